Background: an optimization exercise with open tools, aiming at a short achievable clock period and few clock cycles per item. Do not read the settings as production practice. At most, simulation tests tie the RTL to the original design; equivalence was not proved. Order is by start time. A run may have started before the one above it ended, and the first run may already hold edits. Not every run is shown, and edits may drop behaviour that the tests do not exercise. Function not checked in runs 2 and 4: the RTL went through the layout flow alone. Power figures rest on the tool's default switching activity, not on a simulated workload.

==> flow/run.sh <==
#!/bin/bash
# synth_recipe.tcl (not shown) runs the flow's synth.tcl, then flattens the netlist and writes it again
# the make line also repeats each setting of config.mk as NAME=value (left out here)
make -C /OpenROAD-flow-scripts/flow DESIGN_CONFIG=/design/flow/config.mk WORK_HOME=/design/flow/orfs CLKGATE_MAP_FILE= SYNTH_SCRIPT=/design/flow/synth_recipe.tcl finish
==> flow/config.mk <==
export PLATFORM = sky130hd
export DESIGN_NAME = segmental_snr_meter
export DESIGN_NICKNAME = segmental_snr_meter
export VERILOG_FILES = /design/flow/design.v
export SDC_FILE = /design/flow/constraint.sdc
export NUM_CORES = 4
export LEC_CHECK = 0
export CAP_MARGIN = 20
export CORE_MARGIN = 2
export CORE_UTILIZATION = 40
export SLEW_MARGIN = 20
==> flow/constraint.sdc <==
create_clock -name core_clock -period 13.0 [get_ports {clk}]
set_input_delay 2.6000 -clock core_clock [delete_from_list [all_inputs] [get_ports {clk}]]
set_output_delay 2.6000 -clock core_clock [all_outputs]
set_load 0.01 [all_outputs]
==> flow/design.v <==
package ssnr_pkg;
	localparam int unsigned DbPerLog2Q16 = 197283;
	localparam int unsigned FrameLenReset = 160;
	typedef enum logic [3:0] {
		ST_IDLE,
		ST_ACC,
		ST_FLOG_S,
		ST_FLOG_E,
		ST_FMUL,
		ST_FSUM,
		ST_TLOG_S,
		ST_TLOG_E,
		ST_TMUL,
		ST_DIV,
		ST_OUT
	} state_t;
	typedef struct packed {
		logic        start;
		logic [63:0] value;
	} log_req_t;
	typedef struct packed {
		logic        done;
		logic [21:0] result;
	} log_rsp_t;
endpackage
import ssnr_pkg::*;
module ssnr_log2
(
	input  logic     clk,
	input  logic     arst_n,
	input  ssnr_pkg::log_req_t req,
	output ssnr_pkg::log_rsp_t rsp
);
	logic [63:0] norm_q;
	logic [5:0]  msb_q;
	logic [32:0] m_q;
	logic [15:0] frac_q;
	logic [4:0]  cnt_q;
	logic [1:0]  phase_q;
	logic [65:0] sq;
	logic [34:0] sqs;
	assign sq  = {33'd0, m_q} * {33'd0, m_q};
	assign sqs = sq[65:31];
	always_ff @(posedge clk or negedge arst_n) begin
		if (!arst_n) begin
			phase_q <= 2'd0;
			cnt_q   <= 5'd0;
		end else begin
			case (phase_q)
				2'd0: if (req.start) begin
					norm_q  <= req.value;
					msb_q   <= 6'd63;
					phase_q <= 2'd1;
				end
				2'd1: begin
					if (norm_q[63] || msb_q == 6'd0) begin
						m_q     <= {1'b0, norm_q[63:32]};
						frac_q  <= 16'd0;
						cnt_q   <= 5'd0;
						phase_q <= 2'd2;
					end else begin
						norm_q <= norm_q << 1;
						msb_q  <= msb_q - 6'd1;
					end
				end
				2'd2: begin
					if (sqs[32]) begin
						m_q    <= sqs[33:1];
						frac_q <= {frac_q[14:0], 1'b1};
					end else begin
						m_q    <= sqs[32:0];
						frac_q <= {frac_q[14:0], 1'b0};
					end
					cnt_q <= cnt_q + 5'd1;
					if (cnt_q == 5'd15) phase_q <= 2'd3;
				end
				default: phase_q <= 2'd0;
			endcase
		end
	end
	assign rsp.done   = (phase_q == 2'd3);
	assign rsp.result = {msb_q, frac_q};
endmodule
import ssnr_pkg::*;
module segmental_snr_meter
#(
	parameter int MAX_FRAME_LENGTH = 4096
) (
	input  logic        clk,
	input  logic        arst_n,
	input  logic        s_axis_tvalid,
	output logic        s_axis_tready,
	input  logic [31:0] s_axis_tdata,   
	input  logic        s_axis_tlast,
	output logic        m_axis_tvalid,
	input  logic        m_axis_tready,
	output logic [31:0] m_axis_tdata,   
	output logic [1:0]  m_axis_tuser,   
	input  logic        cfg_valid,
	output logic        cfg_ready,
	input  logic [12:0] cfg_data
);
	localparam int PosW = $clog2(MAX_FRAME_LENGTH + 1);
	localparam logic [63:0] MaxLen = 64'(MAX_FRAME_LENGTH);
	ssnr_pkg::state_t state_q, state_d;
	logic [12:0] flen_q;
	logic [63:0] tse_q, tee_q;
	logic [47:0] fse_q, fee_q, dbsum_q;
	logic [PosW-1:0] pos_q;
	logic [31:0] fcnt_q;
	logic sat_q, last_q, osat_q, seg_v_q;
	logic [31:0] sx_q, se_q;
	logic [21:0] logs_q;
	logic [15:0] snr_q, seg_q;
	logic        mvalid_q;
	logic [47:0] rem_q, quo_q, dmag_q;
	logic [5:0]  dcnt_q;
	logic        dneg_q;
	logic [22:0] diff_q;
	logic [63:0] prod_s1;
	logic        rsel_q;
	logic        special_q;
	logic [15:0] special_val_q;
	ssnr_pkg::log_req_t lreq;
	ssnr_pkg::log_rsp_t lrsp;
	ssnr_log2 u_log (.clk(clk), .arst_n(arst_n), .req(lreq), .rsp(lrsp));
	logic signed [15:0] x, y;
	logic signed [16:0] err;
	logic [16:0] ax, ae;
	logic [PosW-1:0] len;
	logic [64:0] tsum_s, tsum_e;
	logic [48:0] fsum_s, fsum_e;
	assign x   = s_axis_tdata[15:0];
	assign y   = s_axis_tdata[31:16];
	assign err = 17'(x) - 17'(y);
	assign ax  = x[15] ? 17'(-(17'(x))) : 17'(x);
	assign ae  = err[16] ? 17'(-err) : 17'(err);
	always_comb begin
		if (flen_q == 13'd0) len = PosW'(1);
		else if (64'(flen_q) > MaxLen) len = PosW'(MAX_FRAME_LENGTH);
		else len = PosW'(flen_q);
	end
	assign tsum_s = {1'b0, tse_q} + 65'(sx_q);
	assign tsum_e = {1'b0, tee_q} + 65'(se_q);
	assign fsum_s = {1'b0, fse_q} + 49'(sx_q);
	assign fsum_e = {1'b0, fee_q} + 49'(se_q);
	assign s_axis_tready = (state_q == ST_IDLE) && !mvalid_q;
	assign cfg_ready     = (state_q == ST_IDLE);
	assign m_axis_tvalid = mvalid_q;
	assign m_axis_tdata  = {seg_q, snr_q};
	assign m_axis_tuser  = {osat_q, seg_v_q};
	logic [63:0] pmag;
	logic [39:0] q8;
	logic signed [40:0] rdb;
	assign pmag = prod_s1[63] ? 64'(-prod_s1) : prod_s1;
	assign q8   = 40'((pmag + 64'd8388608) >> 24);
	assign rdb  = special_q ? 41'(signed'(special_val_q))
		: (prod_s1[63] ? -(41'(q8)) : 41'(q8));
	logic signed [49:0] nsum;
	assign nsum = 50'(signed'(dbsum_q)) + 50'(rdb);
	logic [48:0] trial;
	assign trial = {rem_q, quo_q[47]} - {17'd0, fcnt_q};
	always_comb begin
		state_d     = state_q;
		lreq.start  = 1'b0;
		lreq.value  = rsel_q ? tee_q : tse_q;
		unique case (state_q)
			ST_IDLE:   if (s_axis_tvalid && s_axis_tready) state_d = ST_ACC;
			ST_ACC:    state_d = (64'(pos_q) + 64'd1 >= 64'(len)) ? ST_FLOG_S
				: (last_q ? ST_TLOG_S : ST_IDLE);
			ST_FLOG_S: begin
				lreq.value = rsel_q ? {16'd0, fee_q} : {16'd0, fse_q};
				lreq.start = !special_q;
				if (special_q) state_d = ST_FSUM;
				else if (lrsp.done) state_d = rsel_q ? ST_FMUL : ST_FLOG_S;
			end
			ST_FLOG_E: state_d = ST_FMUL;
			ST_FMUL:   state_d = ST_FSUM;
			ST_FSUM:   state_d = last_q ? ST_TLOG_S : ST_IDLE;
			ST_TLOG_S: begin
				lreq.start = !special_q;
				if (special_q) state_d = ST_DIV;
				else if (lrsp.done) state_d = rsel_q ? ST_TMUL : ST_TLOG_S;
			end
			ST_TLOG_E: state_d = ST_TMUL;
			ST_TMUL:   state_d = ST_DIV;
			ST_DIV:    if (dcnt_q == 6'd49) state_d = ST_OUT;
			ST_OUT:    state_d = ST_IDLE;
			default:   state_d = ST_IDLE;
		endcase
	end
	always_ff @(posedge clk or negedge arst_n) begin
		if (!arst_n) state_q <= ST_IDLE;
		else state_q <= state_d;
	end
	always_ff @(posedge clk or negedge arst_n) begin
		if (!arst_n) begin
			flen_q   <= 13'(ssnr_pkg::FrameLenReset);
			tse_q    <= '0; tee_q <= '0; fse_q <= '0; fee_q <= '0;
			pos_q    <= '0; dbsum_q <= '0; fcnt_q <= '0; sat_q <= 1'b0;
			mvalid_q <= 1'b0; rsel_q <= 1'b0; special_q <= 1'b0;
			last_q   <= 1'b0; dcnt_q <= '0;
		end else begin
			if (mvalid_q && m_axis_tready) mvalid_q <= 1'b0;
			if (cfg_valid && cfg_ready) flen_q <= cfg_data;
			case (state_q)
				ST_IDLE: if (s_axis_tvalid && s_axis_tready) begin
					sx_q   <= 32'(ax) * 32'(ax);
					se_q   <= 32'(ae) * 32'(ae);
					last_q <= s_axis_tlast;
				end
				ST_ACC: begin
					tse_q <= tsum_s[64] ? '1 : tsum_s[63:0];
					tee_q <= tsum_e[64] ? '1 : tsum_e[63:0];
					if (64'(pos_q) + 64'd1 >= 64'(len)) begin
						pos_q  <= '0;
						fse_q  <= fsum_s[48] ? '1 : fsum_s[47:0];
						fee_q  <= fsum_e[48] ? '1 : fsum_e[47:0];
						rsel_q <= 1'b0;
						special_q <= (fsum_s == '0) || (fsum_e == '0);
						if ((fsum_s == '0) || (fsum_e == '0)) begin
							sat_q <= 1'b1;
							special_val_q <= (fsum_s == '0 && fsum_e == '0) ? 16'd0
								: ((fsum_e == '0) ? 16'h7FFF : 16'h8000);
						end
					end else begin
						pos_q <= pos_q + PosW'(1);
						fse_q <= fsum_s[48] ? '1 : fsum_s[47:0];
						fee_q <= fsum_e[48] ? '1 : fsum_e[47:0];
						if (last_q) begin
							rsel_q <= 1'b0;
							special_q <= (tsum_s == '0) || (tsum_e == '0);
							osat_q <= sat_q || (tsum_s == '0) || (tsum_e == '0);
							special_val_q <= (tsum_s == '0 && tsum_e == '0) ? 16'd0
								: ((tsum_e == '0) ? 16'h7FFF : 16'h8000);
						end
					end
				end
				ST_FLOG_S, ST_TLOG_S: if (lrsp.done && !special_q) begin
					if (!rsel_q) begin
						logs_q <= lrsp.result;
						rsel_q <= 1'b1;
					end else begin
						diff_q <= 23'(logs_q) - 23'(lrsp.result);
					end
				end
				ST_FMUL, ST_TMUL: prod_s1 <= 64'(signed'(diff_q)) * 64'(ssnr_pkg::DbPerLog2Q16);
				default: ;
			endcase
			if (state_q == ST_FSUM) begin
				fse_q <= '0;
				fee_q <= '0;
				if (nsum > 50'sh7FFFFFFFFFFF) dbsum_q <= 48'h7FFFFFFFFFFF;
				else if (nsum < -50'sh800000000000) dbsum_q <= 48'h800000000000;
				else dbsum_q <= nsum[47:0];
				if (fcnt_q != '1) fcnt_q <= fcnt_q + 32'd1;
				if (last_q) begin
					rsel_q <= 1'b0;
					special_q <= (tse_q == '0) || (tee_q == '0);
					osat_q <= sat_q || (tse_q == '0) || (tee_q == '0);
					special_val_q <= (tse_q == '0 && tee_q == '0) ? 16'd0
						: ((tee_q == '0) ? 16'h7FFF : 16'h8000);
				end
			end
			if ((state_q == ST_TMUL) || (state_q == ST_TLOG_S && special_q)) begin
				dneg_q <= dbsum_q[47];
				dmag_q <= dbsum_q[47] ? 48'(-dbsum_q) : dbsum_q;
				dcnt_q <= '0;
			end
			if (state_q == ST_DIV) begin
				dcnt_q <= dcnt_q + 6'd1;
				if (dcnt_q == 6'd0) begin
					snr_q <= (rdb > 41'sd32767) ? 16'h7FFF
						: ((rdb < -41'sd32768) ? 16'h8000 : rdb[15:0]);
					rem_q <= '0;
					quo_q <= dmag_q + 48'(fcnt_q >> 1);
				end else if (dcnt_q <= 6'd48) begin
					if (!trial[48]) begin
						rem_q <= trial[47:0];
						quo_q <= {quo_q[46:0], 1'b1};
					end else begin
						rem_q <= {rem_q[46:0], quo_q[47]};
						quo_q <= {quo_q[46:0], 1'b0};
					end
				end
			end
			if (state_q == ST_OUT) begin
				seg_v_q <= (fcnt_q != '0);
				if (fcnt_q == '0) seg_q <= 16'd0;
				else if (quo_q > 48'd32767 && !dneg_q) seg_q <= 16'h7FFF;
				else if (quo_q > 48'd32768 && dneg_q) seg_q <= 16'h8000;
				else seg_q <= dneg_q ? 16'(-quo_q[15:0]) : quo_q[15:0];
				mvalid_q <= 1'b1;
				tse_q <= '0; tee_q <= '0; fse_q <= '0; fee_q <= '0;
				pos_q <= '0; dbsum_q <= '0; fcnt_q <= '0; sat_q <= 1'b0;
			end
		end
	end
endmodule
==> results of run 1 <==
[kinds of logic (layout without fill, tap and decap cells)]
group                      after synthesis  after routing
other                                    2             46
DFF                                    815            815
and+or+nand+nor                       3214           3214
AOI/OAI and AO/OA                     2050           2050
muxes                                  168            168
adders and majority gates             2302           2302
buffers and inverters                 2440           2412
xor gates and xnor gates               571            571
[registers in the layout, indices dropped and copies added (netlist names), 16 cells and up]
signal and flops:
se_q 31, u_log.frac_q 16, seg_q 16, sx_q 31
rem_q 48, snr_q 16, quo_q 48, tse_q 64
fee_q 48, tee_q 64, u_log.m_q 33, logs_q 22
special_val_q 16, dbsum_q 48, fse_q 48, u_log.norm_q 64
diff_q 23, fcnt_q 32, dmag_q 48, prod_s1 42
[Yosys cell counts, drive strengths merged (18+ instances only)]
| master | n |
|---|---|
| a21boi | 24 |
| nor4 | 96 |
| a22oi | 62 |
| nor3 | 189 |
| inv | 1965 |
| o21a | 74 |
| nand2b | 84 |
| mux2i | 47 |
| a211oi | 69 |
| and3 | 104 |
| o21bai | 46 |
| nor2 | 805 |
| mux2 | 73 |
| a31oi | 93 |
| a22o | 35 |
| o21ai | 480 |
| and2 | 272 |
| nor2b | 77 |
| or4 | 27 |
| buf | 51 |
| nor3b | 18 |
| clkinv | 22 |
| o22a | 18 |
| xor2 | 170 |
| o211ai | 37 |
| clkbuf | 402 |
| or3 | 95 |
| o31ai | 97 |
| fa | 1348 |
| a21oi | 543 |
| or2 | 50 |
| xnor2 | 401 |
| mux4 | 48 |
| ha | 954 |
| o41ai | 19 |
| edfxtp | 463 |
| nand3 | 198 |
| o221ai | 18 |
| a311oi | 42 |
| a21o | 191 |
| nand4 | 83 |
| nand2 | 1060 |
| dfrtp | 350 |
[worst paths after layout]
| path | endpoint | depth (start not counted) | slack, ns | from |
|---|---|---|---|---|
| hold reg to reg | logs_q[3] | 0 | 0.45 | u_log.frac_q[3] |
| setup / recovery | se_q[31] | 42 | 1.05 | s_axis_tdata[0] |
| setup reg to reg | u_log.m_q[24] | 30 | 1.40 | u_log.m_q[18] |
| max in group asynchronous | flen_q[12] | 3 | 8.91 | arst_n |
| hold / removal | logs_q[3] | 0 | 0.45 | u_log.frac_q[3] |
| min in group asynchronous | dbsum_q[3] | 1 | 1.75 | arst_n |
[placed cells by master (no fill, tap or decap), types with 198 or more instances in the layout]
| master | netlist | final |
|---|---|---|
| a21oi_1 | 529 | 529 |
| inv_1 | 1964 | 1964 |
| edfxtp_1 | 463 | 463 |
| fa_1 | 1348 | 1348 |
| nor2_1 | 805 | 792 |
| dfrtp_1 | 350 | 348 |
| o21ai_0 | 477 | 475 |
| nand2_1 | 1059 | 1058 |
| nand3_1 | 198 | 198 |
| xnor2_1 | 401 | 401 |
| and2_1 | 268 | 268 |
| ha_1 | 954 | 952 |
[per-stage QoR]
stage / setup slack [ns] / instance area, um2 / utilization [%]
after global routing: 0.2235 / 115300 / 43.45
after floorplan: 0.9921 / 106900 / -
after CTS: 1.050 / 115300 / 43.44
after detailed placement: 0.2481 / 111800 / 42.13
after global placement: 0.2323 / 111800 / 42.13
final: 1.045 / 115300 / 43.45
[layout make-up]
| cell class | instances | area [um2] | share of cell area (%) |
|---|---|---|---|
| clock inverter | 64 | 714.4 | 0.6197 |
| tap | 3533 | 4420 | 3.834 |
| sequential | 815 | 22720 | 19.71 |
| clock buffer | 126 | 2743 | 2.379 |
| antenna | 1 | 2.502 | 0.002171 |
| inverter | 1987 | 7458 | 6.469 |
| timing repair buffer | 235 | 2016 | 1.748 |
| multi-input combinational | 8350 | 75210 | 65.24 |
[layer usage]
metal	global-route usage [%]	vias up	share of wire, %
li1	-	38242	-
met1	30.19	41190	44
met2	37.44	2370	47
met3	2.715	531	5.3
met4	7.860	2	4.0
met5	0	-	0.0026
[worst max-delay path: cells and delay by family]
kind	cells	cell delay (ns)
AOI/OAI and AO/OA	17	3.37
xor gates and xnor gates	2	0.33
adders and majority gates	9	3.72
buffers and inverters	8	1.29
and+or+nand+nor	6	1.11
==> flow_metrics.env, run 1 <==
export IMPL_synth_top_area_share_pct=25.28
export IMPL_synth_avg_cell_area_um2=9.234
export IMPL_seq_area_frac_synth_pct=21.27
export IMPL_cts_tree="built"
export IMPL_htree_levels=3
export IMPL_core_area_mm2=0.2653
export IMPL_fp_dieH_um=520.6
export IMPL_holdCritPathClass="reg -> reg"
export IMPL_clock_root_buffer="clkbuf_16"
export IMPL_crit_path_max_incr_delay_ns=0.56
export IMPL_clk_pin_slew_ns=0.06
export IMPL_hold_slack_ns=0.4499
export IMPL_initial_utilization_pct=40.24
export IMPL_fillers=25811
export IMPL_place_gp_congestion=0.9446
export IMPL_synth_edf_count=463
export IMPL_clock_latency_ns=0.78
export IMPL_grt_pass1_wl_um=484300
export IMPL_slew_headroom_pct=20.64
export IMPL_ios=88
export IMPL_fin_cells=15111
export IMPL_ant_nets=0
export IMPL_synthCells=11562
export IMPL_clock_skew_ns=0.05757
export IMPL_yosys_area_share_simple_pct=14.26
export IMPL_grt_pass1_vias=85248
export IMPL_fp_dieArea_mm2=0.2711
export IMPL_grt_use_total_pct=22.49
export IMPL_setup_viol=0
export IMPL_grt_max_degree=129
export IMPL_drt_pass1_iter_count=6
export IMPL_vias_per_cell=5.449
export IMPL_crit_fanout=15
export IMPL_cts_resized=0
export IMPL_cts_sinks=815
export IMPL_fmax_ghz=0.08365
export IMPL_synth_flop_cell="edfxtp_1"
export IMPL_io_buffers=87
export IMPL_ys_seq_elements=815
export IMPL_status="complete, no violations"
export IMPL_drive_gt1_share_pct=4.993
export IMPL_finalHoldViolations=0
export IMPL_cts_buffer_depth=3
export IMPL_wl_per_cell_um=20.13
export IMPL_grt_remaining_overflow=0
export IMPL_fp_dieW_um=520.6
export IMPL_start_kind="primary input"
export IMPL_arrival_ns=12.47
export IMPL_yosys_area_share_xor_xnor_pct=4.684
export IMPL_area_delta_synth_final_pct=7.980
export IMPL_yosys_warnings=2
export IMPL_antenna_found_initial=8
export IMPL_first_iter_violations=5879
export IMPL_rows=189
export IMPL_synth_area_mux_share_pct=2.223
export IMPL_final_setup_tns_ns=0
export IMPL_tightest_slew_ns=1.190
export IMPL_synth_comb_area_leader="adder cells"
export IMPL_synth_cell_types=109
export IMPL_netlist_area_mm2=0.1068
export IMPL_drc=0
export IMPL_synth_compound_area_share_pct=12.48
export IMPL_async_flop_share_pct=43.19
export IMPL_yosysTopAreaCell="fa_1"
export IMPL_placed_cells=14918
export IMPL_finalWirelength_um=304100
export IMPL_slowest_stage="fa_1"
export IMPL_vias=82335
export IMPL_cts_hold_buf=0
export IMPL_postCtsSetupBuffers=0
export IMPL_rsz0062_at_grt="no"
export IMPL_fin_crit_sh_pct=91.96
export IMPL_nets=13843
export IMPL_place_hpwl_um=239700
export IMPL_worstSetupPathType="in -> reg"
export IMPL_numCtsBuffers=101
export IMPL_drv_cap=0
export IMPL_slew_violations=0
export IMPL_synth_area_leaders="fa_1 (25%), edfxtp_1 (13%), ha_1 (11%)"
export IMPL_post_route_min_period_ns=11.95
export IMPL_synth_adder_area_share_pct=36.46
export IMPL_end_kind="flop"
export IMPL_crit_required_ns=13.51
Testbench counts, summed over its fixed seeds: cycles 113,722, pairs 38,086.
Power of run 1 is left out: the tool's default activity adds up to more than one toggle a clock period on the data nets, which glitch-free logic cannot reach.
==> run 2: too many edits to list; what changed since run 1 <==
flow/design.v: 299 -> 2972 lines; modules unchanged: 0
  ssnr_ratio: new, 112 lines
  ssnr_lead64: new, 37 lines
  ssnr_sq32_s1: new, 1694 lines, shown in part
  ssnr_sq32_s2: new, 362 lines
  ssnr_sq16: new, 434 lines, not shown
  segmental_snr_meter: edited, 215 -> 327 lines
  removed: ssnr_log2
  code outside the modules changed too, not shown
==> module ssnr_ratio as of run 2 <==
module ssnr_ratio (
	input  logic        clk,
	input  logic        arst_n,
	input  logic        start,
	input  logic [63:0] a,
	input  logic [63:0] b,
	input  logic [6:0]  la,      
	input  logic [6:0]  lb,
	output logic        busy,
	output logic        taken,
	output logic        neg,
	output logic [16:0] mag,
	output logic        special
);
	logic [5:0]  cnt_q;
	logic [5:0]  ka_q, kb_q;
	logic        za_q, zb_q;
	logic [15:0] fa_q, fb_q;
	logic [31:0] r0_q;
	logic [21:0] ad_q;
	logic        nd_q;
	logic [41:0] cs0_q, cs1_q;
	assign taken = busy && (cnt_q == 6'd1);
	logic [63:0] nsh;
	logic [31:0] mant;
	assign nsh  = (cnt_q == 6'd0 ? a : b) << (cnt_q == 6'd0 ? ~ka_q : ~kb_q);
	assign mant = nsh[63:32];
	logic [176:0] st_d, st_q;
	logic [63:0]  row0, row1, prod;
	logic [31:0]  m_next;
	logic         sq_bit;
	ssnr_sq32_s1 u_s1 (.m(r0_q), .st(st_d));
	ssnr_sq32_s2 u_s2 (.st(st_q), .r0(row0), .r1(row1));
	assign prod   = row0 + row1;
	assign sq_bit = prod[63];
	assign m_next = sq_bit ? prod[63:32] : prod[62:31];
	function automatic logic [83:0] csa(input logic [41:0] x, input logic [41:0] y,
			input logic [41:0] z);
		logic [41:0] mj;
		mj  = (x & y) | (x & z) | (y & z);
		csa = {x ^ y ^ z, mj[40:0], 1'b0};
	endfunction
	logic [22:0] dd;
	assign dd = {1'b0, ka_q, fa_q} - {1'b0, kb_q, fb_q};
	logic [41:0] rw0, rw1, rw2, rw3, rw4, rw5, rw6, rw7;
	logic [41:0] s1, c1, s2, c2, s3, c3, s4, c4, s5, c5, s6, c6;
	always_comb begin
		rw0 = 42'(ad_q) << 17;
		rw1 = 42'(ad_q) << 16;
		rw2 = 42'(ad_q) << 9;
		rw3 = 42'(ad_q) << 7;
		rw4 = 42'(ad_q) << 5;
		rw5 = 42'(ad_q) << 1;
		rw6 = 42'(ad_q);
		rw7 = 42'd1 << 23;
		{s1, c1} = csa(rw0, rw1, rw2);
		{s2, c2} = csa(rw3, rw4, rw5);
		{s3, c3} = csa(s1, c1, s2);
		{s4, c4} = csa(c2, rw6, rw7);
		{s5, c5} = csa(s3, c3, s4);
		{s6, c6} = csa(s5, c5, c4);
	end
	logic [41:0] qsum;
	assign qsum = cs0_q + cs1_q;
	always_ff @(posedge clk or negedge arst_n) begin
		if (!arst_n) begin
			busy  <= 1'b0;
			cnt_q <= '0;
		end else if (start && !busy) begin
			busy  <= 1'b1;
			cnt_q <= '0;
		end else if (busy) begin
			cnt_q <= cnt_q + 6'd1;
			if (cnt_q == 6'd36) busy <= 1'b0;
		end
	end
	always_ff @(posedge clk) begin
		if (start && !busy) begin
			za_q <= !la[6];
			zb_q <= !lb[6];
			ka_q <= la[5:0];
			kb_q <= lb[5:0];
		end
		if (busy && cnt_q <= 6'd1) r0_q <= mant;
		else r0_q <= m_next;
		st_q <= st_d;
		if (busy && cnt_q >= 6'd2 && cnt_q <= 6'd33) begin
			if (!cnt_q[0]) fa_q <= {fa_q[14:0], sq_bit};
			else fb_q <= {fb_q[14:0], sq_bit};
		end
		nd_q  <= dd[22];
		ad_q  <= dd[22] ? 22'(-dd) : 22'(dd);
		cs0_q <= s6;
		cs1_q <= c6;
		if (busy && cnt_q == 6'd36) begin
			special <= za_q || zb_q;
			if (za_q && zb_q) begin
				neg <= 1'b0;
				mag <= 17'd0;
			end else if (zb_q) begin
				neg <= 1'b0;
				mag <= 17'd32767;
			end else if (za_q) begin
				neg <= 1'b1;
				mag <= 17'd32768;
			end else begin
				neg <= nd_q;
				mag <= qsum[40:24];
			end
		end
	end
endmodule
==> module ssnr_lead64 as of run 2 <==
module ssnr_lead64 (
	input  logic [63:0] v,
	output logic [6:0]  l
);
	logic [31:0] any1, ix1;
	logic [15:0] any2;
	logic [31:0] ix2;
	logic [7:0]  any3;
	logic [23:0] ix3;
	logic [3:0]  any4;
	logic [15:0] ix4;
	logic [1:0]  any5;
	logic [9:0]  ix5;
	always_comb begin
		for (int i = 0; i < 32; i++) begin
			any1[i] = v[2*i+1] | v[2*i];
			ix1[i]  = v[2*i+1];
		end
		for (int i = 0; i < 16; i++) begin
			any2[i] = any1[2*i+1] | any1[2*i];
			ix2[2*i+:2] = any1[2*i+1] ? {1'b1, ix1[2*i+1]} : {1'b0, ix1[2*i]};
		end
		for (int i = 0; i < 8; i++) begin
			any3[i] = any2[2*i+1] | any2[2*i];
			ix3[3*i+:3] = any2[2*i+1] ? {1'b1, ix2[2*(2*i+1)+:2]} : {1'b0, ix2[2*(2*i)+:2]};
		end
		for (int i = 0; i < 4; i++) begin
			any4[i] = any3[2*i+1] | any3[2*i];
			ix4[4*i+:4] = any3[2*i+1] ? {1'b1, ix3[3*(2*i+1)+:3]} : {1'b0, ix3[3*(2*i)+:3]};
		end
		for (int i = 0; i < 2; i++) begin
			any5[i] = any4[2*i+1] | any4[2*i];
			ix5[5*i+:5] = any4[2*i+1] ? {1'b1, ix4[4*(2*i+1)+:4]} : {1'b0, ix4[4*(2*i)+:4]};
		end
		l = {any5[1] | any5[0], any5[1] ? {1'b1, ix5[9:5]} : {1'b0, ix5[4:0]}};
	end
endmodule
==> module ssnr_sq32_s1 as of run 2, first 145 of 1694 lines <==
module ssnr_sq32_s1 (
	input  logic [31:0] m,
	output logic [176:0] st
);
	logic w1;
	logic w2;
	logic w3;
	logic w4;
	logic w5;
	logic w6;
	logic w7;
	logic w8;
	logic w9;
	logic w10;
	logic w11;
	logic w12;
	logic w13;
	logic w14;
	logic w15;
	logic w16;
	logic w17;
	logic w18;
	logic w19;
	logic w20;
	logic w21;
	logic w22;
	logic w23;
	logic w24;
	logic w25;
	logic w26;
	logic w27;
	logic w28;
	logic w29;
	logic w30;
	logic w31;
	logic w32;
	logic w33;
	logic w34;
	logic w35;
	logic w36;
	logic w37;
	logic w38;
	logic w39;
	logic w40;
	logic w41;
	logic w42;
	logic w43;
	logic w44;
	logic w45;
	logic w46;
	logic w47;
	logic w48;
	logic w49;
	logic w50;
	logic w51;
	logic w52;
	logic w53;
	logic w54;
	logic w55;
	logic w56;
	logic w57;
	logic w58;
	logic w59;
	logic w60;
	logic w61;
	logic w62;
	logic w63;
	logic w64;
	logic w65;
	logic w66;
	logic w67;
	logic w68;
	logic w69;
	logic w70;
	logic w71;
	logic w72;
	logic w73;
	logic w74;
	logic w75;
	logic w76;
	logic w77;
	logic w78;
	logic w79;
	logic w80;
	logic w81;
	logic w82;
	logic w83;
	logic w84;
	logic w85;
	logic w86;
	logic w87;
	logic w88;
	logic w89;
	logic w90;
	logic w91;
	logic w92;
	logic w93;
	logic w94;
	logic w95;
	logic w96;
	logic w97;
	logic w98;
	logic w99;
	logic w100;
	logic w101;
	logic w102;
	logic w103;
	logic w104;
	logic w105;
	logic w106;
	logic w107;
	logic w108;
	logic w109;
	logic w110;
	logic w111;
	logic w112;
	logic w113;
	logic w114;
	logic w115;
	logic w116;
	logic w117;
	logic w118;
	logic w119;
	logic w120;
	logic w121;
	logic w122;
	logic w123;
	logic w124;
	logic w125;
	logic w126;
	logic w127;
	logic w128;
	logic w129;
	logic w130;
	logic w131;
	logic w132;
	logic w133;
	logic w134;
	logic w135;
	logic w136;
	logic w137;
	logic w138;
	logic w139;
	logic w140;
	logic w141;
==> module ssnr_sq32_s2 as of run 2 <==
module ssnr_sq32_s2 (
	input  logic [176:0] st,
	output logic [63:0] r0,
	output logic [63:0] r1
);
	logic v1;
	logic v2;
	logic v3;
	logic v4;
	logic v5;
	logic v6;
	logic v7;
	logic v8;
	logic v9;
	logic v10;
	logic v11;
	logic v12;
	logic v13;
	logic v14;
	logic v15;
	logic v16;
	logic v17;
	logic v18;
	logic v19;
	logic v20;
	logic v21;
	logic v22;
	logic v23;
	logic v24;
	logic v25;
	logic v26;
	logic v27;
	logic v28;
	logic v29;
	logic v30;
	logic v31;
	logic v32;
	logic v33;
	logic v34;
	logic v35;
	logic v36;
	logic v37;
	logic v38;
	logic v39;
	logic v40;
	logic v41;
	logic v42;
	logic v43;
	logic v44;
	logic v45;
	logic v46;
	logic v47;
	logic v48;
	logic v49;
	logic v50;
	logic v51;
	logic v52;
	logic v53;
	logic v54;
	logic v55;
	logic v56;
	logic v57;
	logic v58;
	logic v59;
	logic v60;
	logic v61;
	logic v62;
	logic v63;
	logic v64;
	logic v65;
	logic v66;
	logic v67;
	logic v68;
	logic v69;
	logic v70;
	logic v71;
	logic v72;
	logic v73;
	logic v74;
	logic v75;
	logic v76;
	logic v77;
	logic v78;
	logic v79;
	logic v80;
	logic v81;
	logic v82;
	logic v83;
	logic v84;
	logic v85;
	logic v86;
	logic v87;
	logic v88;
	logic v89;
	logic v90;
	logic v91;
	logic v92;
	logic v93;
	logic v94;
	logic v95;
	logic v96;
	logic v97;
	logic v98;
	logic v99;
	logic v100;
	logic v101;
	logic v102;
	logic v103;
	logic v104;
	logic v105;
	logic v106;
	logic v107;
	logic v108;
	logic v109;
	logic v110;
	logic v111;
	logic v112;
	logic v113;
	logic v114;
	assign v1 = st[4] ^ st[5];
	assign v2 = st[4] & st[5];
	assign v3 = st[7] ^ st[8];
	assign v4 = st[7] & st[8];
	assign v5 = st[9] ^ st[10] ^ st[11];
	assign v6 = (st[9] & st[10]) | (st[9] & st[11]) | (st[10] & st[11]);
	assign v7 = st[12] ^ st[13] ^ st[14];
	assign v8 = (st[12] & st[13]) | (st[12] & st[14]) | (st[13] & st[14]);
	assign v9 = st[15] ^ st[16] ^ st[17];
	assign v10 = (st[15] & st[16]) | (st[15] & st[17]) | (st[16] & st[17]);
	assign v11 = st[18] ^ st[19] ^ st[20];
	assign v12 = (st[18] & st[19]) | (st[18] & st[20]) | (st[19] & st[20]);
	assign v13 = st[21] ^ st[22] ^ st[23];
	assign v14 = (st[21] & st[22]) | (st[21] & st[23]) | (st[22] & st[23]);
	assign v15 = st[24] ^ st[25] ^ st[26];
	assign v16 = (st[24] & st[25]) | (st[24] & st[26]) | (st[25] & st[26]);
	assign v17 = st[27] ^ st[28] ^ st[29];
	assign v18 = (st[27] & st[28]) | (st[27] & st[29]) | (st[28] & st[29]);
	assign v19 = st[30] ^ st[31] ^ st[32];
	assign v20 = (st[30] & st[31]) | (st[30] & st[32]) | (st[31] & st[32]);
	assign v21 = st[33] ^ st[34] ^ st[35];
	assign v22 = (st[33] & st[34]) | (st[33] & st[35]) | (st[34] & st[35]);
	assign v23 = st[36] ^ st[37] ^ st[38];
	assign v24 = (st[36] & st[37]) | (st[36] & st[38]) | (st[37] & st[38]);
	assign v25 = st[39] ^ st[40] ^ st[41];
	assign v26 = (st[39] & st[40]) | (st[39] & st[41]) | (st[40] & st[41]);
	assign v27 = st[42] ^ st[43] ^ st[44];
	assign v28 = (st[42] & st[43]) | (st[42] & st[44]) | (st[43] & st[44]);
	assign v29 = st[45] ^ st[46] ^ st[47];
	assign v30 = (st[45] & st[46]) | (st[45] & st[47]) | (st[46] & st[47]);
	assign v31 = st[48] ^ st[49] ^ st[50];
	assign v32 = (st[48] & st[49]) | (st[48] & st[50]) | (st[49] & st[50]);
	assign v33 = st[51] ^ st[52] ^ st[53];
	assign v34 = (st[51] & st[52]) | (st[51] & st[53]) | (st[52] & st[53]);
	assign v35 = st[54] ^ st[55] ^ st[56];
	assign v36 = (st[54] & st[55]) | (st[54] & st[56]) | (st[55] & st[56]);
	assign v37 = st[57] ^ st[58] ^ st[59];
	assign v38 = (st[57] & st[58]) | (st[57] & st[59]) | (st[58] & st[59]);
	assign v39 = st[60] ^ st[61] ^ st[62];
	assign v40 = (st[60] & st[61]) | (st[60] & st[62]) | (st[61] & st[62]);
	assign v41 = st[63] ^ st[64] ^ st[65];
	assign v42 = (st[63] & st[64]) | (st[63] & st[65]) | (st[64] & st[65]);
	assign v43 = st[66] ^ st[67] ^ st[68];
	assign v44 = (st[66] & st[67]) | (st[66] & st[68]) | (st[67] & st[68]);
	assign v45 = st[69] ^ st[70] ^ st[71];
	assign v46 = (st[69] & st[70]) | (st[69] & st[71]) | (st[70] & st[71]);
	assign v47 = st[72] ^ st[73] ^ st[74];
	assign v48 = (st[72] & st[73]) | (st[72] & st[74]) | (st[73] & st[74]);
	assign v49 = st[75] ^ st[76] ^ st[77];
	assign v50 = (st[75] & st[76]) | (st[75] & st[77]) | (st[76] & st[77]);
	assign v51 = st[78] ^ st[79] ^ st[80];
	assign v52 = (st[78] & st[79]) | (st[78] & st[80]) | (st[79] & st[80]);
	assign v53 = st[81] ^ st[82] ^ st[83];
	assign v54 = (st[81] & st[82]) | (st[81] & st[83]) | (st[82] & st[83]);
	assign v55 = st[84] ^ st[85] ^ st[86];
	assign v56 = (st[84] & st[85]) | (st[84] & st[86]) | (st[85] & st[86]);
	assign v57 = st[87] ^ st[88] ^ st[89];
	assign v58 = (st[87] & st[88]) | (st[87] & st[89]) | (st[88] & st[89]);
	assign v59 = st[90] ^ st[91] ^ st[92];
	assign v60 = (st[90] & st[91]) | (st[90] & st[92]) | (st[91] & st[92]);
	assign v61 = st[93] ^ st[94] ^ st[95];
	assign v62 = (st[93] & st[94]) | (st[93] & st[95]) | (st[94] & st[95]);
	assign v63 = st[96] ^ st[97] ^ st[98];
	assign v64 = (st[96] & st[97]) | (st[96] & st[98]) | (st[97] & st[98]);
	assign v65 = st[99] ^ st[100] ^ st[101];
	assign v66 = (st[99] & st[100]) | (st[99] & st[101]) | (st[100] & st[101]);
	assign v67 = st[102] ^ st[103] ^ st[104];
	assign v68 = (st[102] & st[103]) | (st[102] & st[104]) | (st[103] & st[104]);
	assign v69 = st[105] ^ st[106] ^ st[107];
	assign v70 = (st[105] & st[106]) | (st[105] & st[107]) | (st[106] & st[107]);
	assign v71 = st[108] ^ st[109] ^ st[110];
	assign v72 = (st[108] & st[109]) | (st[108] & st[110]) | (st[109] & st[110]);
	assign v73 = st[111] ^ st[112] ^ st[113];
	assign v74 = (st[111] & st[112]) | (st[111] & st[113]) | (st[112] & st[113]);
	assign v75 = st[114] ^ st[115] ^ st[116];
	assign v76 = (st[114] & st[115]) | (st[114] & st[116]) | (st[115] & st[116]);
	assign v77 = st[117] ^ st[118] ^ st[119];
	assign v78 = (st[117] & st[118]) | (st[117] & st[119]) | (st[118] & st[119]);
	assign v79 = st[120] ^ st[121] ^ st[122];
	assign v80 = (st[120] & st[121]) | (st[120] & st[122]) | (st[121] & st[122]);
	assign v81 = st[123] ^ st[124] ^ st[125];
	assign v82 = (st[123] & st[124]) | (st[123] & st[125]) | (st[124] & st[125]);
	assign v83 = st[126] ^ st[127] ^ st[128];
	assign v84 = (st[126] & st[127]) | (st[126] & st[128]) | (st[127] & st[128]);
	assign v85 = st[129] ^ st[130] ^ st[131];
	assign v86 = (st[129] & st[130]) | (st[129] & st[131]) | (st[130] & st[131]);
	assign v87 = st[132] ^ st[133] ^ st[134];
	assign v88 = (st[132] & st[133]) | (st[132] & st[134]) | (st[133] & st[134]);
	assign v89 = st[135] ^ st[136] ^ st[137];
	assign v90 = (st[135] & st[136]) | (st[135] & st[137]) | (st[136] & st[137]);
	assign v91 = st[138] ^ st[139] ^ st[140];
	assign v92 = (st[138] & st[139]) | (st[138] & st[140]) | (st[139] & st[140]);
	assign v93 = st[141] ^ st[142] ^ st[143];
	assign v94 = (st[141] & st[142]) | (st[141] & st[143]) | (st[142] & st[143]);
	assign v95 = st[144] ^ st[145] ^ st[146];
	assign v96 = (st[144] & st[145]) | (st[144] & st[146]) | (st[145] & st[146]);
	assign v97 = st[147] ^ st[148] ^ st[149];
	assign v98 = (st[147] & st[148]) | (st[147] & st[149]) | (st[148] & st[149]);
	assign v99 = st[150] ^ st[151] ^ st[152];
	assign v100 = (st[150] & st[151]) | (st[150] & st[152]) | (st[151] & st[152]);
	assign v101 = st[153] ^ st[154] ^ st[155];
	assign v102 = (st[153] & st[154]) | (st[153] & st[155]) | (st[154] & st[155]);
	assign v103 = st[156] ^ st[157] ^ st[158];
	assign v104 = (st[156] & st[157]) | (st[156] & st[158]) | (st[157] & st[158]);
	assign v105 = st[159] ^ st[160] ^ st[161];
	assign v106 = (st[159] & st[160]) | (st[159] & st[161]) | (st[160] & st[161]);
	assign v107 = st[162] ^ st[163] ^ st[164];
	assign v108 = (st[162] & st[163]) | (st[162] & st[164]) | (st[163] & st[164]);
	assign v109 = st[165] ^ st[166] ^ st[167];
	assign v110 = (st[165] & st[166]) | (st[165] & st[167]) | (st[166] & st[167]);
	assign v111 = st[168] ^ st[169] ^ st[170];
	assign v112 = (st[168] & st[169]) | (st[168] & st[170]) | (st[169] & st[170]);
	assign v113 = st[171] ^ st[172] ^ st[173];
	assign v114 = (st[171] & st[172]) | (st[171] & st[173]) | (st[172] & st[173]);
	assign r0[0] = st[0];
	assign r1[0] = 1'b0;
	assign r0[1] = 1'b0;
	assign r1[1] = 1'b0;
	assign r0[2] = st[1];
	assign r1[2] = st[2];
	assign r0[3] = st[3];
	assign r1[3] = 1'b0;
	assign r0[4] = v1;
	assign r1[4] = st[6];
	assign r0[5] = v2;
	assign r1[5] = v3;
	assign r0[6] = v4;
	assign r1[6] = v5;
	assign r0[7] = v6;
	assign r1[7] = v7;
	assign r0[8] = v8;
	assign r1[8] = v9;
	assign r0[9] = v10;
	assign r1[9] = v11;
	assign r0[10] = v12;
	assign r1[10] = v13;
	assign r0[11] = v14;
	assign r1[11] = v15;
	assign r0[12] = v16;
	assign r1[12] = v17;
	assign r0[13] = v18;
	assign r1[13] = v19;
	assign r0[14] = v20;
	assign r1[14] = v21;
	assign r0[15] = v22;
	assign r1[15] = v23;
	assign r0[16] = v24;
	assign r1[16] = v25;
	assign r0[17] = v26;
	assign r1[17] = v27;
	assign r0[18] = v28;
	assign r1[18] = v29;
	assign r0[19] = v30;
	assign r1[19] = v31;
	assign r0[20] = v32;
	assign r1[20] = v33;
	assign r0[21] = v34;
	assign r1[21] = v35;
	assign r0[22] = v36;
	assign r1[22] = v37;
	assign r0[23] = v38;
	assign r1[23] = v39;
	assign r0[24] = v40;
	assign r1[24] = v41;
	assign r0[25] = v42;
	assign r1[25] = v43;
	assign r0[26] = v44;
	assign r1[26] = v45;
	assign r0[27] = v46;
	assign r1[27] = v47;
	assign r0[28] = v48;
	assign r1[28] = v49;
	assign r0[29] = v50;
	assign r1[29] = v51;
	assign r0[30] = v52;
	assign r1[30] = v53;
	assign r0[31] = v54;
	assign r1[31] = v55;
	assign r0[32] = v56;
	assign r1[32] = v57;
	assign r0[33] = v58;
	assign r1[33] = v59;
	assign r0[34] = v60;
	assign r1[34] = v61;
	assign r0[35] = v62;
	assign r1[35] = v63;
	assign r0[36] = v64;
	assign r1[36] = v65;
	assign r0[37] = v66;
	assign r1[37] = v67;
	assign r0[38] = v68;
	assign r1[38] = v69;
	assign r0[39] = v70;
	assign r1[39] = v71;
	assign r0[40] = v72;
	assign r1[40] = v73;
	assign r0[41] = v74;
	assign r1[41] = v75;
	assign r0[42] = v76;
	assign r1[42] = v77;
	assign r0[43] = v78;
	assign r1[43] = v79;
	assign r0[44] = v80;
	assign r1[44] = v81;
	assign r0[45] = v82;
	assign r1[45] = v83;
	assign r0[46] = v84;
	assign r1[46] = v85;
	assign r0[47] = v86;
	assign r1[47] = v87;
	assign r0[48] = v88;
	assign r1[48] = v89;
	assign r0[49] = v90;
	assign r1[49] = v91;
	assign r0[50] = v92;
	assign r1[50] = v93;
	assign r0[51] = v94;
	assign r1[51] = v95;
	assign r0[52] = v96;
	assign r1[52] = v97;
	assign r0[53] = v98;
	assign r1[53] = v99;
	assign r0[54] = v100;
	assign r1[54] = v101;
	assign r0[55] = v102;
	assign r1[55] = v103;
	assign r0[56] = v104;
	assign r1[56] = v105;
	assign r0[57] = v106;
	assign r1[57] = v107;
	assign r0[58] = v108;
	assign r1[58] = v109;
	assign r0[59] = v110;
	assign r1[59] = v111;
	assign r0[60] = v112;
	assign r1[60] = v113;
	assign r0[61] = v114;
	assign r1[61] = st[174];
	assign r0[62] = st[175];
	assign r1[62] = st[176];
	assign r0[63] = 1'b0;
	assign r1[63] = 1'b0;
endmodule
==> module segmental_snr_meter as of run 2 <==
module segmental_snr_meter
#(
	parameter int MAX_FRAME_LENGTH = 4096
) (
	input  logic        clk,
	input  logic        arst_n,
	input  logic        s_axis_tvalid,
	output logic        s_axis_tready,
	input  logic [31:0] s_axis_tdata,   
	input  logic        s_axis_tlast,
	output logic        m_axis_tvalid,
	input  logic        m_axis_tready,
	output logic [31:0] m_axis_tdata,   
	output logic [1:0]  m_axis_tuser,   
	input  logic        cfg_valid,
	output logic        cfg_ready,
	input  logic [12:0] cfg_data
);
	logic [12:0] cfg_q, len_q, pos_q;
	logic [1:0]  cfg_hold_q;
	logic        cfg_rdy_q, rdy_q, cn_q;
	logic        acc, fres, tres, fpop, tpop;
	logic [1:0]  resf_q, rest_q, resf_d, rest_d;
	assign cfg_ready     = cfg_rdy_q;
	assign s_axis_tready = rdy_q;
	assign acc  = s_axis_tvalid && rdy_q;
	assign fres = acc && (cn_q || s_axis_tlast);
	assign tres = acc && s_axis_tlast;
	always_comb begin
		resf_d = resf_q + {1'b0, fres} - {1'b0, fpop};
		rest_d = rest_q + {1'b0, tres} - {1'b0, tpop};
	end
	always_ff @(posedge clk or negedge arst_n) begin
		if (!arst_n) begin
			cfg_rdy_q  <= 1'b0;
			cfg_hold_q <= 2'd0;
			len_q      <= 13'(ssnr_pkg::FrameLenReset);
			pos_q      <= '0;
			cn_q       <= 1'b0;
			rdy_q      <= 1'b0;
			resf_q     <= '0;
			rest_q     <= '0;
		end else begin
			cfg_rdy_q <= 1'b1;
			if (cfg_valid && cfg_rdy_q) begin
				cfg_q      <= cfg_data;
				cfg_hold_q <= 2'd2;
			end else if (cfg_hold_q != 2'd0) begin
				cfg_hold_q <= cfg_hold_q - 2'd1;
			end
			if (cfg_hold_q == 2'd2) begin
				if (cfg_q == 13'd0) len_q <= 13'd1;
				else if (cfg_q > 13'(MAX_FRAME_LENGTH)) len_q <= 13'(MAX_FRAME_LENGTH);
				else len_q <= cfg_q;
			end
			if (acc) begin
				if (cn_q || s_axis_tlast) begin
					pos_q <= '0;
					cn_q  <= (len_q == 13'd1);
				end else begin
					pos_q <= pos_q + 13'd1;
					cn_q  <= ({1'b0, pos_q} + 14'd2 >= {1'b0, len_q});
				end
			end else begin
				cn_q <= ({1'b0, pos_q} + 14'd1 >= {1'b0, len_q});
			end
			resf_q <= resf_d;
			rest_q <= rest_d;
			rdy_q  <= (resf_d <= 2'd1) && (rest_d <= 2'd1)
				&& !(cfg_valid && cfg_rdy_q) && (cfg_hold_q != 2'd2);
		end
	end
	logic        i_v, a_v, b_v, c_v;
	logic        i_close, i_last, a_close, a_last, b_close, b_last, c_close, c_last;
	logic [15:0] i_x, i_y, a_ux, a_ue;
	logic [31:0] b_x0, b_x1, b_e0, b_e1, sqx0, sqx1, sqe0, sqe1;
	logic [31:0] c_sx, c_se;
	logic [16:0] i_e;
	assign i_e = {i_x[15], i_x} - {i_y[15], i_y};
	ssnr_sq16 u_sqx (.m(a_ux), .r0(sqx0), .r1(sqx1));
	ssnr_sq16 u_sqe (.m(a_ue), .r0(sqe0), .r1(sqe1));
	always_ff @(posedge clk or negedge arst_n) begin
		if (!arst_n) begin
			i_v <= 1'b0;
			a_v <= 1'b0;
			b_v <= 1'b0;
			c_v <= 1'b0;
		end else begin
			i_v <= acc;
			a_v <= i_v;
			b_v <= a_v;
			c_v <= b_v;
		end
	end
	always_ff @(posedge clk) begin
		i_x     <= s_axis_tdata[15:0];
		i_y     <= s_axis_tdata[31:16];
		i_last  <= s_axis_tlast;
		i_close <= cn_q;
		a_close <= i_close;
		a_last  <= i_last;
		a_ux    <= i_x[15] ? 16'(-i_x) : i_x;
		a_ue    <= i_e[16] ? 16'(-i_e) : i_e[15:0];
		b_close <= a_close;
		b_last  <= a_last;
		b_x0    <= sqx0;
		b_x1    <= sqx1;
		b_e0    <= sqe0;
		b_e1    <= sqe1;
		c_close <= b_close;
		c_last  <= b_last;
		c_sx    <= b_x0 + b_x1;
		c_se    <= b_e0 + b_e1;
	end
	logic [31:0] fs_lo, fe_lo, ts_lo, te_lo;
	logic [11:0] fs_hi, fe_hi, fs_hp, fe_hp;
	logic [31:0] ts_hi, te_hi, ts_hp, te_hp;
	logic        ts_sat, te_sat, ts_max, te_max;
	logic [32:0] fs_ls, fe_ls, ts_ls, te_ls;
	logic [11:0] fs_hn, fe_hn;
	logic [31:0] ts_hn, te_hn;
	logic        ts_satn, te_satn;
	assign fs_ls   = {1'b0, fs_lo} + {1'b0, c_sx};
	assign fe_ls   = {1'b0, fe_lo} + {1'b0, c_se};
	assign ts_ls   = {1'b0, ts_lo} + {1'b0, c_sx};
	assign te_ls   = {1'b0, te_lo} + {1'b0, c_se};
	assign fs_hn   = fs_ls[32] ? fs_hp : fs_hi;
	assign fe_hn   = fe_ls[32] ? fe_hp : fe_hi;
	assign ts_hn   = ts_ls[32] ? ts_hp : ts_hi;
	assign te_hn   = te_ls[32] ? te_hp : te_hi;
	assign ts_satn = ts_sat || (ts_ls[32] && ts_max);
	assign te_satn = te_sat || (te_ls[32] && te_max);
	logic [89:0]  fq0, fq1, fnew;
	logic [129:0] tq0, tq1, tnew;
	logic [1:0]   fq_n, tq_n;
	logic         fpush, tpush;
	assign fpush = c_v && (c_close || c_last);
	assign tpush = c_v && c_last;
	assign fnew  = {c_close, c_last, fs_hn, fs_ls[31:0], fe_hn, fe_ls[31:0]};
	assign tnew  = {ts_satn, te_satn, ts_hn, ts_ls[31:0], te_hn, te_ls[31:0]};
	always_ff @(posedge clk or negedge arst_n) begin
		if (!arst_n) begin
			fs_lo <= '0; fe_lo <= '0; ts_lo <= '0; te_lo <= '0;
			fs_hi <= '0; fe_hi <= '0; ts_hi <= '0; te_hi <= '0;
			fs_hp <= 12'd1; fe_hp <= 12'd1; ts_hp <= 32'd1; te_hp <= 32'd1;
			ts_max <= 1'b0; te_max <= 1'b0;
			ts_sat <= 1'b0; te_sat <= 1'b0;
		end else if (c_v) begin
			if (c_close || c_last) begin
				fs_lo <= '0; fe_lo <= '0;
				fs_hi <= '0; fe_hi <= '0;
				fs_hp <= 12'd1; fe_hp <= 12'd1;
			end else begin
				fs_lo <= fs_ls[31:0]; fe_lo <= fe_ls[31:0];
				fs_hi <= fs_hn; fe_hi <= fe_hn;
				if (fs_ls[32]) fs_hp <= fs_hp + 12'd1;
				if (fe_ls[32]) fe_hp <= fe_hp + 12'd1;
			end
			if (c_last) begin
				ts_lo <= '0; te_lo <= '0;
				ts_hi <= '0; te_hi <= '0;
				ts_hp <= 32'd1; te_hp <= 32'd1;
				ts_max <= 1'b0; te_max <= 1'b0;
				ts_sat <= 1'b0; te_sat <= 1'b0;
			end else begin
				ts_lo <= ts_ls[31:0]; te_lo <= te_ls[31:0];
				ts_hi <= ts_hn; te_hi <= te_hn;
				if (ts_ls[32]) begin
					ts_hp  <= ts_hp + 32'd1;
					ts_max <= (&ts_hp);
				end
				if (te_ls[32]) begin
					te_hp  <= te_hp + 32'd1;
					te_max <= (&te_hp);
				end
				ts_sat <= ts_satn; te_sat <= te_satn;
			end
		end
	end
	always_ff @(posedge clk or negedge arst_n) begin
		if (!arst_n) begin
			fq_n <= '0;
			tq_n <= '0;
		end else begin
			fq_n <= fq_n + {1'b0, fpush} - {1'b0, fpop};
			tq_n <= tq_n + {1'b0, tpush} - {1'b0, tpop};
		end
	end
	always_ff @(posedge clk) begin
		if (fpop) fq0 <= (fpush && fq_n == 2'd1) ? fnew : fq1;
		else if (fpush && fq_n == 2'd0) fq0 <= fnew;
		if (fpush && (fq_n - {1'b0, fpop}) == 2'd1) fq1 <= fnew;
		if (tpop) tq0 <= (tpush && tq_n == 2'd1) ? tnew : tq1;
		else if (tpush && tq_n == 2'd0) tq0 <= tnew;
		if (tpush && (tq_n - {1'b0, tpop}) == 2'd1) tq1 <= tnew;
	end
	typedef enum logic [2:0] {E_IDLE, E_FR, E_ACC, E_EOS, E_TOT} e_state_t;
	e_state_t est_q;
	logic        fq_ne, tq_ne, cur_eos_q, tot_q;
	logic        r_start, r_busy, r_taken, r_neg, r_spec, r_tot;
	logic [16:0] r_mag;
	logic [63:0] r_a, r_b;
	logic [47:0] dsum_q;
	logic [31:0] nfr_q;
	logic        fsat_q;
	logic [48:0] s49_q;
	logic [4:0]  dv_cnt_q;
	logic        dv_neg_q, dv_big_q;
	logic [32:0] dv_rem_q;
	logic [33:0] dv_trial;
	logic        out_fire;
	logic        pend_q;
	assign fq_ne = (fq_n != 2'd0);
	assign tq_ne = (tq_n != 2'd0);
	assign r_tot = tot_q;
	assign r_start = ((est_q == E_IDLE) && fq_ne && fq0[89]) || ((est_q == E_EOS) && tq_ne);
	logic [6:0]  lfa, lfb, lta, ltb, r_la, r_lb;
	logic [63:0] tsv, tev;
	logic [6:0]  lta0, ltb0;
	assign tsv  = tq0[129] ? '1 : tq0[127:64];
	assign tev  = tq0[128] ? '1 : tq0[63:0];
	ssnr_lead64 u_lfa (.v({20'd0, fq0[87:44]}), .l(lfa));
	ssnr_lead64 u_lfb (.v({20'd0, fq0[43:0]}), .l(lfb));
	ssnr_lead64 u_lta (.v(tq0[127:64]), .l(lta0));
	ssnr_lead64 u_ltb (.v(tq0[63:0]), .l(ltb0));
	assign lta  = tq0[129] ? 7'h7F : lta0;
	assign ltb  = tq0[128] ? 7'h7F : ltb0;
	assign r_la = r_tot ? lta : lfa;
	assign r_lb = r_tot ? ltb : lfb;
	assign r_a  = r_tot ? tsv : {20'd0, fq0[87:44]};
	assign r_b  = r_tot ? tev : {20'd0, fq0[43:0]};
	ssnr_ratio u_ratio (
		.clk(clk), .arst_n(arst_n), .start(r_start), .a(r_a), .b(r_b), .la(r_la), .lb(r_lb),
		.busy(r_busy), .taken(r_taken), .neg(r_neg), .mag(r_mag), .special(r_spec)
	);
	assign fpop     = ((est_q == E_IDLE) && fq_ne && !fq0[89]) || ((est_q == E_FR) && r_taken);
	assign out_fire = (est_q == E_TOT) && !r_busy && (dv_cnt_q == 5'd0) && !m_axis_tvalid && !pend_q;
	assign tpop     = (est_q == E_TOT) && r_taken;
	assign dv_trial = {dv_rem_q, dsum_q[16]} - {2'd0, nfr_q};
	always_ff @(posedge clk or negedge arst_n) begin
		if (!arst_n) begin
			est_q     <= E_IDLE;
			cur_eos_q <= 1'b0;
			tot_q     <= 1'b0;
			dsum_q    <= '0;
			nfr_q     <= '0;
			fsat_q    <= 1'b0;
			dv_cnt_q  <= '0;
		end else begin
			if ((est_q == E_IDLE && fq_ne && !fq0[89]) || (est_q == E_ACC && cur_eos_q)) tot_q <= 1'b1;
			else if (out_fire) tot_q <= 1'b0;
			unique case (est_q)
				E_IDLE: if (fq_ne) begin
					cur_eos_q <= fq0[88];
					est_q     <= fq0[89] ? E_FR : E_EOS;
				end
				E_FR: if (!r_busy) begin
					fsat_q    <= fsat_q || r_spec;
					est_q     <= E_ACC;
				end
				E_ACC: begin
					if (s49_q[48] != s49_q[47])
						dsum_q <= s49_q[48] ? 48'h800000000000 : 48'h7FFFFFFFFFFF;
					else
						dsum_q <= s49_q[47:0];
					if (nfr_q != '1) nfr_q <= nfr_q + 32'd1;
					est_q <= cur_eos_q ? E_EOS : E_IDLE;
				end
				E_EOS: if (tq_ne) begin
					dv_cnt_q <= 5'd1;
					est_q    <= E_TOT;
				end
				E_TOT: if (out_fire) begin
					dsum_q <= '0;
					nfr_q  <= '0;
					fsat_q <= 1'b0;
					est_q  <= E_IDLE;
				end
				default: est_q <= E_IDLE;
			endcase
			if (dv_cnt_q != 5'd0) begin
				dv_cnt_q <= (dv_cnt_q == 5'd20) ? 5'd0 : dv_cnt_q + 5'd1;
				case (dv_cnt_q)
					5'd1: dsum_q <= dsum_q[47] ? 48'(-dsum_q) : dsum_q;
					5'd2: dsum_q <= dsum_q + {17'd0, nfr_q[31:1]};
					5'd3: ;
					default: dsum_q[16:0] <= {dsum_q[15:0], !dv_trial[33]};
				endcase
			end
		end
	end
	always_ff @(posedge clk) begin
		s49_q <= {dsum_q[47], dsum_q} + ({32'd0, r_mag} ^ {49{r_neg}}) + {48'd0, r_neg};
		if (dv_cnt_q == 5'd1) dv_neg_q <= dsum_q[47];
		if (dv_cnt_q == 5'd3) begin
			dv_big_q <= {1'b0, dsum_q} >= {nfr_q, 17'd0};
			dv_rem_q <= {2'd0, dsum_q[47:17]};
		end else if (dv_cnt_q >= 5'd4) begin
			if (!dv_trial[33]) dv_rem_q <= dv_trial[32:0];
			else dv_rem_q <= {dv_rem_q[31:0], dsum_q[16]};
		end
	end
	logic [15:0] seg, snr;
	always_comb begin
		if (nfr_q == '0) seg = 16'd0;
		else if (!dv_neg_q) seg = (dv_big_q || dsum_q[16:0] > 17'd32767) ? 16'h7FFF : dsum_q[15:0];
		else seg = (dv_big_q || dsum_q[16:0] > 17'd32768) ? 16'h8000 : 16'(-dsum_q[15:0]);
		if (!r_neg) snr = (r_mag > 17'd32767) ? 16'h7FFF : r_mag[15:0];
		else snr = (r_mag > 17'd32768) ? 16'h8000 : 16'(-r_mag[15:0]);
	end
	logic [33:0] res_q;
	always_ff @(posedge clk or negedge arst_n) begin
		if (!arst_n) begin
			pend_q        <= 1'b0;
			m_axis_tvalid <= 1'b0;
		end else begin
			pend_q <= out_fire;
			if (pend_q) m_axis_tvalid <= 1'b1;
			else if (m_axis_tready) m_axis_tvalid <= 1'b0;
		end
	end
	always_ff @(posedge clk) begin
		if (out_fire) res_q <= {fsat_q || r_spec, nfr_q != '0, seg, snr};
		m_axis_tdata <= res_q[31:0];
		m_axis_tuser <= res_q[33:32];
	end
endmodule
removed: flow/run.sh
==> flow/flow/run.sh (new file) <==
#!/bin/bash
# Layout: the standard flow (standard.sh) on the design's clock period and
# constraints, with the timing repair after placement, CTS and global routing aiming
# for 9.5 ns of setup slack (shortening every path longer than 3.5 ns) instead of the
# settings' at most 5 ns. ORFS's own logs stay in orfs/logs; standard.sh's output
# goes to standard.log.
set -euo pipefail
bash standard.sh SETUP_SLACK_MARGIN=9.5 finish > standard.log 2>&1
==> flow/standard.sh (new file) <==
#!/bin/bash
# synth_recipe.tcl (not shown) runs the flow's synth.tcl, then flattens the netlist and writes it again
# the make line also repeats each setting of config.mk as NAME=value (left out here)
make -C /OpenROAD-flow-scripts/flow DESIGN_CONFIG=/design/flow/config.mk WORK_HOME=/design/flow/orfs CLKGATE_MAP_FILE= SYNTH_SCRIPT=/design/flow/synth_recipe.tcl "${@:-finish}"
--- a/flow/config.mk
+++ b/flow/config.mk
@@ -7,2 +7,3 @@
 export LEC_CHECK = 0
+export ABC_CLOCK_PERIOD_IN_PS = 3500
 export CAP_MARGIN = 20
@@ -10,2 +11,4 @@
 export CORE_UTILIZATION = 40
+export CTS_CLUSTER_DIAMETER = 150
+export CTS_CLUSTER_SIZE = 20
 export SLEW_MARGIN = 20
==> run 2 against run 1 <==
Via count rose by 0.60%. Critical path type is now reg -> out. Global-route usage shrank 0.70 points. Critical path depth down 41. Highest routed layer unchanged. Critical endpoint is now s_axis_tready. First-iteration DRC count rose by 11%.
==> flow_metrics.env, run 2 <==
export IMPL_final_cell_mix="inv_1 (955), nand2_1 (902), nor2_1 (747)"
export IMPL_vias=82832
export IMPL_crit_required_ns=10.40
export IMPL_antenna_found_initial=5
export IMPL_seq_area_frac_synth_pct=38.26
export IMPL_fmax_ghz=0.2527
export IMPL_synth_area_leaders="edfxtp_1 (16%), dfxtp_1 (12%), fa_1 (11%)"
export IMPL_synth_avg_cell_area_um2=9.895
export IMPL_placed_cells=14284
export IMPL_post_route_min_period_ns=3.957
export IMPL_cts_sinks=1672
export IMPL_critical_path_cell_count=1
export IMPL_layout_commonest_cell="inv_1"
export IMPL_synthCells=10987
export IMPL_initial_utilization_pct=40.19
export IMPL_holdCritPathClass="reg -> reg"
export IMPL_largest_reg_flops=172
export IMPL_synth_edf_count=585
export IMPL_area_delta_synth_final_pct=13.46
export IMPL_path_buf_inv=1
export IMPL_crit_path_max_incr_delay_ns=0.42
export IMPL_slew_violations=0
export IMPL_slowest_stage="dfrtp_1"
export IMPL_path_delay_family="flip-flops"
export IMPL_fp_dieW_um=525.3
export IMPL_finalHoldViolations=0
export IMPL_yosysMostFrequentCell="inv_1"
export IMPL_ys_seq_elements=1672
export IMPL_first_iter_violations=6552
export IMPL_ios=88
export IMPL_clock_skew_ns=0.04026
export IMPL_io_buffers=87
export IMPL_grt_max_degree=110
export IMPL_vias_per_cell=5.612
export IMPL_start_kind="flop"
export IMPL_grt_pass1_wl_um=480200
export IMPL_yosysTopAreaCell="edfxtp_1"
export IMPL_fin_cells=14761
export IMPL_core_area_mm2=0.2705
export IMPL_crit_path_cell_trace="buf_2"
export IMPL_nets=12471
export IMPL_cts_hold_buf=0
export IMPL_hp_start="b_e0[0]"
export IMPL_netlist_area_mm2=0.1087
export IMPL_reg2reg_depth=17
export IMPL_place_hpwl_um=217600
export IMPL_top_register="u_ratio.st_q"
export IMPL_final_setup_tns_ns=0
export IMPL_async_flop_share_pct=26.97
export IMPL_cts_tree="built"
export IMPL_ys_top_cells_by_count="inv_1 (990), nand2_1 (926), nor2_1 (781)"
export IMPL_rsz0062_at_grt="yes"
export IMPL_slew_headroom_pct=24.96
export IMPL_worstSetupPathType="reg -> out"
export IMPL_startpoint="rdy_q"
export IMPL_drive_gt1_share_pct=12.83
export IMPL_clock_root_buffer="clkbuf_16"
export IMPL_end_kind="primary output"
export IMPL_wl_per_cell_um=21.22
export IMPL_synth_cell_types=102
export IMPL_yosys_warnings=3
export IMPL_place_gp_congestion=0.9314
export IMPL_synth_top_area_share_pct=16.16
export IMPL_grt_pass1_vias=83007
export IMPL_crit_fanout=2
export IMPL_synth_flop_cell="dfxtp_1"
export IMPL_clk_pin_slew_ns=0.09
export IMPL_rows=191
export IMPL_clock_latency_ns=0.79
export IMPL_reg_top3="u_ratio.st_q x172, tq0 x130, tq1 x130"
export IMPL_cts_buffer_depth=3
export IMPL_fin_crit_sh_pct=30.44
export IMPL_drc=0
export IMPL_numCtsBuffers=95
export IMPL_drv_cap=0
export IMPL_drt_pass1_iter_count=7
export IMPL_tightest_slew_ns=1.112
export IMPL_fp_dieArea_mm2=0.2760
export IMPL_htree_levels=3
export IMPL_grt_use_total_pct=21.79
export IMPL_worstHoldPathCells=0
export IMPL_ant_nets=0
export IMPL_status="complete, no violations"
export IMPL_setup_viol=0
export IMPL_grt_remaining_overflow=0
export IMPL_fp_dieH_um=525.3
export IMPL_arrival_ns=1.36
export IMPL_finalWirelength_um=313200
export IMPL_fillers=25191
export IMPL_crit_reg2reg_launch="u_ratio.st_q[36]"
==> run 2: cell count changes in the layout (fill, tap and decap cells not counted), moves of 122 or more <==
cell,delta
buf_4,+133
inv_1,-1009
mux2i_1,+176
and2_1,+193
o2bb2ai_1,+148
nand2_1,-156
ha_1,-327
fa_1,-743
edfxtp_1,+122
dfxtp_1,+593
==> run 2: through the flow <==
stage | area (um2) | utilization [%] | hold slack [ns] | worst slack, ns
after CTS | 119900 | 44.31 | 0.3265 | 8.938
after detailed placement | 113600 | 41.99 | 0.3128 | 7.402
after floorplan | 109100 | - | 0.3096 | 7.706
final | 123300 | 45.60 | 0.3254 | 9.043
after global placement | 113600 | 41.99 | 0.3117 | 7.410
after global routing | 123300 | 45.59 | 0.3332 | 8.945
==> run 2: layout make-up <==
cell class	count	area, um2	area share (%)
repair buffers	498	5340	4.329
well taps	3570	4467	3.621
flip-flops and latches	1672	41720	33.82
diodes	6	15.01	0.01217
multi-input cells	7841	65170	52.84
clock inverters	11	138.9	0.1126
clock buffers	161	2678	2.171
inverters	1002	3822	3.099
==> run 2: cell families (layout without fill, tap and decap cells) <==
kind of cell / Yosys count / after routing / share of synthesized area (%)
simple gates: 3164 / 3169 / 14.09
compound gates: 2376 / 2380 / 14.53
flops: 1672 / 1672 / 38.26
buf+inv: 1483 / 1672 / 5.178
fa+ha+maj: 1310 / 1310 / 19.34
xor+xnor: 568 / 568 / 4.583
mux: 413 / 413 / 4.028
other cells: 1 / 7 / 0.003449
==> run 2: path summary, 6_finish.rpt <==
kind	endpoint	slack, ns
max in group asynchronous	ts_lo[21]	9.69
min in group asynchronous	nfr_q[5]	1.76
worst max register to register	u_ratio.r0_q[23]	9.09
worst max-delay path	s_axis_tready	9.04
worst min-delay path	c_se[0]	0.33
worst min register to register	c_se[0]	0.33
==> run 2: repair_timing <==
action | CTS | global route
resized for setup | 655 | 530
setup buffers | 142 | 112
endpoints found under the setup margin | 1369 | 771
cloned | 23 | 20
pin swaps | 128 | 163
==> run 2: metal layers <==
layer  routed length [um]  GRT usage, %  share of wire, %  vias up
met3                17150         2.150               5.5      503
met1               133300         28.58                43    41315
met5                   13             0            0.0042        -
met4                10740         6.907               3.4        2
li1                     -             -                 -    38444
met2               152000         37.66                49     2568
Power of run 2 is not shown: the default activity estimate is doubtful for this run.
==> inputs of run 3 (changes only) <==
--- a/flow/design.v
+++ b/flow/design.v
@@ -11,4 +11,2 @@
 	input  logic [63:0] b,
-	input  logic [6:0]  la,      
-	input  logic [6:0]  lb,
 	output logic        busy,
@@ -27,3 +25,44 @@
 	logic [41:0] cs0_q, cs1_q;
+	function automatic logic [6:0] lead64(input logic [63:0] v);
+		logic [63:0] any0;
+		logic [31:0] any1;
+		logic [31:0] ix1;
+		logic [15:0] any2;
+		logic [31:0] ix2;
+		logic [7:0]  any3;
+		logic [23:0] ix3;
+		logic [3:0]  any4;
+		logic [15:0] ix4;
+		logic [1:0]  any5;
+		logic [9:0]  ix5;
+		logic        any6;
+		logic [5:0]  ix6;
+		for (int i = 0; i < 32; i++) begin
+			any1[i] = v[2*i+1] | v[2*i];
+			ix1[i]  = v[2*i+1];
+		end
+		for (int i = 0; i < 16; i++) begin
+			any2[i] = any1[2*i+1] | any1[2*i];
+			ix2[2*i+:2] = any1[2*i+1] ? {1'b1, ix1[2*i+1]} : {1'b0, ix1[2*i]};
+		end
+		for (int i = 0; i < 8; i++) begin
+			any3[i] = any2[2*i+1] | any2[2*i];
+			ix3[3*i+:3] = any2[2*i+1] ? {1'b1, ix2[2*(2*i+1)+:2]} : {1'b0, ix2[2*(2*i)+:2]};
+		end
+		for (int i = 0; i < 4; i++) begin
+			any4[i] = any3[2*i+1] | any3[2*i];
+			ix4[4*i+:4] = any3[2*i+1] ? {1'b1, ix3[3*(2*i+1)+:3]} : {1'b0, ix3[3*(2*i)+:3]};
+		end
+		for (int i = 0; i < 2; i++) begin
+			any5[i] = any4[2*i+1] | any4[2*i];
+			ix5[5*i+:5] = any4[2*i+1] ? {1'b1, ix4[4*(2*i+1)+:4]} : {1'b0, ix4[4*(2*i)+:4]};
+		end
+		any6 = any5[1] | any5[0];
+		ix6  = any5[1] ? {1'b1, ix5[9:5]} : {1'b0, ix5[4:0]};
+		lead64 = {any6, ix6};
+	endfunction
 	assign taken = busy && (cnt_q == 6'd1);
+	logic [6:0] la7, lb7;
+	assign la7 = lead64(a);
+	assign lb7 = lead64(b);
 	logic [63:0] nsh;
@@ -83,6 +122,6 @@
 		if (start && !busy) begin
-			za_q <= !la[6];
-			zb_q <= !lb[6];
-			ka_q <= la[5:0];
-			kb_q <= lb[5:0];
+			za_q <= !la7[6];
+			zb_q <= !lb7[6];
+			ka_q <= la7[5:0];
+			kb_q <= lb7[5:0];
 		end
@@ -117,39 +156,2 @@
 endmodule
-module ssnr_lead64 (
-	input  logic [63:0] v,
-	output logic [6:0]  l
-);
-	logic [31:0] any1, ix1;
-	logic [15:0] any2;
-	logic [31:0] ix2;
-	logic [7:0]  any3;
-	logic [23:0] ix3;
-	logic [3:0]  any4;
-	logic [15:0] ix4;
-	logic [1:0]  any5;
-	logic [9:0]  ix5;
-	always_comb begin
-		for (int i = 0; i < 32; i++) begin
-			any1[i] = v[2*i+1] | v[2*i];
-			ix1[i]  = v[2*i+1];
-		end
-		for (int i = 0; i < 16; i++) begin
-			any2[i] = any1[2*i+1] | any1[2*i];
-			ix2[2*i+:2] = any1[2*i+1] ? {1'b1, ix1[2*i+1]} : {1'b0, ix1[2*i]};
-		end
-		for (int i = 0; i < 8; i++) begin
-			any3[i] = any2[2*i+1] | any2[2*i];
-			ix3[3*i+:3] = any2[2*i+1] ? {1'b1, ix2[2*(2*i+1)+:2]} : {1'b0, ix2[2*(2*i)+:2]};
-		end
-		for (int i = 0; i < 4; i++) begin
-			any4[i] = any3[2*i+1] | any3[2*i];
-			ix4[4*i+:4] = any3[2*i+1] ? {1'b1, ix3[3*(2*i+1)+:3]} : {1'b0, ix3[3*(2*i)+:3]};
-		end
-		for (int i = 0; i < 2; i++) begin
-			any5[i] = any4[2*i+1] | any4[2*i];
-			ix5[5*i+:5] = any4[2*i+1] ? {1'b1, ix4[4*(2*i+1)+:4]} : {1'b0, ix4[4*(2*i)+:4]};
-		end
-		l = {any5[1] | any5[0], any5[1] ? {1'b1, ix5[9:5]} : {1'b0, ix5[4:0]}};
-	end
-endmodule
 module ssnr_sq32_s1 (
@@ -2759,64 +2761,37 @@
 	end
-	logic [31:0] fs_lo, fe_lo, ts_lo, te_lo;
-	logic [11:0] fs_hi, fe_hi, fs_hp, fe_hp;
-	logic [31:0] ts_hi, te_hi, ts_hp, te_hp;
-	logic        ts_sat, te_sat, ts_max, te_max;
-	logic [32:0] fs_ls, fe_ls, ts_ls, te_ls;
-	logic [11:0] fs_hn, fe_hn;
-	logic [31:0] ts_hn, te_hn;
-	logic        ts_satn, te_satn;
-	assign fs_ls   = {1'b0, fs_lo} + {1'b0, c_sx};
-	assign fe_ls   = {1'b0, fe_lo} + {1'b0, c_se};
-	assign ts_ls   = {1'b0, ts_lo} + {1'b0, c_sx};
-	assign te_ls   = {1'b0, te_lo} + {1'b0, c_se};
-	assign fs_hn   = fs_ls[32] ? fs_hp : fs_hi;
-	assign fe_hn   = fe_ls[32] ? fe_hp : fe_hi;
-	assign ts_hn   = ts_ls[32] ? ts_hp : ts_hi;
-	assign te_hn   = te_ls[32] ? te_hp : te_hi;
-	assign ts_satn = ts_sat || (ts_ls[32] && ts_max);
-	assign te_satn = te_sat || (te_ls[32] && te_max);
-	logic [89:0]  fq0, fq1, fnew;
-	logic [129:0] tq0, tq1, tnew;
-	logic [1:0]   fq_n, tq_n;
-	logic         fpush, tpush;
-	assign fpush = c_v && (c_close || c_last);
-	assign tpush = c_v && c_last;
-	assign fnew  = {c_close, c_last, fs_hn, fs_ls[31:0], fe_hn, fe_ls[31:0]};
-	assign tnew  = {ts_satn, te_satn, ts_hn, ts_ls[31:0], te_hn, te_ls[31:0]};
+	logic [43:0] fs_q, fe_q, fs_sum, fe_sum;
+	logic [63:0] ts_q, te_q, ts_sat, te_sat;
+	logic [64:0] ts_sum, te_sum;
+	assign fs_sum = fs_q + {12'd0, c_sx};
+	assign fe_sum = fe_q + {12'd0, c_se};
+	assign ts_sum = {1'b0, ts_q} + {33'd0, c_sx};
+	assign te_sum = {1'b0, te_q} + {33'd0, c_se};
+	assign ts_sat = ts_sum[64] ? '1 : ts_sum[63:0];
+	assign te_sat = te_sum[64] ? '1 : te_sum[63:0];
+	logic [89:0]  fq0, fq1, fhead;
+	logic [127:0] tq0, tq1, thead;
+	logic [1:0]   fq_w, fq_r, tq_w, tq_r;
+	assign fhead = fq_r[0] ? fq1 : fq0;
+	assign thead = tq_r[0] ? tq1 : tq0;
 	always_ff @(posedge clk or negedge arst_n) begin
 		if (!arst_n) begin
-			fs_lo <= '0; fe_lo <= '0; ts_lo <= '0; te_lo <= '0;
-			fs_hi <= '0; fe_hi <= '0; ts_hi <= '0; te_hi <= '0;
-			fs_hp <= 12'd1; fe_hp <= 12'd1; ts_hp <= 32'd1; te_hp <= 32'd1;
-			ts_max <= 1'b0; te_max <= 1'b0;
-			ts_sat <= 1'b0; te_sat <= 1'b0;
+			fs_q <= '0; fe_q <= '0; ts_q <= '0; te_q <= '0;
+			fq_w <= '0;
+			tq_w <= '0;
 		end else if (c_v) begin
 			if (c_close || c_last) begin
-				fs_lo <= '0; fe_lo <= '0;
-				fs_hi <= '0; fe_hi <= '0;
-				fs_hp <= 12'd1; fe_hp <= 12'd1;
+				fs_q <= '0;
+				fe_q <= '0;
+				fq_w <= fq_w + 2'd1;
 			end else begin
-				fs_lo <= fs_ls[31:0]; fe_lo <= fe_ls[31:0];
-				fs_hi <= fs_hn; fe_hi <= fe_hn;
-				if (fs_ls[32]) fs_hp <= fs_hp + 12'd1;
-				if (fe_ls[32]) fe_hp <= fe_hp + 12'd1;
+				fs_q <= fs_sum;
+				fe_q <= fe_sum;
 			end
 			if (c_last) begin
-				ts_lo <= '0; te_lo <= '0;
-				ts_hi <= '0; te_hi <= '0;
-				ts_hp <= 32'd1; te_hp <= 32'd1;
-				ts_max <= 1'b0; te_max <= 1'b0;
-				ts_sat <= 1'b0; te_sat <= 1'b0;
+				ts_q <= '0;
+				te_q <= '0;
+				tq_w <= tq_w + 2'd1;
 			end else begin
-				ts_lo <= ts_ls[31:0]; te_lo <= te_ls[31:0];
-				ts_hi <= ts_hn; te_hi <= te_hn;
-				if (ts_ls[32]) begin
-					ts_hp  <= ts_hp + 32'd1;
-					ts_max <= (&ts_hp);
-				end
-				if (te_ls[32]) begin
-					te_hp  <= te_hp + 32'd1;
-					te_max <= (&te_hp);
-				end
-				ts_sat <= ts_satn; te_sat <= te_satn;
+				ts_q <= ts_sat;
+				te_q <= te_sat;
 			end
@@ -2824,18 +2799,11 @@
 	end
-	always_ff @(posedge clk or negedge arst_n) begin
-		if (!arst_n) begin
-			fq_n <= '0;
-			tq_n <= '0;
-		end else begin
-			fq_n <= fq_n + {1'b0, fpush} - {1'b0, fpop};
-			tq_n <= tq_n + {1'b0, tpush} - {1'b0, tpop};
-		end
-	end
 	always_ff @(posedge clk) begin
-		if (fpop) fq0 <= (fpush && fq_n == 2'd1) ? fnew : fq1;
-		else if (fpush && fq_n == 2'd0) fq0 <= fnew;
-		if (fpush && (fq_n - {1'b0, fpop}) == 2'd1) fq1 <= fnew;
-		if (tpop) tq0 <= (tpush && tq_n == 2'd1) ? tnew : tq1;
-		else if (tpush && tq_n == 2'd0) tq0 <= tnew;
-		if (tpush && (tq_n - {1'b0, tpop}) == 2'd1) tq1 <= tnew;
+		if (c_v && (c_close || c_last)) begin
+			if (fq_w[0]) fq1 <= {c_close, c_last, fs_sum, fe_sum};
+			else fq0 <= {c_close, c_last, fs_sum, fe_sum};
+		end
+		if (c_v && c_last) begin
+			if (tq_w[0]) tq1 <= {ts_sat, te_sat};
+			else tq0 <= {ts_sat, te_sat};
+		end
 	end
@@ -2843,3 +2811,3 @@
 	e_state_t est_q;
-	logic        fq_ne, tq_ne, cur_eos_q, tot_q;
+	logic        fq_ne, tq_ne, cur_eos_q;
 	logic        r_start, r_busy, r_taken, r_neg, r_spec, r_tot;
@@ -2856,28 +2824,14 @@
 	logic        out_fire;
-	logic        pend_q;
-	assign fq_ne = (fq_n != 2'd0);
-	assign tq_ne = (tq_n != 2'd0);
-	assign r_tot = tot_q;
-	assign r_start = ((est_q == E_IDLE) && fq_ne && fq0[89]) || ((est_q == E_EOS) && tq_ne);
-	logic [6:0]  lfa, lfb, lta, ltb, r_la, r_lb;
-	logic [63:0] tsv, tev;
-	logic [6:0]  lta0, ltb0;
-	assign tsv  = tq0[129] ? '1 : tq0[127:64];
-	assign tev  = tq0[128] ? '1 : tq0[63:0];
-	ssnr_lead64 u_lfa (.v({20'd0, fq0[87:44]}), .l(lfa));
-	ssnr_lead64 u_lfb (.v({20'd0, fq0[43:0]}), .l(lfb));
-	ssnr_lead64 u_lta (.v(tq0[127:64]), .l(lta0));
-	ssnr_lead64 u_ltb (.v(tq0[63:0]), .l(ltb0));
-	assign lta  = tq0[129] ? 7'h7F : lta0;
-	assign ltb  = tq0[128] ? 7'h7F : ltb0;
-	assign r_la = r_tot ? lta : lfa;
-	assign r_lb = r_tot ? ltb : lfb;
-	assign r_a  = r_tot ? tsv : {20'd0, fq0[87:44]};
-	assign r_b  = r_tot ? tev : {20'd0, fq0[43:0]};
+	assign fq_ne = (fq_w != fq_r);
+	assign tq_ne = (tq_w != tq_r);
+	assign r_tot = (est_q == E_EOS) || (est_q == E_TOT);
+	assign r_a   = r_tot ? thead[127:64] : {20'd0, fhead[87:44]};
+	assign r_b   = r_tot ? thead[63:0] : {20'd0, fhead[43:0]};
+	assign r_start = ((est_q == E_IDLE) && fq_ne && fhead[89]) || ((est_q == E_EOS) && tq_ne);
 	ssnr_ratio u_ratio (
-		.clk(clk), .arst_n(arst_n), .start(r_start), .a(r_a), .b(r_b), .la(r_la), .lb(r_lb),
+		.clk(clk), .arst_n(arst_n), .start(r_start), .a(r_a), .b(r_b),
 		.busy(r_busy), .taken(r_taken), .neg(r_neg), .mag(r_mag), .special(r_spec)
 	);
-	assign fpop     = ((est_q == E_IDLE) && fq_ne && !fq0[89]) || ((est_q == E_FR) && r_taken);
-	assign out_fire = (est_q == E_TOT) && !r_busy && (dv_cnt_q == 5'd0) && !m_axis_tvalid && !pend_q;
+	assign fpop     = ((est_q == E_IDLE) && fq_ne && !fhead[89]) || ((est_q == E_FR) && r_taken);
+	assign out_fire = (est_q == E_TOT) && !r_busy && (dv_cnt_q == 5'd0) && !m_axis_tvalid;
 	assign tpop     = (est_q == E_TOT) && r_taken;
@@ -2887,4 +2841,5 @@
 			est_q     <= E_IDLE;
+			fq_r      <= '0;
+			tq_r      <= '0;
 			cur_eos_q <= 1'b0;
-			tot_q     <= 1'b0;
 			dsum_q    <= '0;
@@ -2894,8 +2849,8 @@
 		end else begin
-			if ((est_q == E_IDLE && fq_ne && !fq0[89]) || (est_q == E_ACC && cur_eos_q)) tot_q <= 1'b1;
-			else if (out_fire) tot_q <= 1'b0;
+			if (fpop) fq_r <= fq_r + 2'd1;
+			if (tpop) tq_r <= tq_r + 2'd1;
 			unique case (est_q)
 				E_IDLE: if (fq_ne) begin
-					cur_eos_q <= fq0[88];
-					est_q     <= fq0[89] ? E_FR : E_EOS;
+					cur_eos_q <= fhead[88];
+					est_q     <= fhead[89] ? E_FR : E_EOS;
 				end
@@ -2955,17 +2910,12 @@
 	end
-	logic [33:0] res_q;
 	always_ff @(posedge clk or negedge arst_n) begin
-		if (!arst_n) begin
-			pend_q        <= 1'b0;
-			m_axis_tvalid <= 1'b0;
-		end else begin
-			pend_q <= out_fire;
-			if (pend_q) m_axis_tvalid <= 1'b1;
-			else if (m_axis_tready) m_axis_tvalid <= 1'b0;
-		end
+		if (!arst_n) m_axis_tvalid <= 1'b0;
+		else if (out_fire) m_axis_tvalid <= 1'b1;
+		else if (m_axis_tready) m_axis_tvalid <= 1'b0;
 	end
 	always_ff @(posedge clk) begin
-		if (out_fire) res_q <= {fsat_q || r_spec, nfr_q != '0, seg, snr};
-		m_axis_tdata <= res_q[31:0];
-		m_axis_tuser <= res_q[33:32];
+		if (out_fire) begin
+			m_axis_tdata <= {seg, snr};
+			m_axis_tuser <= {fsat_q || r_spec, nfr_q != '0};
+		end
 	end
==> flow/flow/run.sh (replaced) <==
#!/bin/bash
# Layout: the standard flow (standard.sh) on the design's clock period and
# constraints, with the timing repair after placement, CTS and global routing aiming
# for 9 ns of setup slack (shortening every path longer than 4 ns) instead of the
# settings' at most 5 ns. ORFS's own logs stay in orfs/logs; standard.sh's output
# goes to standard.log.
set -euo pipefail
bash standard.sh SETUP_SLACK_MARGIN=9 finish > standard.log 2>&1
--- a/flow/config.mk
+++ b/flow/config.mk
@@ -11,4 +11,2 @@
 export CORE_UTILIZATION = 40
-export CTS_CLUSTER_DIAMETER = 150
-export CTS_CLUSTER_SIZE = 20
 export SLEW_MARGIN = 20
==> run 3 against run 2 <==
Still clean. Register-to-register slack worse by 0.13 ns. Core utilization fell by 0.18 points. Final area fell by 3.5%. Synthesized cell count decreased by 2.8%. Hold slack barely moved.
==> flow_metrics.env, run 3 <==
export IMPL_power_density_mw_per_mm2=117.6
export IMPL_io_buffers=87
export IMPL_p_leak_nw=52.18
export IMPL_post_route_min_period_ns=4.079
export IMPL_top_register="u_ratio.st_q"
export IMPL_crit_path_max_incr_delay_ns=0.44
export IMPL_numCtsBuffers=186
export IMPL_finalWirelength_um=317600
export IMPL_switching_share_pct=30.75
export IMPL_largest_reg_flops=172
export IMPL_synth_area_mux_share_pct=5.186
export IMPL_grt_pass1_wl_um=484200
export IMPL_setup_viol=0
export IMPL_ios=88
export IMPL_cts_hold_buf=0
export IMPL_fp_dieH_um=516.8
export IMPL_postPlaceCellArea_mm2=0.1095
export IMPL_intPower_mw=9.690
export IMPL_clk_pin_slew_ns=0.06
export IMPL_synth_area_leaders="edfxtp_1 (17%), fa_1 (12%), dfxtp_1 (11%)"
export IMPL_yosys_area_share_simple_pct=14.13
export IMPL_arrival_ns=1.48
export IMPL_clock_root_buffer="clkbuf_16"
export IMPL_core_area_mm2=0.2620
export IMPL_fp_dieArea_mm2=0.2671
export IMPL_initial_utilization_pct=40.15
export IMPL_power_switching_mw=4.302
export IMPL_synthCells=10674
export IMPL_drv_cap=0
export IMPL_finalInstanceArea_mm2=0.1190
export IMPL_vias=80908
export IMPL_slowest_stage="edfxtp_1"
export IMPL_ir_drop_uv=104.7
export IMPL_regArea_mm2=0.03859
export IMPL_yosysTopAreaCell="edfxtp_1"
export IMPL_hold_slack_ns=0.3255
export IMPL_yosysMostFrequentCell="nand2_1"
export IMPL_final_setup_tns_ns=0
export IMPL_setup_slack_ns=8.921
export IMPL_rows=188
export IMPL_synth_avg_cell_area_um2=9.856
export IMPL_ant_nets=0
export IMPL_placed_cells=13881
export IMPL_area_delta_synth_final_pct=13.13
export IMPL_worstSetupPathType="reg -> out"
export IMPL_slew_headroom_pct=24.16
export IMPL_grt_pass1_vias=80931
export IMPL_yosys_warnings=2
export IMPL_cts_sinks=1544
export IMPL_finalHoldViolations=0
export IMPL_reg_top3="u_ratio.st_q x172, tq0 x128, tq1 x128"
export IMPL_seq_area_frac_synth_pct=36.63
export IMPL_place_hpwl_um=224600
export IMPL_crit_fanout=1
export IMPL_fillers=24611
export IMPL_synth_flop_cell="dfxtp_1"
export IMPL_first_iter_violations=6776
export IMPL_tightest_slew_ns=1.134
export IMPL_layout_commonest_cell="nand2_1"
export IMPL_end_kind="primary output"
export IMPL_rsz0062_at_grt="yes"
export IMPL_slew_violations=0
export IMPL_synth_top_area_share_pct=16.58
export IMPL_fmax_ghz=0.2452
export IMPL_clockPowerShare_pct=36.8
export IMPL_place_gp_congestion=0.9084
export IMPL_fin_cells=14363
export IMPL_synth_cell_types=105
export IMPL_final_cell_mix="nand2_1 (886), inv_1 (872), ha_1 (671)"
export IMPL_synth_edf_count=581
export IMPL_synth_compound_area_share_pct=14.17
export IMPL_grt_remaining_overflow=0
export IMPL_cts_buffer_depth=4
export IMPL_status="complete, no violations"
export IMPL_drt_pass1_iter_count=8
export IMPL_synth_comb_area_leader="adder cells"
export IMPL_nets=12048
export IMPL_path_buf_inv=1
export IMPL_fin_util_pct=45.42
export IMPL_crit_path_cell_trace="buf_6"
export IMPL_ys_top_cells_by_count="nand2_1 (924), inv_1 (879), ha_1 (683)"
export IMPL_cts_tree="built"
export IMPL_htree_levels=4
export IMPL_clock_latency_ns=0.88
export IMPL_antenna_found_initial=9
export IMPL_fin_crit_sh_pct=31.38
export IMPL_async_flop_share_pct=23.38
export IMPL_wl_per_cell_um=22.11
export IMPL_fp_dieW_um=516.8
export IMPL_ys_seq_elements=1544
export IMPL_dp_slack_ns=7.227
export IMPL_start_kind="flop"
export IMPL_vias_per_cell=5.633
export IMPL_crit_required_ns=10.40
export IMPL_netlist_area_mm2=0.1052
export IMPL_clock_skew_ns=0.05991
export IMPL_drive_gt1_share_pct=10.20
export IMPL_synth_adder_area_share_pct=19.86
export IMPL_grt_use_total_pct=23.15
export IMPL_yosys_area_share_xor_xnor_pct=4.929
export IMPL_grt_max_degree=118
export IMPL_seqPwrFrac_pct=41.4
export IMPL_power_total_mw=13.99
export IMPL_drc=0
export IMPL_path_delay_family="flip-flops"
export IMPL_multi_input_area_mm2=0.06335
export IMPL_share_comb_of_total_power_pct=21.8
export IMPL_holdCritPathClass="reg -> reg"
[run 3: cell count changes after synthesis, sizes merged, moves of 108 or more]
cell     change
mux2i      +166
mux2       -108
inv        -110
nor2       -140
a21oi      +118
o2bb2ai    -144
[run 3: timing repair]
| item | 4_1_cts | 5_1_grt |
|---|---|---|
| pin swaps | 22 | 88 |
| gates cloned | 12 | 15 |
| endpoints found under the setup margin | 619 | 528 |
| resized for setup | 339 | 312 |
| setup buffers | 31 | 85 |
[run 3: cells by family after synthesis]
| logic type | count (synthesis) |
|---|---|
| multiplexers | 499 |
| buffers and inverters | 1392 |
| adder cells (fa/ha/maj) | 1300 |
| AO/OA/AOI/OAI | 2306 |
| other | 1 |
| XOR/XNOR | 592 |
| AND/OR/NAND/NOR | 3040 |
| flip-flops | 1544 |
[run 3: layout make-up]
type                            count  area share [%]
Timing Repair inverter              2         0.01156
Tap cell                         3515           3.695
Inverter                          890           2.845
Clock buffer                      249           4.379
Sequential cell                  1544           32.42
Clock inverter                     85          0.6329
Antenna cell                        5         0.01051
Multi-Input combinational cell   7745           53.23
Timing Repair Buffer              328           2.778
[run 3: worst paths after layout]
| path | from | slack, ns | depth (start not counted) | end |
|---|---|---|---|---|
| worst max-delay path | m_axis_tdata[25] | 8.92 | 1 | m_axis_tdata[25] |
| worst min-delay path | a_last | 0.33 | 0 | b_last |
| worst max register to register | ts_q[0] | 8.96 | 17 | ts_q[13] |
| worst min register to register | a_last | 0.33 | 0 | b_last |
| max in group asynchronous | arst_n | 9.49 | 3 | ts_q[1] |
| min in group asynchronous | arst_n | 1.67 | 1 | pos_q[9] |
[run 3: worst reg2reg max path, cell delays in order, from the launching register on]
cell and delay (ns):
dfrtp_1 0.40, ha_2 0.20, ha_4 0.16, a21o_1 0.15, a21o_1 0.18, a211oi_2 0.22
o22ai_2 0.15, a21o_1 0.27, a2111oi_4 0.35, buf_4 0.20, a41oi_4 0.26, o211ai_1 0.29
buf_4 0.18, or3_4 0.22, buf_12 0.16, clkbuf_16 0.24, nand2_2 0.11, a22o_1 0.20
[run 3: power by group through the flow]
stage | clock, mW | sequential, mW | combinational [mW]
floorplan | 0 | 5.67 | 2.27
global placement | 0 | 5.89 | 2.91
finish | 5.15 | 5.79 | 3.06
detailed placement | 0 | 5.89 | 3.00
global route | 5.45 | 5.82 | 3.51
CTS | 5.26 | 5.79 | 3.02
[run 3: layer usage]
layer  vias to the layer above  wire (um)  track usage, %
li1                      37310          -               -
met1                     40261     133700           30.07
met2                      2678     151900           38.74
met3                       655      18420           3.206
met4                         4      13520           9.473
met5                         -         31               0
Testbench counts for the RTL of run 3, summed over its fixed seeds: cycles 38,540, pairs 38,086.
==> inputs of run 4 (changes only) <==
--- a/flow/design.v
+++ b/flow/design.v
@@ -11,2 +11,4 @@
 	input  logic [63:0] b,
+	input  logic [6:0]  la,      
+	input  logic [6:0]  lb,
 	output logic        busy,
@@ -25,44 +27,3 @@
 	logic [41:0] cs0_q, cs1_q;
-	function automatic logic [6:0] lead64(input logic [63:0] v);
-		logic [63:0] any0;
-		logic [31:0] any1;
-		logic [31:0] ix1;
-		logic [15:0] any2;
-		logic [31:0] ix2;
-		logic [7:0]  any3;
-		logic [23:0] ix3;
-		logic [3:0]  any4;
-		logic [15:0] ix4;
-		logic [1:0]  any5;
-		logic [9:0]  ix5;
-		logic        any6;
-		logic [5:0]  ix6;
-		for (int i = 0; i < 32; i++) begin
-			any1[i] = v[2*i+1] | v[2*i];
-			ix1[i]  = v[2*i+1];
-		end
-		for (int i = 0; i < 16; i++) begin
-			any2[i] = any1[2*i+1] | any1[2*i];
-			ix2[2*i+:2] = any1[2*i+1] ? {1'b1, ix1[2*i+1]} : {1'b0, ix1[2*i]};
-		end
-		for (int i = 0; i < 8; i++) begin
-			any3[i] = any2[2*i+1] | any2[2*i];
-			ix3[3*i+:3] = any2[2*i+1] ? {1'b1, ix2[2*(2*i+1)+:2]} : {1'b0, ix2[2*(2*i)+:2]};
-		end
-		for (int i = 0; i < 4; i++) begin
-			any4[i] = any3[2*i+1] | any3[2*i];
-			ix4[4*i+:4] = any3[2*i+1] ? {1'b1, ix3[3*(2*i+1)+:3]} : {1'b0, ix3[3*(2*i)+:3]};
-		end
-		for (int i = 0; i < 2; i++) begin
-			any5[i] = any4[2*i+1] | any4[2*i];
-			ix5[5*i+:5] = any4[2*i+1] ? {1'b1, ix4[4*(2*i+1)+:4]} : {1'b0, ix4[4*(2*i)+:4]};
-		end
-		any6 = any5[1] | any5[0];
-		ix6  = any5[1] ? {1'b1, ix5[9:5]} : {1'b0, ix5[4:0]};
-		lead64 = {any6, ix6};
-	endfunction
 	assign taken = busy && (cnt_q == 6'd1);
-	logic [6:0] la7, lb7;
-	assign la7 = lead64(a);
-	assign lb7 = lead64(b);
 	logic [63:0] nsh;
@@ -71,3 +32,4 @@
 	assign mant = nsh[63:32];
-	logic [176:0] st_d, st_q;
+	localparam int ST_W = 122;   
+	logic [ST_W-1:0] st_d, st_q;
 	logic [63:0]  row0, row1, prod;
@@ -86,4 +48,9 @@
 	endfunction
-	logic [22:0] dd;
-	assign dd = {1'b0, ka_q, fa_q} - {1'b0, kb_q, fb_q};
+	logic [21:0] la_l, lb_l, d_ab, d_ba;
+	logic        a_lt_b;
+	assign la_l   = {ka_q, fa_q};
+	assign lb_l   = {kb_q, fb_q};
+	assign d_ab   = la_l - lb_l;
+	assign d_ba   = lb_l - la_l;
+	assign a_lt_b = la_l < lb_l;
 	logic [41:0] rw0, rw1, rw2, rw3, rw4, rw5, rw6, rw7;
@@ -122,6 +89,6 @@
 		if (start && !busy) begin
-			za_q <= !la7[6];
-			zb_q <= !lb7[6];
-			ka_q <= la7[5:0];
-			kb_q <= lb7[5:0];
+			za_q <= !la[6];
+			zb_q <= !lb[6];
+			ka_q <= la[5:0];
+			kb_q <= lb[5:0];
 		end
@@ -134,4 +101,4 @@
 		end
-		nd_q  <= dd[22];
-		ad_q  <= dd[22] ? 22'(-dd) : 22'(dd);
+		nd_q  <= a_lt_b;
+		ad_q  <= a_lt_b ? d_ba : d_ab;
 		cs0_q <= s6;
@@ -156,5 +123,42 @@
 endmodule
+module ssnr_lead64 (
+	input  logic [63:0] v,
+	output logic [6:0]  l
+);
+	logic [31:0] any1, ix1;
+	logic [15:0] any2;
+	logic [31:0] ix2;
+	logic [7:0]  any3;
+	logic [23:0] ix3;
+	logic [3:0]  any4;
+	logic [15:0] ix4;
+	logic [1:0]  any5;
+	logic [9:0]  ix5;
+	always_comb begin
+		for (int i = 0; i < 32; i++) begin
+			any1[i] = v[2*i+1] | v[2*i];
+			ix1[i]  = v[2*i+1];
+		end
+		for (int i = 0; i < 16; i++) begin
+			any2[i] = any1[2*i+1] | any1[2*i];
+			ix2[2*i+:2] = any1[2*i+1] ? {1'b1, ix1[2*i+1]} : {1'b0, ix1[2*i]};
+		end
+		for (int i = 0; i < 8; i++) begin
+			any3[i] = any2[2*i+1] | any2[2*i];
+			ix3[3*i+:3] = any2[2*i+1] ? {1'b1, ix2[2*(2*i+1)+:2]} : {1'b0, ix2[2*(2*i)+:2]};
+		end
+		for (int i = 0; i < 4; i++) begin
+			any4[i] = any3[2*i+1] | any3[2*i];
+			ix4[4*i+:4] = any3[2*i+1] ? {1'b1, ix3[3*(2*i+1)+:3]} : {1'b0, ix3[3*(2*i)+:3]};
+		end
+		for (int i = 0; i < 2; i++) begin
+			any5[i] = any4[2*i+1] | any4[2*i];
+			ix5[5*i+:5] = any4[2*i+1] ? {1'b1, ix4[4*(2*i+1)+:4]} : {1'b0, ix4[4*(2*i)+:4]};
+		end
+		l = {any5[1] | any5[0], any5[1] ? {1'b1, ix5[9:5]} : {1'b0, ix5[4:0]}};
+	end
+endmodule
 module ssnr_sq32_s1 (
 	input  logic [31:0] m,
-	output logic [176:0] st
+	output logic [121:0] st
 );
@@ -916,2 +920,116 @@
 	logic w756;
+	logic w757;
+	logic w758;
+	logic w759;
+	logic w760;
+	logic w761;
+	logic w762;
+	logic w763;
+	logic w764;
+	logic w765;
+	logic w766;
+	logic w767;
+	logic w768;
+	logic w769;
+	logic w770;
+	logic w771;
+	logic w772;
+	logic w773;
+	logic w774;
+	logic w775;
+	logic w776;
+	logic w777;
+	logic w778;
+	logic w779;
+	logic w780;
+	logic w781;
+	logic w782;
+	logic w783;
+	logic w784;
+	logic w785;
+	logic w786;
+	logic w787;
+	logic w788;
+	logic w789;
+	logic w790;
+	logic w791;
+	logic w792;
+	logic w793;
+	logic w794;
+	logic w795;
+	logic w796;
+	logic w797;
+	logic w798;
+	logic w799;
+	logic w800;
+	logic w801;
+	logic w802;
+	logic w803;
+	logic w804;
+	logic w805;
+	logic w806;
+	logic w807;
+	logic w808;
+	logic w809;
+	logic w810;
+	logic w811;
+	logic w812;
+	logic w813;
+	logic w814;
+	logic w815;
+	logic w816;
+	logic w817;
+	logic w818;
+	logic w819;
+	logic w820;
+	logic w821;
+	logic w822;
+	logic w823;
+	logic w824;
+	logic w825;
+	logic w826;
+	logic w827;
+	logic w828;
+	logic w829;
+	logic w830;
+	logic w831;
+	logic w832;
+	logic w833;
+	logic w834;
+	logic w835;
+	logic w836;
+	logic w837;
+	logic w838;
+	logic w839;
+	logic w840;
+	logic w841;
+	logic w842;
+	logic w843;
+	logic w844;
+	logic w845;
+	logic w846;
+	logic w847;
+	logic w848;
+	logic w849;
+	logic w850;
+	logic w851;
+	logic w852;
+	logic w853;
+	logic w854;
+	logic w855;
+	logic w856;
+	logic w857;
+	logic w858;
+	logic w859;
+	logic w860;
+	logic w861;
+	logic w862;
+	logic w863;
+	logic w864;
+	logic w865;
+	logic w866;
+	logic w867;
+	logic w868;
+	logic w869;
+	logic w870;
 	assign w1 = (m[0] & m[25]) ^ (m[1] & m[24]);
@@ -1672,2 +1790,116 @@
 	assign w756 = (m[26] & (m[27] & m[30])) | (m[26] & (m[28] & m[29])) | ((m[27] & m[30]) & (m[28] & m[29]));
+	assign w757 = (m[0] & m[3]) ^ (m[1] & m[2]);
+	assign w758 = (m[0] & m[3]) & (m[1] & m[2]);
+	assign w759 = (m[0] & m[4]) ^ (m[1] & m[3]);
+	assign w760 = (m[0] & m[4]) & (m[1] & m[3]);
+	assign w761 = w651 ^ (m[2] & m[3]) ^ m[3];
+	assign w762 = (w651 & (m[2] & m[3])) | (w651 & m[3]) | ((m[2] & m[3]) & m[3]);
+	assign w763 = w652 ^ w653 ^ (m[2] & m[4]);
+	assign w764 = (w652 & w653) | (w652 & (m[2] & m[4])) | (w653 & (m[2] & m[4]));
+	assign w765 = w654 ^ w655 ^ m[4];
+	assign w766 = (w654 & w655) | (w654 & m[4]) | (w655 & m[4]);
+	assign w767 = w656 ^ w657 ^ (m[3] & m[5]);
+	assign w768 = (w656 & w657) | (w656 & (m[3] & m[5])) | (w657 & (m[3] & m[5]));
+	assign w769 = w658 ^ w659 ^ m[5];
+	assign w770 = (w658 & w659) | (w658 & m[5]) | (w659 & m[5]);
+	assign w771 = w660 ^ w661 ^ w473;
+	assign w772 = (w660 & w661) | (w660 & w473) | (w661 & w473);
+	assign w773 = w662 ^ w663 ^ w477;
+	assign w774 = (w662 & w663) | (w662 & w477) | (w663 & w477);
+	assign w775 = w664 ^ w665 ^ w481;
+	assign w776 = (w664 & w665) | (w664 & w481) | (w665 & w481);
+	assign w777 = w666 ^ w667 ^ w485;
+	assign w778 = (w666 & w667) | (w666 & w485) | (w667 & w485);
+	assign w779 = w668 ^ w669 ^ w489;
+	assign w780 = (w668 & w669) | (w668 & w489) | (w669 & w489);
+	assign w781 = w670 ^ w671 ^ w493;
+	assign w782 = (w670 & w671) | (w670 & w493) | (w671 & w493);
+	assign w783 = w672 ^ w673 ^ w497;
+	assign w784 = (w672 & w673) | (w672 & w497) | (w673 & w497);
+	assign w785 = w674 ^ w675 ^ w501;
+	assign w786 = (w674 & w675) | (w674 & w501) | (w675 & w501);
+	assign w787 = w676 ^ w677 ^ w505;
+	assign w788 = (w676 & w677) | (w676 & w505) | (w677 & w505);
+	assign w789 = w678 ^ w679 ^ w509;
+	assign w790 = (w678 & w679) | (w678 & w509) | (w679 & w509);
+	assign w791 = w680 ^ w681 ^ w513;
+	assign w792 = (w680 & w681) | (w680 & w513) | (w681 & w513);
+	assign w793 = w682 ^ w683 ^ w517;
+	assign w794 = (w682 & w683) | (w682 & w517) | (w683 & w517);
+	assign w795 = w684 ^ w685 ^ w521;
+	assign w796 = (w684 & w685) | (w684 & w521) | (w685 & w521);
+	assign w797 = w686 ^ w687 ^ w525;
+	assign w798 = (w686 & w687) | (w686 & w525) | (w687 & w525);
+	assign w799 = w688 ^ w689 ^ w529;
+	assign w800 = (w688 & w689) | (w688 & w529) | (w689 & w529);
+	assign w801 = w690 ^ w691 ^ w533;
+	assign w802 = (w690 & w691) | (w690 & w533) | (w691 & w533);
+	assign w803 = w692 ^ w693 ^ w537;
+	assign w804 = (w692 & w693) | (w692 & w537) | (w693 & w537);
+	assign w805 = w694 ^ w695 ^ w541;
+	assign w806 = (w694 & w695) | (w694 & w541) | (w695 & w541);
+	assign w807 = w696 ^ w697 ^ w545;
+	assign w808 = (w696 & w697) | (w696 & w545) | (w697 & w545);
+	assign w809 = w698 ^ w699 ^ w549;
+	assign w810 = (w698 & w699) | (w698 & w549) | (w699 & w549);
+	assign w811 = w700 ^ w701 ^ w553;
+	assign w812 = (w700 & w701) | (w700 & w553) | (w701 & w553);
+	assign w813 = w702 ^ w703 ^ w557;
+	assign w814 = (w702 & w703) | (w702 & w557) | (w703 & w557);
+	assign w815 = w704 ^ w705 ^ w561;
+	assign w816 = (w704 & w705) | (w704 & w561) | (w705 & w561);
+	assign w817 = w706 ^ w707 ^ w565;
+	assign w818 = (w706 & w707) | (w706 & w565) | (w707 & w565);
+	assign w819 = w708 ^ w709 ^ w569;
+	assign w820 = (w708 & w709) | (w708 & w569) | (w709 & w569);
+	assign w821 = w710 ^ w711 ^ w573;
+	assign w822 = (w710 & w711) | (w710 & w573) | (w711 & w573);
+	assign w823 = w712 ^ w713 ^ w577;
+	assign w824 = (w712 & w713) | (w712 & w577) | (w713 & w577);
+	assign w825 = w714 ^ w715 ^ w581;
+	assign w826 = (w714 & w715) | (w714 & w581) | (w715 & w581);
+	assign w827 = w716 ^ w717 ^ w585;
+	assign w828 = (w716 & w717) | (w716 & w585) | (w717 & w585);
+	assign w829 = w718 ^ w719 ^ w589;
+	assign w830 = (w718 & w719) | (w718 & w589) | (w719 & w589);
+	assign w831 = w720 ^ w721 ^ w593;
+	assign w832 = (w720 & w721) | (w720 & w593) | (w721 & w593);
+	assign w833 = w722 ^ w723 ^ w597;
+	assign w834 = (w722 & w723) | (w722 & w597) | (w723 & w597);
+	assign w835 = w724 ^ w725 ^ w601;
+	assign w836 = (w724 & w725) | (w724 & w601) | (w725 & w601);
+	assign w837 = w726 ^ w727 ^ w605;
+	assign w838 = (w726 & w727) | (w726 & w605) | (w727 & w605);
+	assign w839 = w728 ^ w729 ^ w609;
+	assign w840 = (w728 & w729) | (w728 & w609) | (w729 & w609);
+	assign w841 = w730 ^ w731 ^ w613;
+	assign w842 = (w730 & w731) | (w730 & w613) | (w731 & w613);
+	assign w843 = w732 ^ w733 ^ w617;
+	assign w844 = (w732 & w733) | (w732 & w617) | (w733 & w617);
+	assign w845 = w734 ^ w735 ^ w621;
+	assign w846 = (w734 & w735) | (w734 & w621) | (w735 & w621);
+	assign w847 = w736 ^ w737 ^ w625;
+	assign w848 = (w736 & w737) | (w736 & w625) | (w737 & w625);
+	assign w849 = w738 ^ w739 ^ w629;
+	assign w850 = (w738 & w739) | (w738 & w629) | (w739 & w629);
+	assign w851 = w740 ^ w741 ^ w633;
+	assign w852 = (w740 & w741) | (w740 & w633) | (w741 & w633);
+	assign w853 = w742 ^ w743 ^ w637;
+	assign w854 = (w742 & w743) | (w742 & w637) | (w743 & w637);
+	assign w855 = w744 ^ w745 ^ w641;
+	assign w856 = (w744 & w745) | (w744 & w641) | (w745 & w641);
+	assign w857 = w746 ^ w747 ^ w645;
+	assign w858 = (w746 & w747) | (w746 & w645) | (w747 & w645);
+	assign w859 = w748 ^ w749 ^ (m[26] & m[28]);
+	assign w860 = (w748 & w749) | (w748 & (m[26] & m[28])) | (w749 & (m[26] & m[28]));
+	assign w861 = w750 ^ w751 ^ m[28];
+	assign w862 = (w750 & w751) | (w750 & m[28]) | (w751 & m[28]);
+	assign w863 = w752 ^ w753 ^ (m[27] & m[29]);
+	assign w864 = (w752 & w753) | (w752 & (m[27] & m[29])) | (w753 & (m[27] & m[29]));
+	assign w865 = w754 ^ w755 ^ m[29];
+	assign w866 = (w754 & w755) | (w754 & m[29]) | (w755 & m[29]);
+	assign w867 = w756 ^ m[27] ^ (m[28] & m[30]);
+	assign w868 = (w756 & m[27]) | (w756 & (m[28] & m[30])) | (m[27] & (m[28] & m[30]));
+	assign w869 = m[28] ^ (m[29] & m[30]) ^ m[30];
+	assign w870 = (m[28] & (m[29] & m[30])) | (m[28] & m[30]) | ((m[29] & m[30]) & m[30]);
 	assign st[0] = m[0];
@@ -1676,178 +1908,123 @@
 	assign st[3] = (m[0] & m[2]);
-	assign st[4] = (m[0] & m[3]);
-	assign st[5] = (m[1] & m[2]);
-	assign st[6] = m[2];
-	assign st[7] = (m[0] & m[4]);
-	assign st[8] = (m[1] & m[3]);
-	assign st[9] = w651;
-	assign st[10] = (m[2] & m[3]);
-	assign st[11] = m[3];
-	assign st[12] = w652;
-	assign st[13] = w653;
-	assign st[14] = (m[2] & m[4]);
-	assign st[15] = w654;
-	assign st[16] = w655;
-	assign st[17] = m[4];
-	assign st[18] = w656;
-	assign st[19] = w657;
-	assign st[20] = (m[3] & m[5]);
-	assign st[21] = w658;
-	assign st[22] = w659;
-	assign st[23] = m[5];
-	assign st[24] = w660;
-	assign st[25] = w661;
-	assign st[26] = w473;
-	assign st[27] = w662;
-	assign st[28] = w663;
-	assign st[29] = w477;
-	assign st[30] = w664;
-	assign st[31] = w665;
-	assign st[32] = w481;
-	assign st[33] = w666;
-	assign st[34] = w667;
-	assign st[35] = w485;
-	assign st[36] = w668;
-	assign st[37] = w669;
-	assign st[38] = w489;
-	assign st[39] = w670;
-	assign st[40] = w671;
-	assign st[41] = w493;
-	assign st[42] = w672;
-	assign st[43] = w673;
-	assign st[44] = w497;
-	assign st[45] = w674;
-	assign st[46] = w675;
-	assign st[47] = w501;
-	assign st[48] = w676;
-	assign st[49] = w677;
-	assign st[50] = w505;
-	assign st[51] = w678;
-	assign st[52] = w679;
-	assign st[53] = w509;
-	assign st[54] = w680;
-	assign st[55] = w681;
-	assign st[56] = w513;
-	assign st[57] = w682;
-	assign st[58] = w683;
-	assign st[59] = w517;
-	assign st[60] = w684;
-	assign st[61] = w685;
-	assign st[62] = w521;
-	assign st[63] = w686;
-	assign st[64] = w687;
-	assign st[65] = w525;
-	assign st[66] = w688;
-	assign st[67] = w689;
-	assign st[68] = w529;
-	assign st[69] = w690;
-	assign st[70] = w691;
-	assign st[71] = w533;
-	assign st[72] = w692;
-	assign st[73] = w693;
-	assign st[74] = w537;
-	assign st[75] = w694;
-	assign st[76] = w695;
-	assign st[77] = w541;
-	assign st[78] = w696;
-	assign st[79] = w697;
-	assign st[80] = w545;
-	assign st[81] = w698;
-	assign st[82] = w699;
-	assign st[83] = w549;
-	assign st[84] = w700;
-	assign st[85] = w701;
-	assign st[86] = w553;
-	assign st[87] = w702;
-	assign st[88] = w703;
-	assign st[89] = w557;
-	assign st[90] = w704;
-	assign st[91] = w705;
-	assign st[92] = w561;
-	assign st[93] = w706;
-	assign st[94] = w707;
-	assign st[95] = w565;
-	assign st[96] = w708;
-	assign st[97] = w709;
-	assign st[98] = w569;
-	assign st[99] = w710;
-	assign st[100] = w711;
-	assign st[101] = w573;
-	assign st[102] = w712;
-	assign st[103] = w713;
-	assign st[104] = w577;
-	assign st[105] = w714;
-	assign st[106] = w715;
-	assign st[107] = w581;
-	assign st[108] = w716;
-	assign st[109] = w717;
-	assign st[110] = w585;
-	assign st[111] = w718;
-	assign st[112] = w719;
-	assign st[113] = w589;
-	assign st[114] = w720;
-	assign st[115] = w721;
-	assign st[116] = w593;
-	assign st[117] = w722;
-	assign st[118] = w723;
-	assign st[119] = w597;
-	assign st[120] = w724;
-	assign st[121] = w725;
-	assign st[122] = w601;
-	assign st[123] = w726;
-	assign st[124] = w727;
-	assign st[125] = w605;
-	assign st[126] = w728;
-	assign st[127] = w729;
-	assign st[128] = w609;
-	assign st[129] = w730;
-	assign st[130] = w731;
-	assign st[131] = w613;
-	assign st[132] = w732;
-	assign st[133] = w733;
-	assign st[134] = w617;
-	assign st[135] = w734;
-	assign st[136] = w735;
-	assign st[137] = w621;
-	assign st[138] = w736;
-	assign st[139] = w737;
-	assign st[140] = w625;
-	assign st[141] = w738;
-	assign st[142] = w739;
-	assign st[143] = w629;
-	assign st[144] = w740;
-	assign st[145] = w741;
-	assign st[146] = w633;
-	assign st[147] = w742;
-	assign st[148] = w743;
-	assign st[149] = w637;
-	assign st[150] = w744;
-	assign st[151] = w745;
-	assign st[152] = w641;
-	assign st[153] = w746;
-	assign st[154] = w747;
-	assign st[155] = w645;
-	assign st[156] = w748;
-	assign st[157] = w749;
-	assign st[158] = (m[26] & m[28]);
-	assign st[159] = w750;
-	assign st[160] = w751;
-	assign st[161] = m[28];
-	assign st[162] = w752;
-	assign st[163] = w753;
-	assign st[164] = (m[27] & m[29]);
-	assign st[165] = w754;
-	assign st[166] = w755;
-	assign st[167] = m[29];
-	assign st[168] = w756;
-	assign st[169] = m[27];
-	assign st[170] = (m[28] & m[30]);
-	assign st[171] = m[28];
-	assign st[172] = (m[29] & m[30]);
-	assign st[173] = m[30];
-	assign st[174] = m[29];
-	assign st[175] = m[30];
-	assign st[176] = 1'b1;
+	assign st[4] = w757;
+	assign st[5] = m[2];
+	assign st[6] = w758;
+	assign st[7] = w759;
+	assign st[8] = w760;
+	assign st[9] = w761;
+	assign st[10] = w762;
+	assign st[11] = w763;
+	assign st[12] = w764;
+	assign st[13] = w765;
+	assign st[14] = w766;
+	assign st[15] = w767;
+	assign st[16] = w768;
+	assign st[17] = w769;
+	assign st[18] = w770;
+	assign st[19] = w771;
+	assign st[20] = w772;
+	assign st[21] = w773;
+	assign st[22] = w774;
+	assign st[23] = w775;
+	assign st[24] = w776;
+	assign st[25] = w777;
+	assign st[26] = w778;
+	assign st[27] = w779;
+	assign st[28] = w780;
+	assign st[29] = w781;
+	assign st[30] = w782;
+	assign st[31] = w783;
+	assign st[32] = w784;
+	assign st[33] = w785;
+	assign st[34] = w786;
+	assign st[35] = w787;
+	assign st[36] = w788;
+	assign st[37] = w789;
+	assign st[38] = w790;
+	assign st[39] = w791;
+	assign st[40] = w792;
+	assign st[41] = w793;
+	assign st[42] = w794;
+	assign st[43] = w795;
+	assign st[44] = w796;
+	assign st[45] = w797;
+	assign st[46] = w798;
+	assign st[47] = w799;
+	assign st[48] = w800;
+	assign st[49] = w801;
+	assign st[50] = w802;
+	assign st[51] = w803;
+	assign st[52] = w804;
+	assign st[53] = w805;
+	assign st[54] = w806;
+	assign st[55] = w807;
+	assign st[56] = w808;
+	assign st[57] = w809;
+	assign st[58] = w810;
+	assign st[59] = w811;
+	assign st[60] = w812;
+	assign st[61] = w813;
+	assign st[62] = w814;
+	assign st[63] = w815;
+	assign st[64] = w816;
+	assign st[65] = w817;
+	assign st[66] = w818;
+	assign st[67] = w819;
+	assign st[68] = w820;
+	assign st[69] = w821;
+	assign st[70] = w822;
+	assign st[71] = w823;
+	assign st[72] = w824;
+	assign st[73] = w825;
+	assign st[74] = w826;
+	assign st[75] = w827;
+	assign st[76] = w828;
+	assign st[77] = w829;
+	assign st[78] = w830;
+	assign st[79] = w831;
+	assign st[80] = w832;
+	assign st[81] = w833;
+	assign st[82] = w834;
+	assign st[83] = w835;
+	assign st[84] = w836;
+	assign st[85] = w837;
+	assign st[86] = w838;
+	assign st[87] = w839;
+	assign st[88] = w840;
+	assign st[89] = w841;
+	assign st[90] = w842;
+	assign st[91] = w843;
+	assign st[92] = w844;
+	assign st[93] = w845;
+	assign st[94] = w846;
+	assign st[95] = w847;
+	assign st[96] = w848;
+	assign st[97] = w849;
+	assign st[98] = w850;
+	assign st[99] = w851;
+	assign st[100] = w852;
+	assign st[101] = w853;
+	assign st[102] = w854;
+	assign st[103] = w855;
+	assign st[104] = w856;
+	assign st[105] = w857;
+	assign st[106] = w858;
+	assign st[107] = w859;
+	assign st[108] = w860;
+	assign st[109] = w861;
+	assign st[110] = w862;
+	assign st[111] = w863;
+	assign st[112] = w864;
+	assign st[113] = w865;
+	assign st[114] = w866;
+	assign st[115] = w867;
+	assign st[116] = w868;
+	assign st[117] = w869;
+	assign st[118] = w870;
+	assign st[119] = m[29];
+	assign st[120] = m[30];
+	assign st[121] = 1'b1;
 endmodule
 module ssnr_sq32_s2 (
-	input  logic [176:0] st,
+	input  logic [121:0] st,
 	output logic [63:0] r0,
@@ -1855,230 +2032,2 @@
 );
-	logic v1;
-	logic v2;
-	logic v3;
-	logic v4;
-	logic v5;
-	logic v6;
-	logic v7;
-	logic v8;
-	logic v9;
-	logic v10;
-	logic v11;
-	logic v12;
-	logic v13;
-	logic v14;
-	logic v15;
-	logic v16;
-	logic v17;
-	logic v18;
-	logic v19;
-	logic v20;
-	logic v21;
-	logic v22;
-	logic v23;
-	logic v24;
-	logic v25;
-	logic v26;
-	logic v27;
-	logic v28;
-	logic v29;
-	logic v30;
-	logic v31;
-	logic v32;
-	logic v33;
-	logic v34;
-	logic v35;
-	logic v36;
-	logic v37;
-	logic v38;
-	logic v39;
-	logic v40;
-	logic v41;
-	logic v42;
-	logic v43;
-	logic v44;
-	logic v45;
-	logic v46;
-	logic v47;
-	logic v48;
-	logic v49;
-	logic v50;
-	logic v51;
-	logic v52;
-	logic v53;
-	logic v54;
-	logic v55;
-	logic v56;
-	logic v57;
-	logic v58;
-	logic v59;
-	logic v60;
-	logic v61;
-	logic v62;
-	logic v63;
-	logic v64;
-	logic v65;
-	logic v66;
-	logic v67;
-	logic v68;
-	logic v69;
-	logic v70;
-	logic v71;
-	logic v72;
-	logic v73;
-	logic v74;
-	logic v75;
-	logic v76;
-	logic v77;
-	logic v78;
-	logic v79;
-	logic v80;
-	logic v81;
-	logic v82;
-	logic v83;
-	logic v84;
-	logic v85;
-	logic v86;
-	logic v87;
-	logic v88;
-	logic v89;
-	logic v90;
-	logic v91;
-	logic v92;
-	logic v93;
-	logic v94;
-	logic v95;
-	logic v96;
-	logic v97;
-	logic v98;
-	logic v99;
-	logic v100;
-	logic v101;
-	logic v102;
-	logic v103;
-	logic v104;
-	logic v105;
-	logic v106;
-	logic v107;
-	logic v108;
-	logic v109;
-	logic v110;
-	logic v111;
-	logic v112;
-	logic v113;
-	logic v114;
-	assign v1 = st[4] ^ st[5];
-	assign v2 = st[4] & st[5];
-	assign v3 = st[7] ^ st[8];
-	assign v4 = st[7] & st[8];
-	assign v5 = st[9] ^ st[10] ^ st[11];
-	assign v6 = (st[9] & st[10]) | (st[9] & st[11]) | (st[10] & st[11]);
-	assign v7 = st[12] ^ st[13] ^ st[14];
-	assign v8 = (st[12] & st[13]) | (st[12] & st[14]) | (st[13] & st[14]);
-	assign v9 = st[15] ^ st[16] ^ st[17];
-	assign v10 = (st[15] & st[16]) | (st[15] & st[17]) | (st[16] & st[17]);
-	assign v11 = st[18] ^ st[19] ^ st[20];
-	assign v12 = (st[18] & st[19]) | (st[18] & st[20]) | (st[19] & st[20]);
-	assign v13 = st[21] ^ st[22] ^ st[23];
-	assign v14 = (st[21] & st[22]) | (st[21] & st[23]) | (st[22] & st[23]);
-	assign v15 = st[24] ^ st[25] ^ st[26];
-	assign v16 = (st[24] & st[25]) | (st[24] & st[26]) | (st[25] & st[26]);
-	assign v17 = st[27] ^ st[28] ^ st[29];
-	assign v18 = (st[27] & st[28]) | (st[27] & st[29]) | (st[28] & st[29]);
-	assign v19 = st[30] ^ st[31] ^ st[32];
-	assign v20 = (st[30] & st[31]) | (st[30] & st[32]) | (st[31] & st[32]);
-	assign v21 = st[33] ^ st[34] ^ st[35];
-	assign v22 = (st[33] & st[34]) | (st[33] & st[35]) | (st[34] & st[35]);
-	assign v23 = st[36] ^ st[37] ^ st[38];
-	assign v24 = (st[36] & st[37]) | (st[36] & st[38]) | (st[37] & st[38]);
-	assign v25 = st[39] ^ st[40] ^ st[41];
-	assign v26 = (st[39] & st[40]) | (st[39] & st[41]) | (st[40] & st[41]);
-	assign v27 = st[42] ^ st[43] ^ st[44];
-	assign v28 = (st[42] & st[43]) | (st[42] & st[44]) | (st[43] & st[44]);
-	assign v29 = st[45] ^ st[46] ^ st[47];
-	assign v30 = (st[45] & st[46]) | (st[45] & st[47]) | (st[46] & st[47]);
-	assign v31 = st[48] ^ st[49] ^ st[50];
-	assign v32 = (st[48] & st[49]) | (st[48] & st[50]) | (st[49] & st[50]);
-	assign v33 = st[51] ^ st[52] ^ st[53];
-	assign v34 = (st[51] & st[52]) | (st[51] & st[53]) | (st[52] & st[53]);
-	assign v35 = st[54] ^ st[55] ^ st[56];
-	assign v36 = (st[54] & st[55]) | (st[54] & st[56]) | (st[55] & st[56]);
-	assign v37 = st[57] ^ st[58] ^ st[59];
-	assign v38 = (st[57] & st[58]) | (st[57] & st[59]) | (st[58] & st[59]);
-	assign v39 = st[60] ^ st[61] ^ st[62];
-	assign v40 = (st[60] & st[61]) | (st[60] & st[62]) | (st[61] & st[62]);
-	assign v41 = st[63] ^ st[64] ^ st[65];
-	assign v42 = (st[63] & st[64]) | (st[63] & st[65]) | (st[64] & st[65]);
-	assign v43 = st[66] ^ st[67] ^ st[68];
-	assign v44 = (st[66] & st[67]) | (st[66] & st[68]) | (st[67] & st[68]);
-	assign v45 = st[69] ^ st[70] ^ st[71];
-	assign v46 = (st[69] & st[70]) | (st[69] & st[71]) | (st[70] & st[71]);
-	assign v47 = st[72] ^ st[73] ^ st[74];
-	assign v48 = (st[72] & st[73]) | (st[72] & st[74]) | (st[73] & st[74]);
-	assign v49 = st[75] ^ st[76] ^ st[77];
-	assign v50 = (st[75] & st[76]) | (st[75] & st[77]) | (st[76] & st[77]);
-	assign v51 = st[78] ^ st[79] ^ st[80];
-	assign v52 = (st[78] & st[79]) | (st[78] & st[80]) | (st[79] & st[80]);
-	assign v53 = st[81] ^ st[82] ^ st[83];
-	assign v54 = (st[81] & st[82]) | (st[81] & st[83]) | (st[82] & st[83]);
-	assign v55 = st[84] ^ st[85] ^ st[86];
-	assign v56 = (st[84] & st[85]) | (st[84] & st[86]) | (st[85] & st[86]);
-	assign v57 = st[87] ^ st[88] ^ st[89];
-	assign v58 = (st[87] & st[88]) | (st[87] & st[89]) | (st[88] & st[89]);
-	assign v59 = st[90] ^ st[91] ^ st[92];
-	assign v60 = (st[90] & st[91]) | (st[90] & st[92]) | (st[91] & st[92]);
-	assign v61 = st[93] ^ st[94] ^ st[95];
-	assign v62 = (st[93] & st[94]) | (st[93] & st[95]) | (st[94] & st[95]);
-	assign v63 = st[96] ^ st[97] ^ st[98];
-	assign v64 = (st[96] & st[97]) | (st[96] & st[98]) | (st[97] & st[98]);
-	assign v65 = st[99] ^ st[100] ^ st[101];
-	assign v66 = (st[99] & st[100]) | (st[99] & st[101]) | (st[100] & st[101]);
-	assign v67 = st[102] ^ st[103] ^ st[104];
-	assign v68 = (st[102] & st[103]) | (st[102] & st[104]) | (st[103] & st[104]);
-	assign v69 = st[105] ^ st[106] ^ st[107];
-	assign v70 = (st[105] & st[106]) | (st[105] & st[107]) | (st[106] & st[107]);
-	assign v71 = st[108] ^ st[109] ^ st[110];
-	assign v72 = (st[108] & st[109]) | (st[108] & st[110]) | (st[109] & st[110]);
-	assign v73 = st[111] ^ st[112] ^ st[113];
-	assign v74 = (st[111] & st[112]) | (st[111] & st[113]) | (st[112] & st[113]);
-	assign v75 = st[114] ^ st[115] ^ st[116];
-	assign v76 = (st[114] & st[115]) | (st[114] & st[116]) | (st[115] & st[116]);
-	assign v77 = st[117] ^ st[118] ^ st[119];
-	assign v78 = (st[117] & st[118]) | (st[117] & st[119]) | (st[118] & st[119]);
-	assign v79 = st[120] ^ st[121] ^ st[122];
-	assign v80 = (st[120] & st[121]) | (st[120] & st[122]) | (st[121] & st[122]);
-	assign v81 = st[123] ^ st[124] ^ st[125];
-	assign v82 = (st[123] & st[124]) | (st[123] & st[125]) | (st[124] & st[125]);
-	assign v83 = st[126] ^ st[127] ^ st[128];
-	assign v84 = (st[126] & st[127]) | (st[126] & st[128]) | (st[127] & st[128]);
-	assign v85 = st[129] ^ st[130] ^ st[131];
-	assign v86 = (st[129] & st[130]) | (st[129] & st[131]) | (st[130] & st[131]);
-	assign v87 = st[132] ^ st[133] ^ st[134];
-	assign v88 = (st[132] & st[133]) | (st[132] & st[134]) | (st[133] & st[134]);
-	assign v89 = st[135] ^ st[136] ^ st[137];
-	assign v90 = (st[135] & st[136]) | (st[135] & st[137]) | (st[136] & st[137]);
-	assign v91 = st[138] ^ st[139] ^ st[140];
-	assign v92 = (st[138] & st[139]) | (st[138] & st[140]) | (st[139] & st[140]);
-	assign v93 = st[141] ^ st[142] ^ st[143];
-	assign v94 = (st[141] & st[142]) | (st[141] & st[143]) | (st[142] & st[143]);
-	assign v95 = st[144] ^ st[145] ^ st[146];
-	assign v96 = (st[144] & st[145]) | (st[144] & st[146]) | (st[145] & st[146]);
-	assign v97 = st[147] ^ st[148] ^ st[149];
-	assign v98 = (st[147] & st[148]) | (st[147] & st[149]) | (st[148] & st[149]);
-	assign v99 = st[150] ^ st[151] ^ st[152];
-	assign v100 = (st[150] & st[151]) | (st[150] & st[152]) | (st[151] & st[152]);
-	assign v101 = st[153] ^ st[154] ^ st[155];
-	assign v102 = (st[153] & st[154]) | (st[153] & st[155]) | (st[154] & st[155]);
-	assign v103 = st[156] ^ st[157] ^ st[158];
-	assign v104 = (st[156] & st[157]) | (st[156] & st[158]) | (st[157] & st[158]);
-	assign v105 = st[159] ^ st[160] ^ st[161];
-	assign v106 = (st[159] & st[160]) | (st[159] & st[161]) | (st[160] & st[161]);
-	assign v107 = st[162] ^ st[163] ^ st[164];
-	assign v108 = (st[162] & st[163]) | (st[162] & st[164]) | (st[163] & st[164]);
-	assign v109 = st[165] ^ st[166] ^ st[167];
-	assign v110 = (st[165] & st[166]) | (st[165] & st[167]) | (st[166] & st[167]);
-	assign v111 = st[168] ^ st[169] ^ st[170];
-	assign v112 = (st[168] & st[169]) | (st[168] & st[170]) | (st[169] & st[170]);
-	assign v113 = st[171] ^ st[172] ^ st[173];
-	assign v114 = (st[171] & st[172]) | (st[171] & st[173]) | (st[172] & st[173]);
 	assign r0[0] = st[0];
@@ -2091,120 +2040,120 @@
 	assign r1[3] = 1'b0;
-	assign r0[4] = v1;
-	assign r1[4] = st[6];
-	assign r0[5] = v2;
-	assign r1[5] = v3;
-	assign r0[6] = v4;
-	assign r1[6] = v5;
-	assign r0[7] = v6;
-	assign r1[7] = v7;
-	assign r0[8] = v8;
-	assign r1[8] = v9;
-	assign r0[9] = v10;
-	assign r1[9] = v11;
-	assign r0[10] = v12;
-	assign r1[10] = v13;
-	assign r0[11] = v14;
-	assign r1[11] = v15;
-	assign r0[12] = v16;
-	assign r1[12] = v17;
-	assign r0[13] = v18;
-	assign r1[13] = v19;
-	assign r0[14] = v20;
-	assign r1[14] = v21;
-	assign r0[15] = v22;
-	assign r1[15] = v23;
-	assign r0[16] = v24;
-	assign r1[16] = v25;
-	assign r0[17] = v26;
-	assign r1[17] = v27;
-	assign r0[18] = v28;
-	assign r1[18] = v29;
-	assign r0[19] = v30;
-	assign r1[19] = v31;
-	assign r0[20] = v32;
-	assign r1[20] = v33;
-	assign r0[21] = v34;
-	assign r1[21] = v35;
-	assign r0[22] = v36;
-	assign r1[22] = v37;
-	assign r0[23] = v38;
-	assign r1[23] = v39;
-	assign r0[24] = v40;
-	assign r1[24] = v41;
-	assign r0[25] = v42;
-	assign r1[25] = v43;
-	assign r0[26] = v44;
-	assign r1[26] = v45;
-	assign r0[27] = v46;
-	assign r1[27] = v47;
-	assign r0[28] = v48;
-	assign r1[28] = v49;
-	assign r0[29] = v50;
-	assign r1[29] = v51;
-	assign r0[30] = v52;
-	assign r1[30] = v53;
-	assign r0[31] = v54;
-	assign r1[31] = v55;
-	assign r0[32] = v56;
-	assign r1[32] = v57;
-	assign r0[33] = v58;
-	assign r1[33] = v59;
-	assign r0[34] = v60;
-	assign r1[34] = v61;
-	assign r0[35] = v62;
-	assign r1[35] = v63;
-	assign r0[36] = v64;
-	assign r1[36] = v65;
-	assign r0[37] = v66;
-	assign r1[37] = v67;
-	assign r0[38] = v68;
-	assign r1[38] = v69;
-	assign r0[39] = v70;
-	assign r1[39] = v71;
-	assign r0[40] = v72;
-	assign r1[40] = v73;
-	assign r0[41] = v74;
-	assign r1[41] = v75;
-	assign r0[42] = v76;
-	assign r1[42] = v77;
-	assign r0[43] = v78;
-	assign r1[43] = v79;
-	assign r0[44] = v80;
-	assign r1[44] = v81;
-	assign r0[45] = v82;
-	assign r1[45] = v83;
-	assign r0[46] = v84;
-	assign r1[46] = v85;
-	assign r0[47] = v86;
-	assign r1[47] = v87;
-	assign r0[48] = v88;
-	assign r1[48] = v89;
-	assign r0[49] = v90;
-	assign r1[49] = v91;
-	assign r0[50] = v92;
-	assign r1[50] = v93;
-	assign r0[51] = v94;
-	assign r1[51] = v95;
-	assign r0[52] = v96;
-	assign r1[52] = v97;
-	assign r0[53] = v98;
-	assign r1[53] = v99;
-	assign r0[54] = v100;
-	assign r1[54] = v101;
-	assign r0[55] = v102;
-	assign r1[55] = v103;
-	assign r0[56] = v104;
-	assign r1[56] = v105;
-	assign r0[57] = v106;
-	assign r1[57] = v107;
-	assign r0[58] = v108;
-	assign r1[58] = v109;
-	assign r0[59] = v110;
-	assign r1[59] = v111;
-	assign r0[60] = v112;
-	assign r1[60] = v113;
-	assign r0[61] = v114;
-	assign r1[61] = st[174];
-	assign r0[62] = st[175];
-	assign r1[62] = st[176];
+	assign r0[4] = st[4];
+	assign r1[4] = st[5];
+	assign r0[5] = st[6];
+	assign r1[5] = st[7];
+	assign r0[6] = st[8];
+	assign r1[6] = st[9];
+	assign r0[7] = st[10];
+	assign r1[7] = st[11];
+	assign r0[8] = st[12];
+	assign r1[8] = st[13];
+	assign r0[9] = st[14];
+	assign r1[9] = st[15];
+	assign r0[10] = st[16];
+	assign r1[10] = st[17];
+	assign r0[11] = st[18];
+	assign r1[11] = st[19];
+	assign r0[12] = st[20];
+	assign r1[12] = st[21];
+	assign r0[13] = st[22];
+	assign r1[13] = st[23];
+	assign r0[14] = st[24];
+	assign r1[14] = st[25];
+	assign r0[15] = st[26];
+	assign r1[15] = st[27];
+	assign r0[16] = st[28];
+	assign r1[16] = st[29];
+	assign r0[17] = st[30];
+	assign r1[17] = st[31];
+	assign r0[18] = st[32];
+	assign r1[18] = st[33];
+	assign r0[19] = st[34];
+	assign r1[19] = st[35];
+	assign r0[20] = st[36];
+	assign r1[20] = st[37];
+	assign r0[21] = st[38];
+	assign r1[21] = st[39];
+	assign r0[22] = st[40];
+	assign r1[22] = st[41];
+	assign r0[23] = st[42];
+	assign r1[23] = st[43];
+	assign r0[24] = st[44];
+	assign r1[24] = st[45];
+	assign r0[25] = st[46];
+	assign r1[25] = st[47];
+	assign r0[26] = st[48];
+	assign r1[26] = st[49];
+	assign r0[27] = st[50];
+	assign r1[27] = st[51];
+	assign r0[28] = st[52];
+	assign r1[28] = st[53];
+	assign r0[29] = st[54];
+	assign r1[29] = st[55];
+	assign r0[30] = st[56];
+	assign r1[30] = st[57];
+	assign r0[31] = st[58];
+	assign r1[31] = st[59];
+	assign r0[32] = st[60];
+	assign r1[32] = st[61];
+	assign r0[33] = st[62];
+	assign r1[33] = st[63];
+	assign r0[34] = st[64];
+	assign r1[34] = st[65];
+	assign r0[35] = st[66];
+	assign r1[35] = st[67];
+	assign r0[36] = st[68];
+	assign r1[36] = st[69];
+	assign r0[37] = st[70];
+	assign r1[37] = st[71];
+	assign r0[38] = st[72];
+	assign r1[38] = st[73];
+	assign r0[39] = st[74];
+	assign r1[39] = st[75];
+	assign r0[40] = st[76];
+	assign r1[40] = st[77];
+	assign r0[41] = st[78];
+	assign r1[41] = st[79];
+	assign r0[42] = st[80];
+	assign r1[42] = st[81];
+	assign r0[43] = st[82];
+	assign r1[43] = st[83];
+	assign r0[44] = st[84];
+	assign r1[44] = st[85];
+	assign r0[45] = st[86];
+	assign r1[45] = st[87];
+	assign r0[46] = st[88];
+	assign r1[46] = st[89];
+	assign r0[47] = st[90];
+	assign r1[47] = st[91];
+	assign r0[48] = st[92];
+	assign r1[48] = st[93];
+	assign r0[49] = st[94];
+	assign r1[49] = st[95];
+	assign r0[50] = st[96];
+	assign r1[50] = st[97];
+	assign r0[51] = st[98];
+	assign r1[51] = st[99];
+	assign r0[52] = st[100];
+	assign r1[52] = st[101];
+	assign r0[53] = st[102];
+	assign r1[53] = st[103];
+	assign r0[54] = st[104];
+	assign r1[54] = st[105];
+	assign r0[55] = st[106];
+	assign r1[55] = st[107];
+	assign r0[56] = st[108];
+	assign r1[56] = st[109];
+	assign r0[57] = st[110];
+	assign r1[57] = st[111];
+	assign r0[58] = st[112];
+	assign r1[58] = st[113];
+	assign r0[59] = st[114];
+	assign r1[59] = st[115];
+	assign r0[60] = st[116];
+	assign r1[60] = st[117];
+	assign r0[61] = st[118];
+	assign r1[61] = st[119];
+	assign r0[62] = st[120];
+	assign r1[62] = st[121];
 	assign r0[63] = 1'b0;
@@ -2667,3 +2616,4 @@
 	logic [1:0]  cfg_hold_q;
-	logic        cfg_rdy_q, rdy_q, cn_q;
+	logic        cfg_rdy_q, cfg_nrdy_q, rdy_q, nrdy_q, cn_q;
+	logic        rdy_d;
 	logic        acc, fres, tres, fpop, tpop;
@@ -2672,3 +2622,3 @@
 	assign s_axis_tready = rdy_q;
-	assign acc  = s_axis_tvalid && rdy_q;
+	assign acc  = s_axis_tvalid && !nrdy_q;
 	assign fres = acc && (cn_q || s_axis_tlast);
@@ -2678,2 +2628,4 @@
 		rest_d = rest_q + {1'b0, tres} - {1'b0, tpop};
+		rdy_d  = (resf_d <= 2'd1) && (rest_d <= 2'd1)
+			&& !(cfg_valid && !cfg_nrdy_q) && (cfg_hold_q != 2'd2);
 	end
@@ -2682,2 +2634,3 @@
 			cfg_rdy_q  <= 1'b0;
+			cfg_nrdy_q <= 1'b1;
 			cfg_hold_q <= 2'd0;
@@ -2687,2 +2640,3 @@
 			rdy_q      <= 1'b0;
+			nrdy_q     <= 1'b1;
 			resf_q     <= '0;
@@ -2690,4 +2644,5 @@
 		end else begin
-			cfg_rdy_q <= 1'b1;
-			if (cfg_valid && cfg_rdy_q) begin
+			cfg_rdy_q  <= 1'b1;
+			cfg_nrdy_q <= 1'b0;
+			if (cfg_valid && !cfg_nrdy_q) begin
 				cfg_q      <= cfg_data;
@@ -2715,4 +2670,4 @@
 			rest_q <= rest_d;
-			rdy_q  <= (resf_d <= 2'd1) && (rest_d <= 2'd1)
-				&& !(cfg_valid && cfg_rdy_q) && (cfg_hold_q != 2'd2);
+			rdy_q  <= rdy_d;
+			nrdy_q <= !rdy_d;
 		end
@@ -2761,37 +2716,64 @@
 	end
-	logic [43:0] fs_q, fe_q, fs_sum, fe_sum;
-	logic [63:0] ts_q, te_q, ts_sat, te_sat;
-	logic [64:0] ts_sum, te_sum;
-	assign fs_sum = fs_q + {12'd0, c_sx};
-	assign fe_sum = fe_q + {12'd0, c_se};
-	assign ts_sum = {1'b0, ts_q} + {33'd0, c_sx};
-	assign te_sum = {1'b0, te_q} + {33'd0, c_se};
-	assign ts_sat = ts_sum[64] ? '1 : ts_sum[63:0];
-	assign te_sat = te_sum[64] ? '1 : te_sum[63:0];
-	logic [89:0]  fq0, fq1, fhead;
-	logic [127:0] tq0, tq1, thead;
-	logic [1:0]   fq_w, fq_r, tq_w, tq_r;
-	assign fhead = fq_r[0] ? fq1 : fq0;
-	assign thead = tq_r[0] ? tq1 : tq0;
+	logic [31:0] fs_lo, fe_lo, ts_lo, te_lo;
+	logic [11:0] fs_hi, fe_hi, fs_hp, fe_hp;
+	logic [31:0] ts_hi, te_hi, ts_hp, te_hp;
+	logic        ts_sat, te_sat, ts_max, te_max;
+	logic [32:0] fs_ls, fe_ls, ts_ls, te_ls;
+	logic [11:0] fs_hn, fe_hn;
+	logic [31:0] ts_hn, te_hn;
+	logic        ts_satn, te_satn;
+	assign fs_ls   = {1'b0, fs_lo} + {1'b0, c_sx};
+	assign fe_ls   = {1'b0, fe_lo} + {1'b0, c_se};
+	assign ts_ls   = {1'b0, ts_lo} + {1'b0, c_sx};
+	assign te_ls   = {1'b0, te_lo} + {1'b0, c_se};
+	assign fs_hn   = fs_ls[32] ? fs_hp : fs_hi;
+	assign fe_hn   = fe_ls[32] ? fe_hp : fe_hi;
+	assign ts_hn   = ts_ls[32] ? ts_hp : ts_hi;
+	assign te_hn   = te_ls[32] ? te_hp : te_hi;
+	assign ts_satn = ts_sat || (ts_ls[32] && ts_max);
+	assign te_satn = te_sat || (te_ls[32] && te_max);
+	logic [89:0]  fq0, fq1, fnew;
+	logic [129:0] tq0, tq1, tnew;
+	logic [1:0]   fq_n, tq_n;
+	logic         fpush, tpush;
+	assign fpush = c_v && (c_close || c_last);
+	assign tpush = c_v && c_last;
+	assign fnew  = {c_close, c_last, fs_hn, fs_ls[31:0], fe_hn, fe_ls[31:0]};
+	assign tnew  = {ts_satn, te_satn, ts_hn, ts_ls[31:0], te_hn, te_ls[31:0]};
 	always_ff @(posedge clk or negedge arst_n) begin
 		if (!arst_n) begin
-			fs_q <= '0; fe_q <= '0; ts_q <= '0; te_q <= '0;
-			fq_w <= '0;
-			tq_w <= '0;
+			fs_lo <= '0; fe_lo <= '0; ts_lo <= '0; te_lo <= '0;
+			fs_hi <= '0; fe_hi <= '0; ts_hi <= '0; te_hi <= '0;
+			fs_hp <= 12'd1; fe_hp <= 12'd1; ts_hp <= 32'd1; te_hp <= 32'd1;
+			ts_max <= 1'b0; te_max <= 1'b0;
+			ts_sat <= 1'b0; te_sat <= 1'b0;
 		end else if (c_v) begin
 			if (c_close || c_last) begin
-				fs_q <= '0;
-				fe_q <= '0;
-				fq_w <= fq_w + 2'd1;
+				fs_lo <= '0; fe_lo <= '0;
+				fs_hi <= '0; fe_hi <= '0;
+				fs_hp <= 12'd1; fe_hp <= 12'd1;
 			end else begin
-				fs_q <= fs_sum;
-				fe_q <= fe_sum;
+				fs_lo <= fs_ls[31:0]; fe_lo <= fe_ls[31:0];
+				fs_hi <= fs_hn; fe_hi <= fe_hn;
+				if (fs_ls[32]) fs_hp <= fs_hp + 12'd1;
+				if (fe_ls[32]) fe_hp <= fe_hp + 12'd1;
 			end
 			if (c_last) begin
-				ts_q <= '0;
-				te_q <= '0;
-				tq_w <= tq_w + 2'd1;
+				ts_lo <= '0; te_lo <= '0;
+				ts_hi <= '0; te_hi <= '0;
+				ts_hp <= 32'd1; te_hp <= 32'd1;
+				ts_max <= 1'b0; te_max <= 1'b0;
+				ts_sat <= 1'b0; te_sat <= 1'b0;
 			end else begin
-				ts_q <= ts_sat;
-				te_q <= te_sat;
+				ts_lo <= ts_ls[31:0]; te_lo <= te_ls[31:0];
+				ts_hi <= ts_hn; te_hi <= te_hn;
+				if (ts_ls[32]) begin
+					ts_hp  <= ts_hp + 32'd1;
+					ts_max <= (&ts_hp);
+				end
+				if (te_ls[32]) begin
+					te_hp  <= te_hp + 32'd1;
+					te_max <= (&te_hp);
+				end
+				ts_sat <= ts_satn; te_sat <= te_satn;
 			end
@@ -2799,15 +2781,22 @@
 	end
-	always_ff @(posedge clk) begin
-		if (c_v && (c_close || c_last)) begin
-			if (fq_w[0]) fq1 <= {c_close, c_last, fs_sum, fe_sum};
-			else fq0 <= {c_close, c_last, fs_sum, fe_sum};
-		end
-		if (c_v && c_last) begin
-			if (tq_w[0]) tq1 <= {ts_sat, te_sat};
-			else tq0 <= {ts_sat, te_sat};
+	always_ff @(posedge clk or negedge arst_n) begin
+		if (!arst_n) begin
+			fq_n <= '0;
+			tq_n <= '0;
+		end else begin
+			fq_n <= fq_n + {1'b0, fpush} - {1'b0, fpop};
+			tq_n <= tq_n + {1'b0, tpush} - {1'b0, tpop};
 		end
 	end
+	always_ff @(posedge clk) begin
+		if (fpop) fq0 <= (fpush && fq_n == 2'd1) ? fnew : fq1;
+		else if (fpush && fq_n == 2'd0) fq0 <= fnew;
+		if (fpush && (fq_n - {1'b0, fpop}) == 2'd1) fq1 <= fnew;
+		if (tpop) tq0 <= (tpush && tq_n == 2'd1) ? tnew : tq1;
+		else if (tpush && tq_n == 2'd0) tq0 <= tnew;
+		if (tpush && (tq_n - {1'b0, tpop}) == 2'd1) tq1 <= tnew;
+	end
 	typedef enum logic [2:0] {E_IDLE, E_FR, E_ACC, E_EOS, E_TOT} e_state_t;
 	e_state_t est_q;
-	logic        fq_ne, tq_ne, cur_eos_q;
+	logic        fq_ne, tq_ne, cur_eos_q, tot_q;
 	logic        r_start, r_busy, r_taken, r_neg, r_spec, r_tot;
@@ -2824,14 +2813,28 @@
 	logic        out_fire;
-	assign fq_ne = (fq_w != fq_r);
-	assign tq_ne = (tq_w != tq_r);
-	assign r_tot = (est_q == E_EOS) || (est_q == E_TOT);
-	assign r_a   = r_tot ? thead[127:64] : {20'd0, fhead[87:44]};
-	assign r_b   = r_tot ? thead[63:0] : {20'd0, fhead[43:0]};
-	assign r_start = ((est_q == E_IDLE) && fq_ne && fhead[89]) || ((est_q == E_EOS) && tq_ne);
+	logic        pend_q, nmval_q;   
+	assign fq_ne = (fq_n != 2'd0);
+	assign tq_ne = (tq_n != 2'd0);
+	assign r_tot = tot_q;
+	assign r_start = ((est_q == E_IDLE) && fq_ne && fq0[89]) || ((est_q == E_EOS) && tq_ne);
+	logic [6:0]  lfa, lfb, lta, ltb, r_la, r_lb;
+	logic [63:0] tsv, tev;
+	logic [6:0]  lta0, ltb0;
+	assign tsv  = tq0[129] ? '1 : tq0[127:64];
+	assign tev  = tq0[128] ? '1 : tq0[63:0];
+	ssnr_lead64 u_lfa (.v({20'd0, fq0[87:44]}), .l(lfa));
+	ssnr_lead64 u_lfb (.v({20'd0, fq0[43:0]}), .l(lfb));
+	ssnr_lead64 u_lta (.v(tq0[127:64]), .l(lta0));
+	ssnr_lead64 u_ltb (.v(tq0[63:0]), .l(ltb0));
+	assign lta  = tq0[129] ? 7'h7F : lta0;
+	assign ltb  = tq0[128] ? 7'h7F : ltb0;
+	assign r_la = r_tot ? lta : lfa;
+	assign r_lb = r_tot ? ltb : lfb;
+	assign r_a  = r_tot ? tsv : {20'd0, fq0[87:44]};
+	assign r_b  = r_tot ? tev : {20'd0, fq0[43:0]};
 	ssnr_ratio u_ratio (
-		.clk(clk), .arst_n(arst_n), .start(r_start), .a(r_a), .b(r_b),
+		.clk(clk), .arst_n(arst_n), .start(r_start), .a(r_a), .b(r_b), .la(r_la), .lb(r_lb),
 		.busy(r_busy), .taken(r_taken), .neg(r_neg), .mag(r_mag), .special(r_spec)
 	);
-	assign fpop     = ((est_q == E_IDLE) && fq_ne && !fhead[89]) || ((est_q == E_FR) && r_taken);
-	assign out_fire = (est_q == E_TOT) && !r_busy && (dv_cnt_q == 5'd0) && !m_axis_tvalid;
+	assign fpop     = ((est_q == E_IDLE) && fq_ne && !fq0[89]) || ((est_q == E_FR) && r_taken);
+	assign out_fire = (est_q == E_TOT) && !r_busy && (dv_cnt_q == 5'd0) && nmval_q && !pend_q;
 	assign tpop     = (est_q == E_TOT) && r_taken;
@@ -2841,5 +2844,4 @@
 			est_q     <= E_IDLE;
-			fq_r      <= '0;
-			tq_r      <= '0;
 			cur_eos_q <= 1'b0;
+			tot_q     <= 1'b0;
 			dsum_q    <= '0;
@@ -2849,8 +2851,8 @@
 		end else begin
-			if (fpop) fq_r <= fq_r + 2'd1;
-			if (tpop) tq_r <= tq_r + 2'd1;
+			if ((est_q == E_IDLE && fq_ne && !fq0[89]) || (est_q == E_ACC && cur_eos_q)) tot_q <= 1'b1;
+			else if (out_fire) tot_q <= 1'b0;
 			unique case (est_q)
 				E_IDLE: if (fq_ne) begin
-					cur_eos_q <= fhead[88];
-					est_q     <= fhead[89] ? E_FR : E_EOS;
+					cur_eos_q <= fq0[88];
+					est_q     <= fq0[89] ? E_FR : E_EOS;
 				end
@@ -2910,12 +2912,23 @@
 	end
+	logic [33:0] res_q;
 	always_ff @(posedge clk or negedge arst_n) begin
-		if (!arst_n) m_axis_tvalid <= 1'b0;
-		else if (out_fire) m_axis_tvalid <= 1'b1;
-		else if (m_axis_tready) m_axis_tvalid <= 1'b0;
+		if (!arst_n) begin
+			pend_q        <= 1'b0;
+			m_axis_tvalid <= 1'b0;
+			nmval_q       <= 1'b1;
+		end else begin
+			pend_q <= out_fire;
+			if (pend_q) begin
+				m_axis_tvalid <= 1'b1;
+				nmval_q       <= 1'b0;
+			end else if (m_axis_tready) begin
+				m_axis_tvalid <= 1'b0;
+				nmval_q       <= 1'b1;
+			end
+		end
 	end
 	always_ff @(posedge clk) begin
-		if (out_fire) begin
-			m_axis_tdata <= {seg, snr};
-			m_axis_tuser <= {fsat_q || r_spec, nfr_q != '0};
-		end
+		if (out_fire) res_q <= {fsat_q || r_spec, nfr_q != '0, seg, snr};
+		m_axis_tdata <= res_q[31:0];
+		m_axis_tuser <= res_q[33:32];
 	end
==> flow/flow/run.sh (replaced) <==
#!/bin/bash
# Layout: the standard flow (standard.sh) on the design's clock period and
# constraints, with the timing repair after placement, CTS and global routing aiming
# for 9.5 ns of setup slack (shortening every path longer than 3.5 ns) instead of the
# settings' at most 5 ns. ORFS's own logs stay in orfs/logs; standard.sh's output
# goes to standard.log.
set -euo pipefail
bash standard.sh SETUP_SLACK_MARGIN=9.5 finish > standard.log 2>&1
--- a/flow/config.mk
+++ b/flow/config.mk
@@ -10,3 +10,5 @@
 export CORE_MARGIN = 2
-export CORE_UTILIZATION = 40
+export CORE_UTILIZATION = 65
+export CTS_CLUSTER_DIAMETER = 100
+export CTS_CLUSTER_SIZE = 30
 export SLEW_MARGIN = 20
==> run 4 against run 3 <==
Critical path depth increased by 10. First-iteration DRC count increased by 36%. Highest routed layer unchanged. Synthesized cell count increased by 5.2%. Via count increased by 8.6%. Hold slack improved by 0.012 ns. Non-clock buffer count increased by 248. Setup slack improved by 0.015 ns. Global-route usage increased by 14 points. Core utilization increased by 28 points. Critical endpoint is now u_ratio.st_q[55]. Still clean on timing, DRC and antenna. Sequential share of layout area increased by 1.1 points.
==> flow_metrics.env, run 4 <==
export IMPL_reg2reg_depth=11
export IMPL_fmax_ghz=0.2461
export IMPL_area_delta_synth_final_pct=12.33
export IMPL_place_gp_congestion=0.9835
export IMPL_setup_viol=0
export IMPL_ys_top_cells_by_count="nand2_1 (1046), inv_1 (1030), nor2_1 (823)"
export IMPL_grt_max_degree=97
export IMPL_synthCells=11227
export IMPL_endpoint="u_ratio.st_q[55]"
export IMPL_finalWirelength_um=324700
export IMPL_fillers=11640
export IMPL_r2r_slack_ns=8.94
export IMPL_layout_commonest_cell="nand2_1"
export IMPL_clock_skew_ns=0.05658
export IMPL_reg_top3="tq0 x130, tq1 x130, u_ratio.st_q x120"
export IMPL_wl_per_cell_um=23.85
export IMPL_startpoint="u_ratio.r0_q[25]"
export IMPL_fp_dieArea_mm2=0.1702
export IMPL_finalHoldViolations=0
export IMPL_vias=87873
export IMPL_vias_per_cell=6.454
export IMPL_final_cell_mix="nand2_1 (1023), inv_1 (955), nor2_1 (780)"
export IMPL_first_iter_violations=9223
export IMPL_rows=149
export IMPL_holdCritPathClass="reg -> reg"
export IMPL_htree_levels=3
export IMPL_yosys_warnings=3
export IMPL_cts_buffer_depth=3
export IMPL_cts_sinks=1623
export IMPL_cts_tree="built"
export IMPL_rsz0062_at_grt="yes"
export IMPL_seq_area_frac_synth_pct=37.45
export IMPL_clock_root_buffer="clkbuf_16"
export IMPL_status="complete, no violations"
export IMPL_numCtsBuffers=68
export IMPL_worstSetupPathType="reg -> reg"
export IMPL_ios=88
export IMPL_fin_util_pct=73.71
export IMPL_slew_violations=0
export IMPL_synth_top_area_share_pct=16.19
export IMPL_yosysMostFrequentCell="nand2_1"
export IMPL_grt_pass1_vias=85428
export IMPL_fin_crit_sh_pct=31.26
export IMPL_ant_nets=0
export IMPL_multi_input_area_mm2=0.06545
export IMPL_initial_utilization_pct=65.62
export IMPL_drc=0
export IMPL_slew_headroom_pct=19.90
export IMPL_fp_dieW_um=412.6
export IMPL_start_kind="flop"
export IMPL_clock_latency_ns=0.77
export IMPL_hold_slack_ns=0.3376
export IMPL_grt_pass1_wl_um=488800
export IMPL_async_flop_share_pct=27.97
export IMPL_clk_pin_slew_ns=0.12
export IMPL_io_buffers=87
export IMPL_synth_edf_count=585
export IMPL_synth_area_leaders="edfxtp_1 (16%), fa_1 (11%), dfxtp_1 (11%)"
export IMPL_core_area_mm2=0.1654
export IMPL_crit_required_ns=13.69
export IMPL_drv_cap=0
export IMPL_nets=12752
export IMPL_synth_avg_cell_area_um2=9.664
export IMPL_post_route_min_period_ns=4.063
export IMPL_crit_fanout=8
export IMPL_regArea_mm2=0.04082
export IMPL_drive_gt1_share_pct=13.44
export IMPL_arrival_ns=4.76
export IMPL_end_kind="flop"
export IMPL_fp_dieH_um=412.6
export IMPL_synth_cell_types=108
export IMPL_ys_seq_elements=1623
export IMPL_tightest_slew_ns=1.197
export IMPL_drt_pass1_iter_count=7
export IMPL_place_hpwl_um=221200
export IMPL_netlist_area_mm2=0.1085
export IMPL_yosysTopAreaCell="edfxtp_1"
export IMPL_antenna_found_initial=6
export IMPL_grt_remaining_overflow=0
export IMPL_synth_flop_cell="edfxtp_1"
export IMPL_final_setup_tns_ns=0
export IMPL_grt_use_total_pct=36.88
export IMPL_r2r_end="u_ratio.st_q[55]"
export IMPL_crit_reg2reg_launch="u_ratio.r0_q[25]"
## run 4: cell types whose count changed after synthesis, sizes merged, moves of 86 or more
cell	previous run	this run
dfrtp	359	445
inv	884	1034
mux2i	401	156
nand2	926	1047
nor2	641	826
o22ai	30	133
o2bb2ai	6	185
## run 4: cells by family after synthesis
kind of cell / after synthesis / share of synthesized area (%)
xor gates and xnor gates: 554 / 4.472
DFF: 1623 / 37.45
adders and majority gates: 1331 / 19.61
muxes: 253 / 2.487
AOI/OAI and AO/OA: 2581 / 15.79
buffers and inverters: 1551 / 5.457
and+or+nand+nor: 3332 / 14.73
other: 2 / 0.006921
## run 4: layout make-up
| cell class | count | share of cell area, % |
|---|---|---|
| diodes | 3 | 0.006159 |
| flip-flops and latches | 1623 | 33.49 |
| repair buffers | 576 | 5.500 |
| repair inverters | 1 | 0.004106 |
| well taps | 2189 | 2.247 |
| clock buffers | 104 | 1.542 |
| multi-input cells | 8058 | 53.70 |
| inverters | 1042 | 3.288 |
| clock inverters | 19 | 0.2217 |
## run 4: worst min path at each step
stage | to | slack, ns | cells after the start | from
floorplan | a_close | 0.31 | 0 | i_close
CTS | b_close | 0.34 | 0 | a_close
global route | b_close | 0.34 | 0 | a_close
detailed placement | b_close | 0.31 | 0 | a_close
finish | b_close | 0.34 | 0 | a_close
global placement | a_close | 0.31 | 0 | i_close
## run 4: repair_timing
| action | CTS | global route |
|---|---|---|
| cloned | 37 | 16 |
| setup endpoints to repair | 1402 | 860 |
| hold buffers | 0 | 0 |
| pin swaps | 134 | 212 |
| gates resized for setup | 720 | 490 |
| setup buffers | 187 | 142 |
## run 4: per-layer routing
metal	vias up	track usage, %	wire (um)
li1	39377	-	-
met1	43257	46.72	123600
met2	4231	61.70	154700
met3	1006	5.359	26150
met4	2	18.79	20250
met5	-	0	11
## run 4: through the flow
stage                     area, um2  instances  setup WS, ns
final                        121900      13615         8.937
after global routing         121900      13613         8.911
after CTS                    118400      13454         9.074
after detailed placement     111500      13107         7.765
after global placement       111500      13107         7.800
after floorplan              109200      11227         8.085
## run 4: critical path, cell delays in order (launching register included)
cell and delay, ns:
dfxtp_4 0.38, buf_12 0.15, clkinvlp_4 0.24, nor2_2 0.25, fa_1 0.49, fa_1 0.53
fa_2 0.57, inv_2 0.04, fa_2 0.33, fa_1 0.48, inv_1 0.05, fa_2 0.51
Power of run 4 is not shown: the default activity estimate is doubtful for this run.
==> inputs of run 5 (changes only) <==
--- a/flow/design.v
+++ b/flow/design.v
@@ -32,12 +32,15 @@
 	assign mant = nsh[63:32];
-	localparam int ST_W = 122;   
+	localparam int ST_W = 228;   
 	logic [ST_W-1:0] st_d, st_q;
-	logic [63:0]  row0, row1, prod;
-	logic [31:0]  m_next;
-	logic         sq_bit;
+	logic [63:0]  row0, row1;
+	logic [32:0]  lo_sum;
+	logic [31:0]  hs_q, hc_q, p_hi, m_next;
+	logic         c32_q, b31_q, sq_bit;
+	logic         v0_q, v1_q, v2_q, t0_q, t1_q, t2_q;
 	ssnr_sq32_s1 u_s1 (.m(r0_q), .st(st_d));
 	ssnr_sq32_s2 u_s2 (.st(st_q), .r0(row0), .r1(row1));
-	assign prod   = row0 + row1;
-	assign sq_bit = prod[63];
-	assign m_next = sq_bit ? prod[63:32] : prod[62:31];
+	assign lo_sum = {1'b0, row0[31:0]} + {1'b0, row1[31:0]};
+	assign p_hi   = hs_q + hc_q + {31'd0, c32_q};
+	assign sq_bit = p_hi[31];
+	assign m_next = sq_bit ? p_hi : {p_hi[30:0], b31_q};
 	function automatic logic [83:0] csa(input logic [41:0] x, input logic [41:0] y,
@@ -79,2 +82,5 @@
 			cnt_q <= '0;
+			v0_q  <= 1'b0;
+			v1_q  <= 1'b0;
+			v2_q  <= 1'b0;
 		end else if (start && !busy) begin
@@ -82,5 +88,11 @@
 			cnt_q <= '0;
+			v0_q  <= 1'b0;
+			v1_q  <= 1'b0;
+			v2_q  <= 1'b0;
 		end else if (busy) begin
 			cnt_q <= cnt_q + 6'd1;
-			if (cnt_q == 6'd36) busy <= 1'b0;
+			v0_q  <= (cnt_q <= 6'd1) || v2_q;
+			v1_q  <= v0_q;
+			v2_q  <= v1_q;
+			if (cnt_q == 6'd52) busy <= 1'b0;
 		end
@@ -94,7 +106,18 @@
 		end
-		if (busy && cnt_q <= 6'd1) r0_q <= mant;
-		else r0_q <= m_next;
-		st_q <= st_d;
-		if (busy && cnt_q >= 6'd2 && cnt_q <= 6'd33) begin
-			if (!cnt_q[0]) fa_q <= {fa_q[14:0], sq_bit};
+		if (busy && cnt_q <= 6'd1) begin
+			r0_q <= mant;
+			t0_q <= cnt_q[0];
+		end else begin
+			r0_q <= m_next;
+			t0_q <= t2_q;
+		end
+		st_q  <= st_d;
+		t1_q  <= t0_q;
+		hs_q  <= row0[63:32];
+		hc_q  <= row1[63:32];
+		c32_q <= lo_sum[32];
+		b31_q <= lo_sum[31];
+		t2_q  <= t1_q;
+		if (busy && v2_q && cnt_q <= 6'd49) begin
+			if (!t2_q) fa_q <= {fa_q[14:0], sq_bit};
 			else fb_q <= {fb_q[14:0], sq_bit};
@@ -105,3 +128,3 @@
 		cs1_q <= c6;
-		if (busy && cnt_q == 6'd36) begin
+		if (busy && cnt_q == 6'd52) begin
 			special <= za_q || zb_q;
@@ -162,3 +185,3 @@
 	input  logic [31:0] m,
-	output logic [121:0] st
+	output logic [227:0] st
 );
@@ -814,222 +837,2 @@
 	logic w650;
-	logic w651;
-	logic w652;
-	logic w653;
-	logic w654;
-	logic w655;
-	logic w656;
-	logic w657;
-	logic w658;
-	logic w659;
-	logic w660;
-	logic w661;
-	logic w662;
-	logic w663;
-	logic w664;
-	logic w665;
-	logic w666;
-	logic w667;
-	logic w668;
-	logic w669;
-	logic w670;
-	logic w671;
-	logic w672;
-	logic w673;
-	logic w674;
-	logic w675;
-	logic w676;
-	logic w677;
-	logic w678;
-	logic w679;
-	logic w680;
-	logic w681;
-	logic w682;
-	logic w683;
-	logic w684;
-	logic w685;
-	logic w686;
-	logic w687;
-	logic w688;
-	logic w689;
-	logic w690;
-	logic w691;
-	logic w692;
-	logic w693;
-	logic w694;
-	logic w695;
-	logic w696;
-	logic w697;
-	logic w698;
-	logic w699;
-	logic w700;
-	logic w701;
-	logic w702;
-	logic w703;
-	logic w704;
-	logic w705;
-	logic w706;
-	logic w707;
-	logic w708;
-	logic w709;
-	logic w710;
-	logic w711;
-	logic w712;
-	logic w713;
-	logic w714;
-	logic w715;
-	logic w716;
-	logic w717;
-	logic w718;
-	logic w719;
-	logic w720;
-	logic w721;
-	logic w722;
-	logic w723;
-	logic w724;
-	logic w725;
-	logic w726;
-	logic w727;
-	logic w728;
-	logic w729;
-	logic w730;
-	logic w731;
-	logic w732;
-	logic w733;
-	logic w734;
-	logic w735;
-	logic w736;
-	logic w737;
-	logic w738;
-	logic w739;
-	logic w740;
-	logic w741;
-	logic w742;
-	logic w743;
-	logic w744;
-	logic w745;
-	logic w746;
-	logic w747;
-	logic w748;
-	logic w749;
-	logic w750;
-	logic w751;
-	logic w752;
-	logic w753;
-	logic w754;
-	logic w755;
-	logic w756;
-	logic w757;
-	logic w758;
-	logic w759;
-	logic w760;
-	logic w761;
-	logic w762;
-	logic w763;
-	logic w764;
-	logic w765;
-	logic w766;
-	logic w767;
-	logic w768;
-	logic w769;
-	logic w770;
-	logic w771;
-	logic w772;
-	logic w773;
-	logic w774;
-	logic w775;
-	logic w776;
-	logic w777;
-	logic w778;
-	logic w779;
-	logic w780;
-	logic w781;
-	logic w782;
-	logic w783;
-	logic w784;
-	logic w785;
-	logic w786;
-	logic w787;
-	logic w788;
-	logic w789;
-	logic w790;
-	logic w791;
-	logic w792;
-	logic w793;
-	logic w794;
-	logic w795;
-	logic w796;
-	logic w797;
-	logic w798;
-	logic w799;
-	logic w800;
-	logic w801;
-	logic w802;
-	logic w803;
-	logic w804;
-	logic w805;
-	logic w806;
-	logic w807;
-	logic w808;
-	logic w809;
-	logic w810;
-	logic w811;
-	logic w812;
-	logic w813;
-	logic w814;
-	logic w815;
-	logic w816;
-	logic w817;
-	logic w818;
-	logic w819;
-	logic w820;
-	logic w821;
-	logic w822;
-	logic w823;
-	logic w824;
-	logic w825;
-	logic w826;
-	logic w827;
-	logic w828;
-	logic w829;
-	logic w830;
-	logic w831;
-	logic w832;
-	logic w833;
-	logic w834;
-	logic w835;
-	logic w836;
-	logic w837;
-	logic w838;
-	logic w839;
-	logic w840;
-	logic w841;
-	logic w842;
-	logic w843;
-	logic w844;
-	logic w845;
-	logic w846;
-	logic w847;
-	logic w848;
-	logic w849;
-	logic w850;
-	logic w851;
-	logic w852;
-	logic w853;
-	logic w854;
-	logic w855;
-	logic w856;
-	logic w857;
-	logic w858;
-	logic w859;
-	logic w860;
-	logic w861;
-	logic w862;
-	logic w863;
-	logic w864;
-	logic w865;
-	logic w866;
-	logic w867;
-	logic w868;
-	logic w869;
-	logic w870;
 	assign w1 = (m[0] & m[25]) ^ (m[1] & m[24]);
@@ -1684,222 +1487,2 @@
 	assign w650 = (m[24] & (m[25] & m[30])) | (m[24] & (m[26] & m[29])) | ((m[25] & m[30]) & (m[26] & m[29]));
-	assign w651 = (m[0] & m[5]) ^ (m[1] & m[4]);
-	assign w652 = (m[0] & m[5]) & (m[1] & m[4]);
-	assign w653 = (m[0] & m[6]) ^ (m[1] & m[5]);
-	assign w654 = (m[0] & m[6]) & (m[1] & m[5]);
-	assign w655 = w463 ^ (m[2] & m[5]) ^ (m[3] & m[4]);
-	assign w656 = (w463 & (m[2] & m[5])) | (w463 & (m[3] & m[4])) | ((m[2] & m[5]) & (m[3] & m[4]));
-	assign w657 = w464 ^ w465 ^ (m[2] & m[6]);
-	assign w658 = (w464 & w465) | (w464 & (m[2] & m[6])) | (w465 & (m[2] & m[6]));
-	assign w659 = w466 ^ w467 ^ w469;
-	assign w660 = (w466 & w467) | (w466 & w469) | (w467 & w469);
-	assign w661 = w468 ^ w470 ^ w471;
-	assign w662 = (w468 & w470) | (w468 & w471) | (w470 & w471);
-	assign w663 = w472 ^ w474 ^ w475;
-	assign w664 = (w472 & w474) | (w472 & w475) | (w474 & w475);
-	assign w665 = w476 ^ w478 ^ w479;
-	assign w666 = (w476 & w478) | (w476 & w479) | (w478 & w479);
-	assign w667 = w480 ^ w482 ^ w483;
-	assign w668 = (w480 & w482) | (w480 & w483) | (w482 & w483);
-	assign w669 = w484 ^ w486 ^ w487;
-	assign w670 = (w484 & w486) | (w484 & w487) | (w486 & w487);
-	assign w671 = w488 ^ w490 ^ w491;
-	assign w672 = (w488 & w490) | (w488 & w491) | (w490 & w491);
-	assign w673 = w492 ^ w494 ^ w495;
-	assign w674 = (w492 & w494) | (w492 & w495) | (w494 & w495);
-	assign w675 = w496 ^ w498 ^ w499;
-	assign w676 = (w496 & w498) | (w496 & w499) | (w498 & w499);
-	assign w677 = w500 ^ w502 ^ w503;
-	assign w678 = (w500 & w502) | (w500 & w503) | (w502 & w503);
-	assign w679 = w504 ^ w506 ^ w507;
-	assign w680 = (w504 & w506) | (w504 & w507) | (w506 & w507);
-	assign w681 = w508 ^ w510 ^ w511;
-	assign w682 = (w508 & w510) | (w508 & w511) | (w510 & w511);
-	assign w683 = w512 ^ w514 ^ w515;
-	assign w684 = (w512 & w514) | (w512 & w515) | (w514 & w515);
-	assign w685 = w516 ^ w518 ^ w519;
-	assign w686 = (w516 & w518) | (w516 & w519) | (w518 & w519);
-	assign w687 = w520 ^ w522 ^ w523;
-	assign w688 = (w520 & w522) | (w520 & w523) | (w522 & w523);
-	assign w689 = w524 ^ w526 ^ w527;
-	assign w690 = (w524 & w526) | (w524 & w527) | (w526 & w527);
-	assign w691 = w528 ^ w530 ^ w531;
-	assign w692 = (w528 & w530) | (w528 & w531) | (w530 & w531);
-	assign w693 = w532 ^ w534 ^ w535;
-	assign w694 = (w532 & w534) | (w532 & w535) | (w534 & w535);
-	assign w695 = w536 ^ w538 ^ w539;
-	assign w696 = (w536 & w538) | (w536 & w539) | (w538 & w539);
-	assign w697 = w540 ^ w542 ^ w543;
-	assign w698 = (w540 & w542) | (w540 & w543) | (w542 & w543);
-	assign w699 = w544 ^ w546 ^ w547;
-	assign w700 = (w544 & w546) | (w544 & w547) | (w546 & w547);
-	assign w701 = w548 ^ w550 ^ w551;
-	assign w702 = (w548 & w550) | (w548 & w551) | (w550 & w551);
-	assign w703 = w552 ^ w554 ^ w555;
-	assign w704 = (w552 & w554) | (w552 & w555) | (w554 & w555);
-	assign w705 = w556 ^ w558 ^ w559;
-	assign w706 = (w556 & w558) | (w556 & w559) | (w558 & w559);
-	assign w707 = w560 ^ w562 ^ w563;
-	assign w708 = (w560 & w562) | (w560 & w563) | (w562 & w563);
-	assign w709 = w564 ^ w566 ^ w567;
-	assign w710 = (w564 & w566) | (w564 & w567) | (w566 & w567);
-	assign w711 = w568 ^ w570 ^ w571;
-	assign w712 = (w568 & w570) | (w568 & w571) | (w570 & w571);
-	assign w713 = w572 ^ w574 ^ w575;
-	assign w714 = (w572 & w574) | (w572 & w575) | (w574 & w575);
-	assign w715 = w576 ^ w578 ^ w579;
-	assign w716 = (w576 & w578) | (w576 & w579) | (w578 & w579);
-	assign w717 = w580 ^ w582 ^ w583;
-	assign w718 = (w580 & w582) | (w580 & w583) | (w582 & w583);
-	assign w719 = w584 ^ w586 ^ w587;
-	assign w720 = (w584 & w586) | (w584 & w587) | (w586 & w587);
-	assign w721 = w588 ^ w590 ^ w591;
-	assign w722 = (w588 & w590) | (w588 & w591) | (w590 & w591);
-	assign w723 = w592 ^ w594 ^ w595;
-	assign w724 = (w592 & w594) | (w592 & w595) | (w594 & w595);
-	assign w725 = w596 ^ w598 ^ w599;
-	assign w726 = (w596 & w598) | (w596 & w599) | (w598 & w599);
-	assign w727 = w600 ^ w602 ^ w603;
-	assign w728 = (w600 & w602) | (w600 & w603) | (w602 & w603);
-	assign w729 = w604 ^ w606 ^ w607;
-	assign w730 = (w604 & w606) | (w604 & w607) | (w606 & w607);
-	assign w731 = w608 ^ w610 ^ w611;
-	assign w732 = (w608 & w610) | (w608 & w611) | (w610 & w611);
-	assign w733 = w612 ^ w614 ^ w615;
-	assign w734 = (w612 & w614) | (w612 & w615) | (w614 & w615);
-	assign w735 = w616 ^ w618 ^ w619;
-	assign w736 = (w616 & w618) | (w616 & w619) | (w618 & w619);
-	assign w737 = w620 ^ w622 ^ w623;
-	assign w738 = (w620 & w622) | (w620 & w623) | (w622 & w623);
-	assign w739 = w624 ^ w626 ^ w627;
-	assign w740 = (w624 & w626) | (w624 & w627) | (w626 & w627);
-	assign w741 = w628 ^ w630 ^ w631;
-	assign w742 = (w628 & w630) | (w628 & w631) | (w630 & w631);
-	assign w743 = w632 ^ w634 ^ w635;
-	assign w744 = (w632 & w634) | (w632 & w635) | (w634 & w635);
-	assign w745 = w636 ^ w638 ^ w639;
-	assign w746 = (w636 & w638) | (w636 & w639) | (w638 & w639);
-	assign w747 = w640 ^ w642 ^ w643;
-	assign w748 = (w640 & w642) | (w640 & w643) | (w642 & w643);
-	assign w749 = w644 ^ w646 ^ w647;
-	assign w750 = (w644 & w646) | (w644 & w647) | (w646 & w647);
-	assign w751 = w648 ^ w649 ^ (m[27] & m[28]);
-	assign w752 = (w648 & w649) | (w648 & (m[27] & m[28])) | (w649 & (m[27] & m[28]));
-	assign w753 = w650 ^ m[25] ^ (m[26] & m[30]);
-	assign w754 = (w650 & m[25]) | (w650 & (m[26] & m[30])) | (m[25] & (m[26] & m[30]));
-	assign w755 = m[26] ^ (m[27] & m[30]) ^ (m[28] & m[29]);
-	assign w756 = (m[26] & (m[27] & m[30])) | (m[26] & (m[28] & m[29])) | ((m[27] & m[30]) & (m[28] & m[29]));
-	assign w757 = (m[0] & m[3]) ^ (m[1] & m[2]);
-	assign w758 = (m[0] & m[3]) & (m[1] & m[2]);
-	assign w759 = (m[0] & m[4]) ^ (m[1] & m[3]);
-	assign w760 = (m[0] & m[4]) & (m[1] & m[3]);
-	assign w761 = w651 ^ (m[2] & m[3]) ^ m[3];
-	assign w762 = (w651 & (m[2] & m[3])) | (w651 & m[3]) | ((m[2] & m[3]) & m[3]);
-	assign w763 = w652 ^ w653 ^ (m[2] & m[4]);
-	assign w764 = (w652 & w653) | (w652 & (m[2] & m[4])) | (w653 & (m[2] & m[4]));
-	assign w765 = w654 ^ w655 ^ m[4];
-	assign w766 = (w654 & w655) | (w654 & m[4]) | (w655 & m[4]);
-	assign w767 = w656 ^ w657 ^ (m[3] & m[5]);
-	assign w768 = (w656 & w657) | (w656 & (m[3] & m[5])) | (w657 & (m[3] & m[5]));
-	assign w769 = w658 ^ w659 ^ m[5];
-	assign w770 = (w658 & w659) | (w658 & m[5]) | (w659 & m[5]);
-	assign w771 = w660 ^ w661 ^ w473;
-	assign w772 = (w660 & w661) | (w660 & w473) | (w661 & w473);
-	assign w773 = w662 ^ w663 ^ w477;
-	assign w774 = (w662 & w663) | (w662 & w477) | (w663 & w477);
-	assign w775 = w664 ^ w665 ^ w481;
-	assign w776 = (w664 & w665) | (w664 & w481) | (w665 & w481);
-	assign w777 = w666 ^ w667 ^ w485;
-	assign w778 = (w666 & w667) | (w666 & w485) | (w667 & w485);
-	assign w779 = w668 ^ w669 ^ w489;
-	assign w780 = (w668 & w669) | (w668 & w489) | (w669 & w489);
-	assign w781 = w670 ^ w671 ^ w493;
-	assign w782 = (w670 & w671) | (w670 & w493) | (w671 & w493);
-	assign w783 = w672 ^ w673 ^ w497;
-	assign w784 = (w672 & w673) | (w672 & w497) | (w673 & w497);
-	assign w785 = w674 ^ w675 ^ w501;
-	assign w786 = (w674 & w675) | (w674 & w501) | (w675 & w501);
-	assign w787 = w676 ^ w677 ^ w505;
-	assign w788 = (w676 & w677) | (w676 & w505) | (w677 & w505);
-	assign w789 = w678 ^ w679 ^ w509;
-	assign w790 = (w678 & w679) | (w678 & w509) | (w679 & w509);
-	assign w791 = w680 ^ w681 ^ w513;
-	assign w792 = (w680 & w681) | (w680 & w513) | (w681 & w513);
-	assign w793 = w682 ^ w683 ^ w517;
-	assign w794 = (w682 & w683) | (w682 & w517) | (w683 & w517);
-	assign w795 = w684 ^ w685 ^ w521;
-	assign w796 = (w684 & w685) | (w684 & w521) | (w685 & w521);
-	assign w797 = w686 ^ w687 ^ w525;
-	assign w798 = (w686 & w687) | (w686 & w525) | (w687 & w525);
-	assign w799 = w688 ^ w689 ^ w529;
-	assign w800 = (w688 & w689) | (w688 & w529) | (w689 & w529);
-	assign w801 = w690 ^ w691 ^ w533;
-	assign w802 = (w690 & w691) | (w690 & w533) | (w691 & w533);
-	assign w803 = w692 ^ w693 ^ w537;
-	assign w804 = (w692 & w693) | (w692 & w537) | (w693 & w537);
-	assign w805 = w694 ^ w695 ^ w541;
-	assign w806 = (w694 & w695) | (w694 & w541) | (w695 & w541);
-	assign w807 = w696 ^ w697 ^ w545;
-	assign w808 = (w696 & w697) | (w696 & w545) | (w697 & w545);
-	assign w809 = w698 ^ w699 ^ w549;
-	assign w810 = (w698 & w699) | (w698 & w549) | (w699 & w549);
-	assign w811 = w700 ^ w701 ^ w553;
-	assign w812 = (w700 & w701) | (w700 & w553) | (w701 & w553);
-	assign w813 = w702 ^ w703 ^ w557;
-	assign w814 = (w702 & w703) | (w702 & w557) | (w703 & w557);
-	assign w815 = w704 ^ w705 ^ w561;
-	assign w816 = (w704 & w705) | (w704 & w561) | (w705 & w561);
-	assign w817 = w706 ^ w707 ^ w565;
-	assign w818 = (w706 & w707) | (w706 & w565) | (w707 & w565);
-	assign w819 = w708 ^ w709 ^ w569;
-	assign w820 = (w708 & w709) | (w708 & w569) | (w709 & w569);
-	assign w821 = w710 ^ w711 ^ w573;
-	assign w822 = (w710 & w711) | (w710 & w573) | (w711 & w573);
-	assign w823 = w712 ^ w713 ^ w577;
-	assign w824 = (w712 & w713) | (w712 & w577) | (w713 & w577);
-	assign w825 = w714 ^ w715 ^ w581;
-	assign w826 = (w714 & w715) | (w714 & w581) | (w715 & w581);
-	assign w827 = w716 ^ w717 ^ w585;
-	assign w828 = (w716 & w717) | (w716 & w585) | (w717 & w585);
-	assign w829 = w718 ^ w719 ^ w589;
-	assign w830 = (w718 & w719) | (w718 & w589) | (w719 & w589);
-	assign w831 = w720 ^ w721 ^ w593;
-	assign w832 = (w720 & w721) | (w720 & w593) | (w721 & w593);
-	assign w833 = w722 ^ w723 ^ w597;
-	assign w834 = (w722 & w723) | (w722 & w597) | (w723 & w597);
-	assign w835 = w724 ^ w725 ^ w601;
-	assign w836 = (w724 & w725) | (w724 & w601) | (w725 & w601);
-	assign w837 = w726 ^ w727 ^ w605;
-	assign w838 = (w726 & w727) | (w726 & w605) | (w727 & w605);
-	assign w839 = w728 ^ w729 ^ w609;
-	assign w840 = (w728 & w729) | (w728 & w609) | (w729 & w609);
-	assign w841 = w730 ^ w731 ^ w613;
-	assign w842 = (w730 & w731) | (w730 & w613) | (w731 & w613);
-	assign w843 = w732 ^ w733 ^ w617;
-	assign w844 = (w732 & w733) | (w732 & w617) | (w733 & w617);
-	assign w845 = w734 ^ w735 ^ w621;
-	assign w846 = (w734 & w735) | (w734 & w621) | (w735 & w621);
-	assign w847 = w736 ^ w737 ^ w625;
-	assign w848 = (w736 & w737) | (w736 & w625) | (w737 & w625);
-	assign w849 = w738 ^ w739 ^ w629;
-	assign w850 = (w738 & w739) | (w738 & w629) | (w739 & w629);
-	assign w851 = w740 ^ w741 ^ w633;
-	assign w852 = (w740 & w741) | (w740 & w633) | (w741 & w633);
-	assign w853 = w742 ^ w743 ^ w637;
-	assign w854 = (w742 & w743) | (w742 & w637) | (w743 & w637);
-	assign w855 = w744 ^ w745 ^ w641;
-	assign w856 = (w744 & w745) | (w744 & w641) | (w745 & w641);
-	assign w857 = w746 ^ w747 ^ w645;
-	assign w858 = (w746 & w747) | (w746 & w645) | (w747 & w645);
-	assign w859 = w748 ^ w749 ^ (m[26] & m[28]);
-	assign w860 = (w748 & w749) | (w748 & (m[26] & m[28])) | (w749 & (m[26] & m[28]));
-	assign w861 = w750 ^ w751 ^ m[28];
-	assign w862 = (w750 & w751) | (w750 & m[28]) | (w751 & m[28]);
-	assign w863 = w752 ^ w753 ^ (m[27] & m[29]);
-	assign w864 = (w752 & w753) | (w752 & (m[27] & m[29])) | (w753 & (m[27] & m[29]));
-	assign w865 = w754 ^ w755 ^ m[29];
-	assign w866 = (w754 & w755) | (w754 & m[29]) | (w755 & m[29]);
-	assign w867 = w756 ^ m[27] ^ (m[28] & m[30]);
-	assign w868 = (w756 & m[27]) | (w756 & (m[28] & m[30])) | (m[27] & (m[28] & m[30]));
-	assign w869 = m[28] ^ (m[29] & m[30]) ^ m[30];
-	assign w870 = (m[28] & (m[29] & m[30])) | (m[28] & m[30]) | ((m[29] & m[30]) & m[30]);
 	assign st[0] = m[0];
@@ -1908,123 +1491,229 @@
 	assign st[3] = (m[0] & m[2]);
-	assign st[4] = w757;
-	assign st[5] = m[2];
-	assign st[6] = w758;
-	assign st[7] = w759;
-	assign st[8] = w760;
-	assign st[9] = w761;
-	assign st[10] = w762;
-	assign st[11] = w763;
-	assign st[12] = w764;
-	assign st[13] = w765;
-	assign st[14] = w766;
-	assign st[15] = w767;
-	assign st[16] = w768;
-	assign st[17] = w769;
-	assign st[18] = w770;
-	assign st[19] = w771;
-	assign st[20] = w772;
-	assign st[21] = w773;
-	assign st[22] = w774;
-	assign st[23] = w775;
-	assign st[24] = w776;
-	assign st[25] = w777;
-	assign st[26] = w778;
-	assign st[27] = w779;
-	assign st[28] = w780;
-	assign st[29] = w781;
-	assign st[30] = w782;
-	assign st[31] = w783;
-	assign st[32] = w784;
-	assign st[33] = w785;
-	assign st[34] = w786;
-	assign st[35] = w787;
-	assign st[36] = w788;
-	assign st[37] = w789;
-	assign st[38] = w790;
-	assign st[39] = w791;
-	assign st[40] = w792;
-	assign st[41] = w793;
-	assign st[42] = w794;
-	assign st[43] = w795;
-	assign st[44] = w796;
-	assign st[45] = w797;
-	assign st[46] = w798;
-	assign st[47] = w799;
-	assign st[48] = w800;
-	assign st[49] = w801;
-	assign st[50] = w802;
-	assign st[51] = w803;
-	assign st[52] = w804;
-	assign st[53] = w805;
-	assign st[54] = w806;
-	assign st[55] = w807;
-	assign st[56] = w808;
-	assign st[57] = w809;
-	assign st[58] = w810;
-	assign st[59] = w811;
-	assign st[60] = w812;
-	assign st[61] = w813;
-	assign st[62] = w814;
-	assign st[63] = w815;
-	assign st[64] = w816;
-	assign st[65] = w817;
-	assign st[66] = w818;
-	assign st[67] = w819;
-	assign st[68] = w820;
-	assign st[69] = w821;
-	assign st[70] = w822;
-	assign st[71] = w823;
-	assign st[72] = w824;
-	assign st[73] = w825;
-	assign st[74] = w826;
-	assign st[75] = w827;
-	assign st[76] = w828;
-	assign st[77] = w829;
-	assign st[78] = w830;
-	assign st[79] = w831;
-	assign st[80] = w832;
-	assign st[81] = w833;
-	assign st[82] = w834;
-	assign st[83] = w835;
-	assign st[84] = w836;
-	assign st[85] = w837;
-	assign st[86] = w838;
-	assign st[87] = w839;
-	assign st[88] = w840;
-	assign st[89] = w841;
-	assign st[90] = w842;
-	assign st[91] = w843;
-	assign st[92] = w844;
-	assign st[93] = w845;
-	assign st[94] = w846;
-	assign st[95] = w847;
-	assign st[96] = w848;
-	assign st[97] = w849;
-	assign st[98] = w850;
-	assign st[99] = w851;
-	assign st[100] = w852;
-	assign st[101] = w853;
-	assign st[102] = w854;
-	assign st[103] = w855;
-	assign st[104] = w856;
-	assign st[105] = w857;
-	assign st[106] = w858;
-	assign st[107] = w859;
-	assign st[108] = w860;
-	assign st[109] = w861;
-	assign st[110] = w862;
-	assign st[111] = w863;
-	assign st[112] = w864;
-	assign st[113] = w865;
-	assign st[114] = w866;
-	assign st[115] = w867;
-	assign st[116] = w868;
-	assign st[117] = w869;
-	assign st[118] = w870;
-	assign st[119] = m[29];
-	assign st[120] = m[30];
-	assign st[121] = 1'b1;
+	assign st[4] = (m[0] & m[3]);
+	assign st[5] = (m[1] & m[2]);
+	assign st[6] = m[2];
+	assign st[7] = (m[0] & m[4]);
+	assign st[8] = (m[1] & m[3]);
+	assign st[9] = (m[0] & m[5]);
+	assign st[10] = (m[1] & m[4]);
+	assign st[11] = (m[2] & m[3]);
+	assign st[12] = m[3];
+	assign st[13] = (m[0] & m[6]);
+	assign st[14] = (m[1] & m[5]);
+	assign st[15] = (m[2] & m[4]);
+	assign st[16] = w463;
+	assign st[17] = (m[2] & m[5]);
+	assign st[18] = (m[3] & m[4]);
+	assign st[19] = m[4];
+	assign st[20] = w464;
+	assign st[21] = w465;
+	assign st[22] = (m[2] & m[6]);
+	assign st[23] = (m[3] & m[5]);
+	assign st[24] = w466;
+	assign st[25] = w467;
+	assign st[26] = w469;
+	assign st[27] = m[5];
+	assign st[28] = w468;
+	assign st[29] = w470;
+	assign st[30] = w471;
+	assign st[31] = w473;
+	assign st[32] = w472;
+	assign st[33] = w474;
+	assign st[34] = w475;
+	assign st[35] = w477;
+	assign st[36] = w476;
+	assign st[37] = w478;
+	assign st[38] = w479;
+	assign st[39] = w481;
+	assign st[40] = w480;
+	assign st[41] = w482;
+	assign st[42] = w483;
+	assign st[43] = w485;
+	assign st[44] = w484;
+	assign st[45] = w486;
+	assign st[46] = w487;
+	assign st[47] = w489;
+	assign st[48] = w488;
+	assign st[49] = w490;
+	assign st[50] = w491;
+	assign st[51] = w493;
+	assign st[52] = w492;
+	assign st[53] = w494;
+	assign st[54] = w495;
+	assign st[55] = w497;
+	assign st[56] = w496;
+	assign st[57] = w498;
+	assign st[58] = w499;
+	assign st[59] = w501;
+	assign st[60] = w500;
+	assign st[61] = w502;
+	assign st[62] = w503;
+	assign st[63] = w505;
+	assign st[64] = w504;
+	assign st[65] = w506;
+	assign st[66] = w507;
+	assign st[67] = w509;
+	assign st[68] = w508;
+	assign st[69] = w510;
+	assign st[70] = w511;
+	assign st[71] = w513;
+	assign st[72] = w512;
+	assign st[73] = w514;
+	assign st[74] = w515;
+	assign st[75] = w517;
+	assign st[76] = w516;
+	assign st[77] = w518;
+	assign st[78] = w519;
+	assign st[79] = w521;
+	assign st[80] = w520;
+	assign st[81] = w522;
+	assign st[82] = w523;
+	assign st[83] = w525;
+	assign st[84] = w524;
+	assign st[85] = w526;
+	assign st[86] = w527;
+	assign st[87] = w529;
+	assign st[88] = w528;
+	assign st[89] = w530;
+	assign st[90] = w531;
+	assign st[91] = w533;
+	assign st[92] = w532;
+	assign st[93] = w534;
+	assign st[94] = w535;
+	assign st[95] = w537;
+	assign st[96] = w536;
+	assign st[97] = w538;
+	assign st[98] = w539;
+	assign st[99] = w541;
+	assign st[100] = w540;
+	assign st[101] = w542;
+	assign st[102] = w543;
+	assign st[103] = w545;
+	assign st[104] = w544;
+	assign st[105] = w546;
+	assign st[106] = w547;
+	assign st[107] = w549;
+	assign st[108] = w548;
+	assign st[109] = w550;
+	assign st[110] = w551;
+	assign st[111] = w553;
+	assign st[112] = w552;
+	assign st[113] = w554;
+	assign st[114] = w555;
+	assign st[115] = w557;
+	assign st[116] = w556;
+	assign st[117] = w558;
+	assign st[118] = w559;
+	assign st[119] = w561;
+	assign st[120] = w560;
+	assign st[121] = w562;
+	assign st[122] = w563;
+	assign st[123] = w565;
+	assign st[124] = w564;
+	assign st[125] = w566;
+	assign st[126] = w567;
+	assign st[127] = w569;
+	assign st[128] = w568;
+	assign st[129] = w570;
+	assign st[130] = w571;
+	assign st[131] = w573;
+	assign st[132] = w572;
+	assign st[133] = w574;
+	assign st[134] = w575;
+	assign st[135] = w577;
+	assign st[136] = w576;
+	assign st[137] = w578;
+	assign st[138] = w579;
+	assign st[139] = w581;
+	assign st[140] = w580;
+	assign st[141] = w582;
+	assign st[142] = w583;
+	assign st[143] = w585;
+	assign st[144] = w584;
+	assign st[145] = w586;
+	assign st[146] = w587;
+	assign st[147] = w589;
+	assign st[148] = w588;
+	assign st[149] = w590;
+	assign st[150] = w591;
+	assign st[151] = w593;
+	assign st[152] = w592;
+	assign st[153] = w594;
+	assign st[154] = w595;
+	assign st[155] = w597;
+	assign st[156] = w596;
+	assign st[157] = w598;
+	assign st[158] = w599;
+	assign st[159] = w601;
+	assign st[160] = w600;
+	assign st[161] = w602;
+	assign st[162] = w603;
+	assign st[163] = w605;
+	assign st[164] = w604;
+	assign st[165] = w606;
+	assign st[166] = w607;
+	assign st[167] = w609;
+	assign st[168] = w608;
+	assign st[169] = w610;
+	assign st[170] = w611;
+	assign st[171] = w613;
+	assign st[172] = w612;
+	assign st[173] = w614;
+	assign st[174] = w615;
+	assign st[175] = w617;
+	assign st[176] = w616;
+	assign st[177] = w618;
+	assign st[178] = w619;
+	assign st[179] = w621;
+	assign st[180] = w620;
+	assign st[181] = w622;
+	assign st[182] = w623;
+	assign st[183] = w625;
+	assign st[184] = w624;
+	assign st[185] = w626;
+	assign st[186] = w627;
+	assign st[187] = w629;
+	assign st[188] = w628;
+	assign st[189] = w630;
+	assign st[190] = w631;
+	assign st[191] = w633;
+	assign st[192] = w632;
+	assign st[193] = w634;
+	assign st[194] = w635;
+	assign st[195] = w637;
+	assign st[196] = w636;
+	assign st[197] = w638;
+	assign st[198] = w639;
+	assign st[199] = w641;
+	assign st[200] = w640;
+	assign st[201] = w642;
+	assign st[202] = w643;
+	assign st[203] = w645;
+	assign st[204] = w644;
+	assign st[205] = w646;
+	assign st[206] = w647;
+	assign st[207] = (m[26] & m[28]);
+	assign st[208] = w648;
+	assign st[209] = w649;
+	assign st[210] = (m[27] & m[28]);
+	assign st[211] = m[28];
+	assign st[212] = w650;
+	assign st[213] = m[25];
+	assign st[214] = (m[26] & m[30]);
+	assign st[215] = (m[27] & m[29]);
+	assign st[216] = m[26];
+	assign st[217] = (m[27] & m[30]);
+	assign st[218] = (m[28] & m[29]);
+	assign st[219] = m[29];
+	assign st[220] = m[27];
+	assign st[221] = (m[28] & m[30]);
+	assign st[222] = m[28];
+	assign st[223] = (m[29] & m[30]);
+	assign st[224] = m[30];
+	assign st[225] = m[29];
+	assign st[226] = m[30];
+	assign st[227] = 1'b1;
 endmodule
 module ssnr_sq32_s2 (
-	input  logic [121:0] st,
+	input  logic [227:0] st,
 	output logic [63:0] r0,
@@ -2032,2 +1721,442 @@
 );
+	logic v1;
+	logic v2;
+	logic v3;
+	logic v4;
+	logic v5;
+	logic v6;
+	logic v7;
+	logic v8;
+	logic v9;
+	logic v10;
+	logic v11;
+	logic v12;
+	logic v13;
+	logic v14;
+	logic v15;
+	logic v16;
+	logic v17;
+	logic v18;
+	logic v19;
+	logic v20;
+	logic v21;
+	logic v22;
+	logic v23;
+	logic v24;
+	logic v25;
+	logic v26;
+	logic v27;
+	logic v28;
+	logic v29;
+	logic v30;
+	logic v31;
+	logic v32;
+	logic v33;
+	logic v34;
+	logic v35;
+	logic v36;
+	logic v37;
+	logic v38;
+	logic v39;
+	logic v40;
+	logic v41;
+	logic v42;
+	logic v43;
+	logic v44;
+	logic v45;
+	logic v46;
+	logic v47;
+	logic v48;
+	logic v49;
+	logic v50;
+	logic v51;
+	logic v52;
+	logic v53;
+	logic v54;
+	logic v55;
+	logic v56;
+	logic v57;
+	logic v58;
+	logic v59;
+	logic v60;
+	logic v61;
+	logic v62;
+	logic v63;
+	logic v64;
+	logic v65;
+	logic v66;
+	logic v67;
+	logic v68;
+	logic v69;
+	logic v70;
+	logic v71;
+	logic v72;
+	logic v73;
+	logic v74;
+	logic v75;
+	logic v76;
+	logic v77;
+	logic v78;
+	logic v79;
+	logic v80;
+	logic v81;
+	logic v82;
+	logic v83;
+	logic v84;
+	logic v85;
+	logic v86;
+	logic v87;
+	logic v88;
+	logic v89;
+	logic v90;
+	logic v91;
+	logic v92;
+	logic v93;
+	logic v94;
+	logic v95;
+	logic v96;
+	logic v97;
+	logic v98;
+	logic v99;
+	logic v100;
+	logic v101;
+	logic v102;
+	logic v103;
+	logic v104;
+	logic v105;
+	logic v106;
+	logic v107;
+	logic v108;
+	logic v109;
+	logic v110;
+	logic v111;
+	logic v112;
+	logic v113;
+	logic v114;
+	logic v115;
+	logic v116;
+	logic v117;
+	logic v118;
+	logic v119;
+	logic v120;
+	logic v121;
+	logic v122;
+	logic v123;
+	logic v124;
+	logic v125;
+	logic v126;
+	logic v127;
+	logic v128;
+	logic v129;
+	logic v130;
+	logic v131;
+	logic v132;
+	logic v133;
+	logic v134;
+	logic v135;
+	logic v136;
+	logic v137;
+	logic v138;
+	logic v139;
+	logic v140;
+	logic v141;
+	logic v142;
+	logic v143;
+	logic v144;
+	logic v145;
+	logic v146;
+	logic v147;
+	logic v148;
+	logic v149;
+	logic v150;
+	logic v151;
+	logic v152;
+	logic v153;
+	logic v154;
+	logic v155;
+	logic v156;
+	logic v157;
+	logic v158;
+	logic v159;
+	logic v160;
+	logic v161;
+	logic v162;
+	logic v163;
+	logic v164;
+	logic v165;
+	logic v166;
+	logic v167;
+	logic v168;
+	logic v169;
+	logic v170;
+	logic v171;
+	logic v172;
+	logic v173;
+	logic v174;
+	logic v175;
+	logic v176;
+	logic v177;
+	logic v178;
+	logic v179;
+	logic v180;
+	logic v181;
+	logic v182;
+	logic v183;
+	logic v184;
+	logic v185;
+	logic v186;
+	logic v187;
+	logic v188;
+	logic v189;
+	logic v190;
+	logic v191;
+	logic v192;
+	logic v193;
+	logic v194;
+	logic v195;
+	logic v196;
+	logic v197;
+	logic v198;
+	logic v199;
+	logic v200;
+	logic v201;
+	logic v202;
+	logic v203;
+	logic v204;
+	logic v205;
+	logic v206;
+	logic v207;
+	logic v208;
+	logic v209;
+	logic v210;
+	logic v211;
+	logic v212;
+	logic v213;
+	logic v214;
+	logic v215;
+	logic v216;
+	logic v217;
+	logic v218;
+	logic v219;
+	logic v220;
+	assign v1 = st[9] ^ st[10];
+	assign v2 = st[9] & st[10];
+	assign v3 = st[13] ^ st[14];
+	assign v4 = st[13] & st[14];
+	assign v5 = st[16] ^ st[17] ^ st[18];
+	assign v6 = (st[16] & st[17]) | (st[16] & st[18]) | (st[17] & st[18]);
+	assign v7 = st[20] ^ st[21] ^ st[22];
+	assign v8 = (st[20] & st[21]) | (st[20] & st[22]) | (st[21] & st[22]);
+	assign v9 = st[24] ^ st[25] ^ st[26];
+	assign v10 = (st[24] & st[25]) | (st[24] & st[26]) | (st[25] & st[26]);
+	assign v11 = st[28] ^ st[29] ^ st[30];
+	assign v12 = (st[28] & st[29]) | (st[28] & st[30]) | (st[29] & st[30]);
+	assign v13 = st[32] ^ st[33] ^ st[34];
+	assign v14 = (st[32] & st[33]) | (st[32] & st[34]) | (st[33] & st[34]);
+	assign v15 = st[36] ^ st[37] ^ st[38];
+	assign v16 = (st[36] & st[37]) | (st[36] & st[38]) | (st[37] & st[38]);
+	assign v17 = st[40] ^ st[41] ^ st[42];
+	assign v18 = (st[40] & st[41]) | (st[40] & st[42]) | (st[41] & st[42]);
+	assign v19 = st[44] ^ st[45] ^ st[46];
+	assign v20 = (st[44] & st[45]) | (st[44] & st[46]) | (st[45] & st[46]);
+	assign v21 = st[48] ^ st[49] ^ st[50];
+	assign v22 = (st[48] & st[49]) | (st[48] & st[50]) | (st[49] & st[50]);
+	assign v23 = st[52] ^ st[53] ^ st[54];
+	assign v24 = (st[52] & st[53]) | (st[52] & st[54]) | (st[53] & st[54]);
+	assign v25 = st[56] ^ st[57] ^ st[58];
+	assign v26 = (st[56] & st[57]) | (st[56] & st[58]) | (st[57] & st[58]);
+	assign v27 = st[60] ^ st[61] ^ st[62];
+	assign v28 = (st[60] & st[61]) | (st[60] & st[62]) | (st[61] & st[62]);
+	assign v29 = st[64] ^ st[65] ^ st[66];
+	assign v30 = (st[64] & st[65]) | (st[64] & st[66]) | (st[65] & st[66]);
+	assign v31 = st[68] ^ st[69] ^ st[70];
+	assign v32 = (st[68] & st[69]) | (st[68] & st[70]) | (st[69] & st[70]);
+	assign v33 = st[72] ^ st[73] ^ st[74];
+	assign v34 = (st[72] & st[73]) | (st[72] & st[74]) | (st[73] & st[74]);
+	assign v35 = st[76] ^ st[77] ^ st[78];
+	assign v36 = (st[76] & st[77]) | (st[76] & st[78]) | (st[77] & st[78]);
+	assign v37 = st[80] ^ st[81] ^ st[82];
+	assign v38 = (st[80] & st[81]) | (st[80] & st[82]) | (st[81] & st[82]);
+	assign v39 = st[84] ^ st[85] ^ st[86];
+	assign v40 = (st[84] & st[85]) | (st[84] & st[86]) | (st[85] & st[86]);
+	assign v41 = st[88] ^ st[89] ^ st[90];
+	assign v42 = (st[88] & st[89]) | (st[88] & st[90]) | (st[89] & st[90]);
+	assign v43 = st[92] ^ st[93] ^ st[94];
+	assign v44 = (st[92] & st[93]) | (st[92] & st[94]) | (st[93] & st[94]);
+	assign v45 = st[96] ^ st[97] ^ st[98];
+	assign v46 = (st[96] & st[97]) | (st[96] & st[98]) | (st[97] & st[98]);
+	assign v47 = st[100] ^ st[101] ^ st[102];
+	assign v48 = (st[100] & st[101]) | (st[100] & st[102]) | (st[101] & st[102]);
+	assign v49 = st[104] ^ st[105] ^ st[106];
+	assign v50 = (st[104] & st[105]) | (st[104] & st[106]) | (st[105] & st[106]);
+	assign v51 = st[108] ^ st[109] ^ st[110];
+	assign v52 = (st[108] & st[109]) | (st[108] & st[110]) | (st[109] & st[110]);
+	assign v53 = st[112] ^ st[113] ^ st[114];
+	assign v54 = (st[112] & st[113]) | (st[112] & st[114]) | (st[113] & st[114]);
+	assign v55 = st[116] ^ st[117] ^ st[118];
+	assign v56 = (st[116] & st[117]) | (st[116] & st[118]) | (st[117] & st[118]);
+	assign v57 = st[120] ^ st[121] ^ st[122];
+	assign v58 = (st[120] & st[121]) | (st[120] & st[122]) | (st[121] & st[122]);
+	assign v59 = st[124] ^ st[125] ^ st[126];
+	assign v60 = (st[124] & st[125]) | (st[124] & st[126]) | (st[125] & st[126]);
+	assign v61 = st[128] ^ st[129] ^ st[130];
+	assign v62 = (st[128] & st[129]) | (st[128] & st[130]) | (st[129] & st[130]);
+	assign v63 = st[132] ^ st[133] ^ st[134];
+	assign v64 = (st[132] & st[133]) | (st[132] & st[134]) | (st[133] & st[134]);
+	assign v65 = st[136] ^ st[137] ^ st[138];
+	assign v66 = (st[136] & st[137]) | (st[136] & st[138]) | (st[137] & st[138]);
+	assign v67 = st[140] ^ st[141] ^ st[142];
+	assign v68 = (st[140] & st[141]) | (st[140] & st[142]) | (st[141] & st[142]);
+	assign v69 = st[144] ^ st[145] ^ st[146];
+	assign v70 = (st[144] & st[145]) | (st[144] & st[146]) | (st[145] & st[146]);
+	assign v71 = st[148] ^ st[149] ^ st[150];
+	assign v72 = (st[148] & st[149]) | (st[148] & st[150]) | (st[149] & st[150]);
+	assign v73 = st[152] ^ st[153] ^ st[154];
+	assign v74 = (st[152] & st[153]) | (st[152] & st[154]) | (st[153] & st[154]);
+	assign v75 = st[156] ^ st[157] ^ st[158];
+	assign v76 = (st[156] & st[157]) | (st[156] & st[158]) | (st[157] & st[158]);
+	assign v77 = st[160] ^ st[161] ^ st[162];
+	assign v78 = (st[160] & st[161]) | (st[160] & st[162]) | (st[161] & st[162]);
+	assign v79 = st[164] ^ st[165] ^ st[166];
+	assign v80 = (st[164] & st[165]) | (st[164] & st[166]) | (st[165] & st[166]);
+	assign v81 = st[168] ^ st[169] ^ st[170];
+	assign v82 = (st[168] & st[169]) | (st[168] & st[170]) | (st[169] & st[170]);
+	assign v83 = st[172] ^ st[173] ^ st[174];
+	assign v84 = (st[172] & st[173]) | (st[172] & st[174]) | (st[173] & st[174]);
+	assign v85 = st[176] ^ st[177] ^ st[178];
+	assign v86 = (st[176] & st[177]) | (st[176] & st[178]) | (st[177] & st[178]);
+	assign v87 = st[180] ^ st[181] ^ st[182];
+	assign v88 = (st[180] & st[181]) | (st[180] & st[182]) | (st[181] & st[182]);
+	assign v89 = st[184] ^ st[185] ^ st[186];
+	assign v90 = (st[184] & st[185]) | (st[184] & st[186]) | (st[185] & st[186]);
+	assign v91 = st[188] ^ st[189] ^ st[190];
+	assign v92 = (st[188] & st[189]) | (st[188] & st[190]) | (st[189] & st[190]);
+	assign v93 = st[192] ^ st[193] ^ st[194];
+	assign v94 = (st[192] & st[193]) | (st[192] & st[194]) | (st[193] & st[194]);
+	assign v95 = st[196] ^ st[197] ^ st[198];
+	assign v96 = (st[196] & st[197]) | (st[196] & st[198]) | (st[197] & st[198]);
+	assign v97 = st[200] ^ st[201] ^ st[202];
+	assign v98 = (st[200] & st[201]) | (st[200] & st[202]) | (st[201] & st[202]);
+	assign v99 = st[204] ^ st[205] ^ st[206];
+	assign v100 = (st[204] & st[205]) | (st[204] & st[206]) | (st[205] & st[206]);
+	assign v101 = st[208] ^ st[209] ^ st[210];
+	assign v102 = (st[208] & st[209]) | (st[208] & st[210]) | (st[209] & st[210]);
+	assign v103 = st[212] ^ st[213] ^ st[214];
+	assign v104 = (st[212] & st[213]) | (st[212] & st[214]) | (st[213] & st[214]);
+	assign v105 = st[216] ^ st[217] ^ st[218];
+	assign v106 = (st[216] & st[217]) | (st[216] & st[218]) | (st[217] & st[218]);
+	assign v107 = st[4] ^ st[5];
+	assign v108 = st[4] & st[5];
+	assign v109 = st[7] ^ st[8];
+	assign v110 = st[7] & st[8];
+	assign v111 = v1 ^ st[11] ^ st[12];
+	assign v112 = (v1 & st[11]) | (v1 & st[12]) | (st[11] & st[12]);
+	assign v113 = v2 ^ v3 ^ st[15];
+	assign v114 = (v2 & v3) | (v2 & st[15]) | (v3 & st[15]);
+	assign v115 = v4 ^ v5 ^ st[19];
+	assign v116 = (v4 & v5) | (v4 & st[19]) | (v5 & st[19]);
+	assign v117 = v6 ^ v7 ^ st[23];
+	assign v118 = (v6 & v7) | (v6 & st[23]) | (v7 & st[23]);
+	assign v119 = v8 ^ v9 ^ st[27];
+	assign v120 = (v8 & v9) | (v8 & st[27]) | (v9 & st[27]);
+	assign v121 = v10 ^ v11 ^ st[31];
+	assign v122 = (v10 & v11) | (v10 & st[31]) | (v11 & st[31]);
+	assign v123 = v12 ^ v13 ^ st[35];
+	assign v124 = (v12 & v13) | (v12 & st[35]) | (v13 & st[35]);
+	assign v125 = v14 ^ v15 ^ st[39];
+	assign v126 = (v14 & v15) | (v14 & st[39]) | (v15 & st[39]);
+	assign v127 = v16 ^ v17 ^ st[43];
+	assign v128 = (v16 & v17) | (v16 & st[43]) | (v17 & st[43]);
+	assign v129 = v18 ^ v19 ^ st[47];
+	assign v130 = (v18 & v19) | (v18 & st[47]) | (v19 & st[47]);
+	assign v131 = v20 ^ v21 ^ st[51];
+	assign v132 = (v20 & v21) | (v20 & st[51]) | (v21 & st[51]);
+	assign v133 = v22 ^ v23 ^ st[55];
+	assign v134 = (v22 & v23) | (v22 & st[55]) | (v23 & st[55]);
+	assign v135 = v24 ^ v25 ^ st[59];
+	assign v136 = (v24 & v25) | (v24 & st[59]) | (v25 & st[59]);
+	assign v137 = v26 ^ v27 ^ st[63];
+	assign v138 = (v26 & v27) | (v26 & st[63]) | (v27 & st[63]);
+	assign v139 = v28 ^ v29 ^ st[67];
+	assign v140 = (v28 & v29) | (v28 & st[67]) | (v29 & st[67]);
+	assign v141 = v30 ^ v31 ^ st[71];
+	assign v142 = (v30 & v31) | (v30 & st[71]) | (v31 & st[71]);
+	assign v143 = v32 ^ v33 ^ st[75];
+	assign v144 = (v32 & v33) | (v32 & st[75]) | (v33 & st[75]);
+	assign v145 = v34 ^ v35 ^ st[79];
+	assign v146 = (v34 & v35) | (v34 & st[79]) | (v35 & st[79]);
+	assign v147 = v36 ^ v37 ^ st[83];
+	assign v148 = (v36 & v37) | (v36 & st[83]) | (v37 & st[83]);
+	assign v149 = v38 ^ v39 ^ st[87];
+	assign v150 = (v38 & v39) | (v38 & st[87]) | (v39 & st[87]);
+	assign v151 = v40 ^ v41 ^ st[91];
+	assign v152 = (v40 & v41) | (v40 & st[91]) | (v41 & st[91]);
+	assign v153 = v42 ^ v43 ^ st[95];
+	assign v154 = (v42 & v43) | (v42 & st[95]) | (v43 & st[95]);
+	assign v155 = v44 ^ v45 ^ st[99];
+	assign v156 = (v44 & v45) | (v44 & st[99]) | (v45 & st[99]);
+	assign v157 = v46 ^ v47 ^ st[103];
+	assign v158 = (v46 & v47) | (v46 & st[103]) | (v47 & st[103]);
+	assign v159 = v48 ^ v49 ^ st[107];
+	assign v160 = (v48 & v49) | (v48 & st[107]) | (v49 & st[107]);
+	assign v161 = v50 ^ v51 ^ st[111];
+	assign v162 = (v50 & v51) | (v50 & st[111]) | (v51 & st[111]);
+	assign v163 = v52 ^ v53 ^ st[115];
+	assign v164 = (v52 & v53) | (v52 & st[115]) | (v53 & st[115]);
+	assign v165 = v54 ^ v55 ^ st[119];
+	assign v166 = (v54 & v55) | (v54 & st[119]) | (v55 & st[119]);
+	assign v167 = v56 ^ v57 ^ st[123];
+	assign v168 = (v56 & v57) | (v56 & st[123]) | (v57 & st[123]);
+	assign v169 = v58 ^ v59 ^ st[127];
+	assign v170 = (v58 & v59) | (v58 & st[127]) | (v59 & st[127]);
+	assign v171 = v60 ^ v61 ^ st[131];
+	assign v172 = (v60 & v61) | (v60 & st[131]) | (v61 & st[131]);
+	assign v173 = v62 ^ v63 ^ st[135];
+	assign v174 = (v62 & v63) | (v62 & st[135]) | (v63 & st[135]);
+	assign v175 = v64 ^ v65 ^ st[139];
+	assign v176 = (v64 & v65) | (v64 & st[139]) | (v65 & st[139]);
+	assign v177 = v66 ^ v67 ^ st[143];
+	assign v178 = (v66 & v67) | (v66 & st[143]) | (v67 & st[143]);
+	assign v179 = v68 ^ v69 ^ st[147];
+	assign v180 = (v68 & v69) | (v68 & st[147]) | (v69 & st[147]);
+	assign v181 = v70 ^ v71 ^ st[151];
+	assign v182 = (v70 & v71) | (v70 & st[151]) | (v71 & st[151]);
+	assign v183 = v72 ^ v73 ^ st[155];
+	assign v184 = (v72 & v73) | (v72 & st[155]) | (v73 & st[155]);
+	assign v185 = v74 ^ v75 ^ st[159];
+	assign v186 = (v74 & v75) | (v74 & st[159]) | (v75 & st[159]);
+	assign v187 = v76 ^ v77 ^ st[163];
+	assign v188 = (v76 & v77) | (v76 & st[163]) | (v77 & st[163]);
+	assign v189 = v78 ^ v79 ^ st[167];
+	assign v190 = (v78 & v79) | (v78 & st[167]) | (v79 & st[167]);
+	assign v191 = v80 ^ v81 ^ st[171];
+	assign v192 = (v80 & v81) | (v80 & st[171]) | (v81 & st[171]);
+	assign v193 = v82 ^ v83 ^ st[175];
+	assign v194 = (v82 & v83) | (v82 & st[175]) | (v83 & st[175]);
+	assign v195 = v84 ^ v85 ^ st[179];
+	assign v196 = (v84 & v85) | (v84 & st[179]) | (v85 & st[179]);
+	assign v197 = v86 ^ v87 ^ st[183];
+	assign v198 = (v86 & v87) | (v86 & st[183]) | (v87 & st[183]);
+	assign v199 = v88 ^ v89 ^ st[187];
+	assign v200 = (v88 & v89) | (v88 & st[187]) | (v89 & st[187]);
+	assign v201 = v90 ^ v91 ^ st[191];
+	assign v202 = (v90 & v91) | (v90 & st[191]) | (v91 & st[191]);
+	assign v203 = v92 ^ v93 ^ st[195];
+	assign v204 = (v92 & v93) | (v92 & st[195]) | (v93 & st[195]);
+	assign v205 = v94 ^ v95 ^ st[199];
+	assign v206 = (v94 & v95) | (v94 & st[199]) | (v95 & st[199]);
+	assign v207 = v96 ^ v97 ^ st[203];
+	assign v208 = (v96 & v97) | (v96 & st[203]) | (v97 & st[203]);
+	assign v209 = v98 ^ v99 ^ st[207];
+	assign v210 = (v98 & v99) | (v98 & st[207]) | (v99 & st[207]);
+	assign v211 = v100 ^ v101 ^ st[211];
+	assign v212 = (v100 & v101) | (v100 & st[211]) | (v101 & st[211]);
+	assign v213 = v102 ^ v103 ^ st[215];
+	assign v214 = (v102 & v103) | (v102 & st[215]) | (v103 & st[215]);
+	assign v215 = v104 ^ v105 ^ st[219];
+	assign v216 = (v104 & v105) | (v104 & st[219]) | (v105 & st[219]);
+	assign v217 = v106 ^ st[220] ^ st[221];
+	assign v218 = (v106 & st[220]) | (v106 & st[221]) | (st[220] & st[221]);
+	assign v219 = st[222] ^ st[223] ^ st[224];
+	assign v220 = (st[222] & st[223]) | (st[222] & st[224]) | (st[223] & st[224]);
 	assign r0[0] = st[0];
@@ -2040,120 +2169,120 @@
 	assign r1[3] = 1'b0;
-	assign r0[4] = st[4];
-	assign r1[4] = st[5];
-	assign r0[5] = st[6];
-	assign r1[5] = st[7];
-	assign r0[6] = st[8];
-	assign r1[6] = st[9];
-	assign r0[7] = st[10];
-	assign r1[7] = st[11];
-	assign r0[8] = st[12];
-	assign r1[8] = st[13];
-	assign r0[9] = st[14];
-	assign r1[9] = st[15];
-	assign r0[10] = st[16];
-	assign r1[10] = st[17];
-	assign r0[11] = st[18];
-	assign r1[11] = st[19];
-	assign r0[12] = st[20];
-	assign r1[12] = st[21];
-	assign r0[13] = st[22];
-	assign r1[13] = st[23];
-	assign r0[14] = st[24];
-	assign r1[14] = st[25];
-	assign r0[15] = st[26];
-	assign r1[15] = st[27];
-	assign r0[16] = st[28];
-	assign r1[16] = st[29];
-	assign r0[17] = st[30];
-	assign r1[17] = st[31];
-	assign r0[18] = st[32];
-	assign r1[18] = st[33];
-	assign r0[19] = st[34];
-	assign r1[19] = st[35];
-	assign r0[20] = st[36];
-	assign r1[20] = st[37];
-	assign r0[21] = st[38];
-	assign r1[21] = st[39];
-	assign r0[22] = st[40];
-	assign r1[22] = st[41];
-	assign r0[23] = st[42];
-	assign r1[23] = st[43];
-	assign r0[24] = st[44];
-	assign r1[24] = st[45];
-	assign r0[25] = st[46];
-	assign r1[25] = st[47];
-	assign r0[26] = st[48];
-	assign r1[26] = st[49];
-	assign r0[27] = st[50];
-	assign r1[27] = st[51];
-	assign r0[28] = st[52];
-	assign r1[28] = st[53];
-	assign r0[29] = st[54];
-	assign r1[29] = st[55];
-	assign r0[30] = st[56];
-	assign r1[30] = st[57];
-	assign r0[31] = st[58];
-	assign r1[31] = st[59];
-	assign r0[32] = st[60];
-	assign r1[32] = st[61];
-	assign r0[33] = st[62];
-	assign r1[33] = st[63];
-	assign r0[34] = st[64];
-	assign r1[34] = st[65];
-	assign r0[35] = st[66];
-	assign r1[35] = st[67];
-	assign r0[36] = st[68];
-	assign r1[36] = st[69];
-	assign r0[37] = st[70];
-	assign r1[37] = st[71];
-	assign r0[38] = st[72];
-	assign r1[38] = st[73];
-	assign r0[39] = st[74];
-	assign r1[39] = st[75];
-	assign r0[40] = st[76];
-	assign r1[40] = st[77];
-	assign r0[41] = st[78];
-	assign r1[41] = st[79];
-	assign r0[42] = st[80];
-	assign r1[42] = st[81];
-	assign r0[43] = st[82];
-	assign r1[43] = st[83];
-	assign r0[44] = st[84];
-	assign r1[44] = st[85];
-	assign r0[45] = st[86];
-	assign r1[45] = st[87];
-	assign r0[46] = st[88];
-	assign r1[46] = st[89];
-	assign r0[47] = st[90];
-	assign r1[47] = st[91];
-	assign r0[48] = st[92];
-	assign r1[48] = st[93];
-	assign r0[49] = st[94];
-	assign r1[49] = st[95];
-	assign r0[50] = st[96];
-	assign r1[50] = st[97];
-	assign r0[51] = st[98];
-	assign r1[51] = st[99];
-	assign r0[52] = st[100];
-	assign r1[52] = st[101];
-	assign r0[53] = st[102];
-	assign r1[53] = st[103];
-	assign r0[54] = st[104];
-	assign r1[54] = st[105];
-	assign r0[55] = st[106];
-	assign r1[55] = st[107];
-	assign r0[56] = st[108];
-	assign r1[56] = st[109];
-	assign r0[57] = st[110];
-	assign r1[57] = st[111];
-	assign r0[58] = st[112];
-	assign r1[58] = st[113];
-	assign r0[59] = st[114];
-	assign r1[59] = st[115];
-	assign r0[60] = st[116];
-	assign r1[60] = st[117];
-	assign r0[61] = st[118];
-	assign r1[61] = st[119];
-	assign r0[62] = st[120];
-	assign r1[62] = st[121];
+	assign r0[4] = v107;
+	assign r1[4] = st[6];
+	assign r0[5] = v108;
+	assign r1[5] = v109;
+	assign r0[6] = v110;
+	assign r1[6] = v111;
+	assign r0[7] = v112;
+	assign r1[7] = v113;
+	assign r0[8] = v114;
+	assign r1[8] = v115;
+	assign r0[9] = v116;
+	assign r1[9] = v117;
+	assign r0[10] = v118;
+	assign r1[10] = v119;
+	assign r0[11] = v120;
+	assign r1[11] = v121;
+	assign r0[12] = v122;
+	assign r1[12] = v123;
+	assign r0[13] = v124;
+	assign r1[13] = v125;
+	assign r0[14] = v126;
+	assign r1[14] = v127;
+	assign r0[15] = v128;
+	assign r1[15] = v129;
+	assign r0[16] = v130;
+	assign r1[16] = v131;
+	assign r0[17] = v132;
+	assign r1[17] = v133;
+	assign r0[18] = v134;
+	assign r1[18] = v135;
+	assign r0[19] = v136;
+	assign r1[19] = v137;
+	assign r0[20] = v138;
+	assign r1[20] = v139;
+	assign r0[21] = v140;
+	assign r1[21] = v141;
+	assign r0[22] = v142;
+	assign r1[22] = v143;
+	assign r0[23] = v144;
+	assign r1[23] = v145;
+	assign r0[24] = v146;
+	assign r1[24] = v147;
+	assign r0[25] = v148;
+	assign r1[25] = v149;
+	assign r0[26] = v150;
+	assign r1[26] = v151;
+	assign r0[27] = v152;
+	assign r1[27] = v153;
+	assign r0[28] = v154;
+	assign r1[28] = v155;
+	assign r0[29] = v156;
+	assign r1[29] = v157;
+	assign r0[30] = v158;
+	assign r1[30] = v159;
+	assign r0[31] = v160;
+	assign r1[31] = v161;
+	assign r0[32] = v162;
+	assign r1[32] = v163;
+	assign r0[33] = v164;
+	assign r1[33] = v165;
+	assign r0[34] = v166;
+	assign r1[34] = v167;
+	assign r0[35] = v168;
+	assign r1[35] = v169;
+	assign r0[36] = v170;
+	assign r1[36] = v171;
+	assign r0[37] = v172;
+	assign r1[37] = v173;
+	assign r0[38] = v174;
+	assign r1[38] = v175;
+	assign r0[39] = v176;
+	assign r1[39] = v177;
+	assign r0[40] = v178;
+	assign r1[40] = v179;
+	assign r0[41] = v180;
+	assign r1[41] = v181;
+	assign r0[42] = v182;
+	assign r1[42] = v183;
+	assign r0[43] = v184;
+	assign r1[43] = v185;
+	assign r0[44] = v186;
+	assign r1[44] = v187;
+	assign r0[45] = v188;
+	assign r1[45] = v189;
+	assign r0[46] = v190;
+	assign r1[46] = v191;
+	assign r0[47] = v192;
+	assign r1[47] = v193;
+	assign r0[48] = v194;
+	assign r1[48] = v195;
+	assign r0[49] = v196;
+	assign r1[49] = v197;
+	assign r0[50] = v198;
+	assign r1[50] = v199;
+	assign r0[51] = v200;
+	assign r1[51] = v201;
+	assign r0[52] = v202;
+	assign r1[52] = v203;
+	assign r0[53] = v204;
+	assign r1[53] = v205;
+	assign r0[54] = v206;
+	assign r1[54] = v207;
+	assign r0[55] = v208;
+	assign r1[55] = v209;
+	assign r0[56] = v210;
+	assign r1[56] = v211;
+	assign r0[57] = v212;
+	assign r1[57] = v213;
+	assign r0[58] = v214;
+	assign r1[58] = v215;
+	assign r0[59] = v216;
+	assign r1[59] = v217;
+	assign r0[60] = v218;
+	assign r1[60] = v219;
+	assign r0[61] = v220;
+	assign r1[61] = st[225];
+	assign r0[62] = st[226];
+	assign r1[62] = st[227];
 	assign r0[63] = 1'b0;
@@ -2616,3 +2745,3 @@
 	logic [1:0]  cfg_hold_q;
-	logic        cfg_rdy_q, cfg_nrdy_q, rdy_q, nrdy_q, cn_q;
+	logic        live_q, cfg_rdy_q, cfg_nrdy_q, rdy_q, nrdy_q, cn_q;
 	logic        rdy_d;
@@ -2633,4 +2762,3 @@
 		if (!arst_n) begin
-			cfg_rdy_q  <= 1'b0;
-			cfg_nrdy_q <= 1'b1;
+			live_q     <= 1'b0;
 			cfg_hold_q <= 2'd0;
@@ -2639,4 +2767,2 @@
 			cn_q       <= 1'b0;
-			rdy_q      <= 1'b0;
-			nrdy_q     <= 1'b1;
 			resf_q     <= '0;
@@ -2644,4 +2770,3 @@
 		end else begin
-			cfg_rdy_q  <= 1'b1;
-			cfg_nrdy_q <= 1'b0;
+			live_q <= 1'b1;
 			if (cfg_valid && !cfg_nrdy_q) begin
@@ -2670,6 +2795,10 @@
 			rest_q <= rest_d;
-			rdy_q  <= rdy_d;
-			nrdy_q <= !rdy_d;
 		end
 	end
+	always_ff @(posedge clk) begin
+		cfg_rdy_q  <= live_q;
+		cfg_nrdy_q <= !live_q;
+		rdy_q      <= rdy_d && live_q;
+		nrdy_q     <= !(rdy_d && live_q);
+	end
 	logic        i_v, a_v, b_v, c_v;
@@ -2913,17 +3042,11 @@
 	logic [33:0] res_q;
+	logic mval_d;
+	assign mval_d = (pend_q || (!nmval_q && !m_axis_tready)) && live_q;
 	always_ff @(posedge clk or negedge arst_n) begin
-		if (!arst_n) begin
-			pend_q        <= 1'b0;
-			m_axis_tvalid <= 1'b0;
-			nmval_q       <= 1'b1;
-		end else begin
-			pend_q <= out_fire;
-			if (pend_q) begin
-				m_axis_tvalid <= 1'b1;
-				nmval_q       <= 1'b0;
-			end else if (m_axis_tready) begin
-				m_axis_tvalid <= 1'b0;
-				nmval_q       <= 1'b1;
-			end
-		end
+		if (!arst_n) pend_q <= 1'b0;
+		else pend_q <= out_fire;
+	end
+	always_ff @(posedge clk) begin
+		m_axis_tvalid <= mval_d;
+		nmval_q       <= !mval_d;
 	end
--- a/flow/config.mk
+++ b/flow/config.mk
@@ -11,4 +11,4 @@
 export CORE_UTILIZATION = 65
-export CTS_CLUSTER_DIAMETER = 100
-export CTS_CLUSTER_SIZE = 30
+export CTS_CLUSTER_DIAMETER = 150
+export CTS_CLUSTER_SIZE = 20
 export SLEW_MARGIN = 20
==> run 5 against run 4 <==
Die area increased by 1.5%. Area after synthesis is 1.6% higher. Setup slack better by 0.19 ns. Fmax increased by 4.8%. Via count decreased by 4.2%. Register-to-register slack better by 0.41 ns. Critical path type is now reg -> out. Highest routed layer is now met4.
==> flow_metrics.env, run 5 <==
export IMPL_ys_seq_elements=1796
export IMPL_finalInstanceArea_mm2=0.1204
export IMPL_end_kind="primary output"
export IMPL_crit_path_cell_trace="buf_6"
export IMPL_cts_sinks=1796
export IMPL_yosys_warnings=3
export IMPL_synth_area_leaders="edfxtp_1 (16%), dfxtp_1 (14%), fa_1 (11%)"
export IMPL_drv_cap=0
export IMPL_yosysTopAreaCell="edfxtp_1"
export IMPL_fp_dieW_um=415.7
export IMPL_layout_commonest_cell="nand2_1"
export IMPL_arrival_ns=1.28
export IMPL_grt_remaining_overflow=0
export IMPL_fp_dieH_um=415.7
export IMPL_synth_cell_types=100
export IMPL_tightest_slew_ns=1.218
export IMPL_place_gp_congestion=0.9684
export IMPL_rows=151
export IMPL_synth_avg_cell_area_um2=10.02
export IMPL_drive_gt1_share_pct=9.761
export IMPL_area_delta_synth_final_pct=9.297
export IMPL_grt_pass1_vias=83903
export IMPL_vias=84213
export IMPL_crit_fanout=1
export IMPL_fmax_ghz=0.2580
export IMPL_status="complete, no violations"
export IMPL_reg_top3="u_ratio.st_q x223, tq0 x130, tq1 x130"
export IMPL_grt_pass1_wl_um=474100
export IMPL_slew_headroom_pct=17.95
export IMPL_yosysMostFrequentCell="nand2_1"
export IMPL_cts_tree="built"
export IMPL_placed_cells=12893
export IMPL_cts_buffer_depth=3
export IMPL_synth_top_area_share_pct=15.94
export IMPL_place_hpwl_um=214100
export IMPL_holdCritPathClass="reg -> reg"
export IMPL_wl_per_cell_um=22.98
export IMPL_start_kind="flop"
export IMPL_htree_levels=3
export IMPL_synth_edf_count=585
export IMPL_fin_cells=13286
export IMPL_setup_viol=0
export IMPL_final_cell_mix="nand2_1 (949), nor2_1 (908), inv_1 (790)"
export IMPL_netlist_area_mm2=0.1102
export IMPL_rsz0062_at_grt="yes"
export IMPL_nets=12369
export IMPL_fin_crit_sh_pct=29.82
export IMPL_path_delay_family="flip-flops"
export IMPL_clock_skew_ns=0.04105
export IMPL_seq_area_frac_synth_pct=40.00
export IMPL_largest_reg_flops=223
export IMPL_grt_max_degree=98
export IMPL_io_buffers=87
export IMPL_initial_utilization_pct=65.24
export IMPL_postPlaceCellArea_mm2=0.1130
export IMPL_slowest_stage="dfxtp_2"
export IMPL_vias_per_cell=6.338
export IMPL_synthCells=10994
export IMPL_antenna_found_initial=3
export IMPL_clk_pin_slew_ns=0.10
export IMPL_finalHoldViolations=0
export IMPL_grt_use_total_pct=34.71
export IMPL_numCtsBuffers=99
export IMPL_drt_pass1_iter_count=7
export IMPL_synth_flop_cell="dfxtp_1"
export IMPL_clock_latency_ns=0.81
export IMPL_path_buf_inv=1
export IMPL_crit_path_max_incr_delay_ns=0.38
export IMPL_core_area_mm2=0.1689
export IMPL_worstSetupPathType="reg -> out"
export IMPL_finalWirelength_um=305200
export IMPL_drc=0
export IMPL_crit_required_ns=10.40
export IMPL_async_flop_share_pct=25.17
export IMPL_ios=88
export IMPL_clock_root_buffer="clkbuf_16"
export IMPL_final_setup_tns_ns=0
export IMPL_slew_violations=0
export IMPL_ant_nets=0
export IMPL_ys_top_cells_by_count="nand2_1 (960), nor2_1 (927), inv_1 (814)"
export IMPL_post_route_min_period_ns=3.876
export IMPL_first_iter_violations=7875
export IMPL_top_register="u_ratio.st_q"
export IMPL_fp_dieArea_mm2=0.1728
==> run 5: cell count changes in the layout (fill, tap and decap cells not counted), sizes merged, moves of 32 or more <==
cell	before	now
a22oi	90	8
mux2	93	125
o2bb2ai	185	151
dfxtp	584	759
nand2	1048	960
and2	467	408
a31oi	143	108
clkbuf	119	178
a22o	66	98
mux2i	156	213
buf	486	333
inv	1043	809
nor2	827	929
==> run 5: repair_timing <==
item / 4_1_cts / 5_1_grt
endpoints found under the setup margin: 1185 / 1057
setup buffers: 67 / 117
hold buffers: 0 / 0
gates cloned: 19 / 8
gates resized for setup: 421 / 339
pin swaps: 54 / 124
==> run 5: final cells by class <==
class / instances / area [um2]
tap: 2218 / 2775
fill: 12385 / 48460
inverter: 817 / 3112
clock inverter: 8 / 181.4
antenna: 4 / 10.01
timing repair buffer: 397 / 3985
clock buffer: 170 / 2744
sequential: 1796 / 44160
multi-input combinational: 7876 / 63480
==> run 5: cell families after synthesis <==
family,share of synthesized area (%)
multiplexers,3.314
adder cells (fa/ha/maj),19.34
flip-flops,40.00
AO/OA/AOI/OAI,14.55
AND/OR/NAND/NOR,13.77
other,0.003403
buffers and inverters,4.663
XOR/XNOR,4.355
==> run 5: per-layer routing <==
| metal | routed length (um) | track usage, % |
|---|---|---|
| met1 | 124700 | 46.20 |
| met2 | 144400 | 56.80 |
| met3 | 21060 | 4.885 |
| met4 | 15040 | 15.48 |
| met5 | 0 | 0 |
==> run 5: worst paths after layout <==
path	from	end	slack, ns	depth (start not counted)
min in group asynchronous	arst_n	fe_lo[5]	1.73	1
min	i_close	a_close	0.33	0
max in group asynchronous	arst_n	u_ratio.busy	9.64	3
max reg2reg	u_ratio.neg	s49_q[48]	9.35	15
min reg2reg	i_close	a_close	0.33	0
max	m_axis_tvalid	m_axis_tvalid	9.12	1
==> run 5: stage by stage <==
step                hold slack, ns  setup slack (ns)  utilization, %
floorplan                   0.3096             7.880               -
global placement            0.3104             8.008           66.90
detailed placement          0.3121             7.996           66.90
global route                0.3386             9.086           71.30
CTS                         0.3315             9.086           69.76
finish                      0.3320             9.124           71.31
Testbench counts for the RTL of run 5, summed over its fixed seeds: cycles 38,745, pairs 38,086.
Power of run 5 is not shown: the default activity estimate is doubtful for this run.
==> inputs of run 6 (changes only) <==
--- a/flow/config.mk
+++ b/flow/config.mk
@@ -11,4 +11,4 @@
 export CORE_UTILIZATION = 65
-export CTS_CLUSTER_DIAMETER = 150
-export CTS_CLUSTER_SIZE = 20
+export CTS_CLUSTER_DIAMETER = 100
+export CTS_CLUSTER_SIZE = 30
 export SLEW_MARGIN = 20
==> run 6 against run 5 <==
Die area unchanged. First-iteration DRC count up 2.0%. Global-route usage down 0.095 points. Final area about the same. Clock-buffer cell count down 56. Critical path type unchanged. Largest cell class unchanged.
==> flow_metrics.env, run 6 <==
export IMPL_cts_buffer_depth=3
export IMPL_yosysMostFrequentCell="nand2_1"
export IMPL_worstHoldPathCells=0
export IMPL_yosysTopAreaCell="edfxtp_1"
export IMPL_ios=88
export IMPL_crit_required_ns=10.40
export IMPL_grt_pass1_wl_um=473100
export IMPL_nets=12385
export IMPL_worstSetupPathType="reg -> out"
export IMPL_top_register="u_ratio.st_q"
export IMPL_synth_area_leaders="edfxtp_1 (16%), dfxtp_1 (14%), fa_1 (11%)"
export IMPL_grt_remaining_overflow=0
export IMPL_clock_root_buffer="clkbuf_16"
export IMPL_crit_fanout=1
export IMPL_drive_gt1_share_pct=10.31
export IMPL_r2r_slack_ns=9.41
export IMPL_synth_cell_types=100
export IMPL_finalHoldViolations=0
export IMPL_arrival_ns=1.23
export IMPL_initial_utilization_pct=65.24
export IMPL_synthCells=10994
export IMPL_start_kind="flop"
export IMPL_drv_cap=0
export IMPL_ys_top_cells_by_count="nand2_1 (960), nor2_1 (927), inv_1 (814)"
export IMPL_clock_latency_ns=0.76
export IMPL_grt_use_total_pct=34.62
export IMPL_grt_use_met3_pct=4.710
export IMPL_cts_hold_buf=0
export IMPL_slowest_stage="dfxtp_4"
export IMPL_critical_path_cell_count=1
export IMPL_fp_dieW_um=415.7
export IMPL_fillers=12360
export IMPL_async_flop_share_pct=25.17
export IMPL_place_gp_congestion=0.9684
export IMPL_yosys_warnings=3
export IMPL_setup_viol=0
export IMPL_post_route_min_period_ns=3.833
export IMPL_slew_headroom_pct=21.18
export IMPL_ys_seq_elements=1796
export IMPL_numCtsBuffers=73
export IMPL_path_buf_inv=1
export IMPL_antenna_found_initial=7
export IMPL_vias_per_cell=6.352
export IMPL_path_delay_family="flip-flops"
export IMPL_netlist_area_mm2=0.1102
export IMPL_fp_dieH_um=415.7
export IMPL_reg2reg_depth=15
export IMPL_final_cell_mix="nand2_1 (947), nor2_1 (907), inv_1 (789)"
export IMPL_fin_crit_sh_pct=29.49
export IMPL_cts_tree="built"
export IMPL_crit_path_max_incr_delay_ns=0.38
export IMPL_synth_flop_cell="dfxtp_1"
export IMPL_crit_path_cell_trace="buf_6"
export IMPL_grt_max_degree=98
export IMPL_io_buffers=87
export IMPL_place_hpwl_um=214100
export IMPL_grt_busiest_layer="met2"
export IMPL_cts_sinks=1796
export IMPL_htree_levels=3
export IMPL_drt_pass1_iter_count=14
export IMPL_area_delta_synth_final_pct=9.385
export IMPL_fmax_ghz=0.2609
export IMPL_largest_reg_flops=223
export IMPL_finalWirelength_um=307800
export IMPL_clock_skew_ns=0.03014
export IMPL_clk_pin_slew_ns=0.10
export IMPL_tightest_slew_ns=1.153
export IMPL_vias=84360
export IMPL_synth_top_area_share_pct=15.94
export IMPL_globalRouteMet2Util_pct=57.06
export IMPL_layout_commonest_cell="nand2_1"
export IMPL_core_area_mm2=0.1689
export IMPL_wl_per_cell_um=23.17
export IMPL_end_kind="primary output"
export IMPL_grt_pass1_vias=83774
export IMPL_drc=0
export IMPL_ant_nets=0
export IMPL_synth_edf_count=585
export IMPL_rows=151
export IMPL_synth_avg_cell_area_um2=10.02
export IMPL_fp_dieArea_mm2=0.1728
export IMPL_rsz0062_at_grt="yes"
export IMPL_holdCritPathClass="reg -> reg"
export IMPL_reg_top3="u_ratio.st_q x223, tq0 x130, tq1 x130"
export IMPL_final_setup_tns_ns=0
export IMPL_status="complete, no violations"
export IMPL_first_iter_violations=8035
export IMPL_seq_area_frac_synth_pct=40.00
export IMPL_slew_violations=0
export IMPL_grtUsageMet1_pct=46.03
[run 6: area by class of cell]
type,instances,area [um2],area share [%]
Clock buffer,114,2054,1.704
Antenna cell,3,7.507,0.006228
Multi-Input combinational cell,7880,63690,52.84
Tap cell,2218,2775,2.302
Timing Repair Buffer,435,4453,3.694
Clock inverter,18,277.8,0.2304
Inverter,817,3117,2.586
Sequential cell,1796,44160,36.64
[run 6: path summary, 6_finish.rpt]
kind                                  from               to
min in group asynchronous           arst_n         fe_lo[5]
max in group asynchronous           arst_n       dsum_q[14]
max                        m_axis_tuser[1]  m_axis_tuser[1]
max reg2reg                    u_ratio.neg        s49_q[48]
min                                i_close          a_close
min reg2reg                        i_close          a_close
[run 6: metal layers]
| metal | up-vias | wire (um) | share of wire, % |
|---|---|---|---|
| li1 | 38318 | - | - |
| met1 | 41639 | 124000 | 40 |
| met2 | 3603 | 145800 | 47 |
| met3 | 792 | 21840 | 7.1 |
| met4 | 8 | 16000 | 5.2 |
| met5 | - | 57 | 0.019 |
[run 6: cell families after synthesis]
kind of cell               share of synthesized area, %
AOI/OAI and AO/OA                                 14.55
xor gates and xnor gates                          4.355
adders and majority gates                         19.34
buffers and inverters                             4.663
DFF                                               40.00
muxes                                             3.314
other                                          0.003403
and+or+nand+nor                                   13.77
[run 6: through the flow]
step,std cells,hold slack (ns),worst slack (ns),util [%],cell area (um2)
final,13281,0.3369,9.167,71.37,120500
after global routing,13279,0.3433,9.131,71.36,120500
after CTS,13118,0.3365,9.108,69.44,117300
after detailed placement,12893,0.3121,7.996,66.90,113000
after global placement,12893,0.3104,8.008,66.90,113000
after floorplan,10994,0.3096,7.880,-,110500
[run 6: timing repair]
action | CTS | global route
setup buffers | 74 | 139
setup endpoints to repair | 1183 | 844
pin swaps | 52 | 141
cloned | 19 | 21
gates resized for setup | 436 | 404
hold endpoints to repair | 0 | 0
Power of run 6 is not shown: the default activity estimate is doubtful for this run.
==> inputs of run 7 (changes only) <==
--- a/flow/config.mk
+++ b/flow/config.mk
@@ -11,4 +11,4 @@
 export CORE_UTILIZATION = 65
-export CTS_CLUSTER_DIAMETER = 100
-export CTS_CLUSTER_SIZE = 30
+export CTS_CLUSTER_DIAMETER = 120
+export CTS_CLUSTER_SIZE = 25
 export SLEW_MARGIN = 20
==> run 7 against run 6 <==
Hold slack got worse by 0.0036 ns. Final cell count about the same. Via count decreased by 0.39%. Sequential cell count unchanged. Still clean on timing, DRC and antenna. Area after synthesis unchanged. Critical path depth unchanged. Global-route usage about the same. Sequential share of layout area about the same.
==> flow_metrics.env, run 7 <==
export IMPL_status="complete, no violations"
export IMPL_fin_crit_sh_pct=29.70
export IMPL_seq_area_frac_synth_pct=40.00
export IMPL_finalHoldViolations=0
export IMPL_ys_seq_elements=1796
export IMPL_slew_violations=0
export IMPL_yosysTopAreaCell="edfxtp_1"
export IMPL_drc=0
export IMPL_slowest_stage="dfxtp_4"
export IMPL_vias=84027
export IMPL_clock_latency_ns=0.78
export IMPL_clk_pin_slew_ns=0.10
export IMPL_finalWirelength_um=305800
export IMPL_vias_per_cell=6.322
export IMPL_drv_cap=0
export IMPL_clock_skew_ns=0.04056
export IMPL_end_kind="primary output"
export IMPL_rsz0062_at_grt="yes"
export IMPL_fmax_ghz=0.2590
export IMPL_tightest_slew_ns=1.143
export IMPL_numCtsBuffers=82
export IMPL_crit_required_ns=10.40
export IMPL_netlist_area_mm2=0.1102
export IMPL_crit_fanout=1
export IMPL_clock_root_buffer="clkbuf_16"
export IMPL_cts_hold_buf=0
export IMPL_fp_dieH_um=415.7
export IMPL_layout_commonest_cell="nand2_1"
export IMPL_place_hpwl_um=214100
export IMPL_arrival_ns=1.26
export IMPL_synth_edf_count=585
export IMPL_grt_remaining_overflow=0
export IMPL_synth_top_area_share_pct=15.94
export IMPL_start_kind="flop"
export IMPL_fp_dieArea_mm2=0.1728
export IMPL_yosys_warnings=3
export IMPL_drt_pass1_iter_count=6
export IMPL_area_delta_synth_final_pct=9.270
export IMPL_crit_path_cell_trace="buf_6"
export IMPL_placed_cells=12893
export IMPL_synth_flop_cell="dfxtp_1"
export IMPL_postPlaceCellArea_mm2=0.1130
export IMPL_final_setup_tns_ns=0
export IMPL_drive_gt1_share_pct=10.35
export IMPL_core_area_mm2=0.1689
export IMPL_reg_top3="u_ratio.st_q x223, tq0 x130, tq1 x130"
export IMPL_worstSetupPathType="reg -> out"
export IMPL_synth_cell_types=100
export IMPL_synth_avg_cell_area_um2=10.02
export IMPL_crit_path_max_incr_delay_ns=0.38
export IMPL_grt_use_total_pct=34.63
export IMPL_fin_cells=13291
export IMPL_initial_utilization_pct=65.24
export IMPL_rows=151
export IMPL_largest_reg_flops=223
export IMPL_setup_viol=0
export IMPL_path_buf_inv=1
export IMPL_synthCells=10994
export IMPL_place_gp_congestion=0.9684
export IMPL_cts_buffer_depth=3
export IMPL_synth_area_leaders="edfxtp_1 (16%), dfxtp_1 (14%), fa_1 (11%)"
export IMPL_first_iter_violations=7638
export IMPL_htree_levels=3
export IMPL_final_cell_mix="nand2_1 (948), nor2_1 (902), inv_1 (791)"
export IMPL_wl_per_cell_um=23.01
export IMPL_cts_tree="built"
export IMPL_ant_nets=0
export IMPL_finalInstanceArea_mm2=0.1204
export IMPL_grt_pass1_wl_um=473400
export IMPL_fp_dieW_um=415.7
export IMPL_ys_top_cells_by_count="nand2_1 (960), nor2_1 (927), inv_1 (814)"
export IMPL_antenna_found_initial=5
export IMPL_cts_sinks=1796
export IMPL_io_buffers=87
export IMPL_slew_headroom_pct=21.82
export IMPL_ios=88
export IMPL_post_route_min_period_ns=3.861
export IMPL_grt_pass1_vias=83743
export IMPL_holdCritPathClass="reg -> reg"
export IMPL_nets=12388
export IMPL_async_flop_share_pct=25.17
export IMPL_path_delay_family="flip-flops"
export IMPL_yosysMostFrequentCell="nand2_1"
export IMPL_grt_max_degree=98
export IMPL_hold_slack_ns=0.3333
export IMPL_top_register="u_ratio.st_q"
-- run 7: routing by layer --
layer  global-route usage [%]  routed length (um)  part of all wire (%)  vias up
li1                         -                   -                     -    38305
met1                    45.98              124000                    41    41505
met2                    56.88              144700                    47     3470
met3                    4.717               21970                   7.2      739
met4                    15.56               15070                   4.9        8
met5                        0                  58                 0.019        -
-- run 7: worst reg2reg max path: stages, from the launching register on --
cell and delay [ns]:
edfxtp_1 0.72, xor2_2 0.27, ha_1 0.36, a21o_1 0.14
a21o_1 0.20, a311oi_4 0.07, a2111oi_4 0.42, a211oi_4 0.14
o31a_1 0.29, o21bai_1 0.19, a21oi_2 0.11, o31a_1 0.29
a31oi_2 0.17, xor2_1 0.15
-- run 7: metrics by stage --
stage / util, % / worst slack, ns
5_1_grt: 71.29 / 9.118
2_1_floorplan: - / 7.880
4_1_cts: 69.48 / 9.078
6_report: 71.29 / 9.139
3_5_place_dp: 66.90 / 7.996
3_3_place_gp: 66.90 / 8.008
-- run 7: cell type report --
cell class                 count  area (um2)
multi-input combinational   7877       63680
timing repair buffer         432        4242
sequential                  1796       44160
clock buffer                 139        2330
clock inverter                11       113.9
antenna                        1       2.502
inverter                     817        3104
tap                         2218        2775
fill                       12416       48490
-- run 7: final timing paths --
check	startpoint	slack [ns]	endpoint	depth (start not counted)
setup / recovery	m_axis_tuser[1]	9.14	m_axis_tuser[1]	1
hold / removal	b_last	0.33	c_last	0
setup reg to reg	u_ratio.mag[7]	9.44	s49_q[47]	13
hold reg to reg	b_last	0.33	c_last	0
max in group asynchronous	arst_n	9.74	te_hp[0]	3
min in group asynchronous	arst_n	1.75	fe_lo[7]	1
-- run 7: cell families after synthesis --
kind of cell / synth area share, %
mux: 3.314
simple gates: 13.77
flops: 40.00
buf+inv: 4.663
fa+ha+maj: 19.34
compound gates: 14.55
other cells: 0.003403
xor+xnor: 4.355
-- run 7: timing repair --
| action | CTS | global route |
|---|---|---|
| gates resized for setup | 438 | 387 |
| gates cloned | 19 | 15 |
| setup buffers | 70 | 143 |
| pin swaps | 58 | 134 |
| hold endpoints to repair | 0 | 0 |
| setup endpoints to repair | 1192 | 867 |
Power of run 7 is not shown: the default activity estimate is doubtful for this run.
==> inputs of run 8 (changes only) <==
--- a/flow/config.mk
+++ b/flow/config.mk
@@ -10,3 +10,3 @@
 export CORE_MARGIN = 2
-export CORE_UTILIZATION = 65
+export CORE_UTILIZATION = 75
 export CTS_CLUSTER_DIAMETER = 120
==> run 8 against run 7 <==
Still clean on timing, DRC and antenna. Setup slack better by 0.072 ns. First-iteration DRC count is 26% higher. Clock-buffer cell count shrank 3. Global-route usage is 4.8 points higher. Highest routed layer unchanged.
==> flow_metrics.env, run 8 <==
export IMPL_post_route_min_period_ns=3.789
export IMPL_path_buf_inv=1
export IMPL_fp_dieArea_mm2=0.1500
export IMPL_synth_area_leaders="edfxtp_1 (16%), dfxtp_1 (14%), fa_1 (11%)"
export IMPL_area_delta_synth_final_pct=8.352
export IMPL_ys_seq_elements=1796
export IMPL_slew_headroom_pct=21.85
export IMPL_reg2reg_depth=15
export IMPL_seq_area_frac_synth_pct=40.00
export IMPL_arrival_ns=1.19
export IMPL_grt_max_degree=96
export IMPL_rsz0062_at_grt="yes"
export IMPL_synth_edf_count=585
export IMPL_end_kind="primary output"
export IMPL_layout_commonest_cell="nand2_1"
export IMPL_slowest_stage="dfxtp_2"
export IMPL_slew_violations=0
export IMPL_largest_reg_flops=223
export IMPL_clock_latency_ns=0.76
export IMPL_clk_pin_slew_ns=0.10
export IMPL_fp_dieH_um=387.3
export IMPL_final_cell_mix="nand2_1 (951), nor2_1 (898), inv_1 (796)"
export IMPL_yosysTopAreaCell="edfxtp_1"
export IMPL_fillers=8240
export IMPL_drv_cap=0
export IMPL_finalInstanceArea_mm2=0.1194
export IMPL_place_gp_congestion=1.054
export IMPL_fin_crit_sh_pct=29.15
export IMPL_crit_path_cell_trace="buf_6"
export IMPL_ios=88
export IMPL_io_buffers=87
export IMPL_drive_gt1_share_pct=9.421
export IMPL_critical_path_cell_count=1
export IMPL_crit_path_max_incr_delay_ns=0.33
export IMPL_cts_tree="built"
export IMPL_vias_per_cell=6.699
export IMPL_clock_skew_ns=0.04711
export IMPL_nets=12349
export IMPL_first_iter_violations=9662
export IMPL_postPlaceCellArea_mm2=0.1126
export IMPL_final_setup_tns_ns=0
export IMPL_clock_root_buffer="clkbuf_16"
export IMPL_fp_dieW_um=387.3
export IMPL_core_area_mm2=0.1457
export IMPL_vias=86729
export IMPL_synth_flop_cell="dfxtp_1"
export IMPL_grt_remaining_overflow=0
export IMPL_top_register="u_ratio.st_q"
export IMPL_worstHoldPathCells=0
export IMPL_finalWirelength_um=309300
export IMPL_initial_utilization_pct=75.61
export IMPL_yosys_warnings=3
export IMPL_finalHoldViolations=0
export IMPL_async_flop_share_pct=25.17
export IMPL_holdCritPathClass="reg -> reg"
export IMPL_tightest_slew_ns=1.157
export IMPL_grt_use_total_pct=39.39
export IMPL_drt_pass1_iter_count=7
export IMPL_cts_buffer_depth=3
export IMPL_fmax_ghz=0.2639
export IMPL_path_delay_family="flip-flops"
export IMPL_hold_slack_ns=0.3371
export IMPL_placed_cells=12587
export IMPL_numCtsBuffers=82
export IMPL_synth_cell_types=100
export IMPL_place_hpwl_um=211800
export IMPL_wl_per_cell_um=23.89
export IMPL_yosysMostFrequentCell="nand2_1"
export IMPL_start_kind="flop"
export IMPL_drc=0
export IMPL_synth_top_area_share_pct=15.94
export IMPL_synth_avg_cell_area_um2=10.02
export IMPL_crit_fanout=1
export IMPL_ys_top_cells_by_count="nand2_1 (960), nor2_1 (927), inv_1 (814)"
export IMPL_cts_sinks=1796
export IMPL_ant_nets=0
export IMPL_fin_cells=12947
export IMPL_status="complete, no violations"
export IMPL_reg_top3="u_ratio.st_q x223, tq0 x130, tq1 x130"
export IMPL_grt_pass1_wl_um=469300
export IMPL_crit_required_ns=10.40
export IMPL_antenna_found_initial=4
export IMPL_worstSetupPathType="reg -> out"
export IMPL_cts_hold_buf=0
export IMPL_rows=140
export IMPL_setup_viol=0
export IMPL_grt_pass1_vias=85936
export IMPL_synthCells=10994
export IMPL_htree_levels=3
export IMPL_netlist_area_mm2=0.1102
==> run 8: cell type report <==
cell class	instances	area (um2)	area share, %
timing repair inverter	1	5.005	0.004192
tap	1917	2399	2.009
antenna	1	2.502	0.002096
sequential	1796	44160	36.98
clock inverter	10	142.6	0.1195
timing repair buffer	389	3923	3.285
multi-input combinational	7880	63390	53.09
clock buffer	136	2276	1.906
inverter	817	3108	2.603
==> run 8: path summary, 6_finish.rpt <==
kind	start	to	slack (ns)
worst min register to register	i_last	a_last	0.34
worst max-delay path	cfg_rdy_q	cfg_ready	9.21
min in group asynchronous	arst_n	fs_lo[27]	1.80
max in group asynchronous	arst_n	te_hi[21]	9.70
worst max register to register	fs_lo[5]	fs_hi[3]	9.27
worst min-delay path	i_last	a_last	0.34
==> run 8: kinds of logic after synthesis <==
family	after synthesis	synth area share, %
AOI/OAI and AO/OA	2426	14.55
xor gates and xnor gates	548	4.355
adders and majority gates	1331	19.34
buffers and inverters	1330	4.663
DFF	1796	40.00
muxes	343	3.314
other	1	0.003403
and+or+nand+nor	3219	13.77
==> run 8: metrics by stage <==
stage	util (%)	setup WS (ns)
after global routing	81.93	9.172
final	81.93	9.211
after detailed placement	77.23	7.398
after floorplan	-	7.880
after global placement	77.23	7.466
after CTS	79.97	9.162
==> run 8: what timing repair did <==
item,4_1_cts,5_1_grt
resized for setup,399,335
cloned,17,18
setup buffers,51,127
setup endpoints to repair,1361,809
pin swaps,52,131
==> run 8: routing by layer <==
metal  wire length [um]  GRT usage, %  part of all wire, %  up-vias
li1                   -             -                    -    38241
met1             113400         50.31                   37    41918
met2             148100         65.86                   48     5293
met3              28840         5.866                  9.3     1275
met4              18970         19.72                  6.1        2
met5                 20       0.09569               0.0065        -
Power of run 8 is not shown: the default activity estimate is doubtful for this run.

## what the ideal ports hide
No port has a modelled driver above. Below, the same layouts with a new extraction and two added sets of constraints. Step 1 assumes that a clkbuf_16 drives the clock port and a buf_2 every other input. Step 2 adds t to the input delays and takes it off the output delays; t is the mean of the earliest and latest rising clock arrival at the registers after step 1. Input paths then give back, and output paths get back, about the clock's delay inside the block. a / b / c = no drivers / after step 1 / after step 2; a / b = the first two.
run	shift t [ns]	setup slack, ns	worst register clock-pin slew, ns
run 1	0.847	1.045 / 1.115 / 0.268	0.07 / 0.07
run 2	0.865	9.043 / 8.952 / 8.770	0.10 / 0.10
run 3	0.954	8.921 / 8.820 / 8.334	0.07 / 0.07
run 4	0.831	8.937 / 8.937 / 8.787	0.12 / 0.12
run 5	0.865	9.124 / 9.038 / 8.801	0.11 / 0.11
run 6	0.831	9.167 / 9.081 / 8.811	0.12 / 0.12
run 7	0.851	9.139 / 9.044 / 8.803	0.12 / 0.12
run 8	0.821	9.211 / 9.124 / 8.873	0.11 / 0.11
After both steps setup and hold are still met in every run listed. The setup slack of run 1, which loses most, moves by +0.070 ns with the drivers and by -0.777 ns with both steps. The worst setup slack also covers recovery checks on asynchronous resets.
